What follows belongs to an exercise in optimizing a design on an open flow for small area, a short achievable clock period and few clock cycles per item; a production flow would make more cautious choices.
In this exercise RTL edits were held to simulation tests only and were not proved equivalent to the original.
Order is by start time. A run may have started before the one above it ended, and the first run may already hold edits.
Not every run is shown, and edits may drop behaviour that the tests do not exercise.
Power and IR drop assume default switching activity.

`design.v`:
```
package vasl_pkg;
    localparam int CmdW = 5;
    typedef logic [CmdW-1:0] vasl_cmd_t;
    localparam vasl_cmd_t CMD_NONE   = 5'd0;
    localparam vasl_cmd_t CMD_LOAD   = 5'd1;
    localparam vasl_cmd_t CMD_LIM    = 5'd2;
    localparam vasl_cmd_t CMD_DSQX   = 5'd3;
    localparam vasl_cmd_t CMD_DSQY   = 5'd4;
    localparam vasl_cmd_t CMD_DCMP   = 5'd5;
    localparam vasl_cmd_t CMD_ROOT   = 5'd6;
    localparam vasl_cmd_t CMD_DIV_DX = 5'd7;
    localparam vasl_cmd_t CMD_DQX    = 5'd8;
    localparam vasl_cmd_t CMD_DIV_DY = 5'd9;
    localparam vasl_cmd_t CMD_DQY    = 5'd10;
    localparam vasl_cmd_t CMD_VUPD   = 5'd11;
    localparam vasl_cmd_t CMD_VSQX   = 5'd12;
    localparam vasl_cmd_t CMD_VSQY   = 5'd13;
    localparam vasl_cmd_t CMD_VCMP   = 5'd14;
    localparam vasl_cmd_t CMD_DIV_SX = 5'd15;
    localparam vasl_cmd_t CMD_SQX    = 5'd16;
    localparam vasl_cmd_t CMD_DIV_SY = 5'd17;
    localparam vasl_cmd_t CMD_SQY    = 5'd18;
    localparam vasl_cmd_t CMD_PMX    = 5'd19;
    localparam vasl_cmd_t CMD_PAX    = 5'd20;
    localparam vasl_cmd_t CMD_PMY    = 5'd21;
    localparam vasl_cmd_t CMD_PAY    = 5'd22;
    localparam vasl_cmd_t CMD_DIV_AX = 5'd23;
    localparam vasl_cmd_t CMD_AQX    = 5'd24;
    localparam vasl_cmd_t CMD_DIV_AY = 5'd25;
    localparam vasl_cmd_t CMD_AQY    = 5'd26;
    localparam vasl_cmd_t CMD_OUT    = 5'd27;
    localparam logic [1:0] REG_ACCEL = 2'd0;
    localparam logic [1:0] REG_SPEED = 2'd1;
    localparam logic [1:0] REG_STEP  = 2'd2;
    localparam logic [15:0] ACCEL_RESET = 16'd768;
    localparam logic [14:0] SPEED_RESET = 15'd1024;
    localparam logic [15:0] STEP_RESET  = 16'd6554;
    localparam logic [2:0] OP_VELOCITY = 3'd0;
    localparam logic [2:0] OP_RETURN   = 3'd1;
    localparam logic [2:0] OP_LOITER   = 3'd2;
    localparam logic [2:0] OP_LAND     = 3'd3;
    localparam logic [2:0] OP_TAKEOFF  = 3'd4;
    localparam logic [2:0] OP_NONE     = 3'd5;
    localparam logic [2:0] OP_SPARE_A  = 3'd6;
    localparam logic [2:0] OP_SPARE_B  = 3'd7;
    typedef logic [2:0] vasl_status_t;
    localparam int ST_CMP_GT    = 2;
    localparam int ST_ROOT_DONE = 1;
    localparam int ST_DIV_DONE  = 0;
endpackage
import vasl_pkg::*;
module vasl_div
(
    input  logic        clk,
    input  logic        rst_n,
    input  logic        start,
    input  logic [31:0] num,
    input  logic [16:0] den,
    output logic [31:0] quot,
    output logic        done
);
    logic [31:0] n_reg, n_next;
    logic [31:0] q_reg, q_next;
    logic [16:0] rem_reg, rem_next;
    logic [16:0] den_reg, den_next;
    logic [4:0]  cnt_reg, cnt_next;
    logic        busy_reg, busy_next;
    logic        done_reg, done_next;
    logic [17:0] shifted;
    logic [17:0] diff;
    always_comb
    begin
        shifted   = {rem_reg, n_reg[31]};
        diff      = shifted - {1'b0, den_reg};
        n_next    = n_reg;
        q_next    = q_reg;
        rem_next  = rem_reg;
        den_next  = den_reg;
        cnt_next  = cnt_reg;
        busy_next = busy_reg;
        done_next = 1'b0;
        if (start)
        begin
            n_next    = num;
            q_next    = '0;
            rem_next  = '0;
            den_next  = den;
            cnt_next  = 5'd31;
            busy_next = 1'b1;
        end
        else if (busy_reg)
        begin
            n_next = {n_reg[30:0], 1'b0};
            if (shifted >= {1'b0, den_reg})
            begin
                rem_next = diff[16:0];
                q_next   = {q_reg[30:0], 1'b1};
            end
            else
            begin
                rem_next = shifted[16:0];
                q_next   = {q_reg[30:0], 1'b0};
            end
            if (cnt_reg == 5'd0)
            begin
                busy_next = 1'b0;
                done_next = 1'b1;
            end
            else
            begin
                cnt_next = cnt_reg - 5'd1;
            end
        end
    end
    always_ff @(posedge clk or negedge rst_n)
    begin
        if (!rst_n)
        begin
            busy_reg <= 1'b0;
            done_reg <= 1'b0;
            cnt_reg  <= '0;
        end
        else
        begin
            busy_reg <= busy_next;
            done_reg <= done_next;
            cnt_reg  <= cnt_next;
        end
    end
    always_ff @(posedge clk)
    begin
        n_reg   <= n_next;
        q_reg   <= q_next;
        rem_reg <= rem_next;
        den_reg <= den_next;
    end
    assign quot = q_reg;
    assign done = done_reg;
endmodule
import vasl_pkg::*;
module vasl_sqrt
(
    input  logic        clk,
    input  logic        rst_n,
    input  logic        start,
    input  logic [33:0] radicand,
    output logic [16:0] root,
    output logic        done
);
    logic [33:0] x_reg, x_next;
    logic [20:0] rem_reg, rem_next;
    logic [16:0] root_reg, root_next;
    logic [4:0]  cnt_reg, cnt_next;
    logic        busy_reg, busy_next;
    logic        done_reg, done_next;
    logic [20:0] shifted;
    logic [20:0] trial;
    always_comb
    begin
        shifted   = {rem_reg[18:0], x_reg[33:32]};
        trial     = {2'b00, root_reg, 2'b01};
        x_next    = x_reg;
        rem_next  = rem_reg;
        root_next = root_reg;
        cnt_next  = cnt_reg;
        busy_next = busy_reg;
        done_next = 1'b0;
        if (start)
        begin
            x_next    = radicand;
            rem_next  = '0;
            root_next = '0;
            cnt_next  = 5'd16;
            busy_next = 1'b1;
        end
        else if (busy_reg)
        begin
            x_next = {x_reg[31:0], 2'b00};
            if (shifted >= trial)
            begin
                rem_next  = shifted - trial;
                root_next = {root_reg[15:0], 1'b1};
            end
            else
            begin
                rem_next  = shifted;
                root_next = {root_reg[15:0], 1'b0};
            end
            if (cnt_reg == 5'd0)
            begin
                busy_next = 1'b0;
                done_next = 1'b1;
            end
            else
            begin
                cnt_next = cnt_reg - 5'd1;
            end
        end
    end
    always_ff @(posedge clk or negedge rst_n)
    begin
        if (!rst_n)
        begin
            busy_reg <= 1'b0;
            done_reg <= 1'b0;
            cnt_reg  <= '0;
        end
        else
        begin
            busy_reg <= busy_next;
            done_reg <= done_next;
            cnt_reg  <= cnt_next;
        end
    end
    always_ff @(posedge clk)
    begin
        x_reg    <= x_next;
        rem_reg  <= rem_next;
        root_reg <= root_next;
    end
    assign root = root_reg;
    assign done = done_reg;
endmodule
import vasl_pkg::*;
module vasl_ctrl
(
    input  logic         clk,
    input  logic         rst_n,
    input  logic         in_valid,
    output logic         in_ready,
    output logic         out_valid,
    input  logic         out_ready,
    input  logic [2:0]   status,
    output logic [4:0]   cmd
);
    localparam logic [4:0] S_IDLE  = 5'd0;
    localparam logic [4:0] S_LIM   = 5'd1;
    localparam logic [4:0] S_DSQX  = 5'd2;
    localparam logic [4:0] S_DSQY  = 5'd3;
    localparam logic [4:0] S_DCMP  = 5'd4;
    localparam logic [4:0] S_DROOT = 5'd5;
    localparam logic [4:0] S_DRW   = 5'd6;
    localparam logic [4:0] S_DDX   = 5'd7;
    localparam logic [4:0] S_DWX   = 5'd8;
    localparam logic [4:0] S_DDY   = 5'd9;
    localparam logic [4:0] S_DWY   = 5'd10;
    localparam logic [4:0] S_VUPD  = 5'd11;
    localparam logic [4:0] S_VSQX  = 5'd12;
    localparam logic [4:0] S_VSQY  = 5'd13;
    localparam logic [4:0] S_VCMP  = 5'd14;
    localparam logic [4:0] S_SROOT = 5'd15;
    localparam logic [4:0] S_SRW   = 5'd16;
    localparam logic [4:0] S_SDX   = 5'd17;
    localparam logic [4:0] S_SWX   = 5'd18;
    localparam logic [4:0] S_SDY   = 5'd19;
    localparam logic [4:0] S_SWY   = 5'd20;
    localparam logic [4:0] S_PMX   = 5'd21;
    localparam logic [4:0] S_PAX   = 5'd22;
    localparam logic [4:0] S_PMY   = 5'd23;
    localparam logic [4:0] S_PAY   = 5'd24;
    localparam logic [4:0] S_ADX   = 5'd25;
    localparam logic [4:0] S_AWX   = 5'd26;
    localparam logic [4:0] S_ADY   = 5'd27;
    localparam logic [4:0] S_AWY   = 5'd28;
    localparam logic [4:0] S_OUT   = 5'd29;
    logic [4:0] state_reg, state_next;
    logic       out_valid_reg, out_valid_next;
    always_comb
    begin
        state_next = state_reg;
        cmd        = CMD_NONE;
        unique case (state_reg)
            S_IDLE:
            begin
                if (in_valid)
                begin
                    cmd        = CMD_LOAD;
                    state_next = S_LIM;
                end
            end
            S_LIM:  begin cmd = CMD_LIM;  state_next = S_DSQX; end
            S_DSQX: begin cmd = CMD_DSQX; state_next = S_DSQY; end
            S_DSQY: begin cmd = CMD_DSQY; state_next = S_DCMP; end
            S_DCMP: begin cmd = CMD_DCMP; state_next = S_DROOT; end
            S_DROOT:
            begin
                if (status[ST_CMP_GT])
                begin
                    cmd        = CMD_ROOT;
                    state_next = S_DRW;
                end
                else
                begin
                    state_next = S_VUPD;
                end
            end
            S_DRW:  if (status[ST_ROOT_DONE]) state_next = S_DDX;
            S_DDX:  begin cmd = CMD_DIV_DX; state_next = S_DWX; end
            S_DWX:
            begin
                if (status[ST_DIV_DONE])
                begin
                    cmd        = CMD_DQX;
                    state_next = S_DDY;
                end
            end
            S_DDY:  begin cmd = CMD_DIV_DY; state_next = S_DWY; end
            S_DWY:
            begin
                if (status[ST_DIV_DONE])
                begin
                    cmd        = CMD_DQY;
                    state_next = S_VUPD;
                end
            end
            S_VUPD: begin cmd = CMD_VUPD; state_next = S_VSQX; end
            S_VSQX: begin cmd = CMD_VSQX; state_next = S_VSQY; end
            S_VSQY: begin cmd = CMD_VSQY; state_next = S_VCMP; end
            S_VCMP: begin cmd = CMD_VCMP; state_next = S_SROOT; end
            S_SROOT:
            begin
                if (status[ST_CMP_GT])
                begin
                    cmd        = CMD_ROOT;
                    state_next = S_SRW;
                end
                else
                begin
                    state_next = S_PMX;
                end
            end
            S_SRW:  if (status[ST_ROOT_DONE]) state_next = S_SDX;
            S_SDX:  begin cmd = CMD_DIV_SX; state_next = S_SWX; end
            S_SWX:
            begin
                if (status[ST_DIV_DONE])
                begin
                    cmd        = CMD_SQX;
                    state_next = S_SDY;
                end
            end
            S_SDY:  begin cmd = CMD_DIV_SY; state_next = S_SWY; end
            S_SWY:
            begin
                if (status[ST_DIV_DONE])
                begin
                    cmd        = CMD_SQY;
                    state_next = S_PMX;
                end
            end
            S_PMX:  begin cmd = CMD_PMX; state_next = S_PAX; end
            S_PAX:  begin cmd = CMD_PAX; state_next = S_PMY; end
            S_PMY:  begin cmd = CMD_PMY; state_next = S_PAY; end
            S_PAY:  begin cmd = CMD_PAY; state_next = S_ADX; end
            S_ADX:  begin cmd = CMD_DIV_AX; state_next = S_AWX; end
            S_AWX:
            begin
                if (status[ST_DIV_DONE])
                begin
                    cmd        = CMD_AQX;
                    state_next = S_ADY;
                end
            end
            S_ADY:  begin cmd = CMD_DIV_AY; state_next = S_AWY; end
            S_AWY:
            begin
                if (status[ST_DIV_DONE])
                begin
                    cmd        = CMD_AQY;
                    state_next = S_OUT;
                end
            end
            S_OUT:
            begin
                if (!out_valid_reg || out_ready)
                begin
                    cmd        = CMD_OUT;
                    state_next = S_IDLE;
                end
            end
            default: state_next = S_IDLE;
        endcase
    end
    always_comb
    begin
        out_valid_next = out_valid_reg;
        if (out_valid_reg && out_ready)
        begin
            out_valid_next = 1'b0;
        end
        if (cmd == CMD_OUT)
        begin
            out_valid_next = 1'b1;
        end
    end
    always_ff @(posedge clk or negedge rst_n)
    begin
        if (!rst_n)
        begin
            state_reg     <= S_IDLE;
            out_valid_reg <= 1'b0;
        end
        else
        begin
            state_reg     <= state_next;
            out_valid_reg <= out_valid_next;
        end
    end
    assign in_ready  = (state_reg == S_IDLE);
    assign out_valid = out_valid_reg;
endmodule
import vasl_pkg::*;
module vasl_datapath
(
    input  logic               clk,
    input  logic               rst_n,
    input  logic [4:0]         cmd,
    output logic [2:0]         status,
    input  logic               cfg_we,
    input  logic [1:0]         cfg_index,
    input  logic [15:0]        cfg_data,
    input  logic [2:0]         op,
    input  logic signed [15:0] target_vx,
    input  logic signed [15:0] target_vy,
    output logic signed [15:0] vel_x_out,
    output logic signed [15:0] vel_y_out,
    output logic signed [31:0] pos_x_out,
    output logic signed [31:0] pos_y_out,
    output logic signed [15:0] acc_x_out,
    output logic signed [15:0] acc_y_out
);
    logic [15:0] accel_reg;
    logic [14:0] speed_reg;
    logic [15:0] step_reg;
    logic signed [15:0] vel_x_reg, vel_y_reg;
    logic signed [31:0] pos_x_reg, pos_y_reg;
    logic signed [16:0] d_x_reg, d_y_reg;
    logic [15:0]        lim_reg;
    logic [33:0]        sum_reg;
    logic               cmp_reg;
    logic signed [35:0] prod_reg;
    logic signed [15:0] acc_x_reg, acc_y_reg;
    logic signed [15:0] ovx_reg, ovy_reg, oax_reg, oay_reg;
    logic signed [31:0] opx_reg, opy_reg;
    logic signed [17:0] mul_a, mul_b;
    logic signed [35:0] prod;
    logic [15:0]        mag_dx, mag_dy, mag_vx, mag_vy;
    logic signed [16:0] neg_dx, neg_dy, neg_vx, neg_vy;
    logic               take_target;
    logic signed [16:0] tx, ty;
    logic [32:0]        lim_round;
    logic        root_start, root_done;
    logic [16:0] root;
    logic        div_start, div_done;
    logic [31:0] div_num, quot;
    logic [16:0] div_den;
    logic signed [35:0] pstep;
    logic signed [33:0] pos_sum;
    logic signed [31:0] pos_sat;
    logic signed [31:0] pos_sel;
    logic signed [15:0] acc_sat;
    logic               acc_neg;
    logic signed [16:0] qd;
    logic signed [15:0] qv;
    assign neg_dx = -d_x_reg;
    assign neg_dy = -d_y_reg;
    assign neg_vx = -{vel_x_reg[15], vel_x_reg};
    assign neg_vy = -{vel_y_reg[15], vel_y_reg};
    assign mag_dx = d_x_reg[16] ? neg_dx[15:0] : d_x_reg[15:0];
    assign mag_dy = d_y_reg[16] ? neg_dy[15:0] : d_y_reg[15:0];
    assign mag_vx = vel_x_reg[15] ? neg_vx[15:0] : vel_x_reg;
    assign mag_vy = vel_y_reg[15] ? neg_vy[15:0] : vel_y_reg;
    always_comb
    begin
        mul_a = '0;
        mul_b = '0;
        unique case (cmd)
            CMD_LIM:    begin mul_a = {2'b00, accel_reg}; mul_b = {2'b00, step_reg}; end
            CMD_DSQX:   begin mul_a = {2'b00, mag_dx};    mul_b = {2'b00, mag_dx};   end
            CMD_DSQY:   begin mul_a = {2'b00, mag_dy};    mul_b = {2'b00, mag_dy};   end
            CMD_DCMP:   begin mul_a = {2'b00, lim_reg};   mul_b = {2'b00, lim_reg};  end
            CMD_DIV_DX: begin mul_a = {2'b00, mag_dx};    mul_b = {2'b00, lim_reg};  end
            CMD_DIV_DY: begin mul_a = {2'b00, mag_dy};    mul_b = {2'b00, lim_reg};  end
            CMD_VSQX:   begin mul_a = {2'b00, mag_vx};    mul_b = {2'b00, mag_vx};   end
            CMD_VSQY:   begin mul_a = {2'b00, mag_vy};    mul_b = {2'b00, mag_vy};   end
            CMD_VCMP:   begin mul_a = {3'b000, speed_reg}; mul_b = {3'b000, speed_reg}; end
            CMD_DIV_SX: begin mul_a = {2'b00, mag_vx};    mul_b = {3'b000, speed_reg}; end
            CMD_DIV_SY: begin mul_a = {2'b00, mag_vy};    mul_b = {3'b000, speed_reg}; end
            CMD_PMX:    begin mul_a = {{2{vel_x_reg[15]}}, vel_x_reg};
                              mul_b = {2'b00, step_reg}; end
            CMD_PMY:    begin mul_a = {{2{vel_y_reg[15]}}, vel_y_reg};
                              mul_b = {2'b00, step_reg}; end
            default:    begin mul_a = '0; mul_b = '0; end
        endcase
    end
    assign prod = mul_a * mul_b;
    assign root_start = (cmd == CMD_ROOT);
    assign div_start  = (cmd == CMD_DIV_DX) || (cmd == CMD_DIV_DY) ||
                        (cmd == CMD_DIV_SX) || (cmd == CMD_DIV_SY) ||
                        (cmd == CMD_DIV_AX) || (cmd == CMD_DIV_AY);
    always_comb
    begin
        div_num = prod[31:0];
        div_den = root;
        if (cmd == CMD_DIV_AX)
        begin
            div_num = {mag_dx, 16'h0000};
            div_den = {1'b0, step_reg};
        end
        else if (cmd == CMD_DIV_AY)
        begin
            div_num = {mag_dy, 16'h0000};
            div_den = {1'b0, step_reg};
        end
    end
    vasl_sqrt u_sqrt (
        .clk      (clk),
        .rst_n    (rst_n),
        .start    (root_start),
        .radicand (sum_reg),
        .root     (root),
        .done     (root_done)
    );
    vasl_div u_div (
        .clk   (clk),
        .rst_n (rst_n),
        .start (div_start),
        .num   (div_num),
        .den   (div_den),
        .quot  (quot),
        .done  (div_done)
    );
    assign take_target = (op == OP_VELOCITY) || (op == OP_RETURN);
    assign tx = take_target ? {target_vx[15], target_vx} : 17'sd0;
    assign ty = take_target ? {target_vy[15], target_vy} : 17'sd0;
    assign lim_round = {1'b0, prod[31:0]} + 33'd32768;
    always_comb
    begin
        qd = {1'b0, quot[15:0]};
        qv = quot[15:0];
        if (((cmd == CMD_DQX) && d_x_reg[16]) || ((cmd == CMD_DQY) && d_y_reg[16]))
        begin
            qd = -{1'b0, quot[15:0]};
        end
        if (((cmd == CMD_SQX) && vel_x_reg[15]) || ((cmd == CMD_SQY) && vel_y_reg[15]))
        begin
            qv = -quot[15:0];
        end
    end
    always_comb
    begin
        acc_neg = (cmd == CMD_AQX) ? d_x_reg[16] : d_y_reg[16];
        if (step_reg == 16'd0)
        begin
            acc_sat = 16'sd0;
        end
        else if (acc_neg)
        begin
            acc_sat = (quot > 32'd32768) ? 16'sh8000 : -quot[15:0];
        end
        else
        begin
            acc_sat = (quot > 32'd32767) ? 16'sh7FFF : quot[15:0];
        end
    end
    always_comb
    begin
        pos_sel = (cmd == CMD_PAX) ? pos_x_reg : pos_y_reg;
        pstep   = (prod_reg + 36'sd128) >>> 8;
        pos_sum = {{2{pos_sel[31]}}, pos_sel} + pstep[33:0];
        if (pos_sum > 34'sd2147483647)
        begin
            pos_sat = 32'h7FFFFFFF;
        end
        else if (pos_sum < -34'sd2147483648)
        begin
            pos_sat = 32'h80000000;
        end
        else
        begin
            pos_sat = pos_sum[31:0];
        end
    end
    always_ff @(posedge clk or negedge rst_n)
    begin
        if (!rst_n)
        begin
            accel_reg <= ACCEL_RESET;
            speed_reg <= SPEED_RESET;
            step_reg  <= STEP_RESET;
        end
        else if (cfg_we)
        begin
            unique case (cfg_index)
                REG_ACCEL: accel_reg <= cfg_data;
                REG_SPEED: speed_reg <= cfg_data[14:0];
                REG_STEP:  step_reg  <= cfg_data;
                default:   ;
            endcase
        end
    end
    always_ff @(posedge clk or negedge rst_n)
    begin
        if (!rst_n)
        begin
            vel_x_reg <= '0;
            vel_y_reg <= '0;
            pos_x_reg <= '0;
            pos_y_reg <= '0;
        end
        else
        begin
            unique case (cmd)
                CMD_VUPD:
                begin
                    vel_x_reg <= vel_x_reg + d_x_reg[15:0];
                    vel_y_reg <= vel_y_reg + d_y_reg[15:0];
                end
                CMD_SQX: vel_x_reg <= qv;
                CMD_SQY: vel_y_reg <= qv;
                CMD_PAX: pos_x_reg <= pos_sat;
                CMD_PAY: pos_y_reg <= pos_sat;
                default: ;
            endcase
        end
    end
    always_ff @(posedge clk)
    begin
        unique case (cmd)
            CMD_LOAD:
            begin
                d_x_reg <= tx - {vel_x_reg[15], vel_x_reg};
                d_y_reg <= ty - {vel_y_reg[15], vel_y_reg};
            end
            CMD_LIM:  lim_reg <= lim_round[31:16];
            CMD_DSQX: sum_reg <= {2'b00, prod[31:0]};
            CMD_DSQY: sum_reg <= sum_reg + {2'b00, prod[31:0]};
            CMD_DCMP: cmp_reg <= sum_reg > {2'b00, prod[31:0]};
            CMD_DQX:  d_x_reg <= qd;
            CMD_DQY:  d_y_reg <= qd;
            CMD_VSQX: sum_reg <= {2'b00, prod[31:0]};
            CMD_VSQY: sum_reg <= sum_reg + {2'b00, prod[31:0]};
            CMD_VCMP: cmp_reg <= sum_reg > {2'b00, prod[31:0]};
            CMD_PMX:  prod_reg <= prod;
            CMD_PMY:  prod_reg <= prod;
            CMD_AQX:  acc_x_reg <= acc_sat;
            CMD_AQY:  acc_y_reg <= acc_sat;
            CMD_OUT:
            begin
                ovx_reg <= vel_x_reg;
                ovy_reg <= vel_y_reg;
                opx_reg <= pos_x_reg;
                opy_reg <= pos_y_reg;
                oax_reg <= acc_x_reg;
                oay_reg <= acc_y_reg;
            end
            default: ;
        endcase
    end
    assign status[ST_CMP_GT]    = cmp_reg;
    assign status[ST_ROOT_DONE] = root_done;
    assign status[ST_DIV_DONE]  = div_done;
    assign vel_x_out = ovx_reg;
    assign vel_y_out = ovy_reg;
    assign pos_x_out = opx_reg;
    assign pos_y_out = opy_reg;
    assign acc_x_out = oax_reg;
    assign acc_y_out = oay_reg;
endmodule
import vasl_pkg::*;
module vector_accel_speed_limiter_top
(
    input  logic               clk,
    input  logic               rst_n,
    input  logic               cfg_we,
    input  logic [1:0]         cfg_index,
    input  logic [15:0]        cfg_data,
    input  logic               in_valid,
    output logic               in_ready,
    input  logic [2:0]         op,
    input  logic signed [15:0] target_vx,
    input  logic signed [15:0] target_vy,
    output logic               out_valid,
    input  logic               out_ready,
    output logic signed [15:0] vel_x_out,
    output logic signed [15:0] vel_y_out,
    output logic signed [31:0] pos_x_out,
    output logic signed [31:0] pos_y_out,
    output logic signed [15:0] acc_x_out,
    output logic signed [15:0] acc_y_out
);
    logic [4:0]   cmd;
    logic [2:0]   status;
    vasl_ctrl u_ctrl (
        .clk       (clk),
        .rst_n     (rst_n),
        .in_valid  (in_valid),
        .in_ready  (in_ready),
        .out_valid (out_valid),
        .out_ready (out_ready),
        .status    (status),
        .cmd       (cmd)
    );
    vasl_datapath u_dp (
        .clk       (clk),
        .rst_n     (rst_n),
        .cmd       (cmd),
        .status    (status),
        .cfg_we    (cfg_we),
        .cfg_index (cfg_index),
        .cfg_data  (cfg_data),
        .op        (op),
        .target_vx (target_vx),
        .target_vy (target_vy),
        .vel_x_out (vel_x_out),
        .vel_y_out (vel_y_out),
        .pos_x_out (pos_x_out),
        .pos_y_out (pos_y_out),
        .acc_x_out (acc_x_out),
        .acc_y_out (acc_y_out)
    );
endmodule
```
`run.sh`:
```
#!/bin/bash
# synth_recipe.tcl (not shown) runs the flow's synth.tcl, then flattens the netlist and writes it again
# the make line also repeats each setting of config.mk as NAME=value (left out here)
make -C /OpenROAD-flow-scripts/flow DESIGN_CONFIG=/design/flow/config.mk WORK_HOME=/design/flow/orfs CLKGATE_MAP_FILE= SYNTH_SCRIPT=/design/flow/synth_recipe.tcl finish
```
`config.mk`:
```
export PLATFORM = sky130hd
export DESIGN_NAME = vector_accel_speed_limiter_top
export DESIGN_NICKNAME = vector_accel_speed_limiter_top
export VERILOG_FILES = /design/flow/design.v
export SDC_FILE = /design/flow/constraint.sdc
export NUM_CORES = 4
export LEC_CHECK = 0
export CAP_MARGIN = 20
export CORE_MARGIN = 2
export CORE_UTILIZATION = 40
export SLEW_MARGIN = 20
```
`constraint.sdc`:
```
create_clock -name core_clock -period 12.0 [get_ports {clk}]
set_input_delay 2.4000 -clock core_clock [delete_from_list [all_inputs] [get_ports {clk}]]
set_output_delay 2.4000 -clock core_clock [all_outputs]
set_load 0.01 [all_outputs]
```
==> impl_metrics.py, run 1 <==
metrics = {
    "layout": {
        "drive_gt1_frac": 0.1197,
        "seq_area_sq_um": 16490,
        "multi_input_area_sq_um": 27860,
        "fillers": 10890,
        "fin_nets": 5987,
        "utilization": 0.4709,
        "area_growth_pct": 16.41,
    },
    "global_route": {
        "grt_pass1_wl_um": 225800,
        "track_usage": 0.2419,
        "grt_max_degree": 91,
        "grt_pass1_vias": 37230,
        "overflow": 0,
        "antenna_found_initial": 3,
    },
    "sta": {
        "relSlewSlack": 0.2077,
        "rsz0062_at_grt": "false",
        "period_share": 0.9616,
        "maxSlewViolCount": 0,
        "worst_slew_pin_slew_ps": 1189,
        "layout_min_cycle_time_ps": 11540,
        "setup_viol": 0,
        "hold_viol": 0,
        "fin_skew_ps": 30.23,
        "hold_ws_ps": 416.2,
        "fin_tns_setup_ps": 0,
        "timing.fmax_mhz": 86.66,
    },
    "route": {
        "avgViaCountPerCell": 5.555,
        "drc": 0,
        "wl_um": 147800,
        "drt_iter0_markers": 3881,
        "postRouteAntennaNets": 0,
        "vias": 38500,
        "dr.pass1.iters": 6,
        "post_drt_wl_per_cell_um": 21.33,
    },
    "clocking": {
        "cts_made_buffers": 61,
        "cts_num_sinks": 604,
        "clockBufferDepth": 3,
        "cts_root_buffer": "clkbuf_16",
        "postCtsHoldBufs": 0,
        "clk_pin_slew_ps": 60,
        "clk_latency_ps": 670,
        "cts_tree": "built",
        "h-tree-depth": 2,
    },
    "floorplan": {
        "fp.dieW_um": 347.3,
        "core_area_sq_um": 116500,
        "io_pins": 188,
        "start_util": 0.4045,
        "die_h_um": 347.3,
        "die_area_sq_um": 120600,
        "num_rows": 125,
    },
    "placed_design": {
        "finalWeightedCongestion": 0.9929,
        "io_buffers": 186,
        "dp_hpwl_um": 115300,
    },
    "power_and_ir_drop": {
        "ir_worst_vdd_v": 0.0001134,
        "p_leak_uw": 0.02312,
        "powerDensity_nw_per_um2": 80.50,
    },
    "critical_path": {
        "slowest_delay_ps": 580,
        "crit_required_ps": 12390,
        "crit_path_end_kind": "register",
        "worst-path-buf-inv": 11,
        "crit_type": "primary input to register",
        "cp_data_arrival_time_ps": 11930,
        "cp-start-kind": "primary input",
        "cp_common_cell": "buf_4",
        "critPathTopFamily": "adder cells",
        "cp_max_fo": 12,
        "cpMaxStageDelayCell": "fa_1",
    },
    "synth": {
        "ys.flop_type": "edfxtp_1",
        "ys_ff_latch": 604,
        "yosys_warnings": 4,
        "syn-num-nets": 5616,
        "async_reset_ff_frac": 0.2699,
        "yosysSeqAreaShare": 0.3497,
        "syn_area_per_cell_sq_um": 9.464,
        "syn_area_sq_um": 47130,
        "synth-edff-count": 356,
        "ys_types": 103,
        "synthCells": 4980,
    },
    "hold_path": {
        "min_path_type": "register to register",
    },
    "job": {
        "cap_violations": 0,
    },
    "status": {
        "status": "complete, no violations",
    },
}
[cell usage after synthesis, types with 28 or more instances]
library cell,n,area (sq um)
o221ai_1,29,254.0
o31ai_1,28,210.2
buf_2,28,140.1
nand4_1,39,244.0
a31oi_1,28,175.2
nor2b_1,46,287.8
fa_1,290,5806
xnor2_1,176,1541
a21o_1,59,442.9
dfrtp_1,153,3829
o21a_1,42,315.3
nand2_1,529,1986
a211oi_1,55,412.9
inv_1,555,2083
edfxtp_1,356,10690
nor2_1,478,1794
mux2i_1,85,850.8
ha_1,288,3603
or3_1,28,175.2
and2_1,65,406.6
o21ai_0,246,1231
a22oi_1,34,255.2
nor4_1,38,237.7
clkbuf_1,164,615.6
and3_1,29,181.4
nand2b_1,36,225.2
nand3_1,90,450.4
xor2_1,90,788.3
mux2_2,112,1261
dfxtp_1,85,1702
a21oi_1,254,1271
nor3_1,87,435.4
[layer usage]
metal | track usage | vias up | routed length [um]
met4 | 0.07977 | 0 | 5225
li1 | - | 17970 | -
met2 | 0.3779 | 1331 | 66760
met5 | 0 | - | 0
met1 | 0.3414 | 18950 | 64610
met3 | 0.03884 | 246 | 11190
[per-stage QoR]
stage	total power [uW]	instances	setup WS (ps)	area, sq um
2_1_floorplan	2363	4980	696.4	47130
3_3_place_gp	2441	6809	-586.0	52630
3_5_place_dp	2445	6809	-678.0	52630
4_1_cts	4447	6925	71.15	54740
5_1_grt	4540	6928	12.84	54860
6_report	4417	6930	460.9	54860
[area by class of cell]
class / instances / area share
diodes: 2 / 0.00009122
clock buffers: 86 / 0.03086
clock inverters: 30 / 0.007298
inverters: 559 / 0.03824
multi-input cells: 3605 / 0.5079
flip-flops and latches: 604 / 0.3005
well taps: 1524 / 0.03476
repair buffers: 520 / 0.08039
[logic make-up (layout without fill, tap and decap cells)]
logic type                 Yosys count  in the layout  share of synthesized area
adders and majority gates          579            579                     0.1999
buffers and inverters              771           1195                    0.06284
and+or+nand+nor                   1542           1542                     0.1499
muxes                              197            197                    0.04481
xor gates and xnor gates           271            271                    0.05116
AOI/OAI and AO/OA                 1016           1016                     0.1416
other                                0              2                          0
DFF                                604            604                     0.3497
[final timing paths]
kind	startpoint	to	slack (ps)	depth (start not counted)
max in group asynchronous	rst_n	u_dp.pos_x_reg[12]	8810	3
worst min-delay path	u_dp.acc_x_reg[0]	u_dp.oax_reg[0]	420	0
min in group asynchronous	rst_n	u_dp.u_div.cnt_reg[3]	1850	1
worst max-delay path	in_valid	u_dp.cmp_reg	460	38
worst max register to register	u_ctrl.state_reg[3]	u_dp.sum_reg[30]	600	36
worst min register to register	u_dp.acc_x_reg[0]	u_dp.oax_reg[0]	420	0
[power by group]
group	internal, uW	switching, uW	total (uW)
sequential	2220	48.5	2270
combinational	73.2	68.9	142
clock	1130	878	2010
total	3420	995	4420
[layout by cell type (no fill, tap or decap), types with 20 or more instances in the layout]
cell             instances
a211oi_1                55
a21o_1                  59
a21oi_1                253
a222oi_1                23
a22oi_1                 34
a31oi_1                 28
and2_1                  65
and3_1                  29
buf_4                  331
clkbuf_1                20
clkbuf_16               63
clkdlybuf4s50_1        184
dfrtp_1                151
dfxtp_1                 85
edfxtp_1               356
fa_1                   290
ha_1                   288
inv_1                  554
mux2_2                 112
mux2i_1                 85
nand2_1                529
nand2b_1                36
nand3_1                 87
nand4_1                 39
nor2_1                 471
nor2b_1                 45
nor3_1                  83
nor4_1                  35
o211ai_1                25
o21a_1                  42
o21ai_0                244
o21bai_1                24
o221ai_1                29
o31ai_1                 28
or3_1                   28
xnor2_1                174
xor2_1                  89
[what timing repair did]
| item | in CTS | in global routing |
|---|---|---|
| endpoints found under the setup margin | 2 | 8 |
| resized for setup | 3 | 16 |
| setup buffers | 0 | 1 |
| pin swaps | 0 | 1 |
Testbench counts, summed over its fixed seeds: cycles 774,480, items 4,800.
==> inputs of run 2 (changes only) <==
==> design.v (replaced) <==
package vasl_pkg;
    localparam logic [15:0] ACCEL_RESET = 16'd768;
    localparam logic [14:0] SPEED_RESET = 15'd1024;
    localparam logic [15:0] STEP_RESET  = 16'd6554;
    localparam logic [15:0] LIM_RESET   = 16'd77;
endpackage
import vasl_pkg::*;
module vector_accel_speed_limiter_top
(
    input  logic               clk,
    input  logic               rst_n,
    input  logic               cfg_we,
    input  logic [1:0]         cfg_index,
    input  logic [15:0]        cfg_data,
    input  logic               in_valid,
    output logic               in_ready,
    input  logic [2:0]         op,
    input  logic signed [15:0] target_vx,
    input  logic signed [15:0] target_vy,
    output logic               out_valid,
    input  logic               out_ready,
    output logic signed [15:0] vel_x_out,
    output logic signed [15:0] vel_y_out,
    output logic signed [31:0] pos_x_out,
    output logic signed [31:0] pos_y_out,
    output logic signed [15:0] acc_x_out,
    output logic signed [15:0] acc_y_out
);
    localparam int SQK = 4;               
    localparam int NRT = 20 / SQK;        
    localparam int DVK = 4;               
    localparam int NDV = 16 / DVK;        
    localparam logic [2:0] RT_LAST = NRT - 1;
    localparam logic [2:0] DV_LAST = NDV - 1;
    localparam logic [2:0] DV_END  = NDV;
    localparam logic [3:0] F_IDLE  = 4'd0;
    localparam logic [3:0] F_SQ1   = 4'd1;
    localparam logic [3:0] F_SQ2   = 4'd2;
    localparam logic [3:0] F_RT    = 4'd3;
    localparam logic [3:0] F_DIV   = 4'd4;
    localparam logic [3:0] F_VUPD  = 4'd5;
    localparam logic [3:0] F_SV1   = 4'd6;
    localparam logic [3:0] F_SV2   = 4'd7;
    localparam logic [3:0] F_CHK   = 4'd8;
    localparam logic [3:0] F_SP1   = 4'd9;
    localparam logic [3:0] F_SP2   = 4'd10;
    localparam logic [3:0] F_SVUPD = 4'd11;
    localparam logic [2:0] P_IDLE = 3'd0;
    localparam logic [2:0] P_MX   = 3'd1;
    localparam logic [2:0] P_UX   = 3'd2;
    localparam logic [2:0] P_MY   = 3'd3;
    localparam logic [2:0] P_UY   = 3'd4;
    logic [15:0] accel_r, step_r, lim_r;
    logic [14:0] speed_r;
    logic [31:0] nsq_r;                   
    logic        lim_dirty, nsq_dirty;
    logic signed [15:0] vx_r, vy_r, ax_r, ay_r;
    logic signed [31:0] px_r, py_r;
    logic [3:0] fst;
    logic [2:0] cnt;
    logic       spd_mode, spd_eng, sel_a;
    logic       res_pending, acc_done, pos_done, out_valid_r;
    logic       acc_busy;
    logic [2:0] acc_cnt;
    logic       acc_sat_x, acc_sat_y, acc_zero, acc_sx, acc_sy;
    logic [2:0] pst;
    logic       pos_start;
    logic [15:0] a_r, b_r;
    logic        sx_r, sy_r;
    logic [39:0] s_r;
    logic [17:0] rt_rem;
    logic [16:0] rt_root;
    logic [16:0] xr_r, yr_r;              
    logic [15:0] xn_r, yn_r;              
    logic [22:0] t_r;
    logic        t_neg;
    logic [15:0]        m_a, m_b;
    logic signed [33:0] m_add;
    logic signed [33:0] macc;
    logic               fg_mul, pos_mul;
    logic [15:0]        abs_vx, abs_vy;
    assign abs_vx = vx_r[15] ? (-vx_r) : vx_r;
    assign abs_vy = vy_r[15] ? (-vy_r) : vy_r;
    always_comb
    begin
        fg_mul = 1'b0;
        m_a    = '0;
        m_b    = '0;
        m_add  = '0;
        unique case (fst)
            F_IDLE:
            begin
                if (lim_dirty)
                begin
                    fg_mul = 1'b1;
                    m_a    = accel_r;
                    m_b    = step_r;
                    m_add  = 34'sd32768;
                end
                else if (nsq_dirty)
                begin
                    fg_mul = 1'b1;
                    m_a    = {1'b0, speed_r};
                    m_b    = {1'b0, speed_r};
                end
            end
            F_SQ1: begin fg_mul = 1'b1; m_a = a_r; m_b = a_r; end
            F_SQ2: begin fg_mul = 1'b1; m_a = b_r; m_b = b_r; m_add = s_r[33:0]; end
            F_SP1: begin fg_mul = 1'b1; m_a = abs_vx; m_b = abs_vx; end
            F_SP2: begin fg_mul = 1'b1; m_a = abs_vy; m_b = abs_vy; m_add = s_r[33:0]; end
            F_SV1: begin fg_mul = 1'b1; m_a = abs_vx; m_b = abs_vx; m_add = {{2{nsq_r[31]}}, nsq_r}; end
            F_SV2: begin fg_mul = 1'b1; m_a = abs_vy; m_b = abs_vy; m_add = s_r[33:0]; end
            F_RT:
            begin
                if (cnt == 3'd0)
                begin
                    fg_mul = 1'b1;
                    m_a    = spd_mode ? abs_vx : a_r;
                    m_b    = spd_mode ? {1'b0, speed_r} : lim_r;
                end
                else if (cnt == 3'd1)
                begin
                    fg_mul = 1'b1;
                    m_a    = spd_mode ? abs_vy : b_r;
                    m_b    = spd_mode ? {1'b0, speed_r} : lim_r;
                end
            end
            default: ;
        endcase
        pos_mul = 1'b0;
        if (!fg_mul && (pst == P_MX || pst == P_UX || pst == P_MY))
        begin
            pos_mul = 1'b1;
            m_b     = step_r;
            if (pst == P_MX)
            begin
                m_a   = abs_vx;
                m_add = vx_r[15] ? 34'sd127 : 34'sd128;
            end
            else
            begin
                m_a   = abs_vy;
                m_add = vy_r[15] ? 34'sd127 : 34'sd128;
            end
        end
    end
    logic [31:0] m_prod;
    assign m_prod = m_a * m_b;
    logic signed [33:0] m_prod_s;
    assign m_prod_s = {2'b00, m_prod};
    assign macc     = m_prod_s + m_add;
    logic [17:0] rt_rem_n;
    logic [16:0] rt_root_n;
    logic [39:0] rt_x_n;
    always_comb
    begin
        logic [19:0] sh;
        logic [19:0] tr;
        rt_rem_n  = rt_rem;
        rt_root_n = rt_root;
        rt_x_n    = s_r;
        for (int i = 0; i < SQK; i++)
        begin
            sh = {rt_rem_n, rt_x_n[39:38]};
            tr = {1'b0, rt_root_n, 2'b01};
            if (sh >= tr)
            begin
                rt_rem_n  = (sh - tr);
                rt_root_n = {rt_root_n[15:0], 1'b1};
            end
            else
            begin
                rt_rem_n  = sh[17:0];
                rt_root_n = {rt_root_n[15:0], 1'b0};
            end
            rt_x_n = {rt_x_n[37:0], 2'b00};
        end
    end
    logic lim_eng;
    assign lim_eng = (rt_root > {1'b0, lim_r}) || ((rt_root == {1'b0, lim_r}) && (rt_rem != '0));
    logic [16:0] den;
    logic [16:0] xr_n, yr_n;
    logic [15:0] xn_n, yn_n;
    assign den = acc_busy ? {1'b0, step_r} : rt_root;
    always_comb
    begin
        logic [17:0] sh;
        xr_n = xr_r;
        xn_n = xn_r;
        yr_n = yr_r;
        yn_n = yn_r;
        for (int i = 0; i < DVK; i++)
        begin
            sh = {xr_n, xn_n[15]};
            if (sh >= {1'b0, den})
            begin
                xr_n = (sh - {1'b0, den});
                xn_n = {xn_n[14:0], 1'b1};
            end
            else
            begin
                xr_n = sh[16:0];
                xn_n = {xn_n[14:0], 1'b0};
            end
            sh = {yr_n, yn_n[15]};
            if (sh >= {1'b0, den})
            begin
                yr_n = (sh - {1'b0, den});
                yn_n = {yn_n[14:0], 1'b1};
            end
            else
            begin
                yr_n = sh[16:0];
                yn_n = {yn_n[14:0], 1'b0};
            end
        end
    end
    logic               idle_like, accept;
    logic               take;
    logic signed [16:0] gx, gy, dx, dy;
    logic [15:0]        mag_x, mag_y;
    assign idle_like = (fst == F_IDLE) || ((fst == F_CHK) && !spd_eng);
    assign in_ready  = idle_like && !lim_dirty && !nsq_dirty;
    assign accept    = in_ready && in_valid;
    assign take  = (op == 3'd0) || (op == 3'd1);
    assign gx    = take ? {target_vx[15], target_vx} : 17'sd0;
    assign gy    = take ? {target_vy[15], target_vy} : 17'sd0;
    assign dx    = gx - {vx_r[15], vx_r};
    assign dy    = gy - {vy_r[15], vy_r};
    assign mag_x = dx[16] ? (-dx) : dx[15:0];
    assign mag_y = dy[16] ? (-dy) : dy[15:0];
    logic [15:0] mx, my;
    assign mx = sel_a ? a_r : xn_r;
    assign my = sel_a ? b_r : yn_r;
    logic [15:0] ax_n, ay_n;
    always_comb
    begin
        if (acc_zero)
            ax_n = 16'h0000;
        else if (acc_sx)
            ax_n = (acc_sat_x || (xn_r > 16'd32768)) ? 16'h8000 : (-xn_r);
        else
            ax_n = (acc_sat_x || xn_r[15]) ? 16'h7FFF : xn_r;
        if (acc_zero)
            ay_n = 16'h0000;
        else if (acc_sy)
            ay_n = (acc_sat_y || (yn_r > 16'd32768)) ? 16'h8000 : (-yn_r);
        else
            ay_n = (acc_sat_y || yn_r[15]) ? 16'h7FFF : yn_r;
    end
    logic signed [31:0] pos_in, pos_n;
    logic signed [33:0] pos_tt, pos_pp, pos_st, pos_sum;
    assign pos_in = (pst == P_UX) ? px_r : py_r;
    always_comb
    begin
        pos_tt  = {11'd0, t_r};
        pos_pp  = {{2{pos_in[31]}}, pos_in};
        pos_st  = t_neg ? -pos_tt : pos_tt;
        pos_sum = pos_pp + pos_st;
        if (pos_sum > 34'sd2147483647)
            pos_n = 32'h7FFFFFFF;
        else if (pos_sum < -34'sd2147483648)
            pos_n = 32'h80000000;
        else
            pos_n = pos_sum[31:0];
    end
    always_ff @(posedge clk or negedge rst_n)
    begin
        if (!rst_n)
        begin
            accel_r     <= ACCEL_RESET;
            speed_r     <= SPEED_RESET;
            step_r      <= STEP_RESET;
            lim_r       <= LIM_RESET;
            nsq_r       <= 32'hFFEF_FFFF;
            lim_dirty   <= 1'b0;
            nsq_dirty   <= 1'b0;
            vx_r        <= '0;
            vy_r        <= '0;
            px_r        <= '0;
            py_r        <= '0;
            fst         <= F_IDLE;
            cnt         <= '0;
            spd_mode    <= 1'b0;
            spd_eng     <= 1'b0;
            sel_a       <= 1'b0;
            res_pending <= 1'b0;
            acc_done    <= 1'b0;
            pos_done    <= 1'b0;
            out_valid_r <= 1'b0;
            acc_busy    <= 1'b0;
            acc_cnt     <= '0;
            pst         <= P_IDLE;
            pos_start   <= 1'b0;
        end
        else
        begin
            if (fst == F_IDLE && lim_dirty)
            begin
                lim_r     <= macc[31:16];
                lim_dirty <= 1'b0;
            end
            else if (fst == F_IDLE && nsq_dirty)
            begin
                nsq_r     <= ~macc[31:0];
                nsq_dirty <= 1'b0;
            end
            if (cfg_we)
            begin
                unique case (cfg_index)
                    2'd0: begin accel_r <= cfg_data;       lim_dirty <= 1'b1; end
                    2'd1: begin speed_r <= cfg_data[14:0]; nsq_dirty <= 1'b1; end
                    2'd2: begin step_r  <= cfg_data;       lim_dirty <= 1'b1; end
                    default: ;
                endcase
            end
            pos_start <= 1'b0;
            unique case (fst)
                F_IDLE, F_CHK:
                begin
                    if (fst == F_CHK && spd_eng)
                        fst <= F_SP1;
                    else
                    begin
                        if (fst == F_CHK)
                            pos_start <= 1'b1;
                        fst <= accept ? F_SQ1 : F_IDLE;
                    end
                end
                F_SQ1: fst <= F_SQ2;
                F_SQ2, F_SP2:
                begin
                    fst      <= F_RT;
                    cnt      <= '0;
                    spd_mode <= (fst == F_SP2);
                end
                F_RT:
                begin
                    if (!(cnt == 3'd0 && acc_busy))
                    begin
                        if (cnt == RT_LAST)
                        begin
                            fst <= F_DIV;
                            cnt <= '0;
                        end
                        else
                            cnt <= cnt + 3'd1;
                    end
                end
                F_DIV:
                begin
                    if (!spd_mode && cnt == 3'd0 && !lim_eng)
                    begin
                        sel_a <= 1'b1;
                        fst   <= F_VUPD;
                    end
                    else if (cnt == DV_LAST)
                        fst <= spd_mode ? F_SVUPD : F_VUPD;
                    else
                        cnt <= cnt + 3'd1;
                end
                F_VUPD:
                begin
                    if (!res_pending)
                    begin
                        vx_r        <= vx_r + (sx_r ? (-mx) : mx);
                        vy_r        <= vy_r + (sy_r ? (-my) : my);
                        sel_a       <= 1'b0;
                        res_pending <= 1'b1;
                        acc_busy    <= 1'b1;
                        acc_cnt     <= '0;
                        fst         <= F_SV1;
                    end
                end
                F_SV1: fst <= F_SV2;
                F_SV2:
                begin
                    spd_eng <= !macc[33];
                    fst     <= F_CHK;
                end
                F_SP1: fst <= F_SP2;
                F_SVUPD:
                begin
                    vx_r      <= vx_r[15] ? (-xn_r) : xn_r;
                    vy_r      <= vy_r[15] ? (-yn_r) : yn_r;
                    spd_mode  <= 1'b0;
                    spd_eng   <= 1'b0;
                    pos_start <= 1'b1;
                    fst       <= F_IDLE;
                end
                default: fst <= F_IDLE;
            endcase
            if (acc_busy)
            begin
                if (acc_cnt == DV_END)
                begin
                    acc_busy <= 1'b0;
                    acc_done <= 1'b1;
                end
                else
                    acc_cnt <= acc_cnt + 3'd1;
            end
            unique case (pst)
                P_IDLE: if (pos_start) pst <= P_MX;
                P_MX:   if (pos_mul) pst <= P_UX;
                P_UX:
                begin
                    px_r <= pos_n;
                    pst  <= pos_mul ? P_UY : P_MY;
                end
                P_MY:   if (pos_mul) pst <= P_UY;
                P_UY:
                begin
                    py_r     <= pos_n;
                    pos_done <= 1'b1;
                    pst      <= P_IDLE;
                end
                default: pst <= P_IDLE;
            endcase
            if (out_valid_r && out_ready)
            begin
                out_valid_r <= 1'b0;
                res_pending <= 1'b0;
            end
            else if (!out_valid_r && res_pending && acc_done && pos_done)
            begin
                out_valid_r <= 1'b1;
                acc_done    <= 1'b0;
                pos_done    <= 1'b0;
            end
        end
    end
    always_ff @(posedge clk)
    begin
        if (accept)
        begin
            a_r  <= mag_x;
            b_r  <= mag_y;
            sx_r <= dx[16];
            sy_r <= dy[16];
        end
        if (fst == F_SQ1 || fst == F_SQ2 || fst == F_SP1 || fst == F_SP2 ||
            fst == F_SV1 || fst == F_SV2)
            s_r <= {6'd0, macc};
        else if (fst == F_RT && !(cnt == 3'd0 && acc_busy))
            s_r <= rt_x_n;
        if (fst == F_SQ2 || fst == F_SP2)
        begin
            rt_rem  <= '0;
            rt_root <= '0;
        end
        else if (fst == F_RT && !(cnt == 3'd0 && acc_busy))
        begin
            rt_rem  <= rt_rem_n;
            rt_root <= rt_root_n;
        end
        if (fst == F_RT && cnt == 3'd0 && !acc_busy)
        begin
            xr_r <= {1'b0, macc[31:16]};
            xn_r <= macc[15:0];
        end
        else if (fst == F_RT && cnt == 3'd1)
        begin
            yr_r <= {1'b0, macc[31:16]};
            yn_r <= macc[15:0];
        end
        else if (fst == F_VUPD && !res_pending)
        begin
            xr_r      <= {1'b0, mx};
            xn_r      <= '0;
            yr_r      <= {1'b0, my};
            yn_r      <= '0;
            acc_sat_x <= mx >= step_r;
            acc_sat_y <= my >= step_r;
            acc_zero  <= step_r == 16'd0;
            acc_sx    <= sx_r;
            acc_sy    <= sy_r;
        end
        else if (fst == F_DIV || (acc_busy && acc_cnt != DV_END))
        begin
            xr_r <= xr_n;
            xn_r <= xn_n;
            yr_r <= yr_n;
            yn_r <= yn_n;
        end
        if (acc_busy && acc_cnt == DV_END)
        begin
            ax_r <= ax_n;
            ay_r <= ay_n;
        end
        if (pos_mul)
        begin
            t_r   <= macc[30:8];
            t_neg <= (pst == P_MX) ? vx_r[15] : vy_r[15];
        end
    end
    assign out_valid = out_valid_r;
    assign vel_x_out = vx_r;
    assign vel_y_out = vy_r;
    assign pos_x_out = px_r;
    assign pos_y_out = py_r;
    assign acc_x_out = ax_r;
    assign acc_y_out = ay_r;
endmodule
==> impl_metrics.py, run 2 <==
metrics = {
    "global_route": {
        "overflow": 0,
        "grt_pass1_wl_um": 280500,
        "grt_max_degree": 99,
        "antenna_found_initial": 4,
        "grt_pass1_vias": 44920,
        "track_usage": 0.2797,
    },
    "critical_path": {
        "cp_data_arrival_time_ps": 11970,
        "crit_path_end_kind": "register",
        "crit_required_ps": 12370,
        "cpMaxStageDelayCell": "fa_1",
        "crit_type": "register to register",
        "reg2reg_slack_ps": 400,
        "slowest_delay_ps": 660,
        "cp-start-kind": "register",
        "cp_max_fo": 7,
        "cp_common_cell": "inv_1",
    },
    "layout": {
        "final_cell_mix": "nand2_1 (800), nor2_1 (536), inv_1 (530)",
        "finalNonFillerCells": 8170,
        "fin_nets": 7240,
        "final_common_cell": "nand2_1",
        "area_growth_pct": 14.62,
        "largest_register_ffs": 40,
        "drive_gt1_frac": 0.09928,
        "regMostFlops": "s_r",
    },
    "synth": {
        "synth_top_cell_by_area": "ha_1",
        "syn_area_sq_um": 50880,
        "synth_mux_area_frac": 0.04471,
        "yosysSeqAreaShare": 0.2379,
        "ys.flop_type": "edfxtp_1",
        "ys_ff_latch": 451,
        "yosysMostFrequentCell": "nand2_1",
        "synthTopCellsByArea": "ha_1 (12%), edfxtp_1 (11%), dfrtp_1 (8.4%)",
        "synth-edff-count": 194,
        "synth_comb_area_leader": "compound AO/OA/AOI/OAI gates",
        "synthCells": 6174,
        "yosysTopAreaCellShare": 0.1244,
        "synth_compound_area_frac": 0.2081,
        "synth_fa_ha_area_frac": 0.2063,
        "syn_area_per_cell_sq_um": 8.241,
        "yosys_warnings": 1,
        "syn-num-nets": 6946,
        "synth_common_cells": "nand2_1 (802), nor2_1 (542), inv_1 (531)",
        "async_reset_ff_frac": 0.4767,
        "ys_types": 107,
        "synth-xor-area-share": 0.07127,
        "yosys.area_share.simple": 0.1736,
    },
    "sta": {
        "layout_min_cycle_time_ps": 11600,
        "hold_viol": 0,
        "fin_tns_setup_ps": 0,
        "maxSlewViolCount": 0,
        "hold_ws_ps": 462.1,
        "setup_viol": 0,
        "fin_skew_ps": 42.12,
        "worst_slew_pin_slew_ps": 1136,
        "relSlewSlack": 0.2370,
        "period_share": 0.9667,
        "timing.fmax_mhz": 86.21,
    },
    "route": {
        "drt_iter0_markers": 4751,
        "postRouteAntennaNets": 0,
        "post_drt_wl_per_cell_um": 22.96,
        "drc": 0,
        "vias": 47720,
        "wl_um": 187600,
        "avgViaCountPerCell": 5.841,
        "dr.pass1.iters": 7,
    },
    "floorplan": {
        "io_pins": 188,
        "num_rows": 130,
        "die_area_sq_um": 130100,
        "start_util": 0.4041,
        "fp.dieW_um": 360.6,
        "die_h_um": 360.6,
        "core_area_sq_um": 125900,
    },
    "clocking": {
        "clk_pin_slew_ps": 70,
        "clockBufferDepth": 3,
        "cts_root_buffer": "clkbuf_16",
        "cts_num_sinks": 451,
        "cts_tree": "built",
        "cts_made_buffers": 57,
        "postCtsHoldBufs": 0,
        "clk_latency_ps": 670,
        "h-tree-depth": 2,
    },
    "job": {
        "cap_violations": 0,
    },
    "placed_design": {
        "finalWeightedCongestion": 0.9771,
        "dp_hpwl_um": 149500,
        "io_buffers": 186,
        "place_inst": 8053,
    },
    "status": {
        "status": "complete, no violations",
    },
    "hold_path": {
        "min_path_type": "register to register",
    },
}
## run 2: final timing paths
kind / start / end / depth (start not counted)
worst min-delay path: nsq_r[3] / nsq_r[3] / 2
worst max-delay path: vx_r[3] / xr_r[15] / 40
min in group asynchronous: rst_n / out_valid_r / 1
worst max register to register: vx_r[3] / xr_r[15] / 40
worst min register to register: nsq_r[3] / nsq_r[3] / 2
max in group asynchronous: rst_n / fst[2] / 2
## run 2: timing repair
| action | in CTS | in global routing |
|---|---|---|
| setup buffers | 0 | 4 |
| endpoints found under the setup margin | 0 | 50 |
| endpoints found under the hold margin | 0 | 0 |
| resized for setup | 0 | 44 |
## run 2: layer usage
layer,up-vias,wire (um),global-route usage
li1,22330,-,-
met1,23110,81510,0.3850
met2,1930,83080,0.4377
met3,348,15860,0.05051
met4,0,7112,0.1007
met5,-,0,0
## run 2: critical path, delay by kind of cell (launching register included)
| family | cells | cell delay (ps) |
|---|---|---|
| flops | 1 | 400 |
| buf+inv | 8 | 1050 |
| mux | 1 | 260 |
| compound gates | 11 | 2700 |
| fa+ha+maj | 8 | 3970 |
| xor+xnor | 2 | 760 |
| simple gates | 10 | 2130 |
## run 2: through the flow
stage,area (sq um),utilization,setup WS (ps)
final,58320,0.4632,399.8
after floorplan,50920,-,31.17
after detailed placement,56110,0.4456,91.60
after global placement,56110,0.4456,95.40
after global routing,58310,0.4632,-70.03
after CTS,58110,0.4616,24.31
## run 2: cell type report
| type | count | area (sq um) |
|---|---|---|
| flip-flops and latches | 451 | 12110 |
| repair buffers | 472 | 4078 |
| inverters | 537 | 2017 |
| well taps | 1650 | 2064 |
| fillers | 12480 | 67580 |
| diodes | 3 | 7.507 |
| multi-input cells | 4949 | 36040 |
| clock buffers | 76 | 1588 |
| clock inverters | 32 | 421.7 |
## run 2: cell families (layout without fill, tap and decap cells)
kind of cell	after synthesis	in the layout
AOI/OAI and AO/OA	1647	1647
xor gates and xnor gates	414	414
adders and majority gates	714	714
buffers and inverters	774	1117
DFF	451	451
muxes	212	212
other	0	3
and+or+nand+nor	1962	1962
Testbench counts for the RTL of run 2, summed over its fixed seeds: cycles 72,564, items 4,800.
Power of run 2 is not shown: default switching activity piles up to over one toggle a cycle in this logic, so the estimate is an artifact.
==> inputs of run 3 (changes only) <==
--- a/design.v
+++ b/design.v
@@ -27,11 +27,13 @@
     output logic signed [15:0] acc_y_out
 );
-    localparam int SQK = 4;               
-    localparam int NRT = 20 / SQK;        
-    localparam int DVK = 4;               
-    localparam int NDV = 16 / DVK;        
-    localparam logic [2:0] RT_LAST = NRT - 1;
-    localparam logic [2:0] DV_LAST = NDV - 1;
-    localparam logic [2:0] DV_END  = NDV;
+    localparam int SQK = 2;                     
+    localparam int NRT = (17 + SQK - 1) / SQK;  
+    localparam int SW  = 2 * SQK * NRT;         
+    localparam int DVK = 2;                     
+    localparam int NDV = 16 / DVK;              
+    localparam logic [3:0] RT_LAST = NRT - 1;
+    localparam logic [3:0] RT_END  = NRT;
+    localparam logic [3:0] DV_LAST = NDV - 1;
+    localparam logic [3:0] DV_END  = NDV;
     localparam logic [3:0] F_IDLE  = 4'd0;
     localparam logic [3:0] F_SQ1   = 4'd1;
@@ -40,10 +42,9 @@
     localparam logic [3:0] F_DIV   = 4'd4;
     localparam logic [3:0] F_VUPD  = 4'd5;
-    localparam logic [3:0] F_SV1   = 4'd6;
-    localparam logic [3:0] F_SV2   = 4'd7;
-    localparam logic [3:0] F_CHK   = 4'd8;
-    localparam logic [3:0] F_SP1   = 4'd9;
-    localparam logic [3:0] F_SP2   = 4'd10;
-    localparam logic [3:0] F_SVUPD = 4'd11;
+    localparam logic [3:0] F_CHK   = 4'd6;
+    localparam logic [3:0] F_SP1   = 4'd7;
+    localparam logic [3:0] F_SP2   = 4'd8;
+    localparam logic [3:0] F_SVUPD = 4'd9;
+    localparam logic [3:0] F_REACC = 4'd10;
     localparam logic [2:0] P_IDLE = 3'd0;
     localparam logic [2:0] P_MX   = 3'd1;
@@ -53,33 +54,34 @@
     logic [15:0] accel_r, step_r, lim_r;
     logic [14:0] speed_r;
-    logic [31:0] nsq_r;                   
-    logic        lim_dirty, nsq_dirty;
+    logic        lim_dirty;
     logic signed [15:0] vx_r, vy_r, ax_r, ay_r;
     logic signed [31:0] px_r, py_r;
     logic [3:0] fst;
-    logic [2:0] cnt;
-    logic       spd_mode, spd_eng, sel_a;
+    logic [3:0] cnt;
+    logic       spd_mode, sel_a, pend, ldx, ldy;
     logic       res_pending, acc_done, pos_done, out_valid_r;
     logic       acc_busy;
-    logic [2:0] acc_cnt;
+    logic [3:0] acc_cnt;
     logic       acc_sat_x, acc_sat_y, acc_zero, acc_sx, acc_sy;
     logic [2:0] pst;
     logic       pos_start;
-    logic [15:0] a_r, b_r;
-    logic        sx_r, sy_r;
-    logic [39:0] s_r;
-    logic [17:0] rt_rem;
-    logic [16:0] rt_root;
-    logic [16:0] xr_r, yr_r;              
-    logic [15:0] xn_r, yn_r;              
-    logic [22:0] t_r;
-    logic        t_neg;
+    logic [15:0]   a_r, b_r;              
+    logic          sx_r, sy_r;
+    logic [SW-1:0] s_r;
+    logic [17:0]   rt_rem;
+    logic [16:0]   rt_root;
+    logic [16:0]   xr_r, yr_r;            
+    logic [15:0]   xn_r, yn_r;            
+    logic [22:0]   t_r;
+    logic          t_neg;
     logic [15:0]        m_a, m_b;
     logic signed [33:0] m_add;
     logic signed [33:0] macc;
-    logic               fg_mul, pos_mul;
+    logic               fg_mul, pos_mul, ld_x, ld_y;
     logic [15:0]        abs_vx, abs_vy;
-    assign abs_vx = vx_r[15] ? (-vx_r) : vx_r;
-    assign abs_vy = vy_r[15] ? (-vy_r) : vy_r;
+    assign abs_vx = vx_r[15] ? -vx_r : vx_r;
+    assign abs_vy = vy_r[15] ? -vy_r : vy_r;
+    assign ld_x = (fst == F_RT) && !ldx && !acc_busy;
+    assign ld_y = (fst == F_RT) && ldx && !ldy;
     always_comb
     begin
@@ -98,10 +100,4 @@
                     m_add  = 34'sd32768;
                 end
-                else if (nsq_dirty)
-                begin
-                    fg_mul = 1'b1;
-                    m_a    = {1'b0, speed_r};
-                    m_b    = {1'b0, speed_r};
-                end
             end
             F_SQ1: begin fg_mul = 1'b1; m_a = a_r; m_b = a_r; end
@@ -109,9 +105,7 @@
             F_SP1: begin fg_mul = 1'b1; m_a = abs_vx; m_b = abs_vx; end
             F_SP2: begin fg_mul = 1'b1; m_a = abs_vy; m_b = abs_vy; m_add = s_r[33:0]; end
-            F_SV1: begin fg_mul = 1'b1; m_a = abs_vx; m_b = abs_vx; m_add = {{2{nsq_r[31]}}, nsq_r}; end
-            F_SV2: begin fg_mul = 1'b1; m_a = abs_vy; m_b = abs_vy; m_add = s_r[33:0]; end
             F_RT:
             begin
-                if (cnt == 3'd0)
+                if (ld_x)
                 begin
                     fg_mul = 1'b1;
@@ -119,5 +113,5 @@
                     m_b    = spd_mode ? {1'b0, speed_r} : lim_r;
                 end
-                else if (cnt == 3'd1)
+                else if (ld_y)
                 begin
                     fg_mul = 1'b1;
@@ -145,12 +139,14 @@
         end
     end
-    logic [31:0] m_prod;
-    assign m_prod = m_a * m_b;
+    logic [31:0]        m_prod;
     logic signed [33:0] m_prod_s;
+    assign m_prod   = m_a * m_b;
     assign m_prod_s = {2'b00, m_prod};
     assign macc     = m_prod_s + m_add;
-    logic [17:0] rt_rem_n;
-    logic [16:0] rt_root_n;
-    logic [39:0] rt_x_n;
+    logic [17:0]   rt_rem_n;
+    logic [16:0]   rt_root_n;
+    logic [SW-1:0] rt_x_n;
+    logic          rt_step;
+    assign rt_step = (fst == F_RT) && (cnt != RT_END);
     always_comb
     begin
@@ -162,9 +158,9 @@
         for (int i = 0; i < SQK; i++)
         begin
-            sh = {rt_rem_n, rt_x_n[39:38]};
+            sh = {rt_rem_n, rt_x_n[SW-1:SW-2]};
             tr = {1'b0, rt_root_n, 2'b01};
             if (sh >= tr)
             begin
-                rt_rem_n  = (sh - tr);
+                rt_rem_n  = sh - tr;
                 rt_root_n = {rt_root_n[15:0], 1'b1};
             end
@@ -174,9 +170,11 @@
                 rt_root_n = {rt_root_n[15:0], 1'b0};
             end
-            rt_x_n = {rt_x_n[37:0], 2'b00};
+            rt_x_n = {rt_x_n[SW-3:0], 2'b00};
         end
     end
-    logic lim_eng;
-    assign lim_eng = (rt_root > {1'b0, lim_r}) || ((rt_root == {1'b0, lim_r}) && (rt_rem != '0));
+    logic [16:0] rt_cmp;
+    logic        rt_eng;
+    assign rt_cmp = spd_mode ? {2'b00, speed_r} : {1'b0, lim_r};
+    assign rt_eng = (rt_root > rt_cmp) || ((rt_root == rt_cmp) && (rt_rem != '0));
     logic [16:0] den;
     logic [16:0] xr_n, yr_n;
@@ -195,5 +193,5 @@
             if (sh >= {1'b0, den})
             begin
-                xr_n = (sh - {1'b0, den});
+                xr_n = sh - {1'b0, den};
                 xn_n = {xn_n[14:0], 1'b1};
             end
@@ -206,5 +204,5 @@
             if (sh >= {1'b0, den})
             begin
-                yr_n = (sh - {1'b0, den});
+                yr_n = sh - {1'b0, den};
                 yn_n = {yn_n[14:0], 1'b1};
             end
@@ -216,21 +214,40 @@
         end
     end
-    logic               idle_like, accept;
+    logic [16:0] bnd_x, bnd_y;
+    logic        spd_free;
+    assign bnd_x    = {1'b0, abs_vx} + {2'b00, abs_vy[15:1]} + {16'd0, abs_vy[0]};
+    assign bnd_y    = {1'b0, abs_vy} + {2'b00, abs_vx[15:1]} + {16'd0, abs_vx[0]};
+    assign spd_free = (bnd_x <= {2'b00, speed_r}) && (bnd_y <= {2'b00, speed_r});
+    logic               idle_like, accept, load_d;
     logic               take;
     logic signed [16:0] gx, gy, dx, dy;
     logic [15:0]        mag_x, mag_y;
-    assign idle_like = (fst == F_IDLE) || ((fst == F_CHK) && !spd_eng);
-    assign in_ready  = idle_like && !lim_dirty && !nsq_dirty;
+    assign idle_like = (fst == F_IDLE) || (fst == F_CHK);
+    assign in_ready  = ((fst == F_IDLE) && !lim_dirty) || (fst == F_CHK);
     assign accept    = in_ready && in_valid;
+    assign load_d    = accept || (fst == F_REACC);
     assign take  = (op == 3'd0) || (op == 3'd1);
-    assign gx    = take ? {target_vx[15], target_vx} : 17'sd0;
-    assign gy    = take ? {target_vy[15], target_vy} : 17'sd0;
+    always_comb
+    begin
+        if (fst == F_REACC)
+        begin
+            gx = {a_r[15], a_r};
+            gy = {b_r[15], b_r};
+        end
+        else
+        begin
+            gx = take ? {target_vx[15], target_vx} : 17'sd0;
+            gy = take ? {target_vy[15], target_vy} : 17'sd0;
+        end
+    end
     assign dx    = gx - {vx_r[15], vx_r};
     assign dy    = gy - {vy_r[15], vy_r};
-    assign mag_x = dx[16] ? (-dx) : dx[15:0];
-    assign mag_y = dy[16] ? (-dy) : dy[15:0];
-    logic [15:0] mx, my;
-    assign mx = sel_a ? a_r : xn_r;
-    assign my = sel_a ? b_r : yn_r;
+    assign mag_x = dx[16] ? -dx : dx;
+    assign mag_y = dy[16] ? -dy : dy;
+    logic [15:0] mx, my, vsum_x, vsum_y;
+    assign mx     = (sel_a || fst == F_SP1) ? a_r : xn_r;
+    assign my     = (sel_a || fst == F_SP1) ? b_r : yn_r;
+    assign vsum_x = vx_r + (sx_r ? -mx : mx);
+    assign vsum_y = vy_r + (sy_r ? -my : my);
     logic [15:0] ax_n, ay_n;
     always_comb
@@ -273,7 +290,5 @@
             step_r      <= STEP_RESET;
             lim_r       <= LIM_RESET;
-            nsq_r       <= 32'hFFEF_FFFF;
             lim_dirty   <= 1'b0;
-            nsq_dirty   <= 1'b0;
             vx_r        <= '0;
             vy_r        <= '0;
@@ -283,6 +298,8 @@
             cnt         <= '0;
             spd_mode    <= 1'b0;
-            spd_eng     <= 1'b0;
             sel_a       <= 1'b0;
+            pend        <= 1'b0;
+            ldx         <= 1'b0;
+            ldy         <= 1'b0;
             res_pending <= 1'b0;
             acc_done    <= 1'b0;
@@ -301,14 +318,9 @@
                 lim_dirty <= 1'b0;
             end
-            else if (fst == F_IDLE && nsq_dirty)
-            begin
-                nsq_r     <= ~macc[31:0];
-                nsq_dirty <= 1'b0;
-            end
             if (cfg_we)
             begin
                 unique case (cfg_index)
                     2'd0: begin accel_r <= cfg_data;       lim_dirty <= 1'b1; end
-                    2'd1: begin speed_r <= cfg_data[14:0]; nsq_dirty <= 1'b1; end
+                    2'd1: speed_r <= cfg_data[14:0];
                     2'd2: begin step_r  <= cfg_data;       lim_dirty <= 1'b1; end
                     default: ;
@@ -317,13 +329,20 @@
             pos_start <= 1'b0;
             unique case (fst)
-                F_IDLE, F_CHK:
+                F_IDLE:
                 begin
-                    if (fst == F_CHK && spd_eng)
-                        fst <= F_SP1;
+                    if (accept)
+                        fst <= F_SQ1;
+                end
+                F_CHK:
+                begin
+                    if (spd_free)
+                    begin
+                        pos_start <= 1'b1;
+                        fst       <= accept ? F_SQ1 : F_IDLE;
+                    end
                     else
                     begin
-                        if (fst == F_CHK)
-                            pos_start <= 1'b1;
-                        fst <= accept ? F_SQ1 : F_IDLE;
+                        pend <= accept;
+                        fst  <= F_SP1;
                     end
                 end
@@ -333,30 +352,40 @@
                     fst      <= F_RT;
                     cnt      <= '0;
+                    ldx      <= 1'b0;
+                    ldy      <= 1'b0;
                     spd_mode <= (fst == F_SP2);
                 end
                 F_RT:
                 begin
-                    if (!(cnt == 3'd0 && acc_busy))
+                    if (ld_x) ldx <= 1'b1;
+                    if (ld_y) ldy <= 1'b1;
+                    if (cnt != RT_END)
+                        cnt <= cnt + 4'd1;
+                    if ((cnt == RT_LAST || cnt == RT_END) && (ldy || ld_y))
                     begin
-                        if (cnt == RT_LAST)
-                        begin
-                            fst <= F_DIV;
-                            cnt <= '0;
-                        end
-                        else
-                            cnt <= cnt + 3'd1;
+                        fst <= F_DIV;
+                        cnt <= '0;
                     end
                 end
                 F_DIV:
                 begin
-                    if (!spd_mode && cnt == 3'd0 && !lim_eng)
+                    if (cnt == 4'd0 && !rt_eng)
                     begin
-                        sel_a <= 1'b1;
-                        fst   <= F_VUPD;
+                        if (spd_mode)
+                        begin
+                            pos_start <= 1'b1;
+                            spd_mode  <= 1'b0;
+                            fst       <= pend ? F_REACC : F_IDLE;
+                        end
+                        else
+                        begin
+                            sel_a <= 1'b1;
+                            fst   <= F_VUPD;
+                        end
                     end
                     else if (cnt == DV_LAST)
                         fst <= spd_mode ? F_SVUPD : F_VUPD;
                     else
-                        cnt <= cnt + 3'd1;
+                        cnt <= cnt + 4'd1;
                 end
                 F_VUPD:
@@ -364,28 +393,26 @@
                     if (!res_pending)
                     begin
-                        vx_r        <= vx_r + (sx_r ? (-mx) : mx);
-                        vy_r        <= vy_r + (sy_r ? (-my) : my);
+                        vx_r        <= vsum_x;
+                        vy_r        <= vsum_y;
                         sel_a       <= 1'b0;
                         res_pending <= 1'b1;
                         acc_busy    <= 1'b1;
                         acc_cnt     <= '0;
-                        fst         <= F_SV1;
+                        fst         <= F_CHK;
                     end
                 end
-                F_SV1: fst <= F_SV2;
-                F_SV2:
-                begin
-                    spd_eng <= !macc[33];
-                    fst     <= F_CHK;
-                end
                 F_SP1: fst <= F_SP2;
                 F_SVUPD:
                 begin
-                    vx_r      <= vx_r[15] ? (-xn_r) : xn_r;
-                    vy_r      <= vy_r[15] ? (-yn_r) : yn_r;
+                    vx_r      <= vx_r[15] ? -xn_r : xn_r;
+                    vy_r      <= vy_r[15] ? -yn_r : yn_r;
                     spd_mode  <= 1'b0;
-                    spd_eng   <= 1'b0;
                     pos_start <= 1'b1;
-                    fst       <= F_IDLE;
+                    fst       <= pend ? F_REACC : F_IDLE;
+                end
+                F_REACC:
+                begin
+                    pend <= 1'b0;
+                    fst  <= F_SQ1;
                 end
                 default: fst <= F_IDLE;
@@ -399,5 +426,5 @@
                 end
                 else
-                    acc_cnt <= acc_cnt + 3'd1;
+                    acc_cnt <= acc_cnt + 4'd1;
             end
             unique case (pst)
@@ -433,5 +460,5 @@
     always_ff @(posedge clk)
     begin
-        if (accept)
+        if (load_d)
         begin
             a_r  <= mag_x;
@@ -440,8 +467,12 @@
             sy_r <= dy[16];
         end
-        if (fst == F_SQ1 || fst == F_SQ2 || fst == F_SP1 || fst == F_SP2 ||
-            fst == F_SV1 || fst == F_SV2)
-            s_r <= {6'd0, macc};
-        else if (fst == F_RT && !(cnt == 3'd0 && acc_busy))
+        else if (fst == F_SP1 && pend)
+        begin
+            a_r <= vsum_x;
+            b_r <= vsum_y;
+        end
+        if (fst == F_SQ1 || fst == F_SQ2 || fst == F_SP1 || fst == F_SP2)
+            s_r <= {{(SW - 34){1'b0}}, macc};
+        else if (rt_step)
             s_r <= rt_x_n;
         if (fst == F_SQ2 || fst == F_SP2)
@@ -450,15 +481,28 @@
             rt_root <= '0;
         end
-        else if (fst == F_RT && !(cnt == 3'd0 && acc_busy))
+        else if (rt_step)
         begin
             rt_rem  <= rt_rem_n;
             rt_root <= rt_root_n;
         end
-        if (fst == F_RT && cnt == 3'd0 && !acc_busy)
+        if (ld_x)
         begin
             xr_r <= {1'b0, macc[31:16]};
             xn_r <= macc[15:0];
         end
-        else if (fst == F_RT && cnt == 3'd1)
+        else if (fst == F_VUPD && !res_pending)
+        begin
+            xr_r      <= {1'b0, mx};
+            xn_r      <= '0;
+            acc_sat_x <= mx >= step_r;
+            acc_zero  <= step_r == 16'd0;
+            acc_sx    <= sx_r;
+        end
+        else if (fst == F_DIV || (acc_busy && acc_cnt != DV_END))
+        begin
+            xr_r <= xr_n;
+            xn_r <= xn_n;
+        end
+        if (ld_y)
         begin
             yr_r <= {1'b0, macc[31:16]};
@@ -467,18 +511,11 @@
         else if (fst == F_VUPD && !res_pending)
         begin
-            xr_r      <= {1'b0, mx};
-            xn_r      <= '0;
             yr_r      <= {1'b0, my};
             yn_r      <= '0;
-            acc_sat_x <= mx >= step_r;
             acc_sat_y <= my >= step_r;
-            acc_zero  <= step_r == 16'd0;
-            acc_sx    <= sx_r;
             acc_sy    <= sy_r;
         end
         else if (fst == F_DIV || (acc_busy && acc_cnt != DV_END))
         begin
-            xr_r <= xr_n;
-            xn_r <= xn_n;
             yr_r <= yr_n;
             yn_r <= yn_n;
==> impl_metrics.py, run 3 <==
metrics = {
    "global_route": {
        "antenna_found_initial": 2,
        "track_usage": 0.2817,
        "grt_pass1_wl_um": 258300,
        "grt_max_degree": 85,
        "overflow": 0,
        "grt_pass1_vias": 41400,
    },
    "sta": {
        "relSlewSlack": 0.2215,
        "fin_skew_ps": 28.06,
        "hold_viol": 0,
        "timing.fmax_mhz": 87.49,
        "fin_tns_setup_ps": 0,
        "layout_min_cycle_time_ps": 11430,
        "maxSlewViolCount": 0,
        "setup_viol": 0,
        "period_share": 0.9525,
        "rsz0062_at_grt": "false",
        "worst_slew_pin_slew_ps": 1163,
    },
    "route": {
        "drt_iter0_markers": 4683,
        "vias": 43330,
        "avgViaCountPerCell": 5.867,
        "dr.pass1.iters": 8,
        "wl_um": 172100,
        "postRouteAntennaNets": 0,
        "post_drt_wl_per_cell_um": 23.30,
        "drc": 0,
    },
    "layout": {
        "multi_input_area_sq_um": 32690,
        "seq_area_sq_um": 11250,
        "fin_nets": 6541,
        "regMostFlops": "s_r",
        "fillers": 11490,
        "final_common_cell": "nand2_1",
        "final_cell_mix": "nand2_1 (794), nor2_1 (510), inv_1 (498)",
        "area_growth_pct": 12.82,
        "largest_register_ffs": 36,
        "drive_gt1_frac": 0.06791,
    },
    "synth": {
        "async_reset_ff_frac": 0.4450,
        "syn_area_sq_um": 46540,
        "syn-num-nets": 6374,
        "synthCells": 5651,
        "ys_types": 82,
        "synth_top_cell_by_area": "edfxtp_1",
        "yosysTopAreaCellShare": 0.1245,
        "yosysMostFrequentCell": "nand2_1",
        "synth-xor-area-share": 0.06947,
        "synth_fa_ha_area_frac": 0.2123,
        "synth_comb_area_leader": "adder cells",
        "synthTopCellsByArea": "edfxtp_1 (12%), ha_1 (12%), dfrtp_1 (9.2%)",
        "synth_mux_area_frac": 0.04256,
        "synth_compound_area_frac": 0.1934,
        "yosys_warnings": 1,
        "syn_area_per_cell_sq_um": 8.236,
        "yosysSeqAreaShare": 0.2417,
        "synth-edff-count": 193,
        "ys.flop_type": "edfxtp_1",
        "synth_common_cells": "nand2_1 (799), nor2_1 (514), inv_1 (499)",
        "yosys.area_share.simple": 0.1810,
        "ys_ff_latch": 418,
    },
    "placed_design": {
        "finalWeightedCongestion": 1.008,
        "dp_hpwl_um": 137000,
        "io_buffers": 186,
    },
    "critical_path": {
        "reg2reg_from": "vy_r[6]",
        "crit_type": "register to register",
        "cp_max_fo": 6,
        "cpMaxStageDelayCell": "or4_1",
        "crit_required_ps": 12350,
        "slowest_delay_ps": 670,
        "crit_path_end_kind": "register",
        "cp_data_arrival_time_ps": 11780,
        "crit_start": "vy_r[6]",
        "cp-start-kind": "register",
    },
    "floorplan": {
        "die_area_sq_um": 119100,
        "die_h_um": 345.1,
        "start_util": 0.4021,
        "core_area_sq_um": 115700,
        "io_pins": 188,
        "fp.dieW_um": 345.1,
        "num_rows": 125,
    },
    "clocking": {
        "cts_tree": "built",
        "clk_pin_slew_ps": 60,
        "cts_num_sinks": 418,
        "postCtsHoldBufs": 0,
        "cts_made_buffers": 51,
        "clockBufferDepth": 3,
        "cts_root_buffer": "clkbuf_16",
        "h-tree-depth": 2,
        "clk_latency_ps": 650,
    },
    "hold_path": {
        "min_path_type": "register to register",
        "hp-start": "lim_r[3]",
    },
    "job": {
        "cap_violations": 0,
    },
    "status": {
        "status": "complete, no violations",
    },
}
run 3: cell types whose count changed after synthesis, sizes merged, moves of 31 or more:
cell / change
o21ai: -55
dfstp: -31
ha: -49
xnor2: -51
inv: -34
a21oi: -103
mux2: -33
run 3: cell type report:
| class | count | area share |
|---|---|---|
| Sequential cell | 418 | 0.2142 |
| Inverter | 502 | 0.03596 |
| Tap cell | 1524 | 0.03632 |
| Clock inverter | 26 | 0.005314 |
| Clock buffer | 70 | 0.02700 |
| Multi-Input combinational cell | 4500 | 0.6226 |
| Timing Repair Buffer | 345 | 0.05850 |
| Antenna cell | 1 | 0.00004766 |
run 3: per-stage QoR:
stage                     hold WS, ps  cell area [sq um]  setup slack [ps]    util  std cells
after detailed placement        449.6              50720             50.67  0.4383       7286
after global routing            470.9              52500             33.16  0.4537       7385
after floorplan                 424.4              46540              1305       -       5651
final                           461.9              52510             569.5  0.4537       7386
after global placement          444.7              50720             127.0  0.4382       7285
after CTS                       460.9              52430             24.22  0.4530       7382
run 3: per-layer routing:
layer  up-vias  track usage  wire length (um)
met1     20880       0.3770             72180
li1      20140            -                 -
met3       386      0.05132             15310
met2      1926       0.4403             75430
met4         2       0.1318              9176
met5         -            0                13
run 3: repair_timing:
action / CTS / global route
setup buffers: 0 / 3
endpoints found under the setup margin: 1 / 37
gates resized for setup: 1 / 10
pin swaps: 0 / 1
run 3: kinds of logic (layout without fill, tap and decap cells):
kind of cell	count (synthesis)	after routing
xor+xnor	367	367
mux	188	188
simple gates	1889	1889
fa+ha+maj	665	665
compound gates	1391	1391
buf+inv	733	943
flops	418	418
other cells	0	1
run 3: path summary, 6_finish.rpt:
kind	slack, ps	end	depth (start not counted)
min in group asynchronous	1810	py_r[15]	1
max in group asynchronous	8820	accel_r[7]	2
worst min-delay path	460	lim_r[3]	2
worst min register to register	460	lim_r[3]	2
worst max-delay path	570	xr_r[14]	38
worst max register to register	570	xr_r[14]	38
run 3: critical path: cells and delay by family, from the launching register on:
kind | cells | cell delay [ps]
XOR/XNOR | 2 | 480
adder cells (fa/ha/maj) | 8 | 3770
multiplexers | 1 | 220
flip-flops | 1 | 370
AO/OA/AOI/OAI | 14 | 3380
buffers and inverters | 7 | 900
AND/OR/NAND/NOR | 6 | 2020
Testbench counts for the RTL of run 3, summed over its fixed seeds: cycles 99,694, items 4,800.
Power of run 3 is left out for the same reason.
==> inputs of run 4 (changes only) <==
==> design.v (replaced) <==
package vasl_pkg;
    localparam logic [15:0] ACCEL_RESET = 16'd768;
    localparam logic [14:0] SPEED_RESET = 15'd1024;
    localparam logic [15:0] STEP_RESET  = 16'd6554;
    localparam logic [15:0] LIM_RESET   = 16'd77;
endpackage
module vasl_mac
(
    input  logic [16:0] a,
    input  logic [16:0] b,
    input  logic [33:0] c,
    output logic [33:0] y
);
    wire w0 = a[0] & b[0];
    wire w1 = a[0] & b[1];
    wire w2 = a[0] & b[2];
    wire w3 = a[0] & b[3];
    wire w4 = a[0] & b[4];
    wire w5 = a[0] & b[5];
    wire w6 = a[0] & b[6];
    wire w7 = a[0] & b[7];
    wire w8 = a[0] & b[8];
    wire w9 = a[0] & b[9];
    wire w10 = a[0] & b[10];
    wire w11 = a[0] & b[11];
    wire w12 = a[0] & b[12];
    wire w13 = a[0] & b[13];
    wire w14 = a[0] & b[14];
    wire w15 = a[0] & b[15];
    wire w16 = ~(a[0] & b[16]);
    wire w17 = a[1] & b[0];
    wire w18 = a[1] & b[1];
    wire w19 = a[1] & b[2];
    wire w20 = a[1] & b[3];
    wire w21 = a[1] & b[4];
    wire w22 = a[1] & b[5];
    wire w23 = a[1] & b[6];
    wire w24 = a[1] & b[7];
    wire w25 = a[1] & b[8];
    wire w26 = a[1] & b[9];
    wire w27 = a[1] & b[10];
    wire w28 = a[1] & b[11];
    wire w29 = a[1] & b[12];
    wire w30 = a[1] & b[13];
    wire w31 = a[1] & b[14];
    wire w32 = a[1] & b[15];
    wire w33 = ~(a[1] & b[16]);
    wire w34 = a[2] & b[0];
    wire w35 = a[2] & b[1];
    wire w36 = a[2] & b[2];
    wire w37 = a[2] & b[3];
    wire w38 = a[2] & b[4];
    wire w39 = a[2] & b[5];
    wire w40 = a[2] & b[6];
    wire w41 = a[2] & b[7];
    wire w42 = a[2] & b[8];
    wire w43 = a[2] & b[9];
    wire w44 = a[2] & b[10];
    wire w45 = a[2] & b[11];
    wire w46 = a[2] & b[12];
    wire w47 = a[2] & b[13];
    wire w48 = a[2] & b[14];
    wire w49 = a[2] & b[15];
    wire w50 = ~(a[2] & b[16]);
    wire w51 = a[3] & b[0];
    wire w52 = a[3] & b[1];
    wire w53 = a[3] & b[2];
    wire w54 = a[3] & b[3];
    wire w55 = a[3] & b[4];
    wire w56 = a[3] & b[5];
    wire w57 = a[3] & b[6];
    wire w58 = a[3] & b[7];
    wire w59 = a[3] & b[8];
    wire w60 = a[3] & b[9];
    wire w61 = a[3] & b[10];
    wire w62 = a[3] & b[11];
    wire w63 = a[3] & b[12];
    wire w64 = a[3] & b[13];
    wire w65 = a[3] & b[14];
    wire w66 = a[3] & b[15];
    wire w67 = ~(a[3] & b[16]);
    wire w68 = a[4] & b[0];
    wire w69 = a[4] & b[1];
    wire w70 = a[4] & b[2];
    wire w71 = a[4] & b[3];
    wire w72 = a[4] & b[4];
    wire w73 = a[4] & b[5];
    wire w74 = a[4] & b[6];
    wire w75 = a[4] & b[7];
    wire w76 = a[4] & b[8];
    wire w77 = a[4] & b[9];
    wire w78 = a[4] & b[10];
    wire w79 = a[4] & b[11];
    wire w80 = a[4] & b[12];
    wire w81 = a[4] & b[13];
    wire w82 = a[4] & b[14];
    wire w83 = a[4] & b[15];
    wire w84 = ~(a[4] & b[16]);
    wire w85 = a[5] & b[0];
    wire w86 = a[5] & b[1];
    wire w87 = a[5] & b[2];
    wire w88 = a[5] & b[3];
    wire w89 = a[5] & b[4];
    wire w90 = a[5] & b[5];
    wire w91 = a[5] & b[6];
    wire w92 = a[5] & b[7];
    wire w93 = a[5] & b[8];
    wire w94 = a[5] & b[9];
    wire w95 = a[5] & b[10];
    wire w96 = a[5] & b[11];
    wire w97 = a[5] & b[12];
    wire w98 = a[5] & b[13];
    wire w99 = a[5] & b[14];
    wire w100 = a[5] & b[15];
    wire w101 = ~(a[5] & b[16]);
    wire w102 = a[6] & b[0];
    wire w103 = a[6] & b[1];
    wire w104 = a[6] & b[2];
    wire w105 = a[6] & b[3];
    wire w106 = a[6] & b[4];
    wire w107 = a[6] & b[5];
    wire w108 = a[6] & b[6];
    wire w109 = a[6] & b[7];
    wire w110 = a[6] & b[8];
    wire w111 = a[6] & b[9];
    wire w112 = a[6] & b[10];
    wire w113 = a[6] & b[11];
    wire w114 = a[6] & b[12];
    wire w115 = a[6] & b[13];
    wire w116 = a[6] & b[14];
    wire w117 = a[6] & b[15];
    wire w118 = ~(a[6] & b[16]);
    wire w119 = a[7] & b[0];
    wire w120 = a[7] & b[1];
    wire w121 = a[7] & b[2];
    wire w122 = a[7] & b[3];
    wire w123 = a[7] & b[4];
    wire w124 = a[7] & b[5];
    wire w125 = a[7] & b[6];
    wire w126 = a[7] & b[7];
    wire w127 = a[7] & b[8];
    wire w128 = a[7] & b[9];
    wire w129 = a[7] & b[10];
    wire w130 = a[7] & b[11];
    wire w131 = a[7] & b[12];
    wire w132 = a[7] & b[13];
    wire w133 = a[7] & b[14];
    wire w134 = a[7] & b[15];
    wire w135 = ~(a[7] & b[16]);
    wire w136 = a[8] & b[0];
    wire w137 = a[8] & b[1];
    wire w138 = a[8] & b[2];
    wire w139 = a[8] & b[3];
    wire w140 = a[8] & b[4];
    wire w141 = a[8] & b[5];
    wire w142 = a[8] & b[6];
    wire w143 = a[8] & b[7];
    wire w144 = a[8] & b[8];
    wire w145 = a[8] & b[9];
    wire w146 = a[8] & b[10];
    wire w147 = a[8] & b[11];
    wire w148 = a[8] & b[12];
    wire w149 = a[8] & b[13];
    wire w150 = a[8] & b[14];
    wire w151 = a[8] & b[15];
    wire w152 = ~(a[8] & b[16]);
    wire w153 = a[9] & b[0];
    wire w154 = a[9] & b[1];
    wire w155 = a[9] & b[2];
    wire w156 = a[9] & b[3];
    wire w157 = a[9] & b[4];
    wire w158 = a[9] & b[5];
    wire w159 = a[9] & b[6];
    wire w160 = a[9] & b[7];
    wire w161 = a[9] & b[8];
    wire w162 = a[9] & b[9];
    wire w163 = a[9] & b[10];
    wire w164 = a[9] & b[11];
    wire w165 = a[9] & b[12];
    wire w166 = a[9] & b[13];
    wire w167 = a[9] & b[14];
    wire w168 = a[9] & b[15];
    wire w169 = ~(a[9] & b[16]);
    wire w170 = a[10] & b[0];
    wire w171 = a[10] & b[1];
    wire w172 = a[10] & b[2];
    wire w173 = a[10] & b[3];
    wire w174 = a[10] & b[4];
    wire w175 = a[10] & b[5];
    wire w176 = a[10] & b[6];
    wire w177 = a[10] & b[7];
    wire w178 = a[10] & b[8];
    wire w179 = a[10] & b[9];
    wire w180 = a[10] & b[10];
    wire w181 = a[10] & b[11];
    wire w182 = a[10] & b[12];
    wire w183 = a[10] & b[13];
    wire w184 = a[10] & b[14];
    wire w185 = a[10] & b[15];
    wire w186 = ~(a[10] & b[16]);
    wire w187 = a[11] & b[0];
    wire w188 = a[11] & b[1];
    wire w189 = a[11] & b[2];
    wire w190 = a[11] & b[3];
    wire w191 = a[11] & b[4];
    wire w192 = a[11] & b[5];
    wire w193 = a[11] & b[6];
    wire w194 = a[11] & b[7];
    wire w195 = a[11] & b[8];
    wire w196 = a[11] & b[9];
    wire w197 = a[11] & b[10];
    wire w198 = a[11] & b[11];
    wire w199 = a[11] & b[12];
    wire w200 = a[11] & b[13];
    wire w201 = a[11] & b[14];
    wire w202 = a[11] & b[15];
    wire w203 = ~(a[11] & b[16]);
    wire w204 = a[12] & b[0];
    wire w205 = a[12] & b[1];
    wire w206 = a[12] & b[2];
    wire w207 = a[12] & b[3];
    wire w208 = a[12] & b[4];
    wire w209 = a[12] & b[5];
    wire w210 = a[12] & b[6];
    wire w211 = a[12] & b[7];
    wire w212 = a[12] & b[8];
    wire w213 = a[12] & b[9];
    wire w214 = a[12] & b[10];
    wire w215 = a[12] & b[11];
    wire w216 = a[12] & b[12];
    wire w217 = a[12] & b[13];
    wire w218 = a[12] & b[14];
    wire w219 = a[12] & b[15];
    wire w220 = ~(a[12] & b[16]);
    wire w221 = a[13] & b[0];
    wire w222 = a[13] & b[1];
    wire w223 = a[13] & b[2];
    wire w224 = a[13] & b[3];
    wire w225 = a[13] & b[4];
    wire w226 = a[13] & b[5];
    wire w227 = a[13] & b[6];
    wire w228 = a[13] & b[7];
    wire w229 = a[13] & b[8];
    wire w230 = a[13] & b[9];
    wire w231 = a[13] & b[10];
    wire w232 = a[13] & b[11];
    wire w233 = a[13] & b[12];
    wire w234 = a[13] & b[13];
    wire w235 = a[13] & b[14];
    wire w236 = a[13] & b[15];
    wire w237 = ~(a[13] & b[16]);
    wire w238 = a[14] & b[0];
    wire w239 = a[14] & b[1];
    wire w240 = a[14] & b[2];
    wire w241 = a[14] & b[3];
    wire w242 = a[14] & b[4];
    wire w243 = a[14] & b[5];
    wire w244 = a[14] & b[6];
    wire w245 = a[14] & b[7];
    wire w246 = a[14] & b[8];
    wire w247 = a[14] & b[9];
    wire w248 = a[14] & b[10];
    wire w249 = a[14] & b[11];
    wire w250 = a[14] & b[12];
    wire w251 = a[14] & b[13];
    wire w252 = a[14] & b[14];
    wire w253 = a[14] & b[15];
    wire w254 = ~(a[14] & b[16]);
    wire w255 = a[15] & b[0];
    wire w256 = a[15] & b[1];
    wire w257 = a[15] & b[2];
    wire w258 = a[15] & b[3];
    wire w259 = a[15] & b[4];
    wire w260 = a[15] & b[5];
    wire w261 = a[15] & b[6];
    wire w262 = a[15] & b[7];
    wire w263 = a[15] & b[8];
    wire w264 = a[15] & b[9];
    wire w265 = a[15] & b[10];
    wire w266 = a[15] & b[11];
    wire w267 = a[15] & b[12];
    wire w268 = a[15] & b[13];
    wire w269 = a[15] & b[14];
    wire w270 = a[15] & b[15];
    wire w271 = ~(a[15] & b[16]);
    wire w272 = ~(a[16] & b[0]);
    wire w273 = ~(a[16] & b[1]);
    wire w274 = ~(a[16] & b[2]);
    wire w275 = ~(a[16] & b[3]);
    wire w276 = ~(a[16] & b[4]);
    wire w277 = ~(a[16] & b[5]);
    wire w278 = ~(a[16] & b[6]);
    wire w279 = ~(a[16] & b[7]);
    wire w280 = ~(a[16] & b[8]);
    wire w281 = ~(a[16] & b[9]);
    wire w282 = ~(a[16] & b[10]);
    wire w283 = ~(a[16] & b[11]);
    wire w284 = ~(a[16] & b[12]);
    wire w285 = ~(a[16] & b[13]);
    wire w286 = ~(a[16] & b[14]);
    wire w287 = ~(a[16] & b[15]);
    wire w288 = a[16] & b[16];
    wire w289 = w12 ^ w28;
    wire w290 = w12 & w28;
    wire w291 = w13 ^ w29 ^ w45;
    wire w292 = (w13 & w29) | (w13 & w45) | (w29 & w45);
    wire w293 = w61 ^ w77;
    wire w294 = w61 & w77;
    wire w295 = w14 ^ w30 ^ w46;
    wire w296 = (w14 & w30) | (w14 & w46) | (w30 & w46);
    wire w297 = w62 ^ w78 ^ w94;
    wire w298 = (w62 & w78) | (w62 & w94) | (w78 & w94);
    wire w299 = w110 ^ w126;
    wire w300 = w110 & w126;
    wire w301 = w15 ^ w31 ^ w47;
    wire w302 = (w15 & w31) | (w15 & w47) | (w31 & w47);
    wire w303 = w63 ^ w79 ^ w95;
    wire w304 = (w63 & w79) | (w63 & w95) | (w79 & w95);
    wire w305 = w111 ^ w127 ^ w143;
    wire w306 = (w111 & w127) | (w111 & w143) | (w127 & w143);
    wire w307 = w159 ^ w175;
    wire w308 = w159 & w175;
    wire w309 = w16 ^ w32 ^ w48;
    wire w310 = (w16 & w32) | (w16 & w48) | (w32 & w48);
    wire w311 = w64 ^ w80 ^ w96;
    wire w312 = (w64 & w80) | (w64 & w96) | (w80 & w96);
    wire w313 = w112 ^ w128 ^ w144;
    wire w314 = (w112 & w128) | (w112 & w144) | (w128 & w144);
    wire w315 = w160 ^ w176 ^ w192;
    wire w316 = (w160 & w176) | (w160 & w192) | (w176 & w192);
    wire w317 = w208 ^ w224;
    wire w318 = w208 & w224;
    wire w319 = w33 ^ w49 ^ w65;
    wire w320 = (w33 & w49) | (w33 & w65) | (w49 & w65);
    wire w321 = w81 ^ w97 ^ w113;
    wire w322 = (w81 & w97) | (w81 & w113) | (w97 & w113);
    wire w323 = w129 ^ w145 ^ w161;
    wire w324 = (w129 & w145) | (w129 & w161) | (w145 & w161);
    wire w325 = w177 ^ w193 ^ w209;
    wire w326 = (w177 & w193) | (w177 & w209) | (w193 & w209);
    wire w327 = w225 ^ w241 ^ w257;
    wire w328 = (w225 & w241) | (w225 & w257) | (w241 & w257);
    wire w329 = w50 ^ w66 ^ w82;
    wire w330 = (w50 & w66) | (w50 & w82) | (w66 & w82);
    wire w331 = w98 ^ w114 ^ w130;
    wire w332 = (w98 & w114) | (w98 & w130) | (w114 & w130);
    wire w333 = w146 ^ w162 ^ w178;
    wire w334 = (w146 & w162) | (w146 & w178) | (w162 & w178);
    wire w335 = w194 ^ w210 ^ w226;
    wire w336 = (w194 & w210) | (w194 & w226) | (w210 & w226);
    wire w337 = w67 ^ w83 ^ w99;
    wire w338 = (w67 & w83) | (w67 & w99) | (w83 & w99);
    wire w339 = w115 ^ w131 ^ w147;
    wire w340 = (w115 & w131) | (w115 & w147) | (w131 & w147);
    wire w341 = w163 ^ w179 ^ w195;
    wire w342 = (w163 & w179) | (w163 & w195) | (w179 & w195);
    wire w343 = w84 ^ w100 ^ w116;
    wire w344 = (w84 & w100) | (w84 & w116) | (w100 & w116);
    wire w345 = w132 ^ w148 ^ w164;
    wire w346 = (w132 & w148) | (w132 & w164) | (w148 & w164);
    wire w347 = w101 ^ w117 ^ w133;
    wire w348 = (w101 & w117) | (w101 & w133) | (w117 & w133);
    wire w349 = w8 ^ w24;
    wire w350 = w8 & w24;
    wire w351 = w9 ^ w25 ^ w41;
    wire w352 = (w9 & w25) | (w9 & w41) | (w25 & w41);
    wire w353 = w57 ^ w73;
    wire w354 = w57 & w73;
    wire w355 = w10 ^ w26 ^ w42;
    wire w356 = (w10 & w26) | (w10 & w42) | (w26 & w42);
    wire w357 = w58 ^ w74 ^ w90;
    wire w358 = (w58 & w74) | (w58 & w90) | (w74 & w90);
    wire w359 = w106 ^ w122;
    wire w360 = w106 & w122;
    wire w361 = w11 ^ w27 ^ w43;
    wire w362 = (w11 & w27) | (w11 & w43) | (w27 & w43);
    wire w363 = w59 ^ w75 ^ w91;
    wire w364 = (w59 & w75) | (w59 & w91) | (w75 & w91);
    wire w365 = w107 ^ w123 ^ w139;
    wire w366 = (w107 & w123) | (w107 & w139) | (w123 & w139);
    wire w367 = w155 ^ w171;
    wire w368 = w155 & w171;
    wire w369 = w289 ^ w44 ^ w60;
    wire w370 = (w289 & w44) | (w289 & w60) | (w44 & w60);
    wire w371 = w76 ^ w92 ^ w108;
    wire w372 = (w76 & w92) | (w76 & w108) | (w92 & w108);
    wire w373 = w124 ^ w140 ^ w156;
    wire w374 = (w124 & w140) | (w124 & w156) | (w140 & w156);
    wire w375 = w172 ^ w188 ^ w204;
    wire w376 = (w172 & w188) | (w172 & w204) | (w188 & w204);
    wire w377 = w291 ^ w293 ^ w93;
    wire w378 = (w291 & w293) | (w291 & w93) | (w293 & w93);
    wire w379 = w109 ^ w125 ^ w141;
    wire w380 = (w109 & w125) | (w109 & w141) | (w125 & w141);
    wire w381 = w157 ^ w173 ^ w189;
    wire w382 = (w157 & w173) | (w157 & w189) | (w173 & w189);
    wire w383 = w205 ^ w221 ^ c[13];
    wire w384 = (w205 & w221) | (w205 & c[13]) | (w221 & c[13]);
    wire w385 = w295 ^ w297 ^ w299;
    wire w386 = (w295 & w297) | (w295 & w299) | (w297 & w299);
    wire w387 = w142 ^ w158 ^ w174;
    wire w388 = (w142 & w158) | (w142 & w174) | (w158 & w174);
    wire w389 = w190 ^ w206 ^ w222;
    wire w390 = (w190 & w206) | (w190 & w222) | (w206 & w222);
    wire w391 = w238 ^ c[14] ^ w292;
    wire w392 = (w238 & c[14]) | (w238 & w292) | (c[14] & w292);
    wire w393 = w301 ^ w303 ^ w305;
    wire w394 = (w301 & w303) | (w301 & w305) | (w303 & w305);
    wire w395 = w307 ^ w191 ^ w207;
    wire w396 = (w307 & w191) | (w307 & w207) | (w191 & w207);
    wire w397 = w223 ^ w239 ^ w255;
    wire w398 = (w223 & w239) | (w223 & w255) | (w239 & w255);
    wire w399 = c[15] ^ w296 ^ w298;
    wire w400 = (c[15] & w296) | (c[15] & w298) | (w296 & w298);
    wire w401 = w309 ^ w311 ^ w313;
    wire w402 = (w309 & w311) | (w309 & w313) | (w311 & w313);
    wire w403 = w315 ^ w317 ^ w240;
    wire w404 = (w315 & w317) | (w315 & w240) | (w317 & w240);
    wire w405 = w256 ^ w272 ^ c[16];
    wire w406 = (w256 & w272) | (w256 & c[16]) | (w272 & c[16]);
    wire w407 = w302 ^ w304 ^ w306;
    wire w408 = (w302 & w304) | (w302 & w306) | (w304 & w306);
    wire w409 = w319 ^ w321 ^ w323;
    wire w410 = (w319 & w321) | (w319 & w323) | (w321 & w323);
    wire w411 = w325 ^ w327 ^ w273;
    wire w412 = (w325 & w327) | (w325 & w273) | (w327 & w273);
    wire w413 = 1'b1 ^ c[17] ^ w310;
    wire w414 = (1'b1 & c[17]) | (1'b1 & w310) | (c[17] & w310);
    wire w415 = w312 ^ w314 ^ w316;
    wire w416 = (w312 & w314) | (w312 & w316) | (w314 & w316);
    wire w417 = w329 ^ w331 ^ w333;
    wire w418 = (w329 & w331) | (w329 & w333) | (w331 & w333);
    wire w419 = w335 ^ w242 ^ w258;
    wire w420 = (w335 & w242) | (w335 & w258) | (w242 & w258);
    wire w421 = w274 ^ c[18] ^ w320;
    wire w422 = (w274 & c[18]) | (w274 & w320) | (c[18] & w320);
    wire w423 = w322 ^ w324 ^ w326;
    wire w424 = (w322 & w324) | (w322 & w326) | (w324 & w326);
    wire w425 = w337 ^ w339 ^ w341;
    wire w426 = (w337 & w339) | (w337 & w341) | (w339 & w341);
    wire w427 = w211 ^ w227 ^ w243;
    wire w428 = (w211 & w227) | (w211 & w243) | (w227 & w243);
    wire w429 = w259 ^ w275 ^ c[19];
    wire w430 = (w259 & w275) | (w259 & c[19]) | (w275 & c[19]);
    wire w431 = w330 ^ w332 ^ w334;
    wire w432 = (w330 & w332) | (w330 & w334) | (w332 & w334);
    wire w433 = w343 ^ w345 ^ w180;
    wire w434 = (w343 & w345) | (w343 & w180) | (w345 & w180);
    wire w435 = w196 ^ w212 ^ w228;
    wire w436 = (w196 & w212) | (w196 & w228) | (w212 & w228);
    wire w437 = w244 ^ w260 ^ w276;
    wire w438 = (w244 & w260) | (w244 & w276) | (w260 & w276);
    wire w439 = c[20] ^ w338 ^ w340;
    wire w440 = (c[20] & w338) | (c[20] & w340) | (w338 & w340);
    wire w441 = w347 ^ w149 ^ w165;
    wire w442 = (w347 & w149) | (w347 & w165) | (w149 & w165);
    wire w443 = w181 ^ w197 ^ w213;
    wire w444 = (w181 & w197) | (w181 & w213) | (w197 & w213);
    wire w445 = w229 ^ w245 ^ w261;
    wire w446 = (w229 & w245) | (w229 & w261) | (w245 & w261);
    wire w447 = w277 ^ c[21] ^ w344;
    wire w448 = (w277 & c[21]) | (w277 & w344) | (c[21] & w344);
    wire w449 = w118 ^ w134 ^ w150;
    wire w450 = (w118 & w134) | (w118 & w150) | (w134 & w150);
    wire w451 = w166 ^ w182 ^ w198;
    wire w452 = (w166 & w182) | (w166 & w198) | (w182 & w198);
    wire w453 = w214 ^ w230 ^ w246;
    wire w454 = (w214 & w230) | (w214 & w246) | (w230 & w246);
    wire w455 = w262 ^ w278 ^ c[22];
    wire w456 = (w262 & w278) | (w262 & c[22]) | (w278 & c[22]);
    wire w457 = w135 ^ w151 ^ w167;
    wire w458 = (w135 & w151) | (w135 & w167) | (w151 & w167);
    wire w459 = w183 ^ w199 ^ w215;
    wire w460 = (w183 & w199) | (w183 & w215) | (w199 & w215);
    wire w461 = w231 ^ w247 ^ w263;
    wire w462 = (w231 & w247) | (w231 & w263) | (w247 & w263);
    wire w463 = w152 ^ w168 ^ w184;
    wire w464 = (w152 & w168) | (w152 & w184) | (w168 & w184);
    wire w465 = w200 ^ w216 ^ w232;
    wire w466 = (w200 & w216) | (w200 & w232) | (w216 & w232);
    wire w467 = w169 ^ w185 ^ w201;
    wire w468 = (w169 & w185) | (w169 & w201) | (w185 & w201);
    wire w469 = w5 ^ w21;
    wire w470 = w5 & w21;
    wire w471 = w6 ^ w22 ^ w38;
    wire w472 = (w6 & w22) | (w6 & w38) | (w22 & w38);
    wire w473 = w54 ^ w70;
    wire w474 = w54 & w70;
    wire w475 = w7 ^ w23 ^ w39;
    wire w476 = (w7 & w23) | (w7 & w39) | (w23 & w39);
    wire w477 = w55 ^ w71 ^ w87;
    wire w478 = (w55 & w71) | (w55 & w87) | (w71 & w87);
    wire w479 = w103 ^ w119;
    wire w480 = w103 & w119;
    wire w481 = w349 ^ w40 ^ w56;
    wire w482 = (w349 & w40) | (w349 & w56) | (w40 & w56);
    wire w483 = w72 ^ w88 ^ w104;
    wire w484 = (w72 & w88) | (w72 & w104) | (w88 & w104);
    wire w485 = w120 ^ w136 ^ c[8];
    wire w486 = (w120 & w136) | (w120 & c[8]) | (w136 & c[8]);
    wire w487 = w351 ^ w353 ^ w89;
    wire w488 = (w351 & w353) | (w351 & w89) | (w353 & w89);
    wire w489 = w105 ^ w121 ^ w137;
    wire w490 = (w105 & w121) | (w105 & w137) | (w121 & w137);
    wire w491 = w153 ^ c[9] ^ w350;
    wire w492 = (w153 & c[9]) | (w153 & w350) | (c[9] & w350);
    wire w493 = w355 ^ w357 ^ w359;
    wire w494 = (w355 & w357) | (w355 & w359) | (w357 & w359);
    wire w495 = w138 ^ w154 ^ w170;
    wire w496 = (w138 & w154) | (w138 & w170) | (w154 & w170);
    wire w497 = c[10] ^ w352 ^ w354;
    wire w498 = (c[10] & w352) | (c[10] & w354) | (w352 & w354);
    wire w499 = w361 ^ w363 ^ w365;
    wire w500 = (w361 & w363) | (w361 & w365) | (w363 & w365);
    wire w501 = w367 ^ w187 ^ c[11];
    wire w502 = (w367 & w187) | (w367 & c[11]) | (w187 & c[11]);
    wire w503 = w356 ^ w358 ^ w360;
    wire w504 = (w356 & w358) | (w356 & w360) | (w358 & w360);
    wire w505 = w369 ^ w371 ^ w373;
    wire w506 = (w369 & w371) | (w369 & w373) | (w371 & w373);
    wire w507 = w375 ^ c[12] ^ w362;
    wire w508 = (w375 & c[12]) | (w375 & w362) | (c[12] & w362);
    wire w509 = w364 ^ w366 ^ w368;
    wire w510 = (w364 & w366) | (w364 & w368) | (w366 & w368);
    wire w511 = w377 ^ w379 ^ w381;
    wire w512 = (w377 & w379) | (w377 & w381) | (w379 & w381);
    wire w513 = w383 ^ w290 ^ w370;
    wire w514 = (w383 & w290) | (w383 & w370) | (w290 & w370);
    wire w515 = w372 ^ w374 ^ w376;
    wire w516 = (w372 & w374) | (w372 & w376) | (w374 & w376);
    wire w517 = w385 ^ w387 ^ w389;
    wire w518 = (w385 & w387) | (w385 & w389) | (w387 & w389);
    wire w519 = w391 ^ w294 ^ w378;
    wire w520 = (w391 & w294) | (w391 & w378) | (w294 & w378);
    wire w521 = w380 ^ w382 ^ w384;
    wire w522 = (w380 & w382) | (w380 & w384) | (w382 & w384);
    wire w523 = w393 ^ w395 ^ w397;
    wire w524 = (w393 & w395) | (w393 & w397) | (w395 & w397);
    wire w525 = w399 ^ w300 ^ w386;
    wire w526 = (w399 & w300) | (w399 & w386) | (w300 & w386);
    wire w527 = w388 ^ w390 ^ w392;
    wire w528 = (w388 & w390) | (w388 & w392) | (w390 & w392);
    wire w529 = w401 ^ w403 ^ w405;
    wire w530 = (w401 & w403) | (w401 & w405) | (w403 & w405);
    wire w531 = w407 ^ w308 ^ w394;
    wire w532 = (w407 & w308) | (w407 & w394) | (w308 & w394);
    wire w533 = w396 ^ w398 ^ w400;
    wire w534 = (w396 & w398) | (w396 & w400) | (w398 & w400);
    wire w535 = w409 ^ w411 ^ w413;
    wire w536 = (w409 & w411) | (w409 & w413) | (w411 & w413);
    wire w537 = w415 ^ w318 ^ w402;
    wire w538 = (w415 & w318) | (w415 & w402) | (w318 & w402);
    wire w539 = w404 ^ w406 ^ w408;
    wire w540 = (w404 & w406) | (w404 & w408) | (w406 & w408);
    wire w541 = w417 ^ w419 ^ w421;
    wire w542 = (w417 & w419) | (w417 & w421) | (w419 & w421);
    wire w543 = w423 ^ w328 ^ w410;
    wire w544 = (w423 & w328) | (w423 & w410) | (w328 & w410);
    wire w545 = w412 ^ w414 ^ w416;
    wire w546 = (w412 & w414) | (w412 & w416) | (w414 & w416);
    wire w547 = w425 ^ w427 ^ w429;
    wire w548 = (w425 & w427) | (w425 & w429) | (w427 & w429);
    wire w549 = w431 ^ w336 ^ w418;
    wire w550 = (w431 & w336) | (w431 & w418) | (w336 & w418);
    wire w551 = w420 ^ w422 ^ w424;
    wire w552 = (w420 & w422) | (w420 & w424) | (w422 & w424);
    wire w553 = w433 ^ w435 ^ w437;
    wire w554 = (w433 & w435) | (w433 & w437) | (w435 & w437);
    wire w555 = w439 ^ w342 ^ w426;
    wire w556 = (w439 & w342) | (w439 & w426) | (w342 & w426);
    wire w557 = w428 ^ w430 ^ w432;
    wire w558 = (w428 & w430) | (w428 & w432) | (w430 & w432);
    wire w559 = w441 ^ w443 ^ w445;
    wire w560 = (w441 & w443) | (w441 & w445) | (w443 & w445);
    wire w561 = w447 ^ w346 ^ w434;
    wire w562 = (w447 & w346) | (w447 & w434) | (w346 & w434);
    wire w563 = w436 ^ w438 ^ w440;
    wire w564 = (w436 & w438) | (w436 & w440) | (w438 & w440);
    wire w565 = w449 ^ w451 ^ w453;
    wire w566 = (w449 & w451) | (w449 & w453) | (w451 & w453);
    wire w567 = w455 ^ w348 ^ w442;
    wire w568 = (w455 & w348) | (w455 & w442) | (w348 & w442);
    wire w569 = w444 ^ w446 ^ w448;
    wire w570 = (w444 & w446) | (w444 & w448) | (w446 & w448);
    wire w571 = w457 ^ w459 ^ w461;
    wire w572 = (w457 & w459) | (w457 & w461) | (w459 & w461);
    wire w573 = w279 ^ c[23] ^ w450;
    wire w574 = (w279 & c[23]) | (w279 & w450) | (c[23] & w450);
    wire w575 = w452 ^ w454 ^ w456;
    wire w576 = (w452 & w454) | (w452 & w456) | (w454 & w456);
    wire w577 = w463 ^ w465 ^ w248;
    wire w578 = (w463 & w465) | (w463 & w248) | (w465 & w248);
    wire w579 = w264 ^ w280 ^ c[24];
    wire w580 = (w264 & w280) | (w264 & c[24]) | (w280 & c[24]);
    wire w581 = w458 ^ w460 ^ w462;
    wire w582 = (w458 & w460) | (w458 & w462) | (w460 & w462);
    wire w583 = w467 ^ w217 ^ w233;
    wire w584 = (w467 & w217) | (w467 & w233) | (w217 & w233);
    wire w585 = w249 ^ w265 ^ w281;
    wire w586 = (w249 & w265) | (w249 & w281) | (w265 & w281);
    wire w587 = c[25] ^ w464 ^ w466;
    wire w588 = (c[25] & w464) | (c[25] & w466) | (w464 & w466);
    wire w589 = w186 ^ w202 ^ w218;
    wire w590 = (w186 & w202) | (w186 & w218) | (w202 & w218);
    wire w591 = w234 ^ w250 ^ w266;
    wire w592 = (w234 & w250) | (w234 & w266) | (w250 & w266);
    wire w593 = w282 ^ c[26] ^ w468;
    wire w594 = (w282 & c[26]) | (w282 & w468) | (c[26] & w468);
    wire w595 = w203 ^ w219 ^ w235;
    wire w596 = (w203 & w219) | (w203 & w235) | (w219 & w235);
    wire w597 = w251 ^ w267 ^ w283;
    wire w598 = (w251 & w267) | (w251 & w283) | (w267 & w283);
    wire w599 = w220 ^ w236 ^ w252;
    wire w600 = (w220 & w236) | (w220 & w252) | (w236 & w252);
    wire w601 = w3 ^ w19;
    wire w602 = w3 & w19;
    wire w603 = w4 ^ w20 ^ w36;
    wire w604 = (w4 & w20) | (w4 & w36) | (w20 & w36);
    wire w605 = w52 ^ w68;
    wire w606 = w52 & w68;
    wire w607 = w469 ^ w37 ^ w53;
    wire w608 = (w469 & w37) | (w469 & w53) | (w37 & w53);
    wire w609 = w69 ^ w85 ^ c[5];
    wire w610 = (w69 & w85) | (w69 & c[5]) | (w85 & c[5]);
    wire w611 = w471 ^ w473 ^ w86;
    wire w612 = (w471 & w473) | (w471 & w86) | (w473 & w86);
    wire w613 = w102 ^ c[6] ^ w470;
    wire w614 = (w102 & c[6]) | (w102 & w470) | (c[6] & w470);
    wire w615 = w475 ^ w477 ^ w479;
    wire w616 = (w475 & w477) | (w475 & w479) | (w477 & w479);
    wire w617 = c[7] ^ w472 ^ w474;
    wire w618 = (c[7] & w472) | (c[7] & w474) | (w472 & w474);
    wire w619 = w481 ^ w483 ^ w485;
    wire w620 = (w481 & w483) | (w481 & w485) | (w483 & w485);
    wire w621 = w476 ^ w478 ^ w480;
    wire w622 = (w476 & w478) | (w476 & w480) | (w478 & w480);
    wire w623 = w487 ^ w489 ^ w491;
    wire w624 = (w487 & w489) | (w487 & w491) | (w489 & w491);
    wire w625 = w482 ^ w484 ^ w486;
    wire w626 = (w482 & w484) | (w482 & w486) | (w484 & w486);
    wire w627 = w493 ^ w495 ^ w497;
    wire w628 = (w493 & w495) | (w493 & w497) | (w495 & w497);
    wire w629 = w488 ^ w490 ^ w492;
    wire w630 = (w488 & w490) | (w488 & w492) | (w490 & w492);
    wire w631 = w499 ^ w501 ^ w503;
    wire w632 = (w499 & w501) | (w499 & w503) | (w501 & w503);
    wire w633 = w494 ^ w496 ^ w498;
    wire w634 = (w494 & w496) | (w494 & w498) | (w496 & w498);
    wire w635 = w505 ^ w507 ^ w509;
    wire w636 = (w505 & w507) | (w505 & w509) | (w507 & w509);
    wire w637 = w500 ^ w502 ^ w504;
    wire w638 = (w500 & w502) | (w500 & w504) | (w502 & w504);
    wire w639 = w511 ^ w513 ^ w515;
    wire w640 = (w511 & w513) | (w511 & w515) | (w513 & w515);
    wire w641 = w506 ^ w508 ^ w510;
    wire w642 = (w506 & w508) | (w506 & w510) | (w508 & w510);
    wire w643 = w517 ^ w519 ^ w521;
    wire w644 = (w517 & w519) | (w517 & w521) | (w519 & w521);
    wire w645 = w512 ^ w514 ^ w516;
    wire w646 = (w512 & w514) | (w512 & w516) | (w514 & w516);
    wire w647 = w523 ^ w525 ^ w527;
    wire w648 = (w523 & w525) | (w523 & w527) | (w525 & w527);
    wire w649 = w518 ^ w520 ^ w522;
    wire w650 = (w518 & w520) | (w518 & w522) | (w520 & w522);
    wire w651 = w529 ^ w531 ^ w533;
    wire w652 = (w529 & w531) | (w529 & w533) | (w531 & w533);
    wire w653 = w524 ^ w526 ^ w528;
    wire w654 = (w524 & w526) | (w524 & w528) | (w526 & w528);
    wire w655 = w535 ^ w537 ^ w539;
    wire w656 = (w535 & w537) | (w535 & w539) | (w537 & w539);
    wire w657 = w530 ^ w532 ^ w534;
    wire w658 = (w530 & w532) | (w530 & w534) | (w532 & w534);
    wire w659 = w541 ^ w543 ^ w545;
    wire w660 = (w541 & w543) | (w541 & w545) | (w543 & w545);
    wire w661 = w536 ^ w538 ^ w540;
    wire w662 = (w536 & w538) | (w536 & w540) | (w538 & w540);
    wire w663 = w547 ^ w549 ^ w551;
    wire w664 = (w547 & w549) | (w547 & w551) | (w549 & w551);
    wire w665 = w542 ^ w544 ^ w546;
    wire w666 = (w542 & w544) | (w542 & w546) | (w544 & w546);
    wire w667 = w553 ^ w555 ^ w557;
    wire w668 = (w553 & w555) | (w553 & w557) | (w555 & w557);
    wire w669 = w548 ^ w550 ^ w552;
    wire w670 = (w548 & w550) | (w548 & w552) | (w550 & w552);
    wire w671 = w559 ^ w561 ^ w563;
    wire w672 = (w559 & w561) | (w559 & w563) | (w561 & w563);
    wire w673 = w554 ^ w556 ^ w558;
    wire w674 = (w554 & w556) | (w554 & w558) | (w556 & w558);
    wire w675 = w565 ^ w567 ^ w569;
    wire w676 = (w565 & w567) | (w565 & w569) | (w567 & w569);
    wire w677 = w560 ^ w562 ^ w564;
    wire w678 = (w560 & w562) | (w560 & w564) | (w562 & w564);
    wire w679 = w571 ^ w573 ^ w575;
    wire w680 = (w571 & w573) | (w571 & w575) | (w573 & w575);
    wire w681 = w566 ^ w568 ^ w570;
    wire w682 = (w566 & w568) | (w566 & w570) | (w568 & w570);
    wire w683 = w577 ^ w579 ^ w581;
    wire w684 = (w577 & w579) | (w577 & w581) | (w579 & w581);
    wire w685 = w572 ^ w574 ^ w576;
    wire w686 = (w572 & w574) | (w572 & w576) | (w574 & w576);
    wire w687 = w583 ^ w585 ^ w587;
    wire w688 = (w583 & w585) | (w583 & w587) | (w585 & w587);
    wire w689 = w578 ^ w580 ^ w582;
    wire w690 = (w578 & w580) | (w578 & w582) | (w580 & w582);
    wire w691 = w589 ^ w591 ^ w593;
    wire w692 = (w589 & w591) | (w589 & w593) | (w591 & w593);
    wire w693 = w584 ^ w586 ^ w588;
    wire w694 = (w584 & w586) | (w584 & w588) | (w586 & w588);
    wire w695 = w595 ^ w597 ^ c[27];
    wire w696 = (w595 & w597) | (w595 & c[27]) | (w597 & c[27]);
    wire w697 = w590 ^ w592 ^ w594;
    wire w698 = (w590 & w592) | (w590 & w594) | (w592 & w594);
    wire w699 = w599 ^ w268 ^ w284;
    wire w700 = (w599 & w268) | (w599 & w284) | (w268 & w284);
    wire w701 = c[28] ^ w596 ^ w598;
    wire w702 = (c[28] & w596) | (c[28] & w598) | (w596 & w598);
    wire w703 = w237 ^ w253 ^ w269;
    wire w704 = (w237 & w253) | (w237 & w269) | (w253 & w269);
    wire w705 = w285 ^ c[29] ^ w600;
    wire w706 = (w285 & c[29]) | (w285 & w600) | (c[29] & w600);
    wire w707 = w254 ^ w270 ^ w286;
    wire w708 = (w254 & w270) | (w254 & w286) | (w270 & w286);
    wire w709 = w2 ^ w18;
    wire w710 = w2 & w18;
    wire w711 = w601 ^ w35 ^ w51;
    wire w712 = (w601 & w35) | (w601 & w51) | (w35 & w51);
    wire w713 = w603 ^ w605 ^ c[4];
    wire w714 = (w603 & w605) | (w603 & c[4]) | (w605 & c[4]);
    wire w715 = w607 ^ w609 ^ w604;
    wire w716 = (w607 & w609) | (w607 & w604) | (w609 & w604);
    wire w717 = w611 ^ w613 ^ w608;
    wire w718 = (w611 & w613) | (w611 & w608) | (w613 & w608);
    wire w719 = w615 ^ w617 ^ w612;
    wire w720 = (w615 & w617) | (w615 & w612) | (w617 & w612);
    wire w721 = w619 ^ w621 ^ w616;
    wire w722 = (w619 & w621) | (w619 & w616) | (w621 & w616);
    wire w723 = w623 ^ w625 ^ w620;
    wire w724 = (w623 & w625) | (w623 & w620) | (w625 & w620);
    wire w725 = w627 ^ w629 ^ w624;
    wire w726 = (w627 & w629) | (w627 & w624) | (w629 & w624);
    wire w727 = w631 ^ w633 ^ w628;
    wire w728 = (w631 & w633) | (w631 & w628) | (w633 & w628);
    wire w729 = w635 ^ w637 ^ w632;
    wire w730 = (w635 & w637) | (w635 & w632) | (w637 & w632);
    wire w731 = w639 ^ w641 ^ w636;
    wire w732 = (w639 & w641) | (w639 & w636) | (w641 & w636);
    wire w733 = w643 ^ w645 ^ w640;
    wire w734 = (w643 & w645) | (w643 & w640) | (w645 & w640);
    wire w735 = w647 ^ w649 ^ w644;
    wire w736 = (w647 & w649) | (w647 & w644) | (w649 & w644);
    wire w737 = w651 ^ w653 ^ w648;
    wire w738 = (w651 & w653) | (w651 & w648) | (w653 & w648);
    wire w739 = w655 ^ w657 ^ w652;
    wire w740 = (w655 & w657) | (w655 & w652) | (w657 & w652);
    wire w741 = w659 ^ w661 ^ w656;
    wire w742 = (w659 & w661) | (w659 & w656) | (w661 & w656);
    wire w743 = w663 ^ w665 ^ w660;
    wire w744 = (w663 & w665) | (w663 & w660) | (w665 & w660);
    wire w745 = w667 ^ w669 ^ w664;
    wire w746 = (w667 & w669) | (w667 & w664) | (w669 & w664);
    wire w747 = w671 ^ w673 ^ w668;
    wire w748 = (w671 & w673) | (w671 & w668) | (w673 & w668);
    wire w749 = w675 ^ w677 ^ w672;
    wire w750 = (w675 & w677) | (w675 & w672) | (w677 & w672);
    wire w751 = w679 ^ w681 ^ w676;
    wire w752 = (w679 & w681) | (w679 & w676) | (w681 & w676);
    wire w753 = w683 ^ w685 ^ w680;
    wire w754 = (w683 & w685) | (w683 & w680) | (w685 & w680);
    wire w755 = w687 ^ w689 ^ w684;
    wire w756 = (w687 & w689) | (w687 & w684) | (w689 & w684);
    wire w757 = w691 ^ w693 ^ w688;
    wire w758 = (w691 & w693) | (w691 & w688) | (w693 & w688);
    wire w759 = w695 ^ w697 ^ w692;
    wire w760 = (w695 & w697) | (w695 & w692) | (w697 & w692);
    wire w761 = w699 ^ w701 ^ w696;
    wire w762 = (w699 & w701) | (w699 & w696) | (w701 & w696);
    wire w763 = w703 ^ w705 ^ w700;
    wire w764 = (w703 & w705) | (w703 & w700) | (w705 & w700);
    wire w765 = w707 ^ c[30] ^ w704;
    wire w766 = (w707 & c[30]) | (w707 & w704) | (c[30] & w704);
    wire w767 = w271 ^ w287 ^ c[31];
    wire w768 = (w271 & w287) | (w271 & c[31]) | (w287 & c[31]);
    wire w769 = w1 ^ w17;
    wire w770 = w1 & w17;
    wire w771 = w709 ^ w34 ^ c[2];
    wire w772 = (w709 & w34) | (w709 & c[2]) | (w34 & c[2]);
    wire w773 = w711 ^ c[3] ^ w710;
    wire w774 = (w711 & c[3]) | (w711 & w710) | (c[3] & w710);
    wire w775 = w713 ^ w602 ^ w712;
    wire w776 = (w713 & w602) | (w713 & w712) | (w602 & w712);
    wire w777 = w715 ^ w606 ^ w714;
    wire w778 = (w715 & w606) | (w715 & w714) | (w606 & w714);
    wire w779 = w717 ^ w610 ^ w716;
    wire w780 = (w717 & w610) | (w717 & w716) | (w610 & w716);
    wire w781 = w719 ^ w614 ^ w718;
    wire w782 = (w719 & w614) | (w719 & w718) | (w614 & w718);
    wire w783 = w721 ^ w618 ^ w720;
    wire w784 = (w721 & w618) | (w721 & w720) | (w618 & w720);
    wire w785 = w723 ^ w622 ^ w722;
    wire w786 = (w723 & w622) | (w723 & w722) | (w622 & w722);
    wire w787 = w725 ^ w626 ^ w724;
    wire w788 = (w725 & w626) | (w725 & w724) | (w626 & w724);
    wire w789 = w727 ^ w630 ^ w726;
    wire w790 = (w727 & w630) | (w727 & w726) | (w630 & w726);
    wire w791 = w729 ^ w634 ^ w728;
    wire w792 = (w729 & w634) | (w729 & w728) | (w634 & w728);
    wire w793 = w731 ^ w638 ^ w730;
    wire w794 = (w731 & w638) | (w731 & w730) | (w638 & w730);
    wire w795 = w733 ^ w642 ^ w732;
    wire w796 = (w733 & w642) | (w733 & w732) | (w642 & w732);
    wire w797 = w735 ^ w646 ^ w734;
    wire w798 = (w735 & w646) | (w735 & w734) | (w646 & w734);
    wire w799 = w737 ^ w650 ^ w736;
    wire w800 = (w737 & w650) | (w737 & w736) | (w650 & w736);
    wire w801 = w739 ^ w654 ^ w738;
    wire w802 = (w739 & w654) | (w739 & w738) | (w654 & w738);
    wire w803 = w741 ^ w658 ^ w740;
    wire w804 = (w741 & w658) | (w741 & w740) | (w658 & w740);
    wire w805 = w743 ^ w662 ^ w742;
    wire w806 = (w743 & w662) | (w743 & w742) | (w662 & w742);
    wire w807 = w745 ^ w666 ^ w744;
    wire w808 = (w745 & w666) | (w745 & w744) | (w666 & w744);
    wire w809 = w747 ^ w670 ^ w746;
    wire w810 = (w747 & w670) | (w747 & w746) | (w670 & w746);
    wire w811 = w749 ^ w674 ^ w748;
    wire w812 = (w749 & w674) | (w749 & w748) | (w674 & w748);
    wire w813 = w751 ^ w678 ^ w750;
    wire w814 = (w751 & w678) | (w751 & w750) | (w678 & w750);
    wire w815 = w753 ^ w682 ^ w752;
    wire w816 = (w753 & w682) | (w753 & w752) | (w682 & w752);
    wire w817 = w755 ^ w686 ^ w754;
    wire w818 = (w755 & w686) | (w755 & w754) | (w686 & w754);
    wire w819 = w757 ^ w690 ^ w756;
    wire w820 = (w757 & w690) | (w757 & w756) | (w690 & w756);
    wire w821 = w759 ^ w694 ^ w758;
    wire w822 = (w759 & w694) | (w759 & w758) | (w694 & w758);
    wire w823 = w761 ^ w698 ^ w760;
    wire w824 = (w761 & w698) | (w761 & w760) | (w698 & w760);
    wire w825 = w763 ^ w702 ^ w762;
    wire w826 = (w763 & w702) | (w763 & w762) | (w702 & w762);
    wire w827 = w765 ^ w706 ^ w764;
    wire w828 = (w765 & w706) | (w765 & w764) | (w706 & w764);
    wire w829 = w767 ^ w708 ^ w766;
    wire w830 = (w767 & w708) | (w767 & w766) | (w708 & w766);
    wire w831 = w288 ^ c[32] ^ w768;
    wire w832 = (w288 & c[32]) | (w288 & w768) | (c[32] & w768);
    wire w833 = 1'b1 ^ c[33];
    wire w834 = 1'b1 & c[33];
    wire [33:0] r0 = {w833, w831, w829, w827, w825, w823, w821, w819, w817, w815, w813, w811, w809, w807, w805, w803, w801, w799, w797, w795, w793, w791, w789, w787, w785, w783, w781, w779, w777, w775, w773, w771, w769, w0};
    wire [33:0] r1 = {w832, w830, w828, w826, w824, w822, w820, w818, w816, w814, w812, w810, w808, w806, w804, w802, w800, w798, w796, w794, w792, w790, w788, w786, w784, w782, w780, w778, w776, w774, w772, w770, c[1], c[0]};
    assign y = r0 + r1;
endmodule
import vasl_pkg::*;
module vector_accel_speed_limiter_top
(
    input  logic               clk,
    input  logic               rst_n,
    input  logic               cfg_we,
    input  logic [1:0]         cfg_index,
    input  logic [15:0]        cfg_data,
    input  logic               in_valid,
    output logic               in_ready,
    input  logic [2:0]         op,
    input  logic signed [15:0] target_vx,
    input  logic signed [15:0] target_vy,
    output logic               out_valid,
    input  logic               out_ready,
    output logic signed [15:0] vel_x_out,
    output logic signed [15:0] vel_y_out,
    output logic signed [31:0] pos_x_out,
    output logic signed [31:0] pos_y_out,
    output logic signed [15:0] acc_x_out,
    output logic signed [15:0] acc_y_out
);
    localparam int SQK = 3;                     
    localparam int NRT = (17 + SQK - 1) / SQK;  
    localparam int SW  = 2 * SQK * NRT;         
    localparam int DVK = 3;                     
    localparam int NDV = (16 + DVK - 1) / DVK;  
    localparam int QW  = DVK * NDV;             
    localparam logic [3:0] RT_LAST = NRT - 1;
    localparam logic [3:0] RT_END  = NRT;
    localparam logic [3:0] DV_LAST = NDV - 1;
    localparam logic [3:0] DV_END  = NDV;
    localparam int F_IDLE  = 0;
    localparam int F_SQ1   = 1;
    localparam int F_SQ2   = 2;
    localparam int F_RT    = 3;
    localparam int F_DIV   = 4;
    localparam int F_VC    = 5;                
    localparam int F_SP1   = 6;
    localparam int F_SP2   = 7;
    localparam int F_SVUPD = 8;
    localparam int F_REACC = 9;
    localparam int NF      = 10;
    localparam logic [NF-1:0] O_IDLE  = 10'b1 << F_IDLE;
    localparam logic [NF-1:0] O_SQ1   = 10'b1 << F_SQ1;
    localparam logic [NF-1:0] O_SQ2   = 10'b1 << F_SQ2;
    localparam logic [NF-1:0] O_RT    = 10'b1 << F_RT;
    localparam logic [NF-1:0] O_DIV   = 10'b1 << F_DIV;
    localparam logic [NF-1:0] O_VC    = 10'b1 << F_VC;
    localparam logic [NF-1:0] O_SP1   = 10'b1 << F_SP1;
    localparam logic [NF-1:0] O_SP2   = 10'b1 << F_SP2;
    localparam logic [NF-1:0] O_SVUPD = 10'b1 << F_SVUPD;
    localparam logic [NF-1:0] O_REACC = 10'b1 << F_REACC;
    localparam logic [2:0] P_IDLE = 3'd0;
    localparam logic [2:0] P_MX   = 3'd1;
    localparam logic [2:0] P_UX   = 3'd2;
    localparam logic [2:0] P_MY   = 3'd3;
    localparam logic [2:0] P_UY   = 3'd4;
    logic [15:0] accel_r, step_r, lim_r;
    logic [14:0] speed_r;
    logic        lim_dirty;
    logic signed [15:0] vx_r, vy_r, ax_r, ay_r;
    logic signed [31:0] px_r, py_r;
    logic [NF-1:0] fst, fst_n;
    logic [3:0]    cnt;
    logic          spd_mode, sel_a, pend, ldx, ldy;
    logic          res_pending, acc_done, pos_done, out_valid_r;
    logic          acc_busy;
    logic [3:0]    acc_cnt;
    logic          acc_sat_x, acc_sat_y, acc_zero, acc_sx, acc_sy;
    logic [2:0]    pst;
    logic          pos_start;
    logic [15:0]   a_r, b_r;              
    logic          sx_r, sy_r;
    logic [SW-1:0] s_r;
    logic [17:0]   rt_rem;
    logic [16:0]   rt_root;
    logic [16:0]   xr_r, yr_r;            
    logic          spd_bad;               
    logic [QW-1:0] xn_r, yn_r;            
    logic [23:0]   t_r;                   
    logic [15:0] mx, my, vsum_x, vsum_y;
    assign mx     = (sel_a || fst[F_SP1]) ? a_r : xn_r[15:0];
    assign my     = (sel_a || fst[F_SP1]) ? b_r : yn_r[15:0];
    assign vsum_x = vx_r + (sx_r ? -mx : mx);
    assign vsum_y = vy_r + (sy_r ? -my : my);
    logic [15:0] vcur_x, vcur_y;
    assign vcur_x = fst[F_VC] ? vsum_x : vx_r;
    assign vcur_y = fst[F_VC] ? vsum_y : vy_r;
    logic [16:0] m_a, m_b;
    logic [33:0] m_add;
    logic [33:0] macc;
    logic        pos_mul, ld_x, ld_y;
    logic [16:0] sx_vx, sx_vy, ng_vx, ng_vy;
    assign sx_vx = {vx_r[15], vx_r};
    assign sx_vy = {vy_r[15], vy_r};
    assign ng_vx = sx_vx ^ {17{vx_r[15]}};
    assign ng_vy = sx_vy ^ {17{vy_r[15]}};
    logic u_lim, u_sq1, u_sq2, u_sp1, u_sp2, u_ldx, u_ldy, u_px, u_py;
    assign ld_x    = u_ldx;
    assign ld_y    = u_ldy;
    assign pos_mul = u_px || u_py;
    always_comb
    begin
        m_a = ({17{u_lim}} & {1'b0, accel_r})
            | ({17{u_sq1 || (u_ldx && !spd_mode)}} & {1'b0, a_r})
            | ({17{u_sq2 || (u_ldy && !spd_mode)}} & {1'b0, b_r})
            | ({17{u_sp1 || u_px}} & sx_vx)
            | ({17{u_sp2 || u_py}} & sx_vy)
            | ({17{u_ldx && spd_mode}} & ng_vx)
            | ({17{u_ldy && spd_mode}} & ng_vy);
        m_b = ({17{u_lim || u_px || u_py}} & {1'b0, step_r})
            | ({17{u_sq1}} & {1'b0, a_r})
            | ({17{u_sq2}} & {1'b0, b_r})
            | ({17{u_sp1}} & sx_vx)
            | ({17{u_sp2}} & sx_vy)
            | ({17{(u_ldx || u_ldy) && !spd_mode}} & {1'b0, lim_r})
            | ({17{(u_ldx || u_ldy) && spd_mode}} & {2'b00, speed_r});
        m_add = ({34{u_sq2 || u_sp2}} & s_r[33:0])
              | {18'd0, u_lim, 7'd0, u_px || u_py, 7'd0}
              | ({34{spd_mode && ((u_ldx && vx_r[15]) || (u_ldy && vy_r[15]))}} & {19'd0, speed_r});
    end
    vasl_mac u_mac (
        .a (m_a),
        .b (m_b),
        .c (m_add),
        .y (macc)
    );
    logic [17:0]   rt_rem_n;
    logic [16:0]   rt_root_n;
    logic [SW-1:0] rt_x_n;
    logic          rt_step;
    assign rt_step = fst[F_RT] && (cnt != RT_END);
    always_comb
    begin
        logic [19:0] sh;
        logic [19:0] tr;
        rt_rem_n  = rt_rem;
        rt_root_n = rt_root;
        rt_x_n    = s_r;
        for (int i = 0; i < SQK; i++)
        begin
            sh = {rt_rem_n, rt_x_n[SW-1:SW-2]};
            tr = {1'b0, rt_root_n, 2'b01};
            if (sh >= tr)
            begin
                rt_rem_n  = sh - tr;
                rt_root_n = {rt_root_n[15:0], 1'b1};
            end
            else
            begin
                rt_rem_n  = sh[17:0];
                rt_root_n = {rt_root_n[15:0], 1'b0};
            end
            rt_x_n = {rt_x_n[SW-3:0], 2'b00};
        end
    end
    logic [16:0] rt_cmp;
    logic        rt_eng;
    assign rt_cmp = spd_mode ? {2'b00, speed_r} : {1'b0, lim_r};
    assign rt_eng = (rt_root > rt_cmp) || ((rt_root == rt_cmp) && (rt_rem != '0));
    logic [16:0]   den;
    logic [16:0]   xr_n, yr_n;
    logic [QW-1:0] xn_n, yn_n;
    logic [16:0] den_r;
    assign den = den_r;
    always_comb
    begin
        logic [17:0] sh;
        xr_n = xr_r;
        xn_n = xn_r;
        yr_n = yr_r;
        yn_n = yn_r;
        for (int i = 0; i < DVK; i++)
        begin
            sh = {xr_n, xn_n[QW-1]};
            if (sh >= {1'b0, den})
            begin
                xr_n = sh - {1'b0, den};
                xn_n = {xn_n[QW-2:0], 1'b1};
            end
            else
            begin
                xr_n = sh[16:0];
                xn_n = {xn_n[QW-2:0], 1'b0};
            end
            sh = {yr_n, yn_n[QW-1]};
            if (sh >= {1'b0, den})
            begin
                yr_n = sh - {1'b0, den};
                yn_n = {yn_n[QW-2:0], 1'b1};
            end
            else
            begin
                yr_n = sh[16:0];
                yn_n = {yn_n[QW-2:0], 1'b0};
            end
        end
    end
    logic [32:0] ld_num, acx_num, acy_num;
    assign ld_num  = macc[32:0];
    assign acx_num = {1'b0, mx, 16'd0};
    assign acy_num = {1'b0, my, 16'd0};
    logic [32:0] ld_hi, acx_hi, acy_hi;
    assign ld_hi  = ld_num >> QW;
    assign acx_hi = acx_num >> QW;
    assign acy_hi = acy_num >> QW;
    logic [16:0] bnd_x, bnd_y;
    logic        spd_free;
    logic [15:0] abs_vx, abs_vy;
    assign abs_vx   = vsum_x[15] ? -vsum_x : vsum_x;
    assign abs_vy   = vsum_y[15] ? -vsum_y : vsum_y;
    assign bnd_x    = {1'b0, abs_vx} + {2'b00, abs_vy[15:1]} + {16'd0, abs_vy[0]};
    assign bnd_y    = {1'b0, abs_vy} + {2'b00, abs_vx[15:1]} + {16'd0, abs_vx[0]};
    assign spd_free = (bnd_x <= {2'b00, speed_r}) && (bnd_y <= {2'b00, speed_r});
    logic               vc_go, accept, load_d;
    logic               take;
    logic signed [16:0] gx, gy, vcx, vcy, dx, dy, ndx, ndy;
    logic [15:0]        mag_x, mag_y;
    assign vc_go     = fst[F_VC] && !res_pending;
    assign in_ready  = (fst[F_IDLE] && !lim_dirty && !spd_bad) || vc_go;
    assign accept    = in_ready && in_valid;
    assign load_d    = accept || fst[F_REACC];
    assign take  = (op == 3'd0) || (op == 3'd1);
    always_comb
    begin
        if (fst[F_REACC])
        begin
            gx = {a_r[15], a_r};
            gy = {b_r[15], b_r};
        end
        else
        begin
            gx = take ? {target_vx[15], target_vx} : 17'sd0;
            gy = take ? {target_vy[15], target_vy} : 17'sd0;
        end
    end
    assign vcx   = {vcur_x[15], vcur_x};
    assign vcy   = {vcur_y[15], vcur_y};
    assign dx    = gx - vcx;
    assign dy    = gy - vcy;
    assign ndx   = vcx - gx;
    assign ndy   = vcy - gy;
    assign mag_x = dx[16] ? ndx[15:0] : dx[15:0];
    assign mag_y = dy[16] ? ndy[15:0] : dy[15:0];
    logic [15:0] ax_n, ay_n, qx, qy;
    assign qx = xn_r[15:0];
    assign qy = yn_r[15:0];
    always_comb
    begin
        if (acc_zero)
            ax_n = 16'h0000;
        else if (acc_sx)
            ax_n = (acc_sat_x || (qx > 16'd32768)) ? 16'h8000 : (-qx);
        else
            ax_n = (acc_sat_x || qx[15]) ? 16'h7FFF : qx;
        if (acc_zero)
            ay_n = 16'h0000;
        else if (acc_sy)
            ay_n = (acc_sat_y || (qy > 16'd32768)) ? 16'h8000 : (-qy);
        else
            ay_n = (acc_sat_y || qy[15]) ? 16'h7FFF : qy;
    end
    logic signed [31:0] pos_in, pos_n;
    logic signed [33:0] pos_pp, pos_st, pos_sum;
    assign pos_in = (pst == P_UX) ? px_r : py_r;
    always_comb
    begin
        pos_st  = {{10{t_r[23]}}, t_r};
        pos_pp  = {{2{pos_in[31]}}, pos_in};
        pos_sum = pos_pp + pos_st;
        if (pos_sum > 34'sd2147483647)
            pos_n = 32'h7FFFFFFF;
        else if (pos_sum < -34'sd2147483648)
            pos_n = 32'h80000000;
        else
            pos_n = pos_sum[31:0];
    end
    always_comb
    begin
        fst_n = fst;
        case (1'b1)
            fst[F_IDLE]:
                if (spd_bad) fst_n = O_SP1;
                else if (accept) fst_n = O_SQ1;
            fst[F_VC]:
            begin
                if (!res_pending)
                    fst_n = accept ? O_SQ1 : O_IDLE;
            end
            fst[F_SQ1]: fst_n = spd_bad ? O_SP1 : O_SQ2;
            fst[F_SQ2], fst[F_SP2]: fst_n = O_RT;
            fst[F_SP1]: fst_n = O_SP2;
            fst[F_RT]:
                if ((cnt == RT_LAST || cnt == RT_END) && (ldy || ld_y))
                    fst_n = O_DIV;
            fst[F_DIV]:
            begin
                if (cnt == 4'd0 && !rt_eng)
                begin
                    if (!spd_mode)
                        fst_n = O_VC;
                    else if (pend)
                        fst_n = O_REACC;
                    else
                        fst_n = O_IDLE;
                end
                else if (cnt == DV_LAST)
                    fst_n = spd_mode ? O_SVUPD : O_VC;
            end
            fst[F_SVUPD]:
                fst_n = pend ? O_REACC : O_IDLE;
            fst[F_REACC]: fst_n = O_SQ1;
            default: fst_n = O_IDLE;
        endcase
    end
    logic       ldx_n, ldy_n, acc_busy_n, lim_dirty_n, div_free_n;
    logic [3:0] acc_cnt_n;
    logic [2:0] pst_n;
    logic       u_lim_n, u_ldx_n, u_ldy_n, u_fg_n;
    always_comb
    begin
        ldx_n = ldx;
        ldy_n = ldy;
        if (fst[F_SQ2] || fst[F_SP2])
        begin
            ldx_n = 1'b0;
            ldy_n = 1'b0;
        end
        else
        begin
            if (ld_x) ldx_n = 1'b1;
            if (ld_y) ldy_n = 1'b1;
        end
        acc_busy_n = acc_busy;
        acc_cnt_n  = acc_cnt;
        if (vc_go)
        begin
            acc_busy_n = 1'b1;
            acc_cnt_n  = '0;
        end
        else if (acc_busy)
        begin
            if (acc_cnt == DV_END)
                acc_busy_n = 1'b0;
            else
                acc_cnt_n = acc_cnt + 4'd1;
        end
        div_free_n = !acc_busy_n || (acc_cnt_n == DV_END);
        lim_dirty_n = lim_dirty;
        if (cfg_we && (cfg_index == 2'd0 || cfg_index == 2'd2))
            lim_dirty_n = 1'b1;
        else if (u_lim)
            lim_dirty_n = 1'b0;
        pst_n = pst;
        case (pst)
            P_IDLE: if (pos_start) pst_n = P_MX;
            P_MX:   if (pos_mul) pst_n = P_UX;
            P_UX:   pst_n = pos_mul ? P_UY : P_MY;
            P_MY:   if (pos_mul) pst_n = P_UY;
            P_UY:   pst_n = P_IDLE;
            default: pst_n = P_IDLE;
        endcase
        u_lim_n = fst_n[F_IDLE] && lim_dirty_n;
        u_ldx_n = fst_n[F_RT] && !ldx_n && div_free_n;
        u_ldy_n = fst_n[F_RT] && ldx_n && !ldy_n;
        u_fg_n  = u_lim_n || u_ldx_n || u_ldy_n || fst_n[F_SQ1] || fst_n[F_SQ2] ||
                  fst_n[F_SP1] || fst_n[F_SP2];
    end
    always_ff @(posedge clk or negedge rst_n)
    begin
        if (!rst_n)
        begin
            accel_r     <= ACCEL_RESET;
            speed_r     <= SPEED_RESET;
            step_r      <= STEP_RESET;
            lim_r       <= LIM_RESET;
            lim_dirty   <= 1'b0;
            vx_r        <= '0;
            vy_r        <= '0;
            px_r        <= '0;
            py_r        <= '0;
            fst         <= O_IDLE;
            cnt         <= '0;
            spd_mode    <= 1'b0;
            sel_a       <= 1'b0;
            pend        <= 1'b0;
            spd_bad     <= 1'b0;
            ldx         <= 1'b0;
            ldy         <= 1'b0;
            res_pending <= 1'b0;
            acc_done    <= 1'b0;
            pos_done    <= 1'b0;
            out_valid_r <= 1'b0;
            acc_busy    <= 1'b0;
            acc_cnt     <= '0;
            pst         <= P_IDLE;
            pos_start   <= 1'b0;
            u_lim       <= 1'b0;
            u_sq1       <= 1'b0;
            u_sq2       <= 1'b0;
            u_sp1       <= 1'b0;
            u_sp2       <= 1'b0;
            u_ldx       <= 1'b0;
            u_ldy       <= 1'b0;
            u_px        <= 1'b0;
            u_py        <= 1'b0;
        end
        else
        begin
            if (u_lim)
                lim_r <= macc[31:16];
            lim_dirty <= lim_dirty_n;
            if (cfg_we)
            begin
                case (cfg_index)
                    2'd0: accel_r <= cfg_data;
                    2'd1: speed_r <= cfg_data[14:0];
                    2'd2: step_r  <= cfg_data;
                    default: ;
                endcase
            end
            u_lim    <= u_lim_n;
            u_sq1    <= fst_n[F_SQ1];
            u_sq2    <= fst_n[F_SQ2];
            u_sp1    <= fst_n[F_SP1];
            u_sp2    <= fst_n[F_SP2];
            u_ldx    <= u_ldx_n;
            u_ldy    <= u_ldy_n;
            u_px     <= !u_fg_n && (pst_n == P_MX);
            u_py     <= !u_fg_n && (pst_n == P_UX || pst_n == P_MY);
            ldx      <= ldx_n;
            ldy      <= ldy_n;
            acc_busy <= acc_busy_n;
            acc_cnt  <= acc_cnt_n;
            pst      <= pst_n;
            pos_start <= 1'b0;
            fst       <= fst_n;
            if (vc_go)
            begin
                vx_r        <= vsum_x;
                vy_r        <= vsum_y;
                sel_a       <= 1'b0;
                res_pending <= 1'b1;
                spd_bad     <= !spd_free;
                pend        <= accept;
                if (spd_free)
                    pos_start <= 1'b1;
            end
            if (fst[F_SP1])
                spd_bad <= 1'b0;
            if (fst[F_SQ2] || fst[F_SP2])
            begin
                cnt      <= '0;
                spd_mode <= fst[F_SP2];
            end
            if (fst[F_RT])
            begin
                if (fst_n[F_DIV])
                    cnt <= '0;
                else if (cnt != RT_END)
                    cnt <= cnt + 4'd1;
            end
            if (fst[F_DIV])
            begin
                if (cnt == 4'd0 && !rt_eng)
                begin
                    if (spd_mode)
                    begin
                        pos_start <= 1'b1;
                        spd_mode  <= 1'b0;
                    end
                    else
                        sel_a <= 1'b1;
                end
                else
                    cnt <= cnt + 4'd1;
            end
            if (fst[F_SVUPD])
            begin
                vx_r      <= vx_r[15] ? -qx : qx;
                vy_r      <= vy_r[15] ? -qy : qy;
                spd_mode  <= 1'b0;
                pos_start <= 1'b1;
            end
            if (fst[F_REACC])
                pend <= 1'b0;
            if (acc_busy && acc_cnt == DV_END)
                acc_done <= 1'b1;
            if (pst == P_UX)
                px_r <= pos_n;
            if (pst == P_UY)
            begin
                py_r     <= pos_n;
                pos_done <= 1'b1;
            end
            if (out_valid_r && out_ready)
            begin
                out_valid_r <= 1'b0;
                res_pending <= 1'b0;
            end
            else if (!out_valid_r && res_pending && acc_done && pos_done)
            begin
                out_valid_r <= 1'b1;
                acc_done    <= 1'b0;
                pos_done    <= 1'b0;
            end
        end
    end
    always_ff @(posedge clk)
    begin
        if (load_d)
        begin
            a_r  <= mag_x;
            b_r  <= mag_y;
            sx_r <= dx[16];
            sy_r <= dy[16];
        end
        else if (fst[F_SP1] && pend)
        begin
            a_r <= vsum_x;
            b_r <= vsum_y;
        end
        if (fst[F_SQ1] || fst[F_SQ2] || fst[F_SP1] || fst[F_SP2])
            s_r <= {{(SW - 34){1'b0}}, macc};
        else if (rt_step)
            s_r <= rt_x_n;
        if (fst[F_SQ2] || fst[F_SP2])
        begin
            rt_rem  <= '0;
            rt_root <= '0;
        end
        else if (rt_step)
        begin
            rt_rem  <= rt_rem_n;
            rt_root <= rt_root_n;
        end
        if (ld_x)
        begin
            xr_r <= ld_hi[16:0];
            xn_r <= ld_num[QW-1:0];
        end
        else if (vc_go)
        begin
            xr_r      <= acx_hi[16:0];
            xn_r      <= acx_num[QW-1:0];
            acc_sat_x <= mx >= step_r;
            acc_zero  <= step_r == 16'd0;
            acc_sx    <= sx_r;
        end
        else if (fst[F_DIV] || (acc_busy && acc_cnt != DV_END))
        begin
            xr_r <= xr_n;
            xn_r <= xn_n;
        end
        if (ld_y)
        begin
            yr_r <= ld_hi[16:0];
            yn_r <= ld_num[QW-1:0];
        end
        else if (vc_go)
        begin
            yr_r      <= acy_hi[16:0];
            yn_r      <= acy_num[QW-1:0];
            acc_sat_y <= my >= step_r;
            acc_sy    <= sy_r;
        end
        else if (fst[F_DIV] || (acc_busy && acc_cnt != DV_END))
        begin
            yr_r <= yr_n;
            yn_r <= yn_n;
        end
        if (acc_busy && acc_cnt == DV_END)
        begin
            ax_r <= ax_n;
            ay_r <= ay_n;
        end
        if (vc_go)
            den_r <= {1'b0, step_r};
        else if (fst[F_RT] && fst_n[F_DIV])
            den_r <= rt_step ? rt_root_n : rt_root;
        if (pos_mul)
            t_r <= macc[31:8];
    end
    assign out_valid = out_valid_r;
    assign vel_x_out = vx_r;
    assign vel_y_out = vy_r;
    assign pos_x_out = px_r;
    assign pos_y_out = py_r;
    assign acc_x_out = ax_r;
    assign acc_y_out = ay_r;
endmodule
==> impl_metrics.py, run 4 <==
metrics = {
    "status": {
        "status": "complete, no violations",
    },
    "placed_design": {
        "io_buffers": 186,
        "dp_hpwl_um": 162700,
        "finalWeightedCongestion": 1.030,
    },
    "sta": {
        "hold_viol": 0,
        "relSlewSlack": 0.1428,
        "fin_skew_ps": 42.04,
        "worst_slew_pin_slew_ps": 1286,
        "fin_tns_setup_ps": 0,
        "maxSlewViolCount": 0,
        "period_share": 0.8980,
        "timing.fmax_mhz": 92.80,
        "rsz0062_at_grt": "false",
        "setup_viol": 0,
        "layout_min_cycle_time_ps": 10780,
    },
    "critical_path": {
        "crit_end": "spd_bad",
        "r2r_end": "spd_bad",
        "crit_path_end_kind": "register",
        "cp-start-kind": "register",
        "reg2reg_from": "fst[6]",
        "cp_max_fo": 15,
        "slowest_delay_ps": 660,
        "rr_worst_depth": 36,
        "cp_data_arrival_time_ps": 11310,
        "crit_required_ps": 12530,
        "cpMaxStageDelayCell": "mux2i_1",
        "crit_start": "fst[6]",
        "reg2reg_slack_ps": 1220,
        "crit_type": "register to register",
        "cp_common_cell": "a21oi_1",
    },
    "synth": {
        "yosys_warnings": 1,
        "synth-edff-count": 211,
        "syn-num-nets": 6873,
        "yosysSeqAreaShare": 0.2395,
        "synthCells": 6091,
        "ys.flop_type": "edfxtp_1",
        "ys_types": 94,
        "syn_area_sq_um": 50730,
        "yosysTopAreaCellShare": 0.1249,
        "async_reset_ff_frac": 0.4390,
        "synth_top_cell_by_area": "edfxtp_1",
        "ys_ff_latch": 451,
        "syn_area_per_cell_sq_um": 8.328,
        "yosysMostFrequentCell": "nand2_1",
        "synth_common_cells": "nand2_1 (799), inv_1 (573), nor2_1 (567)",
        "synthTopCellsByArea": "edfxtp_1 (12%), ha_1 (11%), fa_1 (11%)",
    },
    "route": {
        "dr.pass1.iters": 8,
        "avgViaCountPerCell": 6.056,
        "vias": 48010,
        "post_drt_wl_per_cell_um": 26.42,
        "drt_iter0_markers": 5653,
        "drc": 0,
        "postRouteAntennaNets": 0,
        "wl_um": 209400,
    },
    "clocking": {
        "clockBufferDepth": 3,
        "cts_made_buffers": 57,
        "clk_latency_ps": 700,
        "postCtsHoldBufs": 0,
        "cts_setup_buffers": 0,
        "clk_pin_slew_ps": 60,
        "cts_num_sinks": 451,
        "cts_tree": "built",
        "cts_root_buffer": "clkbuf_16",
        "h-tree-depth": 2,
        "cts-resized-gates": 0,
    },
    "hold_path": {
        "min_path_type": "register to register",
    },
    "global_route": {
        "overflow": 0,
        "track_usage": 0.3153,
        "grt_pass1_wl_um": 304700,
        "grt_pass1_vias": 45570,
        "grt_max_degree": 75,
        "antenna_found_initial": 19,
    },
    "layout": {
        "drive_gt1_frac": 0.07166,
        "final_common_cell": "nand2_1",
        "largest_register_ffs": 36,
        "final_cell_mix": "nand2_1 (799), inv_1 (573), nor2_1 (564)",
        "fin_nets": 6999,
        "fillers": 12460,
        "area_growth_pct": 12.37,
        "regMostFlops": "s_r",
    },
    "floorplan": {
        "num_rows": 130,
        "die_area_sq_um": 129700,
        "die_h_um": 360.1,
        "fp.dieW_um": 360.1,
        "io_pins": 188,
        "core_area_sq_um": 125700,
        "start_util": 0.4035,
    },
    "job": {
        "cap_violations": 0,
    },
}
==> run 4: cell count changes after synthesis, sizes merged, moves of 42 or more <==
cell	delta
a21oi	+80
fa	+65
nor2	+54
inv	+75
nand3	-42
a21o	+46
mux2	+53
a22oi	+66
==> run 4: area by class of cell <==
class,instances,area [sq um],area share
Antenna cell,11,27.53,0.0004829
Clock buffer,74,1645,0.02886
Clock inverter,34,429.2,0.007529
Inverter,576,2162,0.03793
Multi-Input combinational cell,4810,35620,0.6249
Sequential cell,451,12150,0.2132
Tap cell,1650,2064,0.03622
Timing Repair Buffer,321,2900,0.05088
==> run 4: cells by family (layout without fill, tap and decap cells) <==
group                    Yosys count  in the layout  share of synthesized area
AND/OR/NAND/NOR                 1933           1933                     0.1706
AO/OA/AOI/OAI                   1582           1582                     0.2011
buffers and inverters            830           1005                    0.06186
adder cells (fa/ha/maj)          729            729                     0.2200
flip-flops                       451            451                     0.2395
XOR/XNOR                         345            345                    0.06013
multiplexers                     221            221                    0.04686
other                              0             11                          0
==> run 4: through the flow <==
step                instances  utilization  worst slack (ps)  instance area [sq um]  hold slack (ps)
floorplan                6091            -              2964                  50730            443.9
global placement         7807       0.4363              1417                  54850            472.0
detailed placement       7807       0.4363              1366                  54860            476.8
CTS                      7915       0.4528              1303                  56940            488.2
global route             7918       0.4532             555.0                  56980            522.0
finish                   7927       0.4534              1224                  57000            494.3
==> run 4: how the worst min path moves through the flow <==
| stage | start | endpoint | slack [ps] | cells after the start |
|---|---|---|---|---|
| CTS | out_valid_r | res_pending | 490 | 1 |
| detailed placement | ldy | ldy | 480 | 2 |
| global placement | ldy | ldy | 470 | 2 |
| floorplan | den_r[16] | den_r[16] | 440 | 2 |
| finish | out_valid_r | res_pending | 490 | 1 |
| global route | out_valid_r | res_pending | 520 | 1 |
==> run 4: metal layers <==
metal,up-vias,global-route usage,part of all wire
li1,21570,-,-
met1,23200,0.4161,0.41
met2,2626,0.4749,0.42
met3,600,0.07229,0.10
met4,8,0.1769,0.066
met5,-,0,0.00026
==> run 4: worst max-delay path: cells and delay by family, from the launching register on <==
kind / cells / cell delay, ps
xor+xnor: 3 / 660
compound gates: 15 / 3850
mux: 1 / 660
simple gates: 12 / 2940
fa+ha+maj: 4 / 1620
flops: 1 / 560
buf+inv: 1 / 310
Testbench counts for the RTL of run 4, summed over its fixed seeds: cycles 71,566, items 4,800.
Power of run 4 is left out for the same reason.
==> inputs of run 5 (changes only) <==
--- a/config.mk
+++ b/config.mk
@@ -9,3 +9,4 @@
 export CORE_MARGIN = 2
 export CORE_UTILIZATION = 40
+export SETUP_SLACK_MARGIN = 4
 export SLEW_MARGIN = 20
==> impl_metrics.py, run 5 <==
metrics = {
    "status": {
        "status": "complete, no violations",
    },
    "sta": {
        "period_share": 0.7565,
        "rsz0062_at_grt": "true",
        "fin_tns_setup_ps": 0,
        "timing.fmax_mhz": 110.2,
        "layout_min_cycle_time_ps": 9078,
        "worst_slew_pin_slew_ps": 1327,
        "hold_viol": 0,
        "maxSlewViolCount": 0,
        "fin_skew_ps": 38.64,
        "setup_viol": 0,
        "relSlewSlack": 0.1121,
    },
    "floorplan": {
        "die_area_sq_um": 129700,
        "start_util": 0.4035,
        "die_h_um": 360.1,
        "fp.dieW_um": 360.1,
        "core_area_sq_um": 125700,
        "num_rows": 130,
        "io_pins": 188,
    },
    "route": {
        "dr.pass1.iters": 8,
        "post_drt_wl_per_cell_um": 25.93,
        "avgViaCountPerCell": 6.019,
        "postRouteAntennaNets": 0,
        "wl_um": 211600,
        "drc": 0,
        "vias": 49140,
        "drt_iter0_markers": 5703,
    },
    "synth": {
        "synth_top_cell_by_area": "edfxtp_1",
        "yosysSeqAreaShare": 0.2395,
        "synthTopCellsByArea": "edfxtp_1 (12%), ha_1 (11%), fa_1 (11%)",
        "ys_types": 94,
        "syn-num-nets": 6873,
        "synthCells": 6091,
        "syn_area_sq_um": 50730,
        "yosys_warnings": 1,
        "synth-edff-count": 211,
        "syn_area_per_cell_sq_um": 8.328,
        "yosysMostFrequentCell": "nand2_1",
        "synth_common_cells": "nand2_1 (799), inv_1 (573), nor2_1 (567)",
        "ys_ff_latch": 451,
        "yosysTopAreaCellShare": 0.1249,
        "ys.flop_type": "edfxtp_1",
        "async_reset_ff_frac": 0.4390,
    },
    "critical_path": {
        "reg2reg_slack_ps": 2920,
        "r2r_end": "spd_bad",
        "cp_max_fo": 11,
        "crit_required_ps": 12530,
        "cpMaxStageDelayCell": "xor2_1",
        "cp_data_arrival_time_ps": 9610,
        "reg2reg_from": "sel_a",
        "rr_worst_depth": 38,
        "slowest_delay_ps": 540,
        "cp-start-kind": "register",
        "crit_path_end_kind": "register",
        "crit_type": "register to register",
    },
    "hold_path": {
        "min_path_type": "register to register",
        "hp-start": "den_r[16]",
        "min_to": "den_r[16]",
        "min_path_cells": 2,
    },
    "placed_design": {
        "dp_hpwl_um": 157200,
        "io_buffers": 186,
        "finalWeightedCongestion": 1.027,
    },
    "layout": {
        "fin_nets": 7244,
        "drive_gt1_frac": 0.1580,
        "fillers": 11970,
        "final_common_cell": "nand2_1",
        "regMostFlops": "s_r",
        "final_cell_mix": "nand2_1 (785), inv_1 (551), nor2_1 (546)",
        "largest_register_ffs": 36,
        "area_growth_pct": 21.56,
    },
    "job": {
        "cap_violations": 0,
    },
    "clocking": {
        "cts_tree": "built",
        "clk_pin_slew_ps": 60,
        "cts_num_sinks": 451,
        "cts_root_buffer": "clkbuf_16",
        "h-tree-depth": 2,
        "clk_latency_ps": 700,
        "clockBufferDepth": 3,
        "cts_made_buffers": 58,
    },
    "global_route": {
        "antenna_found_initial": 12,
        "grt_max_degree": 79,
        "grt_pass1_wl_um": 304900,
        "grt_pass1_vias": 46280,
        "track_usage": 0.3138,
        "overflow": 0,
    },
}
[run 5: cell counts after synthesis]
Identical to the previous run, type by type.
[run 5: repair_timing]
item | CTS | global route
setup endpoints to repair | 137 | 87
cloned | 13 | 4
endpoints found under the hold margin | 0 | 0
pin swaps | 77 | 187
hold buffers | 0 | 0
setup buffers | 159 | 91
resized for setup | 238 | 296
[run 5: stage by stage]
stage               hold slack [ps]  instances  setup WS (ps)  instance area, sq um  utilization
finish                        477.9       8163           2923                 61660       0.4904
global placement              461.6       7783           1661                 54980       0.4373
detailed placement            470.6       7783           1549                 54980       0.4373
global route                  499.1       8162           2586                 61660       0.4904
floorplan                     443.9       6091           3711                 51130            -
CTS                           479.6       8064           2870                 59610       0.4741
[run 5: critical path: cells and delay by family (launching register included)]
kind / cells / cell delay [ps]
buffers and inverters: 6 / 880
muxes: 1 / 360
and+or+nand+nor: 11 / 2470
AOI/OAI and AO/OA: 13 / 2860
adders and majority gates: 3 / 1040
DFF: 1 / 390
xor gates and xnor gates: 4 / 900
[run 5: kinds of logic (layout without fill, tap and decap cells)]
logic type / Yosys count / after routing / synth area share
muxes: 221 / 221 / 0.04686
other: 0 / 2 / 0
AOI/OAI and AO/OA: 1582 / 1584 / 0.2011
buffers and inverters: 830 / 1245 / 0.06186
DFF: 451 / 451 / 0.2395
adders and majority gates: 729 / 729 / 0.2200
xor gates and xnor gates: 345 / 345 / 0.06013
and+or+nand+nor: 1933 / 1936 / 0.1706
[run 5: cell type report]
class,instances,area [sq um],share of cell area
antenna,2,5.005,0.00008116
clock buffer,67,1558,0.02526
clock inverter,42,442.9,0.007183
inverter,576,2188,0.03549
multi-input combinational,4815,37900,0.6146
sequential,451,12180,0.1975
tap,1650,2064,0.03348
timing repair buffer,558,5314,0.08617
timing repair inverter,2,12.51,0.0002029
[run 5: worst max path at each step]
stage,startpoint,to,slack [ps],cells after the start
2_1_floorplan,fst[6],spd_bad,3710,37
3_3_place_gp,fst[6],spd_bad,1660,38
3_5_place_dp,fst[6],spd_bad,1550,38
4_1_cts,fst[6],spd_bad,2870,38
5_1_grt,fst[6],spd_bad,2590,42
6_report,sel_a,spd_bad,2920,38
[run 5: metal layers]
| metal | track usage | up-vias | share of wire |
|---|---|---|---|
| li1 | - | 22070 | - |
| met1 | 0.4132 | 23840 | 0.40 |
| met2 | 0.4810 | 2642 | 0.43 |
| met3 | 0.06449 | 579 | 0.10 |
| met4 | 0.1723 | 14 | 0.069 |
| met5 | 0.001850 | - | 0.00057 |
Power of run 5 is left out for the same reason.
==> inputs of run 6 (changes only) <==
--- a/design.v
+++ b/design.v
@@ -873,8 +873,8 @@
     output logic signed [15:0] acc_y_out
 );
-    localparam int SQK = 3;                     
-    localparam int NRT = (17 + SQK - 1) / SQK;  
+    localparam int SQK = 4;                     
+    localparam int NRT = (16 + SQK - 1) / SQK;  
     localparam int SW  = 2 * SQK * NRT;         
-    localparam int DVK = 3;                     
+    localparam int DVK = 4;                     
     localparam int NDV = (16 + DVK - 1) / DVK;  
     localparam int QW  = DVK * NDV;             
@@ -935,6 +935,15 @@
     assign mx     = (sel_a || fst[F_SP1]) ? a_r : xn_r[15:0];
     assign my     = (sel_a || fst[F_SP1]) ? b_r : yn_r[15:0];
-    assign vsum_x = vx_r + (sx_r ? -mx : mx);
-    assign vsum_y = vy_r + (sy_r ? -my : my);
+    logic [15:0] vb_x, vb_y;
+    logic        vs_x, vs_y;
+    logic [16:0] vadd_x, vadd_y;
+    assign vb_x   = fst[F_SVUPD] ? 16'd0 : vx_r;
+    assign vb_y   = fst[F_SVUPD] ? 16'd0 : vy_r;
+    assign vs_x   = fst[F_SVUPD] ? vx_r[15] : sx_r;
+    assign vs_y   = fst[F_SVUPD] ? vy_r[15] : sy_r;
+    assign vadd_x = {vb_x, 1'b1} + {mx ^ {16{vs_x}}, vs_x};
+    assign vadd_y = {vb_y, 1'b1} + {my ^ {16{vs_y}}, vs_y};
+    assign vsum_x = vadd_x[16:1];
+    assign vsum_y = vadd_y[16:1];
     logic [15:0] vcur_x, vcur_y;
     assign vcur_x = fst[F_VC] ? vsum_x : vx_r;
@@ -969,5 +978,5 @@
             | ({17{(u_ldx || u_ldy) && !spd_mode}} & {1'b0, lim_r})
             | ({17{(u_ldx || u_ldy) && spd_mode}} & {2'b00, speed_r});
-        m_add = ({34{u_sq2 || u_sp2}} & s_r[33:0])
+        m_add = ({34{u_sq2 || u_sp2}} & {2'b00, s_r[31:0]})
               | {18'd0, u_lim, 7'd0, u_px || u_py, 7'd0}
               | ({34{spd_mode && ((u_ldx && vx_r[15]) || (u_ldy && vy_r[15]))}} & {19'd0, speed_r});
@@ -1017,37 +1026,83 @@
     logic [16:0] den_r;
     assign den = den_r;
-    always_comb
-    begin
-        logic [17:0] sh;
-        xr_n = xr_r;
-        xn_n = xn_r;
-        yr_n = yr_r;
-        yn_n = yn_r;
-        for (int i = 0; i < DVK; i++)
-        begin
-            sh = {xr_n, xn_n[QW-1]};
-            if (sh >= {1'b0, den})
+    logic [DVK/2:0][16:0]   xr_m, yr_m;
+    logic [DVK/2:0][QW-1:0] xn_m, yn_m;
+    logic [19:0]   dd1, dd2;
+    assign dd1 = {3'b000, den};
+    assign dd2 = {2'b00, den, 1'b0};
+    assign xr_m[0] = xr_r;
+    assign xn_m[0] = xn_r;
+    assign yr_m[0] = yr_r;
+    assign yn_m[0] = yn_r;
+    for (genvar g = 0; g < DVK / 2; g++)
+    begin : g_r4
+        logic [19:0] xt, xs1, xs2, xs3, xcs, xcc;
+        logic [19:0] yt, ys1, ys2, ys3, ycs, ycc;
+        logic [20:0] xs3w, ys3w;
+        assign xt   = {1'b0, xr_m[g], xn_m[g][QW-1:QW-2]};
+        assign xs1  = xt - dd1;
+        assign xs2  = xt - dd2;
+        assign xcs  = xt ^ ~dd1 ^ ~dd2;
+        assign xcc  = {((xt & ~dd1) | (xt & ~dd2) | (~dd1 & ~dd2)), 1'b1};
+        assign xs3w = {xcs, 1'b1} + {xcc, 1'b1};
+        assign xs3  = xs3w[20:1];
+        always_comb
+        begin
+            if (!xs3[19])
+            begin
+                xr_m[g+1] = xs3[16:0];
+                xn_m[g+1] = {xn_m[g][QW-3:0], 2'b11};
+            end
+            else if (!xs2[19])
             begin
-                xr_n = sh - {1'b0, den};
-                xn_n = {xn_n[QW-2:0], 1'b1};
+                xr_m[g+1] = xs2[16:0];
+                xn_m[g+1] = {xn_m[g][QW-3:0], 2'b10};
+            end
+            else if (!xs1[19])
+            begin
+                xr_m[g+1] = xs1[16:0];
+                xn_m[g+1] = {xn_m[g][QW-3:0], 2'b01};
             end
             else
             begin
-                xr_n = sh[16:0];
-                xn_n = {xn_n[QW-2:0], 1'b0};
+                xr_m[g+1] = xt[16:0];
+                xn_m[g+1] = {xn_m[g][QW-3:0], 2'b00};
+            end
+        end
+        assign yt   = {1'b0, yr_m[g], yn_m[g][QW-1:QW-2]};
+        assign ys1  = yt - dd1;
+        assign ys2  = yt - dd2;
+        assign ycs  = yt ^ ~dd1 ^ ~dd2;
+        assign ycc  = {((yt & ~dd1) | (yt & ~dd2) | (~dd1 & ~dd2)), 1'b1};
+        assign ys3w = {ycs, 1'b1} + {ycc, 1'b1};
+        assign ys3  = ys3w[20:1];
+        always_comb
+        begin
+            if (!ys3[19])
+            begin
+                yr_m[g+1] = ys3[16:0];
+                yn_m[g+1] = {yn_m[g][QW-3:0], 2'b11};
+            end
+            else if (!ys2[19])
+            begin
+                yr_m[g+1] = ys2[16:0];
+                yn_m[g+1] = {yn_m[g][QW-3:0], 2'b10};
             end
-            sh = {yr_n, yn_n[QW-1]};
-            if (sh >= {1'b0, den})
+            else if (!ys1[19])
             begin
-                yr_n = sh - {1'b0, den};
-                yn_n = {yn_n[QW-2:0], 1'b1};
+                yr_m[g+1] = ys1[16:0];
+                yn_m[g+1] = {yn_m[g][QW-3:0], 2'b01};
             end
             else
             begin
-                yr_n = sh[16:0];
-                yn_n = {yn_n[QW-2:0], 1'b0};
+                yr_m[g+1] = yt[16:0];
+                yn_m[g+1] = {yn_m[g][QW-3:0], 2'b00};
             end
         end
     end
+    assign xr_n = xr_m[DVK/2];
+    assign xn_n = xn_m[DVK/2];
+    assign yr_n = yr_m[DVK/2];
+    assign yn_n = yn_m[DVK/2];
     logic [32:0] ld_num, acx_num, acy_num;
     assign ld_num  = macc[32:0];
@@ -1060,10 +1115,12 @@
     logic [16:0] bnd_x, bnd_y;
     logic        spd_free;
-    logic [15:0] abs_vx, abs_vy;
-    assign abs_vx   = vsum_x[15] ? -vsum_x : vsum_x;
-    assign abs_vy   = vsum_y[15] ? -vsum_y : vsum_y;
-    assign bnd_x    = {1'b0, abs_vx} + {2'b00, abs_vy[15:1]} + {16'd0, abs_vy[0]};
-    assign bnd_y    = {1'b0, abs_vy} + {2'b00, abs_vx[15:1]} + {16'd0, abs_vx[0]};
-    assign spd_free = (bnd_x <= {2'b00, speed_r}) && (bnd_y <= {2'b00, speed_r});
+    logic [15:0] u_vx, u_vy;
+    logic [17:0] spd_m2;
+    assign u_vx     = vsum_x ^ {16{vsum_x[15]}};
+    assign u_vy     = vsum_y ^ {16{vsum_y[15]}};
+    assign bnd_x    = {1'b0, u_vx} + {2'b00, u_vy[15:1]};
+    assign bnd_y    = {1'b0, u_vy} + {2'b00, u_vx[15:1]};
+    assign spd_m2   = {3'b000, speed_r} - 18'd2;
+    assign spd_free = !spd_m2[17] && ({1'b0, bnd_x} <= spd_m2) && ({1'b0, bnd_y} <= spd_m2);
     logic               vc_go, accept, load_d;
     logic               take;
@@ -1104,5 +1161,5 @@
             ax_n = 16'h0000;
         else if (acc_sx)
-            ax_n = (acc_sat_x || (qx > 16'd32768)) ? 16'h8000 : (-qx);
+            ax_n = (acc_sat_x || (qx[15] && (qx[14:0] != 15'd0))) ? 16'h8000 : (-qx);
         else
             ax_n = (acc_sat_x || qx[15]) ? 16'h7FFF : qx;
@@ -1110,5 +1167,5 @@
             ay_n = 16'h0000;
         else if (acc_sy)
-            ay_n = (acc_sat_y || (qy > 16'd32768)) ? 16'h8000 : (-qy);
+            ay_n = (acc_sat_y || (qy[15] && (qy[14:0] != 15'd0))) ? 16'h8000 : (-qy);
         else
             ay_n = (acc_sat_y || qy[15]) ? 16'h7FFF : qy;
@@ -1122,7 +1179,7 @@
         pos_pp  = {{2{pos_in[31]}}, pos_in};
         pos_sum = pos_pp + pos_st;
-        if (pos_sum > 34'sd2147483647)
+        if (!pos_sum[33] && (pos_sum[32] || pos_sum[31]))
             pos_n = 32'h7FFFFFFF;
-        else if (pos_sum < -34'sd2147483648)
+        else if (pos_sum[33] && !(pos_sum[32] && pos_sum[31]))
             pos_n = 32'h80000000;
         else
@@ -1331,6 +1388,6 @@
             if (fst[F_SVUPD])
             begin
-                vx_r      <= vx_r[15] ? -qx : qx;
-                vy_r      <= vy_r[15] ? -qy : qy;
+                vx_r      <= vsum_x;
+                vy_r      <= vsum_y;
                 spd_mode  <= 1'b0;
                 pos_start <= 1'b1;
@@ -1375,5 +1432,5 @@
         end
         if (fst[F_SQ1] || fst[F_SQ2] || fst[F_SP1] || fst[F_SP2])
-            s_r <= {{(SW - 34){1'b0}}, macc};
+            s_r <= macc[31:0];
         else if (rt_step)
             s_r <= rt_x_n;
@@ -1381,5 +1438,5 @@
         begin
             rt_rem  <= '0;
-            rt_root <= '0;
+            rt_root <= {16'd0, macc[32]};
         end
         else if (rt_step)
--- a/config.mk
+++ b/config.mk
@@ -9,4 +9,3 @@
 export CORE_MARGIN = 2
 export CORE_UTILIZATION = 40
-export SETUP_SLACK_MARGIN = 4
 export SLEW_MARGIN = 20
==> impl_metrics.py, run 6 <==
metrics = {
    "status": {
        "status": "complete, no violations",
    },
    "sta": {
        "layout_min_cycle_time_ps": 10990,
        "fin_tns_setup_ps": 0,
        "fin_skew_ps": 30.76,
        "setup_viol": 0,
        "hold_viol": 0,
        "relSlewSlack": 0.1999,
        "rsz0062_at_grt": "false",
        "hold_ws_ps": 490.5,
        "maxSlewViolCount": 0,
        "period_share": 0.9157,
        "worst_slew_pin_slew_ps": 1198,
        "timing.fmax_mhz": 91.00,
    },
    "synth": {
        "yosysMostFrequentCell": "inv_1",
        "yosysTopAreaCellShare": 0.1290,
        "ys.flop_type": "edfxtp_1",
        "yosysSeqAreaShare": 0.2120,
        "ys_types": 101,
        "synthTopCellsByArea": "ha_1 (13%), fa_1 (12%), edfxtp_1 (11%)",
        "synth_common_cells": "inv_1 (692), nand2_1 (676), ha_1 (582)",
        "syn-num-nets": 7637,
        "synthCells": 6659,
        "synth-edff-count": 209,
        "async_reset_ff_frac": 0.4470,
        "syn_area_sq_um": 56460,
        "ys_ff_latch": 443,
        "syn_area_per_cell_sq_um": 8.479,
        "synth_top_cell_by_area": "ha_1",
        "yosys_warnings": 1,
    },
    "hold_path": {
        "hp-start": "acc_done",
        "min_path_type": "register to register",
    },
    "clocking": {
        "cts_made_buffers": 55,
        "clk_pin_slew_ps": 60,
        "cts_num_sinks": 443,
        "cts-resized-gates": 0,
        "postCtsHoldBufs": 0,
        "clk_latency_ps": 670,
        "clockBufferDepth": 3,
        "cts_tree": "built",
        "h-tree-depth": 2,
        "cts_setup_buffers": 0,
        "cts_root_buffer": "clkbuf_16",
    },
    "floorplan": {
        "die_h_um": 379.7,
        "die_area_sq_um": 144200,
        "core_area_sq_um": 139900,
        "io_pins": 188,
        "fp.dieW_um": 379.7,
        "num_rows": 137,
        "start_util": 0.4037,
    },
    "global_route": {
        "grt_pass1_wl_um": 310500,
        "track_usage": 0.2822,
        "overflow": 0,
        "grt_pass1_vias": 48860,
        "grt_max_degree": 76,
        "antenna_found_initial": 12,
    },
    "placed_design": {
        "io_buffers": 186,
        "finalWeightedCongestion": 1.012,
        "dp_hpwl_um": 167100,
    },
    "route": {
        "avgViaCountPerCell": 5.826,
        "postRouteAntennaNets": 0,
        "drt_iter0_markers": 4917,
        "wl_um": 209300,
        "post_drt_wl_per_cell_um": 24.02,
        "dr.pass1.iters": 6,
        "vias": 50760,
        "drc": 0,
    },
    "critical_path": {
        "crit_type": "register to register",
        "cpMaxStageDelayCell": "or4_4",
        "cp_common_cell": "o21ai_0",
        "cp_data_arrival_time_ps": 11520,
        "reg2reg_from": "rt_root[12]",
        "cp_max_fo": 24,
        "cp-start-kind": "register",
        "slowest_delay_ps": 580,
        "crit_required_ps": 12530,
        "crit_start": "rt_root[12]",
        "crit_path_end_kind": "register",
    },
    "layout": {
        "multi_input_area_sq_um": 41190,
        "area_growth_pct": 11.19,
        "utilization": 0.4488,
        "seq_area_sq_um": 11970,
        "final_cell_mix": "inv_1 (692), nand2_1 (675), ha_1 (582)",
        "fin_nets": 7766,
        "final_common_cell": "inv_1",
        "fillers": 13890,
        "drive_gt1_frac": 0.06993,
    },
    "job": {
        "cap_violations": 0,
    },
}
run 6: changes by cell type in the layout (fill, tap and decap cells not counted), sizes merged, moves of 39 or more:
cell and delta:
buf -249, fa +65, ha +131, inv +124
nand2 -124, nor2b +53, o21a +41, o21ai +60
xnor2 +39
run 6: kinds of logic (layout without fill, tap and decap cells):
family,Yosys count,after routing,synth area share
DFF,443,443,0.2120
muxes,277,277,0.05245
other,0,2,0
buffers and inverters,926,1102,0.06202
adders and majority gates,927,927,0.2500
xor gates and xnor gates,399,399,0.06216
AOI/OAI and AO/OA,1791,1791,0.2071
and+or+nand+nor,1896,1896,0.1542
run 6: final cells by class:
| type | instances | share of cell area |
|---|---|---|
| diodes | 2 | 0.00007972 |
| clock inverters | 32 | 0.004584 |
| repair buffers | 304 | 0.04428 |
| inverters | 694 | 0.04149 |
| flip-flops and latches | 443 | 0.1907 |
| well taps | 1876 | 0.03739 |
| multi-input cells | 5290 | 0.6561 |
| clock buffers | 72 | 0.02543 |
run 6: final timing paths:
| kind | endpoint | slack [ps] | cells after the start |
|---|---|---|---|
| max in group asynchronous | speed_r[9] | 8070 | 3 |
| min reg2reg | acc_done | 490 | 1 |
| min in group asynchronous | out_valid_r | 1690 | 1 |
| max reg2reg | rt_rem[17] | 1010 | 42 |
| min | acc_done | 490 | 1 |
| max | rt_rem[17] | 1010 | 42 |
run 6: critical path, delay by kind of cell (launching register included):
| family | cells | cell delay (ps) |
|---|---|---|
| XOR/XNOR | 1 | 150 |
| buffers and inverters | 6 | 1400 |
| adder cells (fa/ha/maj) | 4 | 1620 |
| AO/OA/AOI/OAI | 19 | 5070 |
| flip-flops | 1 | 350 |
| AND/OR/NAND/NOR | 12 | 2220 |
run 6: per-stage QoR:
| stage | cells | instance area [sq um] | setup WS, ps |
|---|---|---|---|
| 2_1_floorplan | 6659 | 56460 | 2427 |
| 3_3_place_gp | 8605 | 60840 | 1270 |
| 3_5_place_dp | 8605 | 60840 | 1188 |
| 4_1_cts | 8709 | 62720 | 1158 |
| 5_1_grt | 8711 | 62780 | 16.57 |
| 6_report | 8713 | 62780 | 1011 |
run 6: layer usage:
layer	wire length (um)	track usage	vias to the layer above
li1	-	-	23690
met1	89960	0.3827	24500
met3	17390	0.05122	462
met4	11610	0.1338	6
met5	79	0.002315	-
met2	90220	0.4340	2107
Testbench counts for the RTL of run 6, summed over its fixed seeds: cycles 53,142, items 4,800.
Power of run 6 is left out for the same reason.
==> inputs of run 7 (changes only) <==
--- a/design.v
+++ b/design.v
@@ -929,5 +929,6 @@
     logic [16:0]   rt_root;
     logic [16:0]   xr_r, yr_r;            
-    logic          spd_bad;               
+    logic          chk;                   
+    logic          spd_bad;
     logic [QW-1:0] xn_r, yn_r;            
     logic [23:0]   t_r;                   
@@ -993,28 +994,50 @@
     logic          rt_step;
     assign rt_step = fst[F_RT] && (cnt != RT_END);
-    always_comb
-    begin
-        logic [19:0] sh;
-        logic [19:0] tr;
-        rt_rem_n  = rt_rem;
-        rt_root_n = rt_root;
-        rt_x_n    = s_r;
-        for (int i = 0; i < SQK; i++)
-        begin
-            sh = {rt_rem_n, rt_x_n[SW-1:SW-2]};
-            tr = {1'b0, rt_root_n, 2'b01};
-            if (sh >= tr)
+    logic [SQK/2:0][17:0]   rt_rem_m;
+    logic [SQK/2:0][16:0]   rt_root_m;
+    assign rt_rem_m[0]  = rt_rem;
+    assign rt_root_m[0] = rt_root;
+    for (genvar g = 0; g < SQK / 2; g++)
+    begin : g_rt4
+        logic [23:0] t, c1, c2, c3a, c3b, s1, s2, s3, cs, cc;
+        logic [24:0] s3w;
+        assign t   = {2'b00, rt_rem_m[g], s_r[SW-1-4*g -: 4]};
+        assign c1  = {4'b0000, rt_root_m[g], 3'b001};
+        assign c2  = {3'b000, rt_root_m[g], 4'b0100};
+        assign c3a = {3'b000, rt_root_m[g], 4'b1001};
+        assign c3b = {4'b0000, rt_root_m[g], 3'b000};
+        assign s1  = t - c1;
+        assign s2  = t - c2;
+        assign cs  = t ^ ~c3a ^ ~c3b;
+        assign cc  = {((t & ~c3a) | (t & ~c3b) | (~c3a & ~c3b)), 1'b1};
+        assign s3w = {cs, 1'b1} + {cc, 1'b1};
+        assign s3  = s3w[24:1];
+        always_comb
+        begin
+            if (!s3[23])
+            begin
+                rt_rem_m[g+1]  = s3[17:0];
+                rt_root_m[g+1] = {rt_root_m[g][14:0], 2'b11};
+            end
+            else if (!s2[23])
+            begin
+                rt_rem_m[g+1]  = s2[17:0];
+                rt_root_m[g+1] = {rt_root_m[g][14:0], 2'b10};
+            end
+            else if (!s1[23])
             begin
-                rt_rem_n  = sh - tr;
-                rt_root_n = {rt_root_n[15:0], 1'b1};
+                rt_rem_m[g+1]  = s1[17:0];
+                rt_root_m[g+1] = {rt_root_m[g][14:0], 2'b01};
             end
             else
             begin
-                rt_rem_n  = sh[17:0];
-                rt_root_n = {rt_root_n[15:0], 1'b0};
+                rt_rem_m[g+1]  = t[17:0];
+                rt_root_m[g+1] = {rt_root_m[g][14:0], 2'b00};
             end
-            rt_x_n = {rt_x_n[SW-3:0], 2'b00};
         end
     end
+    assign rt_rem_n  = rt_rem_m[SQK/2];
+    assign rt_root_n = rt_root_m[SQK/2];
+    assign rt_x_n    = {s_r[SW-2*SQK-1:0], {(2*SQK){1'b0}}};
     logic [16:0] rt_cmp;
     logic        rt_eng;
@@ -1117,10 +1140,11 @@
     logic [15:0] u_vx, u_vy;
     logic [17:0] spd_m2;
-    assign u_vx     = vsum_x ^ {16{vsum_x[15]}};
-    assign u_vy     = vsum_y ^ {16{vsum_y[15]}};
+    assign u_vx     = vx_r ^ {16{vx_r[15]}};
+    assign u_vy     = vy_r ^ {16{vy_r[15]}};
     assign bnd_x    = {1'b0, u_vx} + {2'b00, u_vy[15:1]};
     assign bnd_y    = {1'b0, u_vy} + {2'b00, u_vx[15:1]};
     assign spd_m2   = {3'b000, speed_r} - 18'd2;
     assign spd_free = !spd_m2[17] && ({1'b0, bnd_x} <= spd_m2) && ({1'b0, bnd_y} <= spd_m2);
+    assign spd_bad  = chk && !spd_free;
     logic               vc_go, accept, load_d;
     logic               take;
@@ -1128,5 +1152,5 @@
     logic [15:0]        mag_x, mag_y;
     assign vc_go     = fst[F_VC] && !res_pending;
-    assign in_ready  = (fst[F_IDLE] && !lim_dirty && !spd_bad) || vc_go;
+    assign in_ready  = (fst[F_IDLE] && !lim_dirty && !chk) || vc_go;
     assign accept    = in_ready && in_valid;
     assign load_d    = accept || fst[F_REACC];
@@ -1149,8 +1173,8 @@
     assign dx    = gx - vcx;
     assign dy    = gy - vcy;
-    assign ndx   = vcx - gx;
-    assign ndy   = vcy - gy;
-    assign mag_x = dx[16] ? ndx[15:0] : dx[15:0];
-    assign mag_y = dy[16] ? ndy[15:0] : dy[15:0];
+    assign ndx   = (dx ^ {17{dx[16]}}) + {16'd0, dx[16]};
+    assign ndy   = (dy ^ {17{dy[16]}}) + {16'd0, dy[16]};
+    assign mag_x = ndx[15:0];
+    assign mag_y = ndy[15:0];
     logic [15:0] ax_n, ay_n, qx, qy;
     assign qx = xn_r[15:0];
@@ -1295,5 +1319,5 @@
             sel_a       <= 1'b0;
             pend        <= 1'b0;
-            spd_bad     <= 1'b0;
+            chk         <= 1'b0;
             ldx         <= 1'b0;
             ldy         <= 1'b0;
@@ -1352,11 +1376,9 @@
                 sel_a       <= 1'b0;
                 res_pending <= 1'b1;
-                spd_bad     <= !spd_free;
                 pend        <= accept;
-                if (spd_free)
-                    pos_start <= 1'b1;
             end
-            if (fst[F_SP1])
-                spd_bad <= 1'b0;
+            chk <= vc_go;
+            if (chk && spd_free)
+                pos_start <= 1'b1;
             if (fst[F_SQ2] || fst[F_SP2])
             begin
--- a/config.mk
+++ b/config.mk
@@ -9,3 +9,4 @@
 export CORE_MARGIN = 2
 export CORE_UTILIZATION = 40
+export SETUP_SLACK_MARGIN = 5
 export SLEW_MARGIN = 20
==> impl_metrics.py, run 7 <==
metrics = {
    "hold_path": {
        "min_path_type": "register to register",
    },
    "global_route": {
        "track_usage": 0.3122,
        "overflow": 0,
        "grt_pass1_vias": 52530,
        "antenna_found_initial": 9,
        "grt_pass1_wl_um": 345800,
        "grt_max_degree": 89,
    },
    "clocking": {
        "cts_tree": "built",
        "cts_root_buffer": "clkbuf_16",
        "clk_latency_ps": 690,
        "cts_num_sinks": 443,
        "clockBufferDepth": 3,
        "h-tree-depth": 2,
        "cts_made_buffers": 56,
        "postCtsHoldBufs": 0,
        "clk_pin_slew_ps": 70,
    },
    "synth": {
        "yosysTopAreaCellShare": 0.1271,
        "async_reset_ff_frac": 0.4470,
        "ys_ff_latch": 443,
        "synthCells": 6869,
        "ys.flop_type": "edfxtp_1",
        "synth_top_cell_by_area": "ha_1",
        "yosysMostFrequentCell": "nand2_1",
        "syn_area_per_cell_sq_um": 8.459,
        "syn-num-nets": 7885,
        "synth_common_cells": "nand2_1 (747), inv_1 (649), nor2_1 (621)",
        "synth-edff-count": 209,
        "ys_types": 98,
        "yosysSeqAreaShare": 0.2060,
        "yosys_warnings": 1,
        "synthTopCellsByArea": "ha_1 (13%), fa_1 (13%), edfxtp_1 (11%)",
        "syn_area_sq_um": 58100,
    },
    "floorplan": {
        "num_rows": 139,
        "core_area_sq_um": 143800,
        "io_pins": 188,
        "die_h_um": 385.1,
        "die_area_sq_um": 148300,
        "fp.dieW_um": 385.1,
        "start_util": 0.4040,
    },
    "critical_path": {
        "crit_path_end_kind": "register",
        "cpMaxStageDelayCell": "mux2i_1",
        "cp_max_fo": 11,
        "cp_data_arrival_time_ps": 8410,
        "crit_type": "register to register",
        "cp-start-kind": "register",
        "slowest_delay_ps": 690,
        "crit_required_ps": 12410,
    },
    "placed_design": {
        "io_buffers": 186,
        "finalWeightedCongestion": 0.9905,
        "pre_cts_ws_ps": 2509,
        "dp_hpwl_um": 179500,
    },
    "sta": {
        "timing.fmax_mhz": 125.1,
        "maxSlewViolCount": 0,
        "layout_min_cycle_time_ps": 7993,
        "fin_ws_ps": 4007,
        "fin_skew_ps": 38.28,
        "period_share": 0.6661,
        "hold_viol": 0,
        "relSlewSlack": 0.2400,
        "fin_tns_setup_ps": 0,
        "rsz0062_at_grt": "true",
        "worst_slew_pin_slew_ps": 1131,
        "setup_viol": 0,
    },
    "job": {
        "cap_violations": 0,
    },
    "route": {
        "dr.pass1.iters": 9,
        "avgViaCountPerCell": 6.067,
        "drc": 0,
        "drt_iter0_markers": 6064,
        "wl_um": 238800,
        "post_drt_wl_per_cell_um": 25.70,
        "postRouteAntennaNets": 0,
        "vias": 56380,
    },
    "status": {
        "status": "complete, no violations",
    },
    "layout": {
        "area_growth_pct": 21.41,
        "fillers": 13580,
        "final_cell_mix": "nand2_1 (719), inv_1 (614), nor2_1 (600)",
        "fin_nets": 8356,
        "utilization": 0.4905,
        "final_common_cell": "nand2_1",
        "drive_gt1_frac": 0.1581,
    },
}
[run 7: changes by cell type in the layout (fill, tap and decap cells not counted), moves of 39 or more]
cell	delta
a21oi_1	-39
a22o_1	+63
buf_4	+228
buf_6	+69
inv_1	-78
mux2_2	-40
mux2i_1	-44
nand2_1	+44
nor2_1	+67
o21ai_0	-71
xor2_1	+48
[run 7: metal layers]
metal	vias up	track usage	part of all wire
li1	25260	-	-
met1	27470	0.4212	0.41
met2	2959	0.4721	0.42
met3	679	0.06448	0.10
met4	14	0.1582	0.065
met5	-	0	0.00040
[run 7: worst paths after layout]
check | from | end | slack (ps) | cells after the start
max in group asynchronous | rst_n | vx_r[15] | 8020 | 3
max | spd_mode | yr_r[14] | 4010 | 28
min in group asynchronous | rst_n | px_r[5] | 1760 | 1
min reg2reg | py_r[30] | py_r[30] | 500 | 2
min | py_r[30] | py_r[30] | 500 | 2
max reg2reg | spd_mode | yr_r[14] | 4010 | 28
[run 7: area by class of cell]
type / instances / area, sq um / share of cell area
antenna: 2 / 5.005 / 0.00007095
clock buffer: 71 / 1560 / 0.02212
clock inverter: 35 / 405.4 / 0.005747
inverter: 651 / 2551 / 0.03617
multi-input combinational: 5550 / 45610 / 0.6466
sequential: 443 / 12010 / 0.1702
tap: 1903 / 2381 / 0.03375
timing repair buffer: 638 / 6022 / 0.08537
[run 7: logic make-up (layout without fill, tap and decap cells)]
group           count (synthesis)  in the layout  synth area share
fa+ha+maj                     961            961            0.2544
simple gates                 2076           2077            0.1629
xor+xnor                      447            447           0.06738
mux                           236            236           0.04335
other cells                     0              2                 0
flops                         443            443            0.2060
buf+inv                       880           1395           0.05743
compound gates               1826           1829            0.2085
[run 7: what timing repair did]
item | in CTS | in global routing
setup buffers | 189 | 125
pin swaps | 94 | 96
gates resized for setup | 398 | 269
endpoints found under the hold margin | 0 | 0
endpoints found under the setup margin | 181 | 150
cloned | 9 | 1
[run 7: worst max-delay path, delay by kind of cell (launching register included)]
kind	cells	cell delay (ps)
fa+ha+maj	6	2710
compound gates	8	2020
buf+inv	8	1200
mux	1	690
simple gates	4	610
flops	1	400
xor+xnor	1	100
[run 7: stage by stage]
stage | area, sq um | instances | hold slack [ps]
after floorplan | 58440 | 6869 | 449.6
after detailed placement | 62790 | 8860 | 484.7
after global placement | 62790 | 8860 | 475.4
after global routing | 70540 | 9291 | 517.6
final | 70540 | 9293 | 501.8
after CTS | 68330 | 9164 | 499.6
Testbench counts for the RTL of run 7, summed over its fixed seeds: cycles 53,142, items 4,800.
Power of run 7 is left out for the same reason.
==> inputs of run 8 (changes only) <==
--- a/config.mk
+++ b/config.mk
@@ -8,5 +8,5 @@
 export CAP_MARGIN = 20
 export CORE_MARGIN = 2
-export CORE_UTILIZATION = 40
+export CORE_UTILIZATION = 55
 export SETUP_SLACK_MARGIN = 5
 export SLEW_MARGIN = 20
==> impl_metrics.py, run 8 <==
metrics = {
    "status": {
        "status": "complete, no violations",
    },
    "global_route": {
        "track_usage": 0.4359,
        "antenna_found_initial": 31,
        "grt_max_degree": 77,
        "grt_pass1_vias": 53280,
        "grt_pass1_wl_um": 347300,
        "overflow": 0,
    },
    "sta": {
        "relSlewSlack": 0.1557,
        "rsz0062_at_grt": "true",
        "fin_ws_ps": 4106,
        "worst_slew_pin_slew_ps": 1231,
        "hold_ws_ps": 488.0,
        "period_share": 0.6578,
        "layout_min_cycle_time_ps": 7894,
        "fin_tns_setup_ps": 0,
        "hold_viol": 0,
        "timing.fmax_mhz": 126.7,
        "maxSlewViolCount": 0,
        "setup_viol": 0,
        "fin_skew_ps": 54.86,
    },
    "placed_design": {
        "dp_hpwl_um": 184500,
        "finalWeightedCongestion": 1.044,
        "pre_cts_ws_ps": 2807,
        "io_buffers": 186,
    },
    "synth": {
        "synthTopCellsByArea": "ha_1 (13%), fa_1 (13%), edfxtp_1 (11%)",
        "synth-edff-count": 209,
        "yosysMostFrequentCell": "nand2_1",
        "ys.flop_type": "edfxtp_1",
        "async_reset_ff_frac": 0.4470,
        "yosys_warnings": 1,
        "ys_types": 98,
        "ys_ff_latch": 443,
        "synthCells": 6869,
        "syn_area_per_cell_sq_um": 8.459,
        "syn-num-nets": 7885,
        "syn_area_sq_um": 58100,
        "synth_top_cell_by_area": "ha_1",
        "synth_common_cells": "nand2_1 (747), inv_1 (649), nor2_1 (621)",
        "yosysSeqAreaShare": 0.2060,
        "yosysTopAreaCellShare": 0.1271,
    },
    "clocking": {
        "cts_tree": "built",
        "cts_root_buffer": "clkbuf_16",
        "cts_made_buffers": 53,
        "clk_latency_ps": 710,
        "clk_pin_slew_ps": 70,
        "clockBufferDepth": 3,
        "cts_num_sinks": 443,
        "h-tree-depth": 2,
    },
    "route": {
        "drc": 0,
        "postRouteAntennaNets": 0,
        "wl_um": 244100,
        "dr.pass1.iters": 9,
        "drt_iter0_markers": 6437,
        "vias": 57130,
        "post_drt_wl_per_cell_um": 27.67,
        "avgViaCountPerCell": 6.474,
    },
    "critical_path": {
        "critPathTopFamily": "adder cells",
        "crit_path_end_kind": "register",
        "cp_max_fo": 17,
        "cpMaxStageDelayCell": "edfxtp_1",
        "cp-start-kind": "register",
        "worst-path-buf-inv": 7,
        "crit_type": "register to register",
        "cp_data_arrival_time_ps": 8300,
        "slowest_delay_ps": 780,
        "cp_common_cell": "fa_1",
        "crit_required_ps": 12410,
    },
    "layout": {
        "drive_gt1_frac": 0.1673,
        "final_cell_mix": "nand2_1 (721), inv_1 (620), nor2_1 (598)",
        "final_common_cell": "nand2_1",
        "fin_nets": 8387,
        "area_growth_pct": 21.71,
    },
    "floorplan": {
        "start_util": 0.5535,
        "core_area_sq_um": 105000,
        "die_area_sq_um": 108300,
        "fp.dieW_um": 329.0,
        "die_h_um": 329.0,
        "num_rows": 119,
        "io_pins": 188,
    },
    "hold_path": {
        "min_path_type": "register to register",
    },
    "job": {
        "cap_violations": 0,
    },
}
run 8: cell type report:
class	count	area (sq um)
fill	8591	34260
inverter	651	2500
antenna	17	42.54
tap	1391	1740
multi-input combinational	5552	46120
clock inverter	35	496.7
timing repair buffer	670	6385
sequential	443	12020
clock buffer	65	1411
run 8: cell families after synthesis:
group	count (synthesis)	share of synthesized area
buffers and inverters	880	0.05743
AOI/OAI and AO/OA	1826	0.2085
DFF	443	0.2060
muxes	236	0.04335
xor gates and xnor gates	447	0.06738
and+or+nand+nor	2076	0.1629
adders and majority gates	961	0.2544
run 8: worst register-to-register path, delay by kind of cell, from the launching register on:
family                     cells  cell delay (ps)
AOI/OAI and AO/OA             10             2130
DFF                            1              780
adders and majority gates      7             3250
buffers and inverters          7              920
xor gates and xnor gates       1              160
and+or+nand+nor                3              360
run 8: worst paths after layout:
kind	startpoint	to	slack, ps	cells past startpoint
min in group asynchronous	rst_n	py_r[22]	1690	1
min reg2reg	out_valid_r	res_pending	490	1
max reg2reg	b_r[12]	xr_r[15]	4110	28
max	b_r[12]	xr_r[15]	4110	28
min	out_valid_r	res_pending	490	1
max in group asynchronous	rst_n	vy_r[15]	8000	3
run 8: per-layer routing:
metal / part of all wire / wire length [um] / global-route usage
met2: 0.40 / 97750 / 0.6104
met5: 0.0013 / 320 / 0
met1: 0.38 / 93280 / 0.5548
met4: 0.073 / 17810 / 0.2628
met3: 0.14 / 34970 / 0.1864
run 8: timing repair:
item,CTS,global route
hold buffers,0,0
pin swaps,116,168
setup buffers,219,133
endpoints found under the setup margin,167,137
resized for setup,444,307
cloned,9,2
run 8: metrics by stage:
stage,util,instances,instance area (sq um)
finish,0.6737,8824,70710
global route,0.6733,8810,70680
CTS,0.6500,8672,68230
detailed placement,0.5926,8344,62200
global placement,0.5926,8344,62200
floorplan,-,6869,58440
Power of run 8 is left out for the same reason.
==> inputs of run 9 (changes only) <==
--- a/config.mk
+++ b/config.mk
@@ -6,7 +6,8 @@
 export NUM_CORES = 4
 export LEC_CHECK = 0
+export ABC_AREA = 1
 export CAP_MARGIN = 20
 export CORE_MARGIN = 2
-export CORE_UTILIZATION = 55
+export CORE_UTILIZATION = 40
 export SETUP_SLACK_MARGIN = 5
 export SLEW_MARGIN = 20
==> impl_metrics.py, run 9 <==
metrics = {
    "critical_path": {
        "reg2reg_slack_ps": 4680,
        "slowest_delay_ps": 610,
        "cp_max_fo": 5,
        "cpMaxStageDelayCell": "fa_2",
        "cp-start-kind": "register",
        "crit_path_end_kind": "register",
        "cp_data_arrival_time_ps": 7730,
        "crit_type": "register to register",
        "cp_common_cell": "fa_1",
        "crit_required_ps": 12410,
    },
    "global_route": {
        "grt_max_degree": 92,
        "grt_pass1_wl_um": 383500,
        "track_usage": 0.3247,
        "overflow": 0,
        "antenna_found_initial": 12,
        "grt_pass1_vias": 59620,
    },
    "sta": {
        "worst_slew_pin_slew_ps": 1246,
        "maxSlewViolCount": 0,
        "setup_viol": 0,
        "layout_min_cycle_time_ps": 7319,
        "period_share": 0.6099,
        "hold_viol": 0,
        "timing.fmax_mhz": 136.6,
        "fin_tns_setup_ps": 0,
        "fin_ws_ps": 4681,
        "relSlewSlack": 0.1604,
        "rsz0062_at_grt": "true",
        "fin_skew_ps": 50.49,
        "hold_ws_ps": 475.3,
    },
    "floorplan": {
        "num_rows": 143,
        "io_pins": 188,
        "start_util": 0.4029,
        "core_area_sq_um": 151900,
        "fp.dieW_um": 395.2,
        "die_area_sq_um": 156200,
        "die_h_um": 395.2,
    },
    "route": {
        "drc": 0,
        "post_drt_wl_per_cell_um": 23.45,
        "drt_iter0_markers": 6622,
        "avgViaCountPerCell": 5.637,
        "wl_um": 263900,
        "dr.pass1.iters": 9,
        "vias": 63450,
        "postRouteAntennaNets": 0,
    },
    "clocking": {
        "cts_made_buffers": 53,
        "h-tree-depth": 2,
        "clk_latency_ps": 700,
        "cts_num_sinks": 443,
        "postCtsHoldBufs": 0,
        "clk_pin_slew_ps": 70,
        "clockBufferDepth": 3,
        "cts_root_buffer": "clkbuf_16",
        "cts_tree": "built",
    },
    "placed_design": {
        "io_buffers": 186,
        "dp_hpwl_um": 205600,
        "finalWeightedCongestion": 1.023,
        "pre_cts_ws_ps": 2704,
        "post_dp_cell_area_sq_um": 65670,
    },
    "layout": {
        "fin_nets": 10190,
        "drive_gt1_frac": 0.1186,
        "final_cell_mix": "nand2_1 (2119), inv_1 (1212), nor2_1 (624)",
        "stdcell_area_sq_um": 72950,
        "area_growth_pct": 19.18,
        "final_common_cell": "nand2_1",
    },
    "synth": {
        "yosysSeqAreaShare": 0.1956,
        "ys_types": 75,
        "yosysTopAreaCellShare": 0.1352,
        "async_reset_ff_frac": 0.4470,
        "synthTopCellsByArea": "nand2_1 (14%), ha_1 (12%), fa_1 (12%)",
        "ys.flop_type": "edfxtp_1",
        "yosys_warnings": 1,
        "ys_ff_latch": 443,
        "synthCells": 8715,
        "synth_common_cells": "nand2_1 (2204), inv_1 (1316), nor2_1 (652)",
        "yosysMostFrequentCell": "nand2_1",
        "syn_area_sq_um": 61210,
        "synth_top_cell_by_area": "nand2_1",
        "synth-edff-count": 209,
        "syn_area_per_cell_sq_um": 7.023,
        "syn-num-nets": 9731,
    },
    "hold_path": {
        "min_path_type": "register to register",
    },
    "status": {
        "status": "complete, no violations",
    },
    "job": {
        "cap_violations": 0,
    },
}
## run 9: changes by cell type in the layout (fill, tap and decap cells not counted), sizes merged, moves of 85 or more
cell	before	now
mux2	125	0
inv	642	1281
a21oi	447	635
xnor2	257	172
a21o	163	41
mux2i	111	0
nor2b	111	1
o21ai	401	679
a22o	105	17
nand3	78	434
nand2	748	2220
## run 9: path summary, 6_finish.rpt
kind | start | to | depth (start not counted)
worst max register to register | fst[7] | yr_r[8] | 33
worst min-delay path | lim_r[6] | lim_r[6] | 2
max in group asynchronous | rst_n | vy_r[15] | 3
min in group asynchronous | rst_n | px_r[30] | 1
worst max-delay path | fst[7] | yr_r[8] | 33
worst min register to register | lim_r[6] | lim_r[6] | 2
## run 9: per-stage QoR
stage | cells | util
finish | 11260 | 0.4802
global route | 11250 | 0.4802
CTS | 11140 | 0.4662
detailed placement | 10840 | 0.4323
global placement | 10840 | 0.4323
floorplan | 8715 | -
## run 9: timing repair
item / in CTS / in global routing
setup buffers: 190 / 107
pin swaps: 56 / 99
hold endpoints to repair: 0 / 0
gates resized for setup: 422 / 314
gates cloned: 8 / 6
setup endpoints to repair: 152 / 125
## run 9: cells by family (layout without fill, tap and decap cells)
family / after synthesis / count (layout) / share of synthesized area
simple gates: 3587 / 3592 / 0.2429
compound gates: 1719 / 1719 / 0.1578
buf+inv: 1562 / 2065 / 0.09794
fa+ha+maj: 958 / 958 / 0.2410
xor+xnor: 446 / 446 / 0.06480
flops: 443 / 443 / 0.1956
other cells: 0 / 3 / 0
## run 9: final cells by class
class	instances	area, sq um
Sequential cell	443	12010
Multi-Input combinational cell	6715	45380
Timing Repair inverter	3	22.52
Inverter	1351	5386
Tap cell	2030	2540
Clock inverter	31	352.8
Fill cell	15190	78960
Clock buffer	69	1448
Antenna cell	3	7.507
Timing Repair Buffer	611	5803
## run 9: per-layer routing
metal | share of wire | track usage | vias to the layer above
li1 | - | - | 29450
met1 | 0.40 | 0.4287 | 30090
met2 | 0.44 | 0.5104 | 3147
met3 | 0.097 | 0.06270 | 744
met4 | 0.060 | 0.1534 | 12
met5 | 0.00029 | 0 | -
## run 9: worst max-delay path, delay by kind of cell, from the launching register on
| kind | cells | cell delay, ps |
|---|---|---|
| xor+xnor | 1 | 240 |
| flops | 1 | 470 |
| simple gates | 6 | 560 |
| buf+inv | 11 | 1140 |
| fa+ha+maj | 7 | 3370 |
| compound gates | 8 | 1240 |
Power of run 9 is left out for the same reason.
==> inputs of run 10 (changes only) <==
--- a/design.v
+++ b/design.v
@@ -960,4 +960,5 @@
     assign ng_vy = sx_vy ^ {17{vy_r[15]}};
     logic u_lim, u_sq1, u_sq2, u_sp1, u_sp2, u_ldx, u_ldy, u_px, u_py;
+    logic [16:0] ma_r, mb_r;
     assign ld_x    = u_ldx;
     assign ld_y    = u_ldy;
@@ -965,18 +966,6 @@
     always_comb
     begin
-        m_a = ({17{u_lim}} & {1'b0, accel_r})
-            | ({17{u_sq1 || (u_ldx && !spd_mode)}} & {1'b0, a_r})
-            | ({17{u_sq2 || (u_ldy && !spd_mode)}} & {1'b0, b_r})
-            | ({17{u_sp1 || u_px}} & sx_vx)
-            | ({17{u_sp2 || u_py}} & sx_vy)
-            | ({17{u_ldx && spd_mode}} & ng_vx)
-            | ({17{u_ldy && spd_mode}} & ng_vy);
-        m_b = ({17{u_lim || u_px || u_py}} & {1'b0, step_r})
-            | ({17{u_sq1}} & {1'b0, a_r})
-            | ({17{u_sq2}} & {1'b0, b_r})
-            | ({17{u_sp1}} & sx_vx)
-            | ({17{u_sp2}} & sx_vy)
-            | ({17{(u_ldx || u_ldy) && !spd_mode}} & {1'b0, lim_r})
-            | ({17{(u_ldx || u_ldy) && spd_mode}} & {2'b00, speed_r});
+        m_a = ma_r;
+        m_b = mb_r;
         m_add = ({34{u_sq2 || u_sp2}} & {2'b00, s_r[31:0]})
               | {18'd0, u_lim, 7'd0, u_px || u_py, 7'd0}
@@ -1251,5 +1240,5 @@
     logic [3:0] acc_cnt_n;
     logic [2:0] pst_n;
-    logic       u_lim_n, u_ldx_n, u_ldy_n, u_fg_n;
+    logic       u_lim_n, u_ldx_n, u_ldy_n, u_fg_n, u_px_n, u_py_n, spd_mode_n;
     always_comb
     begin
@@ -1295,9 +1284,31 @@
             default: pst_n = P_IDLE;
         endcase
-        u_lim_n = fst_n[F_IDLE] && lim_dirty_n;
+        u_lim_n = fst_n[F_IDLE] && lim_dirty_n && !cfg_we;
         u_ldx_n = fst_n[F_RT] && !ldx_n && div_free_n;
         u_ldy_n = fst_n[F_RT] && ldx_n && !ldy_n;
         u_fg_n  = u_lim_n || u_ldx_n || u_ldy_n || fst_n[F_SQ1] || fst_n[F_SQ2] ||
                   fst_n[F_SP1] || fst_n[F_SP2];
+        u_px_n  = !u_fg_n && (pst_n == P_MX);
+        u_py_n  = !u_fg_n && (pst_n == P_UX || pst_n == P_MY);
+        spd_mode_n = fst[F_SP2] ? 1'b1 : fst[F_SQ2] ? 1'b0 : spd_mode;
+    end
+    logic [16:0] ma_n, mb_n;
+    always_comb
+    begin
+        ma_n = ({17{u_lim_n}} & {1'b0, accel_r})
+             | ({17{fst_n[F_SQ1]}} & {1'b0, mag_x})
+             | ({17{fst_n[F_SQ2] || (u_ldy_n && !spd_mode_n)}} & {1'b0, b_r})
+             | ({17{u_ldx_n && !spd_mode_n}} & {1'b0, a_r})
+             | ({17{fst_n[F_SP1] || u_px_n}} & sx_vx)
+             | ({17{fst_n[F_SP2] || u_py_n}} & sx_vy)
+             | ({17{u_ldx_n && spd_mode_n}} & ng_vx)
+             | ({17{u_ldy_n && spd_mode_n}} & ng_vy);
+        mb_n = ({17{u_lim_n || u_px_n || u_py_n}} & {1'b0, step_r})
+             | ({17{fst_n[F_SQ1]}} & {1'b0, mag_x})
+             | ({17{fst_n[F_SQ2]}} & {1'b0, b_r})
+             | ({17{fst_n[F_SP1]}} & sx_vx)
+             | ({17{fst_n[F_SP2]}} & sx_vy)
+             | ({17{(u_ldx_n || u_ldy_n) && !spd_mode_n}} & {1'b0, lim_r})
+             | ({17{(u_ldx_n || u_ldy_n) && spd_mode_n}} & {2'b00, speed_r});
     end
     always_ff @(posedge clk or negedge rst_n)
@@ -1361,6 +1372,6 @@
             u_ldx    <= u_ldx_n;
             u_ldy    <= u_ldy_n;
-            u_px     <= !u_fg_n && (pst_n == P_MX);
-            u_py     <= !u_fg_n && (pst_n == P_UX || pst_n == P_MY);
+            u_px     <= u_px_n;
+            u_py     <= u_py_n;
             ldx      <= ldx_n;
             ldy      <= ldy_n;
@@ -1513,4 +1524,6 @@
         if (pos_mul)
             t_r <= macc[31:8];
+        ma_r <= ma_n;
+        mb_r <= mb_n;
     end
     assign out_valid = out_valid_r;
--- a/config.mk
+++ b/config.mk
@@ -9,5 +9,6 @@
 export CAP_MARGIN = 20
 export CORE_MARGIN = 2
-export CORE_UTILIZATION = 40
+export CORE_UTILIZATION = 55
 export SETUP_SLACK_MARGIN = 5
 export SLEW_MARGIN = 20
+export TNS_END_PERCENT = 30
==> impl_metrics.py, run 10 <==
metrics = {
    "synth": {
        "yosysTopAreaCellShare": 0.1290,
        "yosys_warnings": 1,
        "ys_ff_latch": 477,
        "yosysMostFrequentCell": "nand2_1",
        "synth_common_cells": "nand2_1 (2141), inv_1 (1424), a21oi_1 (653)",
        "syn_area_sq_um": 62310,
        "yosysSeqAreaShare": 0.2030,
        "syn-num-nets": 9758,
        "synthCells": 8747,
        "synth-edff-count": 209,
        "syn_area_per_cell_sq_um": 7.124,
        "synthTopCellsByArea": "nand2_1 (13%), fa_1 (12%), ha_1 (12%)",
        "ys.flop_type": "edfxtp_1",
        "async_reset_ff_frac": 0.4151,
        "synth_top_cell_by_area": "nand2_1",
        "ys_types": 87,
    },
    "floorplan": {
        "die_area_sq_um": 116000,
        "die_h_um": 340.6,
        "num_rows": 123,
        "fp.dieW_um": 340.6,
        "core_area_sq_um": 112500,
        "start_util": 0.5539,
        "io_pins": 188,
    },
    "route": {
        "dr.pass1.iters": 7,
        "wl_um": 240500,
        "drc": 0,
        "post_drt_wl_per_cell_um": 22.92,
        "vias": 61530,
        "postRouteAntennaNets": 0,
        "drt_iter0_markers": 6821,
        "avgViaCountPerCell": 5.863,
    },
    "sta": {
        "timing.fmax_mhz": 144.2,
        "hold_viol": 0,
        "period_share": 0.5781,
        "layout_min_cycle_time_ps": 6937,
        "maxSlewViolCount": 0,
        "rsz0062_at_grt": "true",
        "setup_viol": 0,
        "relSlewSlack": 0.2203,
        "fin_tns_setup_ps": 0,
        "fin_skew_ps": 65.50,
        "worst_slew_pin_slew_ps": 1162,
    },
    "critical_path": {
        "cpMaxStageDelayCell": "o311ai_4",
        "cp_common_cell": "nand2_1",
        "slowest_delay_ps": 540,
        "crit_path_end_kind": "register",
        "crit_required_ps": 12410,
        "crit_type": "register to register",
        "cp_max_fo": 27,
        "cp-start-kind": "register",
        "cp_data_arrival_time_ps": 7340,
    },
    "global_route": {
        "grt_max_degree": 89,
        "grt_pass1_vias": 58580,
        "track_usage": 0.4060,
        "overflow": 0,
        "grt_pass1_wl_um": 357800,
        "antenna_found_initial": 11,
    },
    "clocking": {
        "cts_root_buffer": "clkbuf_16",
        "cts_made_buffers": 57,
        "cts_tree": "built",
        "clockBufferDepth": 3,
        "cts_num_sinks": 477,
        "clk_pin_slew_ps": 70,
        "h-tree-depth": 2,
        "clk_latency_ps": 710,
    },
    "placed_design": {
        "finalWeightedCongestion": 1.038,
        "io_buffers": 186,
        "dp_hpwl_um": 191100,
    },
    "hold_path": {
        "min_path_type": "register to register",
    },
    "layout": {
        "final_common_cell": "nand2_1",
        "drive_gt1_frac": 0.06921,
        "final_cell_mix": "nand2_1 (2135), inv_1 (1401), a21oi_1 (649)",
        "fillers": 10550,
        "area_growth_pct": 10.72,
        "fin_nets": 9950,
    },
    "job": {
        "cap_violations": 0,
    },
    "status": {
        "status": "complete, no violations",
    },
}
[run 10: per-stage QoR]
step / util / cells / hold WS (ps) / area [sq um] / setup WS [ps]
floorplan: - / 8747 / 426.4 / 62310 / 5783
global route: 0.6131 / 10490 / 526.2 / 68970 / 4805
detailed placement: 0.5837 / 10270 / 478.7 / 65670 / 3659
global placement: 0.5837 / 10270 / 473.6 / 65670 / 3739
CTS: 0.6060 / 10430 / 496.5 / 68180 / 4935
finish: 0.6133 / 10500 / 497.1 / 68990 / 5063
[run 10: worst paths after layout]
| kind | startpoint | endpoint | slack [ps] | cells past startpoint |
|---|---|---|---|---|
| setup / recovery | den_r[1] | yn_r[0] | 5060 | 31 |
| hold / removal | accel_r[5] | accel_r[5] | 500 | 2 |
| setup reg to reg | den_r[1] | yn_r[0] | 5060 | 31 |
| hold reg to reg | accel_r[5] | accel_r[5] | 500 | 2 |
| max in group asynchronous | rst_n | u_ldy | 8030 | 3 |
| min in group asynchronous | rst_n | py_r[23] | 1670 | 1 |
[run 10: final cells by class]
type	instances	area, sq um	area share
repair buffers	392	3522	0.05105
diodes	8	20.02	0.0002902
multi-input cells	6551	43420	0.6294
flip-flops and latches	477	12660	0.1836
inverters	1460	5573	0.08077
clock buffers	69	1533	0.02222
clock inverters	38	382.9	0.005549
well taps	1500	1877	0.02720
[run 10: kinds of logic after synthesis]
group           share of synthesized area
compound gates                     0.1565
xor+xnor                          0.06562
fa+ha+maj                          0.2357
buf+inv                            0.1062
flops                              0.2030
mux                             0.0008634
simple gates                       0.2321
[run 10: repair_timing]
action | CTS | global route
setup endpoints to repair | 144 | 139
hold buffers | 0 | 0
gates resized for setup | 50 | 81
setup buffers | 54 | 56
cloned | 0 | 2
pin swaps | 0 | 6
[run 10: routing by layer]
layer,track usage,part of all wire
met1,0.5348,0.40
met2,0.6313,0.44
met3,0.09509,0.11
met4,0.1895,0.054
met5,0.004085,0.00054
[run 10: worst max-delay path: cells and delay by family, from the launching register on]
family                     cells  cell delay (ps)
and+or+nand+nor               12             1590
adders and majority gates      4             1600
AOI/OAI and AO/OA              8             1830
DFF                            1              330
buffers and inverters          7             1240
Testbench counts for the RTL of run 10, summed over its fixed seeds: cycles 53,174, items 4,800.
Power of run 10 is left out for the same reason.
==> inputs of run 11 (changes only) <==
--- a/design.v
+++ b/design.v
@@ -5,4 +5,79 @@
     localparam logic [15:0] LIM_RESET   = 16'd77;
 endpackage
+module vasl_sqrt_lut
+(
+    input  logic [8:0] v,
+    output logic [4:0] r,
+    output logic [5:0] m
+);
+    logic [23:0] ge;      
+    logic [22:0] is;      
+    logic [9:0] sq;
+    logic [9:0] d;
+    assign ge[0] = 1'b1;
+    assign ge[1] = v >= 9'd1;
+    assign ge[2] = v >= 9'd4;
+    assign ge[3] = v >= 9'd9;
+    assign ge[4] = v >= 9'd16;
+    assign ge[5] = v >= 9'd25;
+    assign ge[6] = v >= 9'd36;
+    assign ge[7] = v >= 9'd49;
+    assign ge[8] = v >= 9'd64;
+    assign ge[9] = v >= 9'd81;
+    assign ge[10] = v >= 9'd100;
+    assign ge[11] = v >= 9'd121;
+    assign ge[12] = v >= 9'd144;
+    assign ge[13] = v >= 9'd169;
+    assign ge[14] = v >= 9'd196;
+    assign ge[15] = v >= 9'd225;
+    assign ge[16] = v >= 9'd256;
+    assign ge[17] = v >= 9'd289;
+    assign ge[18] = v >= 9'd324;
+    assign ge[19] = v >= 9'd361;
+    assign ge[20] = v >= 9'd400;
+    assign ge[21] = v >= 9'd441;
+    assign ge[22] = v >= 9'd484;
+    assign ge[23] = 1'b0;
+    assign is[0] = ge[0] & ~ge[1];
+    assign is[1] = ge[1] & ~ge[2];
+    assign is[2] = ge[2] & ~ge[3];
+    assign is[3] = ge[3] & ~ge[4];
+    assign is[4] = ge[4] & ~ge[5];
+    assign is[5] = ge[5] & ~ge[6];
+    assign is[6] = ge[6] & ~ge[7];
+    assign is[7] = ge[7] & ~ge[8];
+    assign is[8] = ge[8] & ~ge[9];
+    assign is[9] = ge[9] & ~ge[10];
+    assign is[10] = ge[10] & ~ge[11];
+    assign is[11] = ge[11] & ~ge[12];
+    assign is[12] = ge[12] & ~ge[13];
+    assign is[13] = ge[13] & ~ge[14];
+    assign is[14] = ge[14] & ~ge[15];
+    assign is[15] = ge[15] & ~ge[16];
+    assign is[16] = ge[16] & ~ge[17];
+    assign is[17] = ge[17] & ~ge[18];
+    assign is[18] = ge[18] & ~ge[19];
+    assign is[19] = ge[19] & ~ge[20];
+    assign is[20] = ge[20] & ~ge[21];
+    assign is[21] = ge[21] & ~ge[22];
+    assign is[22] = ge[22] & ~ge[23];
+    assign r[0] = is[1] | is[3] | is[5] | is[7] | is[9] | is[11] | is[13] | is[15] | is[17] | is[19] | is[21];
+    assign r[1] = is[2] | is[3] | is[6] | is[7] | is[10] | is[11] | is[14] | is[15] | is[18] | is[19] | is[22];
+    assign r[2] = is[4] | is[5] | is[6] | is[7] | is[12] | is[13] | is[14] | is[15] | is[20] | is[21] | is[22];
+    assign r[3] = is[8] | is[9] | is[10] | is[11] | is[12] | is[13] | is[14] | is[15];
+    assign r[4] = is[16] | is[17] | is[18] | is[19] | is[20] | is[21] | is[22];
+    assign sq[0] = is[1] | is[3] | is[5] | is[7] | is[9] | is[11] | is[13] | is[15] | is[17] | is[19] | is[21];
+    assign sq[1] = 1'b0;
+    assign sq[2] = is[2] | is[6] | is[10] | is[14] | is[18] | is[22];
+    assign sq[3] = is[3] | is[5] | is[11] | is[13] | is[19] | is[21];
+    assign sq[4] = is[4] | is[5] | is[7] | is[9] | is[11] | is[12] | is[20] | is[21];
+    assign sq[5] = is[6] | is[7] | is[10] | is[11] | is[13] | is[15] | is[17] | is[19] | is[21] | is[22];
+    assign sq[6] = is[8] | is[9] | is[10] | is[11] | is[14] | is[15] | is[18] | is[19] | is[22];
+    assign sq[7] = is[12] | is[13] | is[14] | is[15] | is[20] | is[21] | is[22];
+    assign sq[8] = is[16] | is[17] | is[18] | is[19] | is[20] | is[21] | is[22];
+    assign sq[9] = 1'b0;
+    assign d = {1'b0, v} - sq;
+    assign m = d[5:0];
+endmodule
 module vasl_mac
 (
@@ -874,6 +949,6 @@
 );
     localparam int SQK = 4;                     
-    localparam int NRT = (16 + SQK - 1) / SQK;  
-    localparam int SW  = 2 * SQK * NRT;         
+    localparam int NRT = 1 + (8 + SQK - 1) / SQK;  
+    localparam int SW  = 32;                       
     localparam int DVK = 4;                     
     localparam int NDV = (16 + DVK - 1) / DVK;  
@@ -883,4 +958,5 @@
     localparam logic [3:0] DV_LAST = NDV - 1;
     localparam logic [3:0] DV_END  = NDV;
+    localparam logic [3:0] AC_END  = NDV - 1;
     localparam int F_IDLE  = 0;
     localparam int F_SQ1   = 1;
@@ -1026,7 +1102,73 @@
         end
     end
-    assign rt_rem_n  = rt_rem_m[SQK/2];
-    assign rt_root_n = rt_root_m[SQK/2];
-    assign rt_x_n    = {s_r[SW-2*SQK-1:0], {(2*SQK){1'b0}}};
+    logic [4:0][17:0] rn_rem;
+    logic [4:0][16:0] rn_root;
+    logic [4:0]       lut_r;
+    logic [5:0]       lut_m;
+    vasl_sqrt_lut u_lut (
+        .v ({rt_root[0], s_r[31:24]}),
+        .r (lut_r),
+        .m (lut_m)
+    );
+    assign rn_rem[0]  = '0;
+    assign rn_root[0] = '0;
+    assign rn_rem[1]  = '0;
+    assign rn_root[1] = '0;
+    assign rn_rem[2]  = {12'd0, lut_m};
+    assign rn_root[2] = {12'd0, lut_r};
+    for (genvar k = 2; k < 4; k++)
+    begin : g_rn
+        localparam int RW = 1 + 2 * k;        
+        localparam int MW = RW + 1;           
+        localparam int AW = RW + 7;           
+        logic [RW-1:0] r;
+        logic [MW-1:0] m;
+        logic [AW-1:0] t, c1, c2, c3a, c3b, s1, s2, s3, cs, cc;
+        logic [AW:0]   s3w;
+        assign r   = rn_root[k][RW-1:0];
+        assign m   = rn_rem[k][MW-1:0];
+        assign t   = {{(AW-MW-4){1'b0}}, m, s_r[SW-1-4*k -: 4]};
+        assign c1  = {{(AW-RW-3){1'b0}}, r, 3'b001};
+        assign c2  = {{(AW-RW-4){1'b0}}, r, 4'b0100};
+        assign c3a = {{(AW-RW-4){1'b0}}, r, 4'b1001};
+        assign c3b = {{(AW-RW-3){1'b0}}, r, 3'b000};
+        assign s1  = t - c1;
+        assign s2  = t - c2;
+        assign cs  = t ^ ~c3a ^ ~c3b;
+        assign cc  = {((t[AW-2:0] & ~c3a[AW-2:0]) | (t[AW-2:0] & ~c3b[AW-2:0]) |
+                       (~c3a[AW-2:0] & ~c3b[AW-2:0])), 1'b1};
+        assign s3w = {cs, 1'b1} + {cc, 1'b1};
+        assign s3  = s3w[AW:1];
+        always_comb
+        begin
+            rn_rem[k+1]  = '0;
+            rn_root[k+1] = '0;
+            if (!s3[AW-1])
+            begin
+                rn_rem[k+1][MW+1:0]  = s3[MW+1:0];
+                rn_root[k+1][RW+1:0] = {r, 2'b11};
+            end
+            else if (!s2[AW-1])
+            begin
+                rn_rem[k+1][MW+1:0]  = s2[MW+1:0];
+                rn_root[k+1][RW+1:0] = {r, 2'b10};
+            end
+            else if (!s1[AW-1])
+            begin
+                rn_rem[k+1][MW+1:0]  = s1[MW+1:0];
+                rn_root[k+1][RW+1:0] = {r, 2'b01};
+            end
+            else
+            begin
+                rn_rem[k+1][MW+1:0]  = t[MW+1:0];
+                rn_root[k+1][RW+1:0] = {r, 2'b00};
+            end
+        end
+    end
+    logic rt_first;
+    assign rt_first  = (cnt == 4'd0);
+    assign rt_rem_n  = rt_first ? rn_rem[4]  : rt_rem_m[SQK/2];
+    assign rt_root_n = rt_first ? rn_root[4] : rt_root_m[SQK/2];
+    assign rt_x_n    = rt_first ? {s_r[15:0], 16'd0} : {s_r[SW-2*SQK-1:0], {(2*SQK){1'b0}}};
     logic [16:0] rt_cmp;
     logic        rt_eng;
@@ -1037,5 +1179,13 @@
     logic [QW-1:0] xn_n, yn_n;
     logic [16:0] den_r;
-    assign den = den_r;
+    logic        acc_first;
+    logic [16:0] xr_i, yr_i;
+    logic [QW-1:0] xn_i, yn_i;
+    assign acc_first = fst[F_VC];
+    assign den  = den_r;
+    assign xr_i = acc_first ? acx_hi[16:0] : xr_r;
+    assign xn_i = acc_first ? acx_num[QW-1:0] : xn_r;
+    assign yr_i = acc_first ? acy_hi[16:0] : yr_r;
+    assign yn_i = acc_first ? acy_num[QW-1:0] : yn_r;
     logic [DVK/2:0][16:0]   xr_m, yr_m;
     logic [DVK/2:0][QW-1:0] xn_m, yn_m;
@@ -1043,8 +1193,8 @@
     assign dd1 = {3'b000, den};
     assign dd2 = {2'b00, den, 1'b0};
-    assign xr_m[0] = xr_r;
-    assign xn_m[0] = xn_r;
-    assign yr_m[0] = yr_r;
-    assign yn_m[0] = yn_r;
+    assign xr_m[0] = xr_i;
+    assign xn_m[0] = xn_i;
+    assign yr_m[0] = yr_i;
+    assign yn_m[0] = yn_i;
     for (genvar g = 0; g < DVK / 2; g++)
     begin : g_r4
@@ -1264,10 +1414,10 @@
         else if (acc_busy)
         begin
-            if (acc_cnt == DV_END)
+            if (acc_cnt == AC_END)
                 acc_busy_n = 1'b0;
             else
                 acc_cnt_n = acc_cnt + 4'd1;
         end
-        div_free_n = !acc_busy_n || (acc_cnt_n == DV_END);
+        div_free_n = !acc_busy_n || (acc_cnt_n == AC_END);
         lim_dirty_n = lim_dirty;
         if (cfg_we && (cfg_index == 2'd0 || cfg_index == 2'd2))
@@ -1428,5 +1578,5 @@
             if (fst[F_REACC])
                 pend <= 1'b0;
-            if (acc_busy && acc_cnt == DV_END)
+            if (acc_busy && acc_cnt == AC_END)
                 acc_done <= 1'b1;
             if (pst == P_UX)
@@ -1485,11 +1635,11 @@
         else if (vc_go)
         begin
-            xr_r      <= acx_hi[16:0];
-            xn_r      <= acx_num[QW-1:0];
+            xr_r      <= xr_n;
+            xn_r      <= xn_n;
             acc_sat_x <= mx >= step_r;
             acc_zero  <= step_r == 16'd0;
             acc_sx    <= sx_r;
         end
-        else if (fst[F_DIV] || (acc_busy && acc_cnt != DV_END))
+        else if (fst[F_DIV] || (acc_busy && acc_cnt != AC_END))
         begin
             xr_r <= xr_n;
@@ -1503,20 +1653,20 @@
         else if (vc_go)
         begin
-            yr_r      <= acy_hi[16:0];
-            yn_r      <= acy_num[QW-1:0];
+            yr_r      <= yr_n;
+            yn_r      <= yn_n;
             acc_sat_y <= my >= step_r;
             acc_sy    <= sy_r;
         end
-        else if (fst[F_DIV] || (acc_busy && acc_cnt != DV_END))
+        else if (fst[F_DIV] || (acc_busy && acc_cnt != AC_END))
         begin
             yr_r <= yr_n;
             yn_r <= yn_n;
         end
-        if (acc_busy && acc_cnt == DV_END)
+        if (acc_busy && acc_cnt == AC_END)
         begin
             ax_r <= ax_n;
             ay_r <= ay_n;
         end
-        if (vc_go)
+        if (fst_n[F_VC] && !fst[F_VC])
             den_r <= {1'b0, step_r};
         else if (fst[F_RT] && fst_n[F_DIV])
--- a/config.mk
+++ b/config.mk
@@ -12,3 +12,2 @@
 export SETUP_SLACK_MARGIN = 5
 export SLEW_MARGIN = 20
-export TNS_END_PERCENT = 30
==> impl_metrics.py, run 11 <==
metrics = {
    "floorplan": {
        "fp.dieW_um": 345.6,
        "die_h_um": 345.6,
        "die_area_sq_um": 119400,
        "start_util": 0.5538,
        "io_pins": 188,
        "num_rows": 125,
        "core_area_sq_um": 115900,
    },
    "synth": {
        "yosysSeqAreaShare": 0.1971,
        "synthCells": 9004,
        "synth-xor-area-share": 0.07090,
        "synth_fa_ha_area_frac": 0.2452,
        "syn_area_per_cell_sq_um": 7.128,
        "synth-edff-count": 209,
        "synth_compound_area_frac": 0.1543,
        "synth_top_cell_by_area": "nand2_1",
        "yosysMostFrequentCell": "nand2_1",
        "syn-num-nets": 10090,
        "synth_comb_area_leader": "adder cells",
        "synth_mux_area_frac": 0.002183,
        "yosys_warnings": 1,
        "async_reset_ff_frac": 0.4151,
        "yosys.area_share.simple": 0.2245,
        "synth_common_cells": "nand2_1 (2239), inv_1 (1440), a21oi_1 (665)",
        "syn_area_sq_um": 64180,
        "synthTopCellsByArea": "nand2_1 (13%), ha_1 (13%), fa_1 (12%)",
        "ys_ff_latch": 477,
        "yosysTopAreaCellShare": 0.1309,
        "ys.flop_type": "edfxtp_1",
        "ys_types": 79,
    },
    "critical_path": {
        "critPathTopFamily": "compound AO/OA/AOI/OAI gates",
        "crit_type": "register to register",
        "cp_data_arrival_time_ps": 7580,
        "cpMaxStageDelayCell": "o21ai_1",
        "cp-start-kind": "register",
        "crit_required_ps": 12450,
        "worst-path-buf-inv": 8,
        "crit_path_end_kind": "register",
        "slowest_delay_ps": 870,
        "cp_max_fo": 21,
    },
    "placed_design": {
        "pre_cts_ws_ps": 2909,
        "io_buffers": 186,
        "dp_hpwl_um": 183400,
        "finalWeightedCongestion": 1.014,
    },
    "sta": {
        "fin_ws_ps": 4874,
        "rsz0062_at_grt": "true",
        "maxSlewViolCount": 0,
        "fin_skew_ps": 54.88,
        "relSlewSlack": 0.2298,
        "layout_min_cycle_time_ps": 7126,
        "timing.fmax_mhz": 140.3,
        "setup_viol": 0,
        "hold_ws_ps": 486.7,
        "hold_viol": 0,
        "period_share": 0.5938,
        "fin_tns_setup_ps": 0,
        "worst_slew_pin_slew_ps": 1155,
    },
    "clocking": {
        "clk_latency_ps": 700,
        "cts_root_buffer": "clkbuf_16",
        "cts_tree": "built",
        "clockBufferDepth": 3,
        "cts_num_sinks": 477,
        "cts_made_buffers": 60,
        "clk_pin_slew_ps": 60,
        "h-tree-depth": 2,
    },
    "route": {
        "drt_iter0_markers": 6349,
        "post_drt_wl_per_cell_um": 22.13,
        "vias": 64290,
        "wl_um": 242000,
        "postRouteAntennaNets": 0,
        "drc": 0,
        "avgViaCountPerCell": 5.877,
        "dr.pass1.iters": 9,
    },
    "global_route": {
        "grtUsageMet1": 0.5038,
        "grt_pass1_wl_um": 357000,
        "overflow": 0,
        "grt_max_degree": 101,
        "track_usage": 0.3875,
        "gr-max-usage-layer": "met2",
        "antenna_found_initial": 8,
        "met3_usage": 0.06820,
        "grt_pass1_vias": 60100,
        "globalRouteMet2Util": 0.6150,
    },
    "layout": {
        "fillers": 10440,
        "final_cell_mix": "nand2_1 (2145), inv_1 (1383), a21oi_1 (610)",
        "fin_nets": 10450,
        "final_common_cell": "nand2_1",
        "area_growth_pct": 17.09,
        "drive_gt1_frac": 0.1246,
        "utilization": 0.6485,
    },
    "hold_path": {
        "min_path_type": "register to register",
    },
    "status": {
        "status": "complete, no violations",
    },
    "job": {
        "cap_violations": 0,
    },
}
-- run 11: changes by cell type after synthesis, sizes merged, moves of 13 or more --
| cell | previous run | this run |
|---|---|---|
| a21o | 49 | 36 |
| o211ai | 50 | 64 |
| nand3 | 469 | 410 |
| nor3 | 102 | 80 |
| a31oi | 51 | 73 |
| a21oi | 661 | 676 |
| xor2 | 279 | 348 |
| o21ai | 688 | 624 |
| nor2 | 458 | 490 |
| clkbuf | 196 | 227 |
| nand2 | 2192 | 2277 |
| nand4 | 69 | 90 |
| ha | 585 | 656 |
-- run 11: metal layers --
metal,part of all wire,vias to the layer above
li1,-,29970
met1,0.39,30440
met2,0.44,3129
met3,0.096,739
met4,0.067,10
met5,0.00030,-
-- run 11: logic make-up (layout without fill, tap and decap cells) --
group | count (synthesis) | after routing
other cells | 0 | 5
mux | 14 | 14
simple gates | 3451 | 3460
flops | 477 | 477
fa+ha+maj | 1032 | 1032
buf+inv | 1765 | 2160
xor+xnor | 518 | 518
compound gates | 1747 | 1748
-- run 11: area by class of cell --
type	count	area, sq um	area share
timing repair inverter	2	15.01	0.0001998
antenna	5	12.51	0.0001665
tap	1524	1907	0.02537
inverter	1477	5733	0.07629
clock buffer	88	1720	0.02289
sequential	477	12700	0.1690
timing repair buffer	568	5329	0.07091
clock inverter	25	302.8	0.004029
multi-input combinational	6772	47430	0.6312
-- run 11: worst paths after layout --
check | cells past startpoint | from | slack, ps | endpoint
min in group asynchronous | 1 | rst_n | 1830 | py_r[23]
max reg2reg | 39 | fst[6] | 4870 | yr_r[16]
min reg2reg | 2 | lim_r[3] | 490 | lim_r[3]
max | 39 | fst[6] | 4870 | yr_r[16]
min | 2 | lim_r[3] | 490 | lim_r[3]
max in group asynchronous | 2 | rst_n | 8770 | fst[6]
-- run 11: worst register-to-register path, delay by kind of cell (launching register included) --
kind / cells / cell delay, ps
AOI/OAI and AO/OA: 11 / 2580
xor gates and xnor gates: 1 / 110
adders and majority gates: 4 / 1570
buffers and inverters: 8 / 1110
DFF: 1 / 420
and+or+nand+nor: 15 / 1080
-- run 11: repair_timing --
action | CTS | global route
hold buffers | 0 | 0
endpoints found under the setup margin | 155 | 152
pin swaps | 51 | 195
endpoints found under the hold margin | 0 | 0
cloned | 7 | 14
gates resized for setup | 290 | 467
setup buffers | 101 | 195
-- run 11: per-stage QoR --
stage / cell area, sq um / cells
floorplan: 64200 / 9004
global placement: 67460 / 10500
detailed placement: 67480 / 10500
CTS: 71420 / 10720
global route: 75140 / 10930
finish: 75150 / 10940
Testbench counts for the RTL of run 11, summed over its fixed seeds: cycles 49,870, items 4,800.
Power of run 11 is left out for the same reason.
==> inputs of run 12 (changes only) <==
==> design.v: back to that of run 10 <==
--- a/config.mk
+++ b/config.mk
@@ -9,5 +9,5 @@
 export CAP_MARGIN = 20
 export CORE_MARGIN = 2
-export CORE_UTILIZATION = 55
+export CORE_UTILIZATION = 40
 export SETUP_SLACK_MARGIN = 5
 export SLEW_MARGIN = 20
==> impl_metrics.py, run 12 <==
metrics = {
    "status": {
        "status": "complete, no violations",
    },
    "floorplan": {
        "io_pins": 188,
        "num_rows": 144,
        "die_h_um": 398.7,
        "core_area_sq_um": 154400,
        "die_area_sq_um": 159000,
        "start_util": 0.4036,
        "fp.dieW_um": 398.7,
    },
    "sta": {
        "maxSlewViolCount": 0,
        "worst_slew_pin_slew_ps": 1201,
        "timing.fmax_mhz": 148.3,
        "fin_skew_ps": 73.00,
        "period_share": 0.5620,
        "hold_viol": 0,
        "relSlewSlack": 0.1989,
        "fin_tns_setup_ps": 0,
        "rsz0062_at_grt": "true",
        "layout_min_cycle_time_ps": 6744,
        "setup_viol": 0,
    },
    "clocking": {
        "cts_num_sinks": 477,
        "cts_made_buffers": 61,
        "cts_tree": "built",
        "cts_root_buffer": "clkbuf_16",
        "clk_pin_slew_ps": 70,
        "clk_latency_ps": 730,
        "clockBufferDepth": 3,
        "h-tree-depth": 2,
    },
    "route": {
        "drc": 0,
        "avgViaCountPerCell": 5.549,
        "vias": 61510,
        "drt_iter0_markers": 6115,
        "postRouteAntennaNets": 0,
        "wl_um": 247000,
        "post_drt_wl_per_cell_um": 22.28,
        "dr.pass1.iters": 7,
    },
    "synth": {
        "yosys_warnings": 1,
        "syn_area_sq_um": 62310,
        "yosysSeqAreaShare": 0.2030,
        "yosysMostFrequentCell": "nand2_1",
        "synthCells": 8747,
        "synth_top_cell_by_area": "nand2_1",
        "synth_common_cells": "nand2_1 (2141), inv_1 (1424), a21oi_1 (653)",
        "yosysTopAreaCellShare": 0.1290,
        "synthTopCellsByArea": "nand2_1 (13%), fa_1 (12%), ha_1 (12%)",
        "ys.flop_type": "edfxtp_1",
        "synth-edff-count": 209,
        "ys_ff_latch": 477,
        "syn_area_per_cell_sq_um": 7.124,
        "async_reset_ff_frac": 0.4151,
        "ys_types": 87,
        "syn-num-nets": 9758,
    },
    "layout": {
        "fin_nets": 9990,
        "final_common_cell": "nand2_1",
        "area_growth_pct": 12.64,
        "drive_gt1_frac": 0.07507,
        "stdcell_area_sq_um": 70190,
        "final_cell_mix": "nand2_1 (2137), inv_1 (1393), a21oi_1 (648)",
        "fillers": 15630,
        "finalNonFillerCells": 11090,
    },
    "placed_design": {
        "finalWeightedCongestion": 1.032,
        "post_dp_cell_area_sq_um": 66410,
        "io_buffers": 186,
        "dp_hpwl_um": 193700,
        "place_inst": 10810,
    },
    "job": {
        "cap_violations": 0,
    },
    "global_route": {
        "track_usage": 0.3033,
        "grt_max_degree": 89,
        "overflow": 0,
        "grt_pass1_wl_um": 363000,
        "antenna_found_initial": 15,
        "grt_pass1_vias": 58560,
    },
    "critical_path": {
        "cp_max_fo": 43,
        "crit_type": "register to register",
        "cp_data_arrival_time_ps": 7180,
        "crit_path_end_kind": "register",
        "cp-start-kind": "register",
        "crit_required_ps": 12430,
    },
    "hold_path": {
        "min_path_type": "register to register",
    },
}
==> run 12: path summary, 6_finish.rpt <==
kind                            startpoint           to  slack [ps]  cells after the start
worst max-delay path                fst[7]     yr_r[14]        5260                     22
worst min-delay path            speed_r[2]   speed_r[2]         490                      2
worst max register to register      fst[7]     yr_r[14]        5260                     22
worst min register to register  speed_r[2]   speed_r[2]         490                      2
max in group asynchronous            rst_n  speed_r[14]        8910                      2
min in group asynchronous            rst_n      vy_r[2]        1700                      1
==> run 12: what timing repair did <==
| item | 4_1_cts | 5_1_grt |
|---|---|---|
| resized for setup | 47 | 111 |
| hold buffers | 0 | 0 |
| pin swaps | 1 | 7 |
| setup buffers | 63 | 87 |
| endpoints found under the setup margin | 104 | 135 |
==> run 12: worst max-delay path: stages (launching register included) <==
cell and delay [ps]:
dfrtp_1 440, nor2_4 60, inv_2 40, buf_4 490
nand2_1 410, fa_1 610, fa_1 520, fa_1 500
inv_1 50, fa_1 490, fa_1 440, ha_1 410
nand2_1 130, nor2_1 100, inv_1 50, nor3_1 270
nand2_1 90, o211ai_1 480, a21oi_1 260, xor2_4 240
buf_12 180, nand2_1 70, nand3_1 100
==> run 12: layout make-up <==
class | instances | area, sq um | share of cell area
flip-flops and latches | 477 | 12670 | 0.1805
clock inverters | 35 | 332.8 | 0.004742
diodes | 9 | 22.52 | 0.0003209
repair buffers | 429 | 3810 | 0.05428
well taps | 2044 | 2557 | 0.03643
multi-input cells | 6550 | 43430 | 0.6188
inverters | 1460 | 5608 | 0.07989
clock buffers | 81 | 1757 | 0.02503
==> run 12: per-stage QoR <==
stage | hold WS, ps | worst slack (ps) | utilization
after floorplan | 426.4 | 5783 | -
after global routing | 507.4 | 4925 | 0.4544
after global placement | 471.7 | 4015 | 0.4300
final | 486.7 | 5256 | 0.4546
after detailed placement | 473.0 | 4044 | 0.4301
after CTS | 487.8 | 5000 | 0.4479
==> run 12: per-layer routing <==
| layer | global-route usage | share of wire | wire length [um] | up-vias |
|---|---|---|---|---|
| li1 | - | - | - | 28920 |
| met1 | 0.3973 | 0.41 | 101400 | 29190 |
| met2 | 0.4710 | 0.44 | 107700 | 2801 |
| met3 | 0.06037 | 0.092 | 22730 | 586 |
| met4 | 0.1610 | 0.061 | 14990 | 12 |
| met5 | 0 | 0.00031 | 77 | - |
==> run 12: logic make-up (layout without fill, tap and decap cells) <==
group           Yosys count  in the layout  share of synthesized area
simple gates           3392           3392                     0.2321
compound gates         1740           1740                     0.1565
buf+inv                1720           2005                     0.1062
fa+ha+maj               953            953                     0.2357
flops                   477            477                     0.2030
xor+xnor                460            460                    0.06562
mux                       5              5                  0.0008634
other cells               0              9                          0
Testbench counts for the RTL of run 12, summed over its fixed seeds: cycles 53,174, items 4,800.
Power of run 12 is left out for the same reason.

[separate check: timing with driven ports]
No port has a modelled driver above. Below, the same layouts with a new extraction and two added sets of constraints.
Step 1 (the two cells are an assumption about what drives the block):
set clk [get_ports {clk}]
set_driving_cell -lib_cell sky130_fd_sc_hd__clkbuf_16 $clk
set_driving_cell -lib_cell sky130_fd_sc_hd__buf_2 [delete_from_list [all_inputs] $clk]
Step 2 also shifts input and output timing later by t, the mid clock arrival at the registers, as if the neighbouring blocks saw the same clock.
Three values: no drivers, after step 1, after step 2; two values: the first two.
| run | t, ns | slack for setup (ns) | clock arrival spread, ns |
|---|---|---|---|
| run 1 | 0.720 | 0.461 / 0.501 / -0.219 | 0.032 / 0.031 |
| run 2 | 0.718 | 0.400 / 0.400 / 0.400 | 0.043 / 0.043 |
| run 3 | 0.712 | 0.569 / 0.570 / 0.570 | 0.038 / 0.037 |
| run 4 | 0.756 | 1.224 / 1.224 / 1.224 | 0.043 / 0.043 |
| run 5 | 0.754 | 2.922 / 2.922 / 2.922 | 0.039 / 0.039 |
| run 6 | 0.746 | 1.011 / 1.011 / 1.011 | 0.034 / 0.034 |
| run 7 | 0.752 | 4.007 / 4.007 / 4.007 | 0.039 / 0.039 |
| run 8 | 0.764 | 4.106 / 4.106 / 4.106 | 0.055 / 0.055 |
| run 9 | 0.740 | 4.681 / 4.681 / 4.681 | 0.068 / 0.068 |
| run 10 | 0.752 | 5.063 / 5.063 / 4.839 | 0.066 / 0.067 |
| run 11 | 0.756 | 4.874 / 4.874 / 4.658 | 0.055 / 0.055 |
| run 12 | 0.788 | 5.256 / 5.256 / 4.826 | 0.073 / 0.073 |
With both steps, setup timing fails in run 1, where it was met with ideal ports. The setup slack of run 1, which loses most, moves by +0.040 ns with the drivers and by -0.680 ns with both steps.
